This design comes from an exercise in tuning for small area and a short achievable clock period on the open sky130 flow, not from production work.
In this exercise RTL edits were held to simulation tests only and were not proved equivalent to the original.
Runs are listed by start time; runs that overlapped did not see each other's results, and the first one shown may already differ from the original design.
The series may have gaps, and a smaller design here may also do less where the tests do not look.

--- run.sh ---
#!/bin/bash
# synth_recipe.tcl (not shown) runs the flow's synth.tcl, then flattens the netlist and writes it again
# the make line also repeats each setting of config.mk as NAME=value (left out here)
make -C /OpenROAD-flow-scripts/flow DESIGN_CONFIG=/design/flow/config.mk WORK_HOME=/design/flow/orfs CLKGATE_MAP_FILE= SYNTH_SCRIPT=/design/flow/synth_recipe.tcl finish
--- config.mk ---
export PLATFORM = sky130hd
export DESIGN_NAME = wdc_acq_top
export DESIGN_NICKNAME = wdc_acq_top
export VERILOG_FILES = /design/flow/design.v
export SDC_FILE = /design/flow/constraint.sdc
export NUM_CORES = 4
export LEC_CHECK = 0
export CAP_MARGIN = 20
export CORE_MARGIN = 2
export CORE_UTILIZATION = 40
export SLEW_MARGIN = 20
--- constraint.sdc ---
create_clock -name core_clock -period 4.0 [get_ports {lclk}]
set_input_delay 0.8000 -clock core_clock [delete_from_list [all_inputs] [get_ports {lclk}]]
set_output_delay 0.8000 -clock core_clock [all_outputs]
set_load 0.01 [all_outputs]
--- design.v ---
package wdc_pkg;
  typedef logic [12-1:0] sample_t;
  typedef logic [48-1:0] ltc_t;
  typedef struct packed {
    sample_t thresh;
    logic    gt;
    logic    lt;
    logic    thresh_en;
    logic    link_en;
  } trig_conf_t;
  typedef struct packed {
    sample_t samp;
    logic    trig;
  } trig_word_t;
  typedef struct packed {
    logic chan;
    logic link;
    ltc_t ltc;
  } hdr_t;
  typedef struct packed {
    logic sop;
    logic eop;
    logic chan;
    logic link;
    ltc_t payload;
  } rd_word_t;
endpackage
`timescale 1ns/1ps
module wvb_fifo #(
  parameter int W = 1,
  parameter int DEPTH = 4
) (
  input  logic                       lclk,
  input  logic                       lclk_rst,
  input  logic                       i_wr,
  input  logic [W-1:0]               i_data,
  input  logic                       i_pop,
  output logic [W-1:0]               o_data,
  output logic                       o_empty,
  output logic [$clog2(DEPTH+1)-1:0] o_count
);
  localparam int AW = $clog2(DEPTH);
  localparam int CW = $clog2(DEPTH + 1);
  logic [W-1:0] mem [DEPTH];
  logic [AW-1:0] wr_ptr;
  logic [AW-1:0] rd_ptr;
  logic [CW-1:0] count;
  logic wr_ok;
  logic pop_ok;
  assign wr_ok  = i_wr && (count != CW'(DEPTH));
  assign pop_ok = i_pop && (count != '0);
  always_ff @(posedge lclk) begin
    if (wr_ok) begin
      mem[wr_ptr] <= i_data;
    end
  end
  always_ff @(posedge lclk) begin
    if (lclk_rst) begin
      wr_ptr <= '0;
      rd_ptr <= '0;
      count  <= '0;
    end else begin
      if (wr_ok) begin
        wr_ptr <= wr_ptr + 1'b1;
      end
      if (pop_ok) begin
        rd_ptr <= rd_ptr + 1'b1;
      end
      count <= count + CW'(wr_ok) - CW'(pop_ok);
    end
  end
  assign o_data  = mem[rd_ptr];
  assign o_empty = (count == '0);
  assign o_count = count;
endmodule
`timescale 1ns/1ps
module thresh_trigger (
  input  logic                lclk,
  input  logic                lclk_rst,
  input  wdc_pkg::sample_t    i_samp,
  input  wdc_pkg::trig_conf_t i_conf,
  output wdc_pkg::trig_word_t o_word
);
  wdc_pkg::sample_t samp_q;
  logic trig_q;
  logic above;
  logic below;
  logic above_q;
  logic below_q;
  logic gt_cross;
  logic lt_cross;
  assign above = i_samp > i_conf.thresh;
  assign below = i_samp < i_conf.thresh;
  assign gt_cross = i_conf.gt && above && !above_q;
  assign lt_cross = i_conf.lt && below && !below_q;
  always_ff @(posedge lclk) begin
    samp_q <= i_samp;
  end
  always_ff @(posedge lclk) begin
    if (lclk_rst) begin
      trig_q  <= 1'b0;
      above_q <= 1'b1;
      below_q <= 1'b1;
    end else begin
      trig_q  <= i_conf.thresh_en && (gt_cross || lt_cross);
      above_q <= above;
      below_q <= below;
    end
  end
  assign o_word = {samp_q, trig_q};
endmodule
`timescale 1ns/1ps
module wvf_capture #(
  parameter int CHAN = 0
) (
  input  logic                lclk,
  input  logic                lclk_rst,
  input  wdc_pkg::trig_word_t i_word,
  input  logic                i_link_trig,
  input  wdc_pkg::ltc_t       i_ltc,
  input  logic                i_hdr_pop,
  input  logic                i_samp_pop,
  output wdc_pkg::hdr_t       o_hdr,
  output logic                o_hdr_empty,
  output wdc_pkg::sample_t    o_samp,
  output logic                o_overflow
);
  localparam int HC_W = $clog2(4 + 1);
  localparam int SC_W = $clog2(64 + 1);
  localparam int WC_W = $clog2((4 + 12));
  wdc_pkg::sample_t dly [4];
  logic busy;
  logic [WC_W-1:0] cnt;
  logic start_req;
  logic room;
  logic start;
  wdc_pkg::hdr_t hdr_in;
  logic [HC_W-1:0] hdr_count;
  logic [SC_W-1:0] samp_count;
  always_ff @(posedge lclk) begin
    dly[0] <= i_word.samp;
    for (int k = 1; k < 4; k++) begin
      dly[k] <= dly[k-1];
    end
  end
  assign start_req = !busy && (i_word.trig || i_link_trig);
  assign room = (hdr_count < HC_W'(4)) &&
                (samp_count <= SC_W'(64 - (4 + 12)));
  assign start = start_req && room;
  assign hdr_in = {1'(CHAN), !i_word.trig, i_ltc};
  always_ff @(posedge lclk) begin
    if (lclk_rst) begin
      busy       <= 1'b0;
      cnt        <= '0;
      o_overflow <= 1'b0;
    end else begin
      if (start) begin
        busy <= 1'b1;
        cnt  <= WC_W'(1);
      end else if (busy) begin
        cnt <= cnt + 1'b1;
        if (cnt == WC_W'((4 + 12) - 1)) begin
          busy <= 1'b0;
        end
      end
      if (start_req && !room) begin
        o_overflow <= 1'b1;
      end
    end
  end
  wvb_fifo #(.W(12), .DEPTH(64)) u_samp_fifo (
    .lclk     (lclk),
    .lclk_rst (lclk_rst),
    .i_wr     (start || busy),
    .i_data   (dly[4-1]),
    .i_pop    (i_samp_pop),
    .o_data   (o_samp),
    .o_empty  (),
    .o_count  (samp_count)
  );
  wvb_fifo #(.W(48 + 2), .DEPTH(4)) u_hdr_fifo (
    .lclk     (lclk),
    .lclk_rst (lclk_rst),
    .i_wr     (start),
    .i_data   (hdr_in),
    .i_pop    (i_hdr_pop),
    .o_data   (o_hdr),
    .o_empty  (o_hdr_empty),
    .o_count  (hdr_count)
  );
endmodule
`timescale 1ns/1ps
module wvb_readout (
  input  logic                                lclk,
  input  logic                                lclk_rst,
  input  logic                                i_rd_en,
  input  logic [2*(48+2)-1:0] i_hdr,
  input  logic             [2-1:0]  i_hdr_empty,
  input  logic [2*12-1:0] i_samp,
  output logic             [2-1:0]  o_hdr_pop,
  output logic             [2-1:0]  o_samp_pop,
  output logic                                o_rd_valid,
  output logic [48+3:0]               o_rd_word
);
  localparam int CH_W = $clog2(2);
  localparam int EC_W = $clog2((4 + 12) + 1);
  logic busy;
  logic [EC_W-1:0] cnt;
  logic [CH_W-1:0] cur;
  logic [CH_W-1:0] last;
  logic [CH_W-1:0] cand;
  logic [CH_W-1:0] pick;
  logic found;
  logic ev_chan;
  logic ev_link;
  wdc_pkg::hdr_t cur_hdr;
  wdc_pkg::sample_t cur_samp;
  assign cur_hdr  = i_hdr[cur*(48+2) +: (48+2)];
  assign cur_samp = i_samp[cur*12 +: 12];
  always_comb begin
    pick  = last;
    found = 1'b0;
    cand  = last;
    for (int k = 1; k <= 2; k++) begin
      cand = CH_W'((int'(last) + k) % 2);
      if (!found && !i_hdr_empty[cand]) begin
        pick  = cand;
        found = 1'b1;
      end
    end
  end
  always_comb begin
    o_hdr_pop  = '0;
    o_samp_pop = '0;
    if (busy) begin
      if (cnt == '0) begin
        o_hdr_pop[cur] = 1'b1;
      end else begin
        o_samp_pop[cur] = 1'b1;
      end
    end
  end
  always_ff @(posedge lclk) begin
    if (lclk_rst) begin
      busy       <= 1'b0;
      cnt        <= '0;
      cur        <= '0;
      last       <= CH_W'(2 - 1);
      o_rd_valid <= 1'b0;
      o_rd_word  <= '0;
    end else begin
      o_rd_valid    <= 1'b0;
      o_rd_word[48+3] <= 1'b0;
      o_rd_word[48+2] <= 1'b0;
      if (!busy) begin
        if (i_rd_en && found) begin
          busy <= 1'b1;
          cnt  <= '0;
          cur  <= pick;
          last <= pick;
        end
      end else begin
        o_rd_valid <= 1'b1;
        cnt        <= cnt + 1'b1;
        if (cnt == '0) begin
          o_rd_word <= {1'b1, 1'b0, cur_hdr.chan,
                         cur_hdr.link, cur_hdr.ltc};
          ev_chan   <= cur_hdr.chan;
          ev_link   <= cur_hdr.link;
        end else begin
          o_rd_word <= {1'b0, (cnt == EC_W'((4 + 12))),
                         ev_chan, ev_link,
                         {{(48 - 12){1'b0}}, cur_samp}};
        end
        if (cnt == EC_W'((4 + 12))) begin
          busy <= 1'b0;
        end
      end
    end
  end
endmodule
`timescale 1ns/1ps
module wdc_acq_top (
  input  logic                                  lclk,
  input  logic                                  lclk_rst,
  input  logic [2*12-1:0]  i_adc_samp,
  input  logic [2*16-1:0]             i_trig_conf,
  input  logic                                  i_rd_en,
  input  logic                                  i_ltc_set,
  input  logic [48-1:0]                 i_ltc_val,
  output logic                                  o_rd_valid,
  output logic [48+3:0]                 o_rd_word,
  output logic [2-1:0]                o_overflow
);
  wdc_pkg::ltc_t ltc;
  logic [2*(12+1)-1:0] trig_word;
  logic [2-1:0] link_trig;
  logic [2*(48+2)-1:0] hdr;
  logic [2-1:0] hdr_empty;
  logic [2*12-1:0] samp;
  logic       [2-1:0] hdr_pop;
  logic       [2-1:0] samp_pop;
  always_ff @(posedge lclk) begin
    if (lclk_rst) begin
      ltc <= '0;
    end else if (i_ltc_set) begin
      ltc <= i_ltc_val;
    end else begin
      ltc <= ltc + 1'b1;
    end
  end
  for (genvar c = 0; c < 2; c++) begin : g_chan
    thresh_trigger u_trig (
      .lclk     (lclk),
      .lclk_rst (lclk_rst),
      .i_samp   (i_adc_samp[c*12 +: 12]),
      .i_conf   (i_trig_conf[c*16 +: 16]),
      .o_word   (trig_word[c*(12+1) +: (12+1)])
    );
    assign link_trig[c] = trig_word[((c + 1) % 2)*(12+1)] && i_trig_conf[c*16];
    wvf_capture #(.CHAN(c)) u_capture (
      .lclk        (lclk),
      .lclk_rst    (lclk_rst),
      .i_word      (trig_word[c*(12+1) +: (12+1)]),
      .i_link_trig (link_trig[c]),
      .i_ltc       (ltc),
      .i_hdr_pop   (hdr_pop[c]),
      .i_samp_pop  (samp_pop[c]),
      .o_hdr       (hdr[c*(48+2) +: (48+2)]),
      .o_hdr_empty (hdr_empty[c]),
      .o_samp      (samp[c*12 +: 12]),
      .o_overflow  (o_overflow[c])
    );
  end
  wvb_readout u_readout (
    .lclk        (lclk),
    .lclk_rst    (lclk_rst),
    .i_rd_en     (i_rd_en),
    .i_hdr       (hdr),
    .i_hdr_empty (hdr_empty),
    .i_samp      (samp),
    .o_hdr_pop   (hdr_pop),
    .o_samp_pop  (samp_pop),
    .o_rd_valid  (o_rd_valid),
    .o_rd_word   (o_rd_word)
  );
endmodule
==> key figures, run 1 <==
Run status
  – Status: finished clean

STA
  – RSZ-0062 raised after global routing: false
  – Slew Limit Headroom: 0.235
  – Share of the clock period used by the worst path: 0.865
  – Max Fclk: between 200 and 300 MHz
  – Slew Viols, Final: 0
  – Worst Tran Pin Value: 1.15 ns
  – Min cycle time layout: roughly 3.5 ns
  – Hold_ws: ~0.29 ns
  – Final Hold Fails: 0
  – Setup ws final: 0.539 ns
  – Finish-stage setup viols: 0
  – Final Skew: 0.0608 ns
  – Post-route setup TNS: 0 ns

Clock network
  – Cts repair resizes: 0
  – H-tree levels: 4
  – Cts hold-fix bufs: 0
  – CTS clock-pin slew for the worst setup and hold paths: 0.06 ns
  – Latest clock arrival within the worst-skew pair: just under 0.9 ns
  – CTS tree: done
  – Post-CTS Setup Inserts: 0
  – CTS Sinks: ~2200
  – Root Buffer: clkbuf_16
  – CTS Buf Count: around 220
  – Clk buf depth: 3

Synthesis
  – Cell count after synthesis: 4584
  – Synth top area share: 0.675
  – Register area share after synthesis: 0.748
  – Synth unique cells: between 60 and 70
  – Post-synth EDFFs: a little under 2000
  – Netlist Area Pre-Place: roughly 86000 sq um
  – Cell taking the most area after synthesis: edfxtp_1
  – FFs w/ async S/R, synth: 0
  – Number of synthesized register bits: about 2200
  – Ranking of synthesized cells by area: edfxtp_1 67%, mux4_2 10%, dfxtp_1 7.3%, mux2i_1 2.6%, nor2_1 1.5%
  – Top cells by count, synth: 1930 x edfxtp_1, 400 x mux4_2, 348 x nor2_1
  – Syn_area_per_cell: 18.7 sq um
  – Yosys warnings: 11
  – Top FF cell, synth: edfxtp_1
  – Top-count cell post-synth: edfxtp_1
  – Mapped Nets: between 4000 and 5000

Global routing
  – Overflow after GRT: 0
  – GRT Total Usage: 0.194
  – Met3 usage: 0.0344
  – Met1 Track Usage GR: 0.276
  – Initial antenna violation count: 4
  – Vias in the first global route: 44300
  – Largest net degree at the start of global routing: 75
  – First-pass GRT wire length: between 300000 and 400000 microns
  – GR peak layer: met2
  – M2 GR Usage: 0.313

Hold path
  – Hold/Removal Path Class: reg2reg
  – Worst Hold Depth: 0
  – Hold EP: g_chan[0].u_capture.dly[3][11]$_DFF_P_
  – Hold_sp: g_chan[0].u_capture.dly[2][11]$_DFF_P_

Finish
  – Filler cells: between 15000 and 20000
  – Multi-input gate area: 20100 sq um
  – Register Area: 64300 sq um
  – Share of layout cells above drive strength 1: 0.226
  – Syn-to-layout area delta: 15.9%
  – Final #Nets: slightly above 5000
  – Final core occ: 0.465

Critical path
  – Crit Path Max Fanout: 7
  – Worst Reg-to-Reg Cells: 17
  – CP max stage delay: 0.43 ns
  – Worst flop-to-flop path endpoint: g_chan[0].u_capture.u_samp_fifo.count[6]$_SDFF_PP0_
  – Required @ worst endpoint: 4.70 ns
  – Stages on the worst setup path: 17
  – FF-to-FF setup slack: between 0.5 and 0.6 ns
  – CP max-delay cell: fa_1
  – FF-to-FF Start: u_readout.cnt[0]$_SDFFE_PP0P_
  – Crit path cell chain: inv_1 > ha_1 > nor3b_1 > nor2b_1 > a2111oi_2 > buf_4 > ha_1 > inv_1 > ha_1 > fa_1 > a21oi_1 > o21bai_1 > a21oi_1 > nor2_1 > nor2_1 > xor2_1 > nor2_1
  – Crit path kind: reg2reg
  – Startpoint Class: register
  – Largest delay share family, worst path: adder cells
  – Worst EP arrival: around 4.2 ns
  – CP endpoint kind: register
  – WP buf/inv: 3

Detailed routing
  – DRC: 0
  – Post-route ant nets: 0
  – Pre-Repair DR Iteration Count: 6
  – Iteration-0 DRC Markers: ~4700
  – Vias: around 44000
  – Avg WL per Cell: around 27 microns
  – Via/cell ratio: 5.49
  – DRT Wirelength: 213000 microns

Floorplanning
  – Die span in y: 467 microns
  – CORE AREA: approximately 210000 sq um
  – Starting density of the core: 0.401
  – Die Area: 218000 sq um
  – Row cnt: 170
  – Num ports: between 150 and 200
  – Die Width: between 400 and 500 microns

Place
  – Post-DP HPWL: 134000 microns
  – Final Wtd Congestion: 0.844
  – Worst slack, placed: ~0.39 ns
  – PortBufs: approximately 160

Job
  – Max-Cap Viols: 0
kinds of logic after synthesis:
group / Yosys count / synth area share
AO/OA/AOI/OAI: 447 / 0.0348
XOR/XNOR: 89 / 0.00908
adder cells (fa/ha/maj): 71 / 0.0107
buffers and inverters: 331 / 0.0177
flip-flops: 2245 / 0.748
multiplexers: 716 / 0.143
AND/OR/NAND/NOR: 685 / 0.0364
state kept, by name (all words and copies together) (netlist names), 2 cells and up, named ones only:
register	flops
g_chan.u_capture.u_samp_fifo.mem	1536
g_chan.u_capture.u_hdr_fifo.mem	392
g_chan.u_capture.dly	96
u_readout.o_rd_word	52
ltc	48
g_chan.u_trig.samp_q	24
g_chan.u_capture.u_samp_fifo.count	14
g_chan.u_capture.u_samp_fifo.rd_ptr	12
g_chan.u_capture.u_samp_fifo.wr_ptr	12
g_chan.u_capture.cnt	8
g_chan.u_capture.u_hdr_fifo.count	6
u_readout.cnt	5
g_chan.u_capture.u_hdr_fifo.rd_ptr	4
g_chan.u_capture.u_hdr_fifo.wr_ptr	4
g_chan.u_capture.busy	2
g_chan.u_capture.o_overflow	2
g_chan.u_trig.above_q	2
g_chan.u_trig.below_q	2
g_chan.u_trig.trig_q	2
layer usage:
layer | vias to the layer above | share of wire
li1 | 19100 | -
met1 | 23300 | 0.43
met2 | 1429 | 0.49
met3 | 264 | 0.064
met4 | 2 | 0.020
met5 | - | 0.000052
per-stage QoR:
step / instances / area (sq um)
floorplan: 4584 / 85900
global placement: 7616 / 92400
detailed placement: 7616 / 92400
CTS: 8032 / 99500
global route: 8034 / 99500
finish: 8036 / 99500
layout by cell type (no fill, tap or decap), drive strengths merged, types with 30 or more instances in the layout:
cell,synthesis,routed
a211oi,34,34
nand2,110,110
dfxtp,315,315
nand3,53,53
xnor2,42,42
clkbuf,120,298
clkinv,2,87
mux2,92,92
xor2,47,47
nor2,349,349
inv,76,87
mux2i,224,224
a21oi,88,88
o21ai,86,86
ha,67,67
buf,133,287
edfxtp,1930,1930
mux4,400,400
clkdlybuf4s50,0,160
nor2b,30,30
a22oi,80,80
a221oi,43,43
worst max-delay path by stage:
stage                                                                      to                           from  slack [ns]
final                     g_chan[0].u_capture.u_samp_fifo.count[6]$_SDFF_PP0_  u_readout.cnt[0]$_SDFFE_PP0P_        0.54
after global routing      g_chan[0].u_capture.u_samp_fifo.count[6]$_SDFF_PP0_  u_readout.cnt[0]$_SDFFE_PP0P_        0.30
after CTS                                 u_readout.o_rd_word[5]$_SDFFE_PP0P_                       register        0.52
after detailed placement  g_chan[1].u_capture.u_samp_fifo.count[6]$_SDFF_PP0_                i_trig_conf[16]        0.39
after global placement    g_chan[1].u_capture.u_samp_fifo.count[6]$_SDFF_PP0_                i_trig_conf[16]        0.36
after floorplan           g_chan[0].u_capture.u_samp_fifo.count[6]$_SDFF_PP0_  u_readout.cnt[0]$_SDFFE_PP0P_        0.65
layout make-up:
cell class                      instances  share of cell area
Sequential cell                      2245               0.647
Multi-Input combinational cell       2008               0.202
Clock buffer                          298              0.0615
Timing Repair Buffer                  447              0.0406
Tap cell                             2838              0.0357
Clock inverter                        118              0.0105
Inverter                               78             0.00294
Antenna cell                            4            0.000101
Power of run 1 is not shown: the default activity estimate is doubtful for this run.
==> inputs of run 2 (changes only) <==
==> design.v (replaced) <==
package wdc_pkg;
  typedef logic [12-1:0] sample_t;
  typedef logic [48-1:0] ltc_t;
  typedef struct packed {
    sample_t thresh;
    logic    gt;
    logic    lt;
    logic    thresh_en;
    logic    link_en;
  } trig_conf_t;
  typedef struct packed {
    sample_t samp;
    logic    trig;
  } trig_word_t;
  typedef struct packed {
    logic chan;
    logic link;
    ltc_t ltc;
  } hdr_t;
  typedef struct packed {
    logic sop;
    logic eop;
    logic chan;
    logic link;
    ltc_t payload;
  } rd_word_t;
endpackage
`timescale 1ns/1ps
module wvb_fifo #(
  parameter int W  = 12,
  parameter int HW = 48 + 5
) (
  input  logic                    lclk,
  input  logic                    i_wr,
  input  logic [W-1:0]            i_din,
  input  logic                    i_hwe,
  input  logic [HW-1:0]           i_hdr,
  input  logic                    i_sel,
  input  logic [(4 + 12)-1:0] i_psel,
  output logic [W-1:0]            o_samp,
  output logic [HW-1:0]           o_hdr
);
  localparam int N = (4 + 12);
  logic [N*W-1:0] ring;
  logic [HW-1:0]  hdr;
  always_ff @(posedge lclk) begin
    ring <= {ring[(N-1)*W-1:0], i_wr ? i_din : ring[N*W-1 -: W]};
  end
  always_ff @(posedge lclk) begin
    if (i_hwe) begin
      hdr <= i_hdr;
    end
  end
  always_comb begin
    o_samp = '0;
    for (int j = 0; j < N; j++) begin
      o_samp = o_samp | ({W{i_psel[j]}} & ring[j*W +: W]);
    end
    o_samp = o_samp & {W{i_sel}};
  end
  assign o_hdr = hdr & {HW{i_sel}};
endmodule
`timescale 1ns/1ps
module thresh_trigger (
  input  logic                lclk,
  input  logic                lclk_rst,
  input  wdc_pkg::sample_t    i_samp,
  input  wdc_pkg::trig_conf_t i_conf,
  output wdc_pkg::trig_word_t o_word
);
  wdc_pkg::sample_t samp_q;
  logic trig_q;
  logic above;
  logic below;
  logic above_q;
  logic below_q;
  logic gt_cross;
  logic lt_cross;
  assign above = i_samp > i_conf.thresh;
  assign below = i_samp < i_conf.thresh;
  assign gt_cross = i_conf.gt && above && !above_q;
  assign lt_cross = i_conf.lt && below && !below_q;
  always_ff @(posedge lclk) begin
    samp_q <= i_samp;
  end
  always_ff @(posedge lclk) begin
    if (lclk_rst) begin
      trig_q  <= 1'b0;
      above_q <= 1'b1;
      below_q <= 1'b1;
    end else begin
      trig_q  <= i_conf.thresh_en && (gt_cross || lt_cross);
      above_q <= above;
      below_q <= below;
    end
  end
  assign o_word = {samp_q, trig_q};
endmodule
`timescale 1ns/1ps
module wvf_capture (
  input  logic                    lclk,
  input  logic                    lclk_rst,
  input  wdc_pkg::sample_t        i_samp,
  input  wdc_pkg::trig_conf_t     i_conf,
  input  logic                    i_other_trig,
  input  wdc_pkg::ltc_t           i_ltc,
  input  logic [3:0]              i_tc,
  input  logic                    i_hdr_pop,
  input  logic                    i_samp_pop,
  input  logic [3:0]              i_sel,
  input  logic [(4 + 12)-1:0] i_psel,
  output logic                    o_trig,
  output logic                    o_hdr_empty,
  output logic [48+4:0]   o_hdr,
  output wdc_pkg::sample_t        o_samp,
  output logic                    o_overflow
);
  localparam int HW = 48 + 5;
  wdc_pkg::trig_word_t tw;
  wdc_pkg::sample_t d0, d1, d2, d3;
  logic busy;
  logic [3:0] cnt;
  logic [2:0] hdr_count;
  logic [6:0] samp_count;
  logic [1:0] ws;
  logic start_req;
  logic room;
  logic start;
  logic [12-1:0] samp_s [4];
  logic [HW-1:0] hdr_s [4];
  thresh_trigger u_trig (
    .lclk     (lclk),
    .lclk_rst (lclk_rst),
    .i_samp   (i_samp),
    .i_conf   (i_conf),
    .o_word   (tw)
  );
  assign o_trig = tw.trig;
  always_ff @(posedge lclk) begin
    d0 <= tw.samp;
    d1 <= d0;
    d2 <= d1;
    d3 <= d2;
  end
  assign start_req = !busy && (tw.trig || (i_other_trig && i_conf.link_en));
  assign room = (hdr_count < 3'd4) && (samp_count <= 7'd48);
  assign start = start_req && room;
  always_ff @(posedge lclk) begin
    if (lclk_rst) begin
      busy       <= 1'b0;
      o_overflow <= 1'b0;
      hdr_count  <= '0;
      samp_count <= '0;
      ws         <= '0;
    end else begin
      if (start) begin
        busy <= 1'b1;
      end else if (busy && cnt == 4'd15) begin
        busy <= 1'b0;
        ws   <= ws + 1'b1;
      end
      if (start_req && !room) begin
        o_overflow <= 1'b1;
      end
      hdr_count  <= hdr_count + 3'(start) - 3'(i_hdr_pop);
      samp_count <= samp_count + 7'(start || busy) - 7'(i_samp_pop);
    end
  end
  always_ff @(posedge lclk) begin
    if (start) begin
      cnt <= 4'd1;
    end else begin
      cnt <= cnt + 1'b1;
    end
  end
  for (genvar s = 0; s < 4; s++) begin : g_slot
    wvb_fifo u_slot (
      .lclk   (lclk),
      .i_wr   ((busy || room) && ws == 2'(s)),
      .i_din  (d3),
      .i_hwe  (!busy && room && ws == 2'(s)),
      .i_hdr  ({i_tc, !tw.trig, i_ltc}),
      .i_sel  (i_sel[s]),
      .i_psel (i_psel),
      .o_samp (samp_s[s]),
      .o_hdr  (hdr_s[s])
    );
  end
  assign o_samp = samp_s[0] | samp_s[1] | samp_s[2] | samp_s[3];
  assign o_hdr  = hdr_s[0] | hdr_s[1] | hdr_s[2] | hdr_s[3];
  assign o_hdr_empty = (hdr_count == '0);
endmodule
`timescale 1ns/1ps
module wvb_readout (
  input  logic                    lclk,
  input  logic                    lclk_rst,
  input  logic                    i_rd_en,
  input  logic [3:0]              i_tc,
  input  logic [1:0]              i_hdr_empty,
  input  logic [48+4:0]   i_hdr,
  input  wdc_pkg::sample_t        i_samp,
  output logic [1:0]              o_hdr_pop,
  output logic [1:0]              o_samp_pop,
  output logic [7:0]              o_sel,
  output logic [(4 + 12)-1:0] o_psel,
  output logic                    o_rd_valid,
  output logic [48+3:0]   o_rd_word
);
  logic busy;
  logic [4:0] cnt;
  logic cur;
  logic last;
  logic pick;
  logic found;
  logic [1:0] rs [2];
  logic [3:0] ph;
  always_comb begin
    found = 1'b1;
    if (!i_hdr_empty[!last]) begin
      pick = !last;
    end else begin
      pick  = last;
      found = !i_hdr_empty[last];
    end
  end
  always_comb begin
    o_hdr_pop  = '0;
    o_samp_pop = '0;
    if (busy) begin
      if (cnt == '0) begin
        o_hdr_pop[cur] = 1'b1;
      end else begin
        o_samp_pop[cur] = 1'b1;
      end
    end
  end
  assign ph = i_tc - i_hdr[48+4 -: 4];
  always_ff @(posedge lclk) begin
    if (lclk_rst) begin
      busy       <= 1'b0;
      cur        <= 1'b0;
      last       <= 1'b1;
      rs[0]      <= '0;
      rs[1]      <= '0;
      o_rd_valid <= 1'b0;
    end else begin
      o_rd_valid <= busy;
      if (!busy) begin
        if (i_rd_en && found) begin
          busy     <= 1'b1;
          cur      <= pick;
          last     <= pick;
          rs[pick] <= rs[pick] + 1'b1;
        end
      end else if (cnt == 5'd16) begin
        busy <= 1'b0;
      end
    end
  end
  always_ff @(posedge lclk) begin
    if (!busy) begin
      cnt   <= '0;
      o_sel <= 8'(1) << {pick, rs[pick]};
    end else begin
      cnt <= cnt + 1'b1;
    end
  end
  always_ff @(posedge lclk) begin
    if (busy) begin
      if (cnt == '0) begin
        o_psel    <= (4 + 12)'(1) << ph;
        o_rd_word <= {1'b1, 1'b0, cur, i_hdr[48], i_hdr[48-1:0]};
      end else begin
        o_rd_word[48+3:48+2] <= {1'b0, cnt == 5'd16};
        o_rd_word[48-1:0] <= {{(48 - 12){1'b0}}, i_samp};
      end
    end
  end
endmodule
`timescale 1ns/1ps
module wdc_acq_top (
  input  logic                                  lclk,
  input  logic                                  lclk_rst,
  input  logic [2*12-1:0]  i_adc_samp,
  input  logic [2*16-1:0]             i_trig_conf,
  input  logic                                  i_rd_en,
  input  logic                                  i_ltc_set,
  input  logic [48-1:0]                 i_ltc_val,
  output logic                                  o_rd_valid,
  output logic [48+3:0]                 o_rd_word,
  output logic [2-1:0]                o_overflow
);
  localparam int HW = 48 + 5;
  wdc_pkg::ltc_t ltc;
  logic [3:0] tc;
  logic [1:0] trig;
  logic [1:0] hdr_empty;
  logic [1:0] hdr_pop;
  logic [1:0] samp_pop;
  logic [7:0] sel;
  logic [(4 + 12)-1:0] psel;
  logic [HW-1:0] hdr_c [2];
  wdc_pkg::sample_t samp_c [2];
  always_ff @(posedge lclk) begin
    if (lclk_rst) begin
      ltc <= '0;
      tc  <= '0;
    end else begin
      tc <= tc + 1'b1;
      if (i_ltc_set) begin
        ltc <= i_ltc_val;
      end else begin
        ltc <= ltc + 1'b1;
      end
    end
  end
  for (genvar c = 0; c < 2; c++) begin : g_chan
    wvf_capture u_capture (
      .lclk         (lclk),
      .lclk_rst     (lclk_rst),
      .i_samp       (i_adc_samp[c*12 +: 12]),
      .i_conf       (i_trig_conf[c*16 +: 16]),
      .i_other_trig (trig[1-c]),
      .i_ltc        (ltc),
      .i_tc         (tc),
      .i_hdr_pop    (hdr_pop[c]),
      .i_samp_pop   (samp_pop[c]),
      .i_sel        (sel[c*4 +: 4]),
      .i_psel       (psel),
      .o_trig       (trig[c]),
      .o_hdr_empty  (hdr_empty[c]),
      .o_hdr        (hdr_c[c]),
      .o_samp       (samp_c[c]),
      .o_overflow   (o_overflow[c])
    );
  end
  wvb_readout u_readout (
    .lclk        (lclk),
    .lclk_rst    (lclk_rst),
    .i_rd_en     (i_rd_en),
    .i_tc        (tc),
    .i_hdr_empty (hdr_empty),
    .i_hdr       (hdr_c[0] | hdr_c[1]),
    .i_samp      (samp_c[0] | samp_c[1]),
    .o_hdr_pop   (hdr_pop),
    .o_samp_pop  (samp_pop),
    .o_sel       (sel),
    .o_psel      (psel),
    .o_rd_valid  (o_rd_valid),
    .o_rd_word   (o_rd_word)
  );
endmodule
==> run 2 against run 1 <==
Register-to-register slack improved by 0.08 ns. Via count fell by 12%. Design area fell by 21%. Setup slack improved by 0.077 ns. Die area fell by 22%. Still clean. Flip-flop and latch count rose by 18. Global-route usage rose by 0.46 points. Hold slack improved by 0.028 ns.
==> key figures, run 2 <==
STA
  – Finish-stage setup viols: 0 (unchanged)
  – Final Hold Fails: 0 (unchanged)
  – Max Fclk: 296 MHz (+2.3%)
  – Setup ws final: 0.616 ns (+0.0768 ns)
  – Min cycle time layout: 3.38 ns (-0.0768 ns)
  – Post-route setup TNS: 0 ns (unchanged)
  – RSZ-0062 raised after global routing: false
  – Slew Viols, Final: 0 (unchanged)
  – Final Skew: 0.0218 ns (-0.0391 ns)
  – Slew Limit Headroom: 0.218 (-0.0164)
  – Share of the clock period used by the worst path: 0.846 (-0.0192)
  – Worst Tran Pin Value: 1.17 ns (+0.0259 ns)

Finish
  – Syn-to-layout area delta: 17.5%
  – Design Area, Final: 78300 sq um (-21%)
  – Most common cell after layout, fill and taps aside: dfxtp_1
  – Biggest register: g_chan.u_capture.g_slot.u_slot.ring
  – Share of layout cells above drive strength 1: 0.119 (-0.107)
  – Post-Layout Cell Count: 7071 (-12%)
  – Top Registers: g_chan.u_capture.g_slot.u_slot.ring: 1536 flops, g_chan.u_capture.g_slot.u_slot.hdr: 424 flops, u_readout.o_rd_word: 52 flops
  – Most frequent cells in the layout: 1758 x dfxtp_1, 504 x edfxtp_1, 420 x a22o_1, 420 x a221oi_1, 220 x clkbuf_16
  – Number of flip-flops in the largest register: 1536 (unchanged)
  – Final #Nets: 4888 (-5.7%)

Place
  – Final Wtd Congestion: 0.788 (-6.6%)
  – DP Cell Count: 6683 (-12%)
  – PortBufs: 162 (unchanged)
  – Area post-placement: 71300 sq um (-23%)
  – Worst slack, placed: 0.386 ns (-0.00475 ns)
  – Post-DP HPWL: 99000 microns (-26%)

Synthesis
  – Adder-Cell Fraction of Synth Area: 0.0145 (+0.00377)
  – Mapped Nets: 4672 (-1.9%)
  – Post-synth EDFFs: 504 (-74%)
  – Netlist Area Pre-Place: 66600 sq um (-22%)
  – Ranking of synthesized cells by area: dfxtp_1 53%, edfxtp_1 23%, a221oi_1 5.5%, a22o_1 5.5%, a22oi_1 1.8%
  – Compound-Gate Fraction of Synth Area: 0.145 (+0.111)
  – Top FF cell, synth: dfxtp_1
  – Cell taking the most area after synthesis: dfxtp_1
  – Syn_area_per_cell: 14.8 sq um (-21%)
  – Cell count after synthesis: 4490 (-2.1%)
  – Post-synthesis mux area share: 0.0187 (-0.124)
  – Post-synthesis simple-gate area fraction: 0.0371 (+0.000669)
  – Synth top area share: 0.529 (-0.146)
  – Yosys warnings: 9 (-2)
  – Top-count cell post-synth: dfxtp_1
  – Register area share after synthesis: 0.756 (+0.00785)
  – Synth unique cells: 52 (-19%)
  – Number of synthesized register bits: 2263 (+0.80%)
  – Main combinational cell family by area after synthesis: compound AO/OA/AOI/OAI gates
  – Post-synthesis xor/xnor area fraction: 0.00789 (-0.00118)
  – Top cells by count, synth: 1759 x dfxtp_1, 504 x edfxtp_1, 420 x a221oi_1, 420 x a22o_1, 208 x clkbuf_1
  – FFs w/ async S/R, synth: 0 (unchanged)

Detailed routing
  – Pre-Repair DR Iteration Count: 8 (+2)
  – Avg WL per Cell: 24.3 microns (-8.5%)
  – Post-route ant nets: 0 (unchanged)
  – Iteration-0 DRC Markers: 3099 (-34%)
  – DRT Wirelength: 172000 microns (-19%)
  – Vias: 38900 (-12%)
  – DRC: 0 (unchanged)
  – Via/cell ratio: 5.50 (+0.19%)

Global routing
  – Overflow after GRT: 0 (unchanged)
  – Largest net degree at the start of global routing: 79 (+5.3%)
  – First-pass GRT wire length: 255000 microns (-18%)
  – GRT Total Usage: 0.199 (+0.00459)
  – Vias in the first global route: 39900 (-9.7%)
  – Initial antenna violation count: 3 (-1)

Clock network
  – Latest clock arrival within the worst-skew pair: 0.82 ns (-0.05 ns)
  – Clk buf depth: 3 (unchanged)
  – H-tree levels: 4 (unchanged)
  – CTS Buf Count: 210 (-5.4%)
  – CTS clock-pin slew for the worst setup and hold paths: 0.06 ns (about the same)
  – CTS tree: done
  – Cts repair resizes: 0 (unchanged)
  – Cts hold-fix bufs: 0 (unchanged)
  – Post-CTS Setup Inserts: 0 (unchanged)
  – Root Buffer: clkbuf_16
  – CTS Sinks: 2263 (+0.80%)

Floorplanning
  – Die Area: 170000 sq um (-22%)
  – CORE AREA: 165000 sq um (-23%)
  – Num ports: 163 (unchanged)
  – Die Width: 412 microns (-12%)
  – Row cnt: 149 (-12%)
  – Starting density of the core: 0.403 (+0.00179)
  – Die span in y: 412 microns (-12%)

Critical path
  – Required @ worst endpoint: 4.71 ns (about the same)
  – Worst EP arrival: 4.10 ns (-0.06 ns)
  – Largest delay share family, worst path: simple AND/OR/NAND/NOR gates
  – FF-to-FF setup slack: 0.62 ns (+0.08 ns)
  – CP max stage delay: 0.41 ns (-0.02 ns)
  – Crit Path Max Fanout: 6 (-1)
  – CP endpoint kind: register
  – WP buf/inv: 1 (-2)
  – Crit path cell chain: ha_1 > nand4bb_1 > a311o_1 > nor2_1 > and2_1 > or2_2 > ha_1 > inv_1 > fa_1 > nand2b_1 > a21oi_1 > o21a_1 > o21a_1 > o21ai_0 > and3b_1
  – CP max-delay cell: fa_1
  – Startpoint Class: register
  – Crit path kind: reg2reg

Job
  – Max-Cap Viols: 0 (unchanged)

Run status
  – Status: finished clean

Hold path
  – Hold/Removal Path Class: reg2reg
run 2: cell count changes after synthesis, moves of 56 or more:
cell / before / now
nor2_1: 348 / 110
nand2_1: 110 / 44
clkbuf_1: 120 / 208
edfxtp_1: 1930 / 504
mux2i_1: 224 / 12
mux4_2: 400 / 0
buf_2: 66 / 10
dfxtp_1: 315 / 1759
a221oi_1: 43 / 420
a22o_1: 0 / 420
nand4_1: 20 / 133
a22oi_1: 80 / 164
run 2: cells by family (layout without fill, tap and decap cells):
group                    Yosys count  in the layout
AO/OA/AOI/OAI                   1175           1175
AND/OR/NAND/NOR                  453            453
multiplexers                     112            112
buffers and inverters            353            744
flip-flops                      2263           2263
adder cells (fa/ha/maj)           74             74
other                              0              1
XOR/XNOR                          60             60
run 2: cell type report:
class                           instances  area, sq um
Antenna cell                            1         2.50
Clock buffer                          307         6280
Clock inverter                         80          709
Fill cell                           14300        86900
Inverter                               76          285
Multi-Input combinational cell       1874        14900
Sequential cell                      2263        50300
Tap cell                             2189         2740
Timing Repair Buffer                  281         2980
run 2: stage by stage:
step / hold WS, ns / utilization
5_1_grt: 0.327 / 0.474
3_3_place_gp: 0.310 / 0.431
4_1_cts: 0.321 / 0.474
2_1_floorplan: 0.310 / -
6_report: 0.319 / 0.474
3_5_place_dp: 0.312 / 0.431
run 2: worst paths after layout:
check / to / cells after the start / start
worst min-delay path: g_chan[1].u_capture.d2[10]$_DFF_P_ / 0 / g_chan[1].u_capture.d1[10]$_DFF_P_
worst min register to register: g_chan[1].u_capture.d2[10]$_DFF_P_ / 0 / g_chan[1].u_capture.d1[10]$_DFF_P_
worst max register to register: g_chan[1].u_capture.samp_count[6]$_SDFF_PP0_ / 15 / g_chan[1].u_capture.samp_count[4]$_SDFF_PP0_
worst max-delay path: g_chan[1].u_capture.samp_count[6]$_SDFF_PP0_ / 15 / g_chan[1].u_capture.samp_count[4]$_SDFF_PP0_
run 2: routing by layer:
| layer | vias to the layer above | share of wire | GRT usage |
|---|---|---|---|
| li1 | 17700 | - | - |
| met1 | 19800 | 0.44 | 0.267 |
| met2 | 1196 | 0.48 | 0.331 |
| met3 | 259 | 0.054 | 0.0308 |
| met4 | 2 | 0.026 | 0.0604 |
| met5 | - | 0.000076 | 0 |
Power of run 2 is not shown: the default activity estimate is doubtful for this run.
==> inputs of run 3 (changes only) <==
--- a/design.v
+++ b/design.v
@@ -105,8 +105,8 @@
   input  logic                    i_other_trig,
   input  wdc_pkg::ltc_t           i_ltc,
   input  logic [3:0]              i_tc,
-  input  logic                    i_hdr_pop,
-  input  logic                    i_samp_pop,
+  input  logic [3:0]              i_hdr_free,
+  input  logic [3:0]              i_samp_free,
   input  logic [3:0]              i_sel,
   input  logic [(4 + 12)-1:0] i_psel,
   output logic                    o_trig,
@@ -120,8 +120,8 @@
   wdc_pkg::sample_t d0, d1, d2, d3;
   logic busy;
   logic [3:0] cnt;
-  logic [2:0] hdr_count;
-  logic [6:0] samp_count;
+  logic [3:0] hdr_occ;
+  logic [3:0] samp_occ;
   logic [1:0] ws;
   logic start_req;
   logic room;
@@ -143,14 +143,14 @@
     d3 <= d2;
   end
   assign start_req = !busy && (tw.trig || (i_other_trig && i_conf.link_en));
-  assign room = (hdr_count < 3'd4) && (samp_count <= 7'd48);
+  assign room = !(&hdr_occ) && !(&samp_occ);
   assign start = start_req && room;
   always_ff @(posedge lclk) begin
     if (lclk_rst) begin
       busy       <= 1'b0;
       o_overflow <= 1'b0;
-      hdr_count  <= '0;
-      samp_count <= '0;
+      hdr_occ    <= '0;
+      samp_occ   <= '0;
       ws         <= '0;
     end else begin
       if (start) begin
@@ -162,8 +162,15 @@
       if (start_req && !room) begin
         o_overflow <= 1'b1;
       end
-      hdr_count  <= hdr_count + 3'(start) - 3'(i_hdr_pop);
-      samp_count <= samp_count + 7'(start || busy) - 7'(i_samp_pop);
+      for (int s = 0; s < 4; s++) begin
+        if (start && ws == 2'(s)) begin
+          hdr_occ[s]  <= 1'b1;
+          samp_occ[s] <= 1'b1;
+        end else begin
+          if (i_hdr_free[s]) hdr_occ[s] <= 1'b0;
+          if (i_samp_free[s]) samp_occ[s] <= 1'b0;
+        end
+      end
     end
   end
   always_ff @(posedge lclk) begin
@@ -188,7 +195,7 @@
   end
   assign o_samp = samp_s[0] | samp_s[1] | samp_s[2] | samp_s[3];
   assign o_hdr  = hdr_s[0] | hdr_s[1] | hdr_s[2] | hdr_s[3];
-  assign o_hdr_empty = (hdr_count == '0);
+  assign o_hdr_empty = !(|hdr_occ);
 endmodule
 `timescale 1ns/1ps
 module wvb_readout (
@@ -199,8 +206,8 @@
   input  logic [1:0]              i_hdr_empty,
   input  logic [48+4:0]   i_hdr,
   input  wdc_pkg::sample_t        i_samp,
-  output logic [1:0]              o_hdr_pop,
-  output logic [1:0]              o_samp_pop,
+  output logic [7:0]              o_hdr_free,
+  output logic [7:0]              o_samp_free,
   output logic [7:0]              o_sel,
   output logic [(4 + 12)-1:0] o_psel,
   output logic                    o_rd_valid,
@@ -223,17 +230,8 @@
       found = !i_hdr_empty[last];
     end
   end
-  always_comb begin
-    o_hdr_pop  = '0;
-    o_samp_pop = '0;
-    if (busy) begin
-      if (cnt == '0) begin
-        o_hdr_pop[cur] = 1'b1;
-      end else begin
-        o_samp_pop[cur] = 1'b1;
-      end
-    end
-  end
+  assign o_hdr_free  = o_sel & {8{busy && cnt == 5'd0}};
+  assign o_samp_free = o_sel & {8{busy && cnt == 5'd16}};
   assign ph = i_tc - i_hdr[48+4 -: 4];
   always_ff @(posedge lclk) begin
     if (lclk_rst) begin
@@ -295,8 +293,8 @@
   logic [3:0] tc;
   logic [1:0] trig;
   logic [1:0] hdr_empty;
-  logic [1:0] hdr_pop;
-  logic [1:0] samp_pop;
+  logic [7:0] hdr_free;
+  logic [7:0] samp_free;
   logic [7:0] sel;
   logic [(4 + 12)-1:0] psel;
   logic [HW-1:0] hdr_c [2];
@@ -323,8 +321,8 @@
       .i_other_trig (trig[1-c]),
       .i_ltc        (ltc),
       .i_tc         (tc),
-      .i_hdr_pop    (hdr_pop[c]),
-      .i_samp_pop   (samp_pop[c]),
+      .i_hdr_free   (hdr_free[c*4 +: 4]),
+      .i_samp_free  (samp_free[c*4 +: 4]),
       .i_sel        (sel[c*4 +: 4]),
       .i_psel       (psel),
       .o_trig       (trig[c]),
@@ -342,8 +340,8 @@
     .i_hdr_empty (hdr_empty),
     .i_hdr       (hdr_c[0] | hdr_c[1]),
     .i_samp      (samp_c[0] | samp_c[1]),
-    .o_hdr_pop   (hdr_pop),
-    .o_samp_pop  (samp_pop),
+    .o_hdr_free  (hdr_free),
+    .o_samp_free (samp_free),
     .o_sel       (sel),
     .o_psel      (psel),
     .o_rd_valid  (o_rd_valid),
==> run 3 against run 2 <==
Die area down 0.84%. Clock skew grew 0.065 ns. Synthesized area is 0.85% lower. Synthesized cell count shrank 1.2%. Flip-flop and latch count decreased by 4. Sequential share of layout area up 0.70 points. Design area decreased by 1.2%. Core utilization shrank 0.37 points. Largest cell class unchanged.
==> key figures, run 3 <==
Finish
  – Number of flip-flops in the largest register: 1536 (unchanged)
  – Post-Layout Cell Count: 6989 (-1.2%)
  – Most common cell after layout, fill and taps aside: dfxtp_1
  – Most frequent cells in the layout: 1754 x dfxtp_1, 504 x edfxtp_1, 384 x a22o_1, 384 x a221oi_1, 236 x a22oi_1
  – Top Registers: g_chan.u_capture.g_slot.u_slot.ring: 1536 flops, g_chan.u_capture.g_slot.u_slot.hdr: 424 flops, u_readout.o_rd_word: 52 flops
  – Share of layout cells above drive strength 1: 0.116 (-0.00253)
  – Final core occ: 0.470 (-0.00370)
  – Filler cells: 14400 (+0.34%)
  – Final #Nets: 4776 (-2.3%)
  – Design Area, Final: 77300 sq um (-1.2%)
  – Biggest register: g_chan.u_capture.g_slot.u_slot.ring
  – Syn-to-layout area delta: 17.1%

STA
  – Share of the clock period used by the worst path: 0.759 (-0.0870)
  – Min cycle time layout: 3.04 ns (-0.348 ns)
  – Slew Viols, Final: 0 (unchanged)
  – Final Skew: 0.0870 ns (+0.0653 ns)
  – Max Fclk: 329 MHz (+11%)
  – Post-route setup TNS: 0 ns (unchanged)
  – Worst Tran Pin Value: 1.13 ns (-0.0425 ns)
  – Final Hold Fails: 0 (unchanged)
  – RSZ-0062 raised after global routing: false
  – Slew Limit Headroom: 0.247 (+0.0283)
  – Finish-stage setup viols: 0 (unchanged)

Floorplanning
  – CORE AREA: 164000 sq um (-0.45%)
  – Starting density of the core: 0.402 (-0.00160)
  – Num ports: 163 (unchanged)
  – Die Area: 168000 sq um (-0.84%)
  – Die Width: 410 microns (-0.42%)
  – Row cnt: 149 (unchanged)
  – Die span in y: 410 microns (-0.42%)

Detailed routing
  – Pre-Repair DR Iteration Count: 6 (-2)
  – Vias: 38800 (-0.18%)
  – Post-route ant nets: 0 (unchanged)
  – DRC: 0 (unchanged)
  – DRT Wirelength: 177000 microns (+3.1%)
  – Via/cell ratio: 5.55 (+0.99%)
  – Iteration-0 DRC Markers: 3004 (-3.1%)
  – Avg WL per Cell: 25.3 microns (+4.3%)

Critical path
  – Worst Reg-to-Reg Cells: 8 (-7)
  – FF-to-FF setup slack: 0.96 ns (+0.35 ns)
  – CP endpoint kind: register
  – Worst EP arrival: 3.56 ns (-0.54 ns)
  – Worst flop-to-flop path endpoint: u_readout.o_rd_word[1]$_DFFE_PP_
  – Crit path kind: reg2reg
  – Startpoint Class: register
  – Crit Path Max Fanout: 37 (+31)
  – Required @ worst endpoint: 4.52 ns (-0.19 ns)
  – FF-to-FF Start: u_readout.o_psel[4]$_SDFFCE_PP0P_

Global routing
  – Largest net degree at the start of global routing: 97 (+23%)
  – Vias in the first global route: 39900 (-0.22%)
  – First-pass GRT wire length: 262000 microns (+2.4%)
  – Overflow after GRT: 0 (unchanged)
  – Initial antenna violation count: 5 (+2)
  – GRT Total Usage: 0.206 (+0.00748)

Place
  – Area post-placement: 70300 sq um (-1.4%)
  – PortBufs: 162 (unchanged)
  – DP Cell Count: 6603 (-1.2%)
  – Post-DP HPWL: 96800 microns (-2.2%)
  – Final Wtd Congestion: 0.788 (about the same)

Clock network
  – H-tree levels: 4 (unchanged)
  – CTS Buf Count: 206 (-1.9%)
  – CTS tree: done
  – Cts hold-fix bufs: 0 (unchanged)
  – Latest clock arrival within the worst-skew pair: 0.84 ns (+0.02 ns)
  – Root Buffer: clkbuf_16
  – Post-CTS Setup Inserts: 0 (unchanged)
  – Cts repair resizes: 0 (unchanged)
  – Clk buf depth: 3 (unchanged)
  – CTS Sinks: 2259 (-0.18%)
  – CTS clock-pin slew for the worst setup and hold paths: 0.07 ns (about the same)

Synthesis
  – Netlist Area Pre-Place: 66000 sq um (-0.85%)
  – Ranking of synthesized cells by area: dfxtp_1 53%, edfxtp_1 23%, a221oi_1 5.1%, a22o_1 5.1%, a22oi_1 2.7%
  – Top FF cell, synth: dfxtp_1
  – FFs w/ async S/R, synth: 0 (unchanged)
  – Yosys warnings: 9 (unchanged)
  – Cell count after synthesis: 4434 (-1.2%)
  – Mapped Nets: 4588 (-1.8%)
  – Synth unique cells: 61 (+17%)
  – Top cells by count, synth: 1755 x dfxtp_1, 504 x edfxtp_1, 384 x a221oi_1, 384 x a22o_1, 236 x a22oi_1
  – Syn_area_per_cell: 14.9 sq um (+0.41%)
  – Register area share after synthesis: 0.761 (+0.00523)
  – Top-count cell post-synth: dfxtp_1
  – Post-synth EDFFs: 504 (unchanged)
  – Synth top area share: 0.532 (+0.00330)
  – Cell taking the most area after synthesis: dfxtp_1
  – Number of synthesized register bits: 2259 (-0.18%)

Job
  – Max-Cap Viols: 0 (unchanged)

Hold path
  – Hold EP: g_chan[0].u_capture.g_slot[3].u_slot.ring[19]$_DFF_P_
  – Hold/Removal Path Class: reg2reg
  – Worst Hold Depth: 0 (unchanged)
  – Hold_sp: g_chan[0].u_capture.g_slot[3].u_slot.ring[7]$_DFF_P_

Run status
  – Status: finished clean
## run 3: cell count changes after synthesis, moves of 15 or more
cell      before  now
ha_1          69   45
a41oi_1        0   37
a22oi_1      164  236
nor2b_1       24    9
inv_1         76   48
a21oi_1       52   72
a31oi_1       38    0
o21ai_0       26    8
a221oi_1     420  384
a22o_1       420  384
a211oi_1       6   21
nand2_1       44   95
## run 3: how the worst max path moves through the flow
stage,endpoint,slack (ns),start
final,u_readout.o_rd_word[1]$_DFFE_PP_,0.96,u_readout.o_psel[4]$_SDFFCE_PP0P_
after global routing,u_readout.o_rd_word[1]$_DFFE_PP_,0.75,u_readout.o_psel[4]$_SDFFCE_PP0P_
after CTS,u_readout.o_rd_word[1]$_DFFE_PP_,0.91,u_readout.o_psel[4]$_SDFFCE_PP0P_
after detailed placement,g_chan[0].u_capture.u_trig.trig_q$_SDFF_PP0_,0.84,i_trig_conf[13]
after global placement,g_chan[0].u_capture.u_trig.trig_q$_SDFF_PP0_,0.83,i_trig_conf[13]
after floorplan,u_readout.o_psel[0]$_SDFFCE_PP0P_,0.14,u_readout.busy$_SDFF_PP0_
## run 3: cell families after synthesis
kind of cell,after synthesis,share of synthesized area
xor+xnor,58,0.00769
compound gates,1175,0.147
fa+ha+maj,46,0.00883
mux,108,0.0182
buf+inv,325,0.0188
simple gates,463,0.0386
flops,2259,0.761
## run 3: layer usage
| layer | wire [microns] | share of wire | track usage |
|---|---|---|---|
| met5 | 13 | 0.000073 | 0 |
| met4 | 4230 | 0.024 | 0.0615 |
| met3 | 11100 | 0.063 | 0.0333 |
| met2 | 82500 | 0.47 | 0.332 |
| met1 | 79300 | 0.45 | 0.286 |
## run 3: critical path, stage by stage, from the launching register on
cell and delay (ns):
edfxtp_1 0.69, buf_12 0.36, buf_4 0.21, a22o_1 0.21, a221oi_1 0.25, nand4_1 0.15
a222oi_1 0.43, and3_1 0.31, a21oi_1 0.08
## run 3: layout make-up
class                      count  area [sq um]  area share
multi-input combinational   1850         14500       0.188
tap                         2189          2740      0.0354
clock buffer                 307          6100      0.0789
inverter                      51           191     0.00248
clock inverter                77           903      0.0117
sequential                  2259         50300       0.650
timing repair buffer         254          2550      0.0330
antenna                        2          5.00   0.0000648
## run 3: stage by stage
step / hold slack [ns] / worst slack, ns
after floorplan: 0.310 / 0.136
after global placement: 0.311 / 0.831
after detailed placement: 0.312 / 0.840
after CTS: 0.267 / 0.914
after global routing: 0.276 / 0.754
final: 0.271 / 0.964
Power of run 3 is not shown: the default activity estimate is doubtful for this run.
==> inputs of run 4 (changes only) <==
--- a/config.mk
+++ b/config.mk
@@ -7,5 +7,7 @@
 export LEC_CHECK = 0
 export CAP_MARGIN = 20
 export CORE_MARGIN = 2
-export CORE_UTILIZATION = 40
+export CORE_UTILIZATION = 60
+export CTS_BUF_LIST = sky130_fd_sc_hd__clkbuf_4 sky130_fd_sc_hd__clkbuf_8
+export CTS_CLUSTER_SIZE = 30
 export SLEW_MARGIN = 20
==> run 4 against run 3 <==
Hold slack gained 0.024 ns. Still clean on timing, DRC and antenna. Critical path depth shrank 1. Wire length shrank 2.9%.
==> key figures, run 4 <==
Global routing
  – Met1 Track Usage GR: 0.416 (+0.130)
  – Initial antenna violation count: 7 (+2)
  – GR peak layer: met2
  – Met3 usage: 0.0547 (+0.0214)
  – Largest net degree at the start of global routing: 97 (unchanged)
  – Overflow after GRT: 0 (unchanged)
  – GRT Total Usage: 0.303 (+0.0972)
  – Vias in the first global route: 41100 (+3.1%)
  – M2 GR Usage: 0.486 (+0.153)
  – First-pass GRT wire length: 255000 microns (-2.4%)

Detailed routing
  – DRT Wirelength: 172000 microns (-2.9%)
  – Vias: 39800 (+2.5%)
  – Pre-Repair DR Iteration Count: 6 (unchanged)
  – Post-route ant nets: 0 (unchanged)
  – Avg WL per Cell: 26.7 microns (+5.4%)
  – DRC: 0 (unchanged)
  – Iteration-0 DRC Markers: 3337 (+11%)
  – Via/cell ratio: 6.18 (+11%)

Synthesis
  – Top FF cell, synth: dfxtp_1
  – Cell taking the most area after synthesis: dfxtp_1
  – Register area share after synthesis: 0.761 (unchanged)
  – Yosys warnings: 9 (unchanged)
  – FFs w/ async S/R, synth: 0 (unchanged)
  – Synth top area share: 0.532 (unchanged)
  – Mapped Nets: 4588 (unchanged)
  – Number of synthesized register bits: 2259 (unchanged)
  – Cell count after synthesis: 4434 (unchanged)
  – Synth unique cells: 61 (unchanged)
  – Top-count cell post-synth: dfxtp_1
  – Netlist Area Pre-Place: 66000 sq um (unchanged)
  – Post-synth EDFFs: 504 (unchanged)
  – Ranking of synthesized cells by area: dfxtp_1 53%, edfxtp_1 23%, a221oi_1 5.1%, a22o_1 5.1%, a22oi_1 2.7%
  – Top cells by count, synth: 1755 x dfxtp_1, 504 x edfxtp_1, 384 x a221oi_1, 384 x a22o_1, 236 x a22oi_1
  – Syn_area_per_cell: 14.9 sq um (unchanged)

STA
  – Slew Viols, Final: 0 (unchanged)
  – Share of the clock period used by the worst path: 0.754 (-0.00537)
  – Final Hold Fails: 0 (unchanged)
  – Post-route setup TNS: 0 ns (unchanged)
  – RSZ-0062 raised after global routing: false
  – Final Skew: 0.0608 ns (-0.0262 ns)
  – Max Fclk: 332 MHz (+0.71%)
  – Worst Tran Pin Value: 1.12 ns (-0.0115 ns)
  – Slew Limit Headroom: 0.254 (+0.00769)
  – Min cycle time layout: 3.01 ns (-0.0215 ns)
  – Finish-stage setup viols: 0 (unchanged)

Floorplanning
  – Die Width: 336 microns (-18%)
  – CORE AREA: 109000 sq um (-34%)
  – Row cnt: 121 (-19%)
  – Die span in y: 336 microns (-18%)
  – Num ports: 163 (unchanged)
  – Die Area: 113000 sq um (-33%)
  – Starting density of the core: 0.606 (+0.204)

Job
  – Max-Cap Viols: 0 (unchanged)

Run status
  – Status: finished clean

Place
  – Post-DP HPWL: 93600 microns (-3.3%)
  – PortBufs: 162 (unchanged)
  – Final Wtd Congestion: 0.781 (-0.93%)

Finish
  – Most frequent cells in the layout: 1754 x dfxtp_1, 504 x edfxtp_1, 446 x clkbuf_8
  – Biggest register: g_chan.u_capture.g_slot.u_slot.ring
  – Syn-to-layout area delta: 16.0%
  – Final #Nets: 4906 (+2.7%)
  – Share of layout cells above drive strength 1: 0.165 (+0.0484)
  – Most common cell after layout, fill and taps aside: dfxtp_1
  – Top Registers: g_chan.u_capture.g_slot.u_slot.ring: 1536 flops, g_chan.u_capture.g_slot.u_slot.hdr: 424 flops, u_readout.o_rd_word: 52 flops
  – Number of flip-flops in the largest register: 1536 (unchanged)

Clock network
  – H-tree levels: 5 (+1)
  – Post-CTS Setup Inserts: 0 (unchanged)
  – CTS Sinks: 2259 (unchanged)
  – Latest clock arrival within the worst-skew pair: 1.00 ns (+0.16 ns)
  – CTS Buf Count: 352 (+71%)
  – Clk buf depth: 4 (+1)
  – CTS clock-pin slew for the worst setup and hold paths: 0.06 ns (about the same)
  – Root Buffer: clkbuf_8
  – CTS tree: done
  – Cts hold-fix bufs: 0 (unchanged)
  – Cts repair resizes: 0 (unchanged)

Critical path
  – Worst EP arrival: 3.72 ns (+0.16 ns)
  – FF-to-FF Start: u_readout.o_psel[2]$_SDFFCE_PP0P_
  – CP max stage delay: 0.71 ns (+0.02 ns)
  – Startpoint Class: register
  – Crit path kind: reg2reg
  – CP endpoint kind: register
  – Crit path cell chain: buf_12 > a22o_1 > a221oi_1 > nand4_1 > a22oi_1 > and3_1 > a21oi_1
  – Worst Reg-to-Reg Cells: 7 (-1)
  – Worst flop-to-flop path endpoint: u_readout.o_rd_word[7]$_DFFE_PP_
  – Crit Path Max Fanout: 45 (+22%)
  – CP max-delay cell: edfxtp_1
  – WP buf/inv: 1 (-1)
  – Required @ worst endpoint: 4.70 ns (+0.18 ns)
  – FF-to-FF setup slack: 0.99 ns (+0.02 ns)
  – Largest delay share family, worst path: compound AO/OA/AOI/OAI gates

Hold path
  – Hold_sp: i_adc_samp[0]
  – Hold/Removal Path Class: in2reg
  – Worst Hold Depth: 1 (+1)
  – Hold EP: g_chan[0].u_capture.u_trig.samp_q[0]$_DFF_P_
-- run 4: cell counts after synthesis --
No cell type changed its count.
-- run 4: how the worst max path moves through the flow --
stage	end	depth (start not counted)	slack, ns	from
finish	u_readout.o_rd_word[7]$_DFFE_PP_	7	0.99	u_readout.o_psel[2]$_SDFFCE_PP0P_
global route	ltc[29]$_SDFF_PP0_	6	0.82	ltc[10]$_SDFF_PP0_
CTS	u_readout.o_rd_word[11]$_DFFE_PP_	8	1.04	u_readout.o_psel[2]$_SDFFCE_PP0P_
detailed placement	g_chan[0].u_capture.u_trig.trig_q$_SDFF_PP0_	9	0.98	i_trig_conf[13]
global placement	g_chan[0].u_capture.u_trig.trig_q$_SDFF_PP0_	9	0.98	i_trig_conf[13]
floorplan	u_readout.o_psel[0]$_SDFFCE_PP0P_	2	0.14	u_readout.busy$_SDFF_PP0_
-- run 4: layout make-up --
| cell class | count | area [sq um] |
|---|---|---|
| Sequential cell | 2259 | 50300 |
| Fill cell | 7515 | 32400 |
| Multi-Input combinational cell | 1850 | 14500 |
| Clock buffer | 564 | 7020 |
| Timing Repair Buffer | 238 | 2310 |
| Tap cell | 1414 | 1770 |
| Clock inverter | 59 | 462 |
| Inverter | 51 | 191 |
| Antenna cell | 2 | 5.00 |
-- run 4: per-stage QoR --
stage	area [sq um]	cells	setup WS, ns	utilization	hold WS [ns]
finish	76600	6437	0.986	0.702	0.296
global route	76600	6437	0.821	0.702	0.256
CTS	76600	6435	1.04	0.702	0.224
detailed placement	69100	5812	0.980	0.634	0.312
global placement	69100	5812	0.980	0.634	0.311
floorplan	66000	4434	0.136	-	0.310
-- run 4: kinds of logic after synthesis --
kind of cell               Yosys count  share of synthesized area
DFF                               2259                      0.761
muxes                              108                     0.0182
AOI/OAI and AO/OA                 1175                      0.147
and+or+nand+nor                    463                     0.0386
xor gates and xnor gates            58                    0.00769
buffers and inverters              325                     0.0188
adders and majority gates           46                    0.00883
-- run 4: metal layers --
metal	routed length, microns	up-vias
li1	-	17800
met1	74100	20000
met2	80200	1679
met3	12600	338
met4	5000	6
met5	41	-
Power of run 4 is not shown: the default activity estimate is doubtful for this run.
==> inputs of run 5 (changes only) <==
--- a/config.mk
+++ b/config.mk
@@ -7,7 +7,6 @@
 export LEC_CHECK = 0
 export CAP_MARGIN = 20
 export CORE_MARGIN = 2
-export CORE_UTILIZATION = 60
-export CTS_BUF_LIST = sky130_fd_sc_hd__clkbuf_4 sky130_fd_sc_hd__clkbuf_8
-export CTS_CLUSTER_SIZE = 30
+export CORE_UTILIZATION = 40
+export SETUP_SLACK_MARGIN = 1.5
 export SLEW_MARGIN = 20
==> run 5 against run 4 <==
Synthesized area is the same. Synthesized cell count unchanged. Flip-flop and latch count unchanged. Sequential share of layout area fell by 2.3 points. Design area grew 3.6%. Register-to-register slack improved by 0.40 ns. Via count fell by 0.11%.
==> key figures, run 5 <==
Run status
  – Status: finished clean

Finish
  – Final #Nets: 4879 (-0.55%)
  – Share of layout cells above drive strength 1: 0.157 (-0.00761)
  – Design Area, Final: 79300 sq um (+3.6%)
  – Most common cell after layout, fill and taps aside: dfxtp_1
  – Top Registers: g_chan.u_capture.g_slot.u_slot.ring: 1536 flops, g_chan.u_capture.g_slot.u_slot.hdr: 424 flops, u_readout.o_rd_word: 52 flops
  – Biggest register: g_chan.u_capture.g_slot.u_slot.ring
  – Most frequent cells in the layout: 1745 x dfxtp_1, 504 x edfxtp_1, 384 x a22o_1
  – Syn-to-layout area delta: 20.2%
  – Number of flip-flops in the largest register: 1536 (unchanged)

Synthesis
  – Number of synthesized register bits: 2259 (unchanged)
  – Netlist Area Pre-Place: 66000 sq um (unchanged)
  – Mapped Nets: 4588 (unchanged)
  – Top cells by count, synth: 1755 x dfxtp_1, 504 x edfxtp_1, 384 x a221oi_1, 384 x a22o_1, 236 x a22oi_1
  – Cell count after synthesis: 4434 (unchanged)
  – Ranking of synthesized cells by area: dfxtp_1 53%, edfxtp_1 23%, a221oi_1 5.1%, a22o_1 5.1%, a22oi_1 2.7%
  – Top-count cell post-synth: dfxtp_1
  – Register area share after synthesis: 0.761 (unchanged)
  – Top FF cell, synth: dfxtp_1
  – Cell taking the most area after synthesis: dfxtp_1
  – Post-synth EDFFs: 504 (unchanged)
  – Synth unique cells: 61 (unchanged)
  – Syn_area_per_cell: 14.9 sq um (unchanged)
  – FFs w/ async S/R, synth: 0 (unchanged)
  – Yosys warnings: 9 (unchanged)
  – Synth top area share: 0.532 (unchanged)

STA
  – Slew Viols, Final: 0 (unchanged)
  – Final Hold Fails: 0 (unchanged)
  – Setup ws final: 1.39 ns (+0.405 ns)
  – Worst Tran Pin Value: 1.08 ns (-0.0417 ns)
  – Hold_ws: 0.285 ns (-0.0105 ns)
  – Slew Limit Headroom: 0.282 (+0.0278)
  – Max Fclk: 383 MHz (+16%)
  – Min cycle time layout: 2.61 ns (-0.405 ns)
  – RSZ-0062 raised after global routing: true
  – Post-route setup TNS: 0 ns (unchanged)
  – Share of the clock period used by the worst path: 0.652 (-0.101)
  – Finish-stage setup viols: 0 (unchanged)
  – Final Skew: 0.0705 ns (+0.00976 ns)

Detailed routing
  – Via/cell ratio: 5.61 (-9.2%)
  – Iteration-0 DRC Markers: 3289 (-1.4%)
  – Routed length on met1: 82400 microns (+11%)
  – Vias: 39700 (-0.11%)
  – Pre-Repair DR Iteration Count: 5 (-1)
  – Metal2 WL: 87400 microns (+9.0%)
  – DRC: 0 (unchanged)
  – Post-route ant nets: 0 (unchanged)
  – DR WL met3: 12500 microns (-0.52%)
  – Avg WL per Cell: 26.4 microns (-1.0%)
  – Top Layer Used: met5
  – DRT Wirelength: 187000 microns (+8.9%)

Global routing
  – Overflow after GRT: 0 (unchanged)
  – Vias in the first global route: 40300 (-2.0%)
  – Largest net degree at the start of global routing: 69 (-29%)
  – GRT Total Usage: 0.216 (-0.0877)
  – First-pass GRT wire length: 271000 microns (+6.1%)
  – Initial antenna violation count: 3 (-4)

Place
  – Worst slack, placed: 0.864 ns (-0.116 ns)
  – Final Wtd Congestion: 0.788 (+0.87%)
  – PortBufs: 162 (unchanged)
  – Area post-placement: 70200 sq um (+1.6%)
  – Post-DP HPWL: 99900 microns (+6.7%)

Floorplanning
  – Die span in y: 410 microns (+22%)
  – Die Area: 168000 sq um (+49%)
  – CORE AREA: 164000 sq um (+51%)
  – Row cnt: 149 (+23%)
  – Die Width: 410 microns (+22%)
  – Starting density of the core: 0.402 (-0.204)
  – Num ports: 163 (unchanged)

Hold path
  – Hold EP: g_chan[0].u_capture.g_slot[0].u_slot.ring[61]$_DFF_P_
  – Worst Hold Depth: 0 (-1)
  – Hold_sp: g_chan[0].u_capture.g_slot[0].u_slot.ring[49]$_DFF_P_
  – Hold/Removal Path Class: reg2reg

Critical path
  – Crit path kind: reg2reg
  – Crit Path Max Fanout: 30 (-33%)
  – Worst Reg-to-Reg Cells: 7 (unchanged)
  – Worst EP arrival: 3.15 ns (-0.57 ns)
  – CP max-delay cell: edfxtp_1
  – CP endpoint kind: register
  – Crit path cell chain: buf_4 > a22o_1 > a221oi_1 > nand4_1 > a22oi_2 > and3_4 > a21oi_1
  – Startpoint Class: register
  – CP max stage delay: 0.45 ns (-0.26 ns)
  – FF-to-FF Start: u_readout.o_psel[5]$_SDFFCE_PP0P_
  – Worst flop-to-flop path endpoint: u_readout.o_rd_word[5]$_DFFE_PP_
  – Required @ worst endpoint: 4.54 ns (-0.16 ns)
  – FF-to-FF setup slack: 1.39 ns (+0.40 ns)

Clock network
  – CTS Buf Count: 205 (-42%)
  – H-tree levels: 4 (-1)
  – Clk buf depth: 3 (-1)
  – CTS clock-pin slew for the worst setup and hold paths: 0.07 ns (about the same)
  – Latest clock arrival within the worst-skew pair: 0.85 ns (-0.15 ns)
  – Cts hold-fix bufs: 0 (unchanged)
  – Root Buffer: clkbuf_16
  – CTS tree: done
  – CTS Sinks: 2259 (unchanged)

Job
  – Max-Cap Viols: 0 (unchanged)
-- run 5: worst max-delay path: cells and delay by family, from the launching register on --
kind | cells | cell delay (ns)
flops | 1 | 0.45
buf+inv | 1 | 0.35
compound gates | 4 | 1.02
simple gates | 2 | 0.46
-- run 5: through the flow --
stage,instances,util
3_3_place_gp,6606,0.427
2_1_floorplan,4434,-
3_5_place_dp,6606,0.427
5_1_grt,7084,0.483
6_report,7085,0.483
4_1_cts,7067,0.478
-- run 5: layer usage --
metal,vias up,global-route usage
met5,-,0
met2,1465,0.351
met3,291,0.0361
met1,20300,0.296
met4,2,0.0627
li1,17700,-
-- run 5: what timing repair did --
action	CTS	global route
pin swaps	27	63
gates cloned	19	5
setup endpoints to repair	137	47
setup buffers	65	12
gates resized for setup	165	117
-- run 5: worst max path at each step --
stage                                                  from  depth (start not counted)                                      endpoint
after detailed placement                    i_trig_conf[13]                          9  g_chan[0].u_capture.u_trig.trig_q$_SDFF_PP0_
after global routing      u_readout.o_psel[2]$_SDFFCE_PP0P_                          7              u_readout.o_rd_word[5]$_DFFE_PP_
after floorplan                   u_readout.busy$_SDFF_PP0_                          2             u_readout.o_psel[0]$_SDFFCE_PP0P_
after global placement                      i_trig_conf[13]                          9  g_chan[0].u_capture.u_trig.trig_q$_SDFF_PP0_
after CTS                 u_readout.o_psel[4]$_SDFFCE_PP0P_                          8              u_readout.o_rd_word[5]$_DFFE_PP_
final                     u_readout.o_psel[5]$_SDFFCE_PP0P_                          7              u_readout.o_rd_word[5]$_DFFE_PP_
-- run 5: cell families (layout without fill, tap and decap cells) --
logic type / count (synthesis) / count (layout) / share of synthesized area
mux: 108 / 108 / 0.0182
fa+ha+maj: 46 / 46 / 0.00883
flops: 2259 / 2259 / 0.761
other cells: 0 / 1 / 0
compound gates: 1175 / 1175 / 0.147
xor+xnor: 58 / 58 / 0.00769
simple gates: 463 / 464 / 0.0386
buf+inv: 325 / 785 / 0.0188
-- run 5: layout make-up --
cell class,count,area (sq um)
Clock inverter,75,1030
Clock buffer,302,6010
Timing Repair Buffer,357,4010
Multi-Input combinational cell,1851,15100
Antenna cell,1,2.50
Tap cell,2189,2740
Sequential cell,2259,50300
Inverter,51,191
Fill cell,14000,85100
Power of run 5 is not shown: the default activity estimate is doubtful for this run.
==> inputs of run 6 (changes only) <==
--- a/design.v
+++ b/design.v
@@ -28,17 +28,19 @@
 `timescale 1ns/1ps
 module wvb_fifo #(
   parameter int W  = 12,
-  parameter int HW = 48 + 5
+  parameter int HW = 48 + 1
 ) (
   input  logic                    lclk,
   input  logic                    i_wr,
   input  logic [W-1:0]            i_din,
   input  logic                    i_hwe,
+  input  logic [3:0]              i_tc,
   input  logic [HW-1:0]           i_hdr,
   input  logic                    i_sel,
   input  logic [(4 + 12)-1:0] i_psel,
   output logic [W-1:0]            o_samp,
-  output logic [HW-1:0]           o_hdr
+  output logic [HW-1:0]           o_hdr,
+  output logic [3:0]              o_ph
 );
   localparam int N = (4 + 12);
   logic [N*W-1:0] ring;
@@ -48,7 +50,8 @@
   end
   always_ff @(posedge lclk) begin
     if (i_hwe) begin
-      hdr <= i_hdr;
+      hdr  <= i_hdr;
+      o_ph <= i_tc;
     end
   end
   always_comb begin
@@ -111,11 +114,12 @@
   input  logic [(4 + 12)-1:0] i_psel,
   output logic                    o_trig,
   output logic                    o_hdr_empty,
-  output logic [48+4:0]   o_hdr,
+  output logic [48:0]     o_hdr,
+  output logic [3:0][3:0]         o_ph,
   output wdc_pkg::sample_t        o_samp,
   output logic                    o_overflow
 );
-  localparam int HW = 48 + 5;
+  localparam int HW = 48 + 1;
   wdc_pkg::trig_word_t tw;
   wdc_pkg::sample_t d0, d1, d2, d3;
   logic busy;
@@ -186,11 +190,13 @@
       .i_wr   ((busy || room) && ws == 2'(s)),
       .i_din  (d3),
       .i_hwe  (!busy && room && ws == 2'(s)),
-      .i_hdr  ({i_tc, !tw.trig, i_ltc}),
+      .i_tc   (i_tc),
+      .i_hdr  ({!tw.trig, i_ltc}),
       .i_sel  (i_sel[s]),
       .i_psel (i_psel),
       .o_samp (samp_s[s]),
-      .o_hdr  (hdr_s[s])
+      .o_hdr  (hdr_s[s]),
+      .o_ph   (o_ph[s])
     );
   end
   assign o_samp = samp_s[0] | samp_s[1] | samp_s[2] | samp_s[3];
@@ -204,7 +210,8 @@
   input  logic                    i_rd_en,
   input  logic [3:0]              i_tc,
   input  logic [1:0]              i_hdr_empty,
-  input  logic [48+4:0]   i_hdr,
+  input  logic [7:0][3:0]         i_ph,
+  input  logic [48:0]     i_hdr,
   input  wdc_pkg::sample_t        i_samp,
   output logic [7:0]              o_hdr_free,
   output logic [7:0]              o_samp_free,
@@ -220,7 +227,9 @@
   logic pick;
   logic found;
   logic [1:0] rs [2];
+  logic [2:0] slot;
   logic [3:0] ph;
+  wdc_pkg::sample_t samp_q;
   always_comb begin
     found = 1'b1;
     if (!i_hdr_empty[!last]) begin
@@ -230,9 +239,10 @@
       found = !i_hdr_empty[last];
     end
   end
+  assign slot = {pick, rs[pick]};
+  assign ph = i_tc - i_ph[slot];
   assign o_hdr_free  = o_sel & {8{busy && cnt == 5'd0}};
   assign o_samp_free = o_sel & {8{busy && cnt == 5'd16}};
-  assign ph = i_tc - i_hdr[48+4 -: 4];
   always_ff @(posedge lclk) begin
     if (lclk_rst) begin
       busy       <= 1'b0;
@@ -257,21 +267,22 @@
   end
   always_ff @(posedge lclk) begin
     if (!busy) begin
-      cnt   <= '0;
-      o_sel <= 8'(1) << {pick, rs[pick]};
+      cnt    <= '0;
+      o_sel  <= 8'(1) << slot;
+      o_psel <= (4 + 12)'(1) << ph;
     end else begin
       cnt <= cnt + 1'b1;
     end
   end
   always_ff @(posedge lclk) begin
-    if (busy) begin
-      if (cnt == '0) begin
-        o_psel    <= (4 + 12)'(1) << ph;
-        o_rd_word <= {1'b1, 1'b0, cur, i_hdr[48], i_hdr[48-1:0]};
-      end else begin
-        o_rd_word[48+3:48+2] <= {1'b0, cnt == 5'd16};
-        o_rd_word[48-1:0] <= {{(48 - 12){1'b0}}, i_samp};
-      end
+    samp_q <= i_samp;
+    o_rd_word[48+3] <= (cnt == '0);
+    o_rd_word[48+2] <= (cnt == 5'd16);
+    o_rd_word[48+1] <= cur;
+    if (cnt == '0) begin
+      o_rd_word[48:0] <= i_hdr;
+    end else begin
+      o_rd_word[48-1:0] <= {{(48 - 12){1'b0}}, samp_q};
     end
   end
 endmodule
@@ -288,7 +299,7 @@
   output logic [48+3:0]                 o_rd_word,
   output logic [2-1:0]                o_overflow
 );
-  localparam int HW = 48 + 5;
+  localparam int HW = 48 + 1;
   wdc_pkg::ltc_t ltc;
   logic [3:0] tc;
   logic [1:0] trig;
@@ -298,7 +309,15 @@
   logic [7:0] sel;
   logic [(4 + 12)-1:0] psel;
   logic [HW-1:0] hdr_c [2];
+  logic [7:0][3:0] ph;
   wdc_pkg::sample_t samp_c [2];
+  wdc_pkg::ltc_t ltc_carry;
+  always_comb begin
+    ltc_carry[0] = 1'b1;
+    for (int k = 1; k < 48; k++) begin
+      ltc_carry[k] = ltc_carry[k-1] & ltc[k-1];
+    end
+  end
   always_ff @(posedge lclk) begin
     if (lclk_rst) begin
       ltc <= '0;
@@ -308,7 +327,7 @@
       if (i_ltc_set) begin
         ltc <= i_ltc_val;
       end else begin
-        ltc <= ltc + 1'b1;
+        ltc <= ltc ^ ltc_carry;
       end
     end
   end
@@ -328,6 +347,7 @@
       .o_trig       (trig[c]),
       .o_hdr_empty  (hdr_empty[c]),
       .o_hdr        (hdr_c[c]),
+      .o_ph         (ph[c*4 +: 4]),
       .o_samp       (samp_c[c]),
       .o_overflow   (o_overflow[c])
     );
@@ -338,6 +358,7 @@
     .i_rd_en     (i_rd_en),
     .i_tc        (tc),
     .i_hdr_empty (hdr_empty),
+    .i_ph        (ph),
     .i_hdr       (hdr_c[0] | hdr_c[1]),
     .i_samp      (samp_c[0] | samp_c[1]),
     .o_hdr_free  (hdr_free),
--- a/config.mk
+++ b/config.mk
@@ -8,5 +8,4 @@
 export CAP_MARGIN = 20
 export CORE_MARGIN = 2
 export CORE_UTILIZATION = 40
-export SETUP_SLACK_MARGIN = 1.5
 export SLEW_MARGIN = 20
==> run 6 against run 5 <==
The layout now fails its checks (negative setup slack). Cell count fell by 2.7%. First-iteration DRC count shrank 18%. Clock-buffer cell count decreased by 10. Synthesized cell count fell by 2.3%. Non-clock buffer count is 79 lower. Fmax shrank 67%. Global-route usage decreased by 1.9 points. Clock skew up 0.017 ns. Critical endpoint is now ltc[47]$_SDFF_PP0_.
==> key figures, run 6 <==
STA
  – Share of the clock period used by the worst path: 1.99 (+1.34)
  – Min cycle time layout: 7.97 ns (+5.36 ns)
  – Hold_ws: 0.271 ns (-0.0138 ns)
  – Slew Limit Headroom: 0.313 (+0.0308)
  – RSZ-0062 raised after global routing: true
  – Slew Viols, Final: 0 (unchanged)
  – Setup ws final: -3.97 ns (-5.36 ns)
  – Worst Tran Pin Value: 1.03 ns (-0.0461 ns)
  – Finish-stage setup viols: 26 (+26)
  – Post-route setup TNS: -53.96 ns (-53.96 ns)
  – Max Fclk: 126 MHz (-67%)
  – Final Hold Fails: 0 (unchanged)
  – Final Skew: 0.0876 ns (+0.0171 ns)

Global routing
  – Largest net degree at the start of global routing: 97 (+41%)
  – Overflow after GRT: 0 (unchanged)
  – Vias in the first global route: 39400 (-2.2%)
  – Initial antenna violation count: 1 (-2)
  – GRT Total Usage: 0.197 (-0.0190)
  – First-pass GRT wire length: 252000 microns (-7.1%)

Synthesis
  – Ranking of synthesized cells by area: dfxtp_1 55%, edfxtp_1 21%, a221oi_1 5.4%, a22o_1 5.4%, a22oi_1 2.4%
  – Top-count cell post-synth: dfxtp_1
  – Cell count after synthesis: 4334 (-2.3%)
  – Synth top area share: 0.554 (+0.0216)
  – Post-synth EDFFs: 453 (-10%)
  – Number of synthesized register bits: 2271 (+0.53%)
  – Yosys warnings: 9 (unchanged)
  – Top cells by count, synth: 1818 x dfxtp_1, 453 x edfxtp_1, 408 x a221oi_1, 408 x a22o_1, 219 x clkbuf_1
  – Netlist Area Pre-Place: 65700 sq um (-0.44%)
  – Syn_area_per_cell: 15.2 sq um (+1.9%)
  – Top FF cell, synth: dfxtp_1
  – Synth unique cells: 57 (-6.6%)
  – Register area share after synthesis: 0.761 (about the same)
  – Mapped Nets: 4533 (-1.2%)
  – FFs w/ async S/R, synth: 0 (unchanged)
  – Cell taking the most area after synthesis: dfxtp_1

Critical path
  – Worst Setup SP: ltc[0]$_SDFF_PP0_
  – Worst path most repeated cell: ha_4
  – CP endpoint kind: register
  – Worst Reg-to-Reg Cells: 50 (+43)
  – Stages on the worst setup path: 50 (+43)
  – Worst flop-to-flop path endpoint: ltc[47]$_SDFF_PP0_
  – Startpoint Class: register
  – CP max-delay cell: dfxtp_4
  – Crit path kind: reg2reg
  – Worst EP arrival: 8.65 ns (+5.50 ns)
  – Required @ worst endpoint: 4.69 ns (+0.15 ns)
  – FF-to-FF Start: ltc[0]$_SDFF_PP0_
  – CP max stage delay: 0.35 ns (-0.10 ns)
  – WP buf/inv: 0 (-1)
  – Largest delay share family, worst path: adder cells
  – Crit Path Max Fanout: 2 (-93%)
  – FF-to-FF setup slack: -3.97 ns (-5.36 ns)
  – Critical path capture point: ltc[47]$_SDFF_PP0_

Clock network
  – Clk buf depth: 3 (unchanged)
  – CTS tree: done
  – Root Buffer: clkbuf_16
  – CTS Buf Count: 205 (unchanged)
  – Cts hold-fix bufs: 0 (unchanged)
  – CTS clock-pin slew for the worst setup and hold paths: 0.06 ns (about the same)
  – Latest clock arrival within the worst-skew pair: 0.84 ns (about the same)
  – H-tree levels: 4 (unchanged)
  – CTS Sinks: 2271 (+0.53%)

Floorplanning
  – Die Width: 409 microns (-0.22%)
  – Row cnt: 148 (-0.67%)
  – Starting density of the core: 0.403 (+0.00184)
  – CORE AREA: 163000 sq um (-0.90%)
  – Die Area: 168000 sq um (-0.44%)
  – Num ports: 163 (unchanged)
  – Die span in y: 409 microns (-0.22%)

Detailed routing
  – Avg WL per Cell: 24.4 microns (-7.8%)
  – Iteration-0 DRC Markers: 2702 (-18%)
  – Via/cell ratio: 5.50 (-2.0%)
  – Vias: 37900 (-4.6%)
  – DRT Wirelength: 168000 microns (-10%)
  – DRC: 0 (unchanged)
  – Post-route ant nets: 0 (unchanged)
  – Pre-Repair DR Iteration Count: 5 (unchanged)

Finish
  – Share of layout cells above drive strength 1: 0.132 (-0.0254)
  – Most frequent cells in the layout: 1816 x dfxtp_1, 453 x edfxtp_1, 408 x a22o_1, 408 x a221oi_1, 212 x a22oi_1
  – Final #Nets: 4746 (-2.7%)
  – Multi-input gate area: 15100 sq um (+0.26%)
  – Most common cell after layout, fill and taps aside: dfxtp_1
  – Top Registers: g_chan.u_capture.g_slot.u_slot.ring: 1536 flops, g_chan.u_capture.g_slot.u_slot.hdr: 392 flops, u_readout.o_rd_word: 52 flops
  – Number of flip-flops in the largest register: 1536 (unchanged)
  – Filler cells: 14000 (+0.45%)
  – Biggest register: g_chan.u_capture.g_slot.u_slot.ring
  – Final core occ: 0.479 (-0.00384)
  – Syn-to-layout area delta: 18.7%
  – Register Area: 50000 sq um (-0.56%)

Run status
  – Failed Checks: negative setup slack
  – Status: complete, but fails checks

Place
  – Post-DP HPWL: 90800 microns (-9.1%)
  – Worst slack, placed: -4.00 ns (-4.87 ns)
  – Final Wtd Congestion: 0.775 (-1.6%)
  – PortBufs: 162 (unchanged)

Hold path
  – Hold/Removal Path Class: reg2reg
  – Hold_sp: g_chan[1].u_capture.g_slot[1].u_slot.ring[129]$_DFF_P_

Job
  – Max-Cap Viols: 0 (unchanged)
run 6: cell types whose count changed after synthesis, sizes merged, moves of 34 or more:
cell    previous run  this run
nand2             95        36
a21oi             72        16
ha                45        90
edfxtp           504       453
mux2i              9        71
xnor2             42         8
dfxtp           1755      1818
run 6: layout make-up:
type,count,share of cell area
Sequential cell,2271,0.641
Antenna cell,1,0.0000321
Clock inverter,85,0.0154
Timing Repair Buffer,278,0.0371
Multi-Input combinational cell,1751,0.194
Tap cell,2175,0.0349
Inverter,40,0.00192
Clock buffer,292,0.0757
run 6: through the flow:
stage / instances / cell area, sq um
5_1_grt: 6892 / 78000
2_1_floorplan: 4334 / 66300
3_5_place_dp: 6515 / 70900
6_report: 6893 / 78000
4_1_cts: 6892 / 78000
3_3_place_gp: 6515 / 70900
run 6: kinds of logic (layout without fill, tap and decap cells):
family,Yosys count,count (layout),share of synthesized area
flip-flops,2271,2271,0.761
AO/OA/AOI/OAI,1128,1128,0.144
AND/OR/NAND/NOR,343,343,0.0277
buffers and inverters,312,695,0.0184
multiplexers,175,175,0.0299
adder cells (fa/ha/maj),91,91,0.0174
XOR/XNOR,14,14,0.00187
other,0,1,0
run 6: worst register-to-register path, delay by kind of cell (launching register included):
| family | cells | cell delay (ns) |
|---|---|---|
| AOI/OAI and AO/OA | 1 | 0.11 |
| xor gates and xnor gates | 1 | 0.11 |
| adders and majority gates | 46 | 7.16 |
| DFF | 1 | 0.35 |
| and+or+nand+nor | 2 | 0.10 |
run 6: repair_timing:
item                       4_1_cts  5_1_grt
setup buffers                    0        0
resized for setup                1        0
setup endpoints to repair       26       27
pin swaps                        3        6
run 6: how the worst min path moves through the flow:
stage	to	slack, ns	depth (start not counted)
2_1_floorplan	g_chan[0].u_capture.d0[0]$_DFF_P_	0.31	0
3_3_place_gp	g_chan[0].u_capture.d0[2]$_DFF_P_	0.31	0
3_5_place_dp	g_chan[0].u_capture.d2[1]$_DFF_P_	0.31	0
4_1_cts	g_chan[1].u_capture.g_slot[2].u_slot.ring[57]$_DFF_P_	0.26	0
5_1_grt	g_chan[1].u_capture.g_slot[2].u_slot.ring[189]$_DFF_P_	0.28	0
6_report	g_chan[1].u_capture.g_slot[1].u_slot.ring[141]$_DFF_P_	0.27	0
run 6: per-layer routing:
metal	up-vias	track usage	part of all wire
met5	-	0	0
met4	0	0.0520	0.020
met3	262	0.0325	0.060
met2	1173	0.318	0.46
met1	19300	0.274	0.46
li1	17100	-	-
Power of run 6 is not shown: the default activity estimate is doubtful for this run.
==> inputs of run 7 (changes only) <==
--- a/design.v
+++ b/design.v
@@ -34,7 +34,6 @@
   input  logic                    i_wr,
   input  logic [W-1:0]            i_din,
   input  logic                    i_hwe,
-  input  logic [3:0]              i_tc,
   input  logic [HW-1:0]           i_hdr,
   input  logic                    i_sel,
   input  logic [(4 + 12)-1:0] i_psel,
@@ -50,8 +49,14 @@
   end
   always_ff @(posedge lclk) begin
     if (i_hwe) begin
-      hdr  <= i_hdr;
-      o_ph <= i_tc;
+      hdr <= i_hdr;
+    end
+  end
+  always_ff @(posedge lclk) begin
+    if (i_hwe) begin
+      o_ph <= 4'd1;
+    end else begin
+      o_ph <= o_ph + 1'b1;
     end
   end
   always_comb begin
@@ -107,7 +112,6 @@
   input  wdc_pkg::trig_conf_t     i_conf,
   input  logic                    i_other_trig,
   input  wdc_pkg::ltc_t           i_ltc,
-  input  logic [3:0]              i_tc,
   input  logic [3:0]              i_hdr_free,
   input  logic [3:0]              i_samp_free,
   input  logic [3:0]              i_sel,
@@ -126,7 +130,10 @@
   logic [3:0] cnt;
   logic [3:0] hdr_occ;
   logic [3:0] samp_occ;
-  logic [1:0] ws;
+  logic [3:0] ws;
+  logic [3:0] hdr_occ_n;
+  logic [3:0] samp_occ_n;
+  logic hdr_any;
   logic start_req;
   logic room;
   logic start;
@@ -147,34 +154,36 @@
     d3 <= d2;
   end
   assign start_req = !busy && (tw.trig || (i_other_trig && i_conf.link_en));
-  assign room = !(&hdr_occ) && !(&samp_occ);
   assign start = start_req && room;
+  always_comb begin
+    for (int s = 0; s < 4; s++) begin
+      hdr_occ_n[s]  = (start && ws[s]) || (hdr_occ[s] && !i_hdr_free[s]);
+      samp_occ_n[s] = (start && ws[s]) || (samp_occ[s] && !i_samp_free[s]);
+    end
+  end
   always_ff @(posedge lclk) begin
     if (lclk_rst) begin
       busy       <= 1'b0;
       o_overflow <= 1'b0;
       hdr_occ    <= '0;
       samp_occ   <= '0;
-      ws         <= '0;
+      room       <= 1'b1;
+      hdr_any    <= 1'b0;
+      ws         <= 4'b0001;
     end else begin
       if (start) begin
         busy <= 1'b1;
       end else if (busy && cnt == 4'd15) begin
         busy <= 1'b0;
-        ws   <= ws + 1'b1;
+        ws   <= {ws[2:0], ws[3]};
       end
       if (start_req && !room) begin
         o_overflow <= 1'b1;
       end
-      for (int s = 0; s < 4; s++) begin
-        if (start && ws == 2'(s)) begin
-          hdr_occ[s]  <= 1'b1;
-          samp_occ[s] <= 1'b1;
-        end else begin
-          if (i_hdr_free[s]) hdr_occ[s] <= 1'b0;
-          if (i_samp_free[s]) samp_occ[s] <= 1'b0;
-        end
-      end
+      hdr_occ  <= hdr_occ_n;
+      samp_occ <= samp_occ_n;
+      room     <= !(&hdr_occ_n) && !(&samp_occ_n);
+      hdr_any  <= |hdr_occ_n;
     end
   end
   always_ff @(posedge lclk) begin
@@ -187,10 +196,9 @@
   for (genvar s = 0; s < 4; s++) begin : g_slot
     wvb_fifo u_slot (
       .lclk   (lclk),
-      .i_wr   ((busy || room) && ws == 2'(s)),
+      .i_wr   ((busy || room) && ws[s]),
       .i_din  (d3),
-      .i_hwe  (!busy && room && ws == 2'(s)),
-      .i_tc   (i_tc),
+      .i_hwe  (!busy && room && ws[s]),
       .i_hdr  ({!tw.trig, i_ltc}),
       .i_sel  (i_sel[s]),
       .i_psel (i_psel),
@@ -201,18 +209,17 @@
   end
   assign o_samp = samp_s[0] | samp_s[1] | samp_s[2] | samp_s[3];
   assign o_hdr  = hdr_s[0] | hdr_s[1] | hdr_s[2] | hdr_s[3];
-  assign o_hdr_empty = !(|hdr_occ);
+  assign o_hdr_empty = !hdr_any;
 endmodule
 `timescale 1ns/1ps
 module wvb_readout (
   input  logic                    lclk,
   input  logic                    lclk_rst,
   input  logic                    i_rd_en,
-  input  logic [3:0]              i_tc,
   input  logic [1:0]              i_hdr_empty,
   input  logic [7:0][3:0]         i_ph,
   input  logic [48:0]     i_hdr,
-  input  wdc_pkg::sample_t        i_samp,
+  input  logic [1:0][12-1:0] i_samp,
   output logic [7:0]              o_hdr_free,
   output logic [7:0]              o_samp_free,
   output logic [7:0]              o_sel,
@@ -226,10 +233,11 @@
   logic last;
   logic pick;
   logic found;
-  logic [1:0] rs [2];
-  logic [2:0] slot;
+  logic [3:0] rs [2];
   logic [3:0] ph;
-  wdc_pkg::sample_t samp_q;
+  logic [3:0] ph_q;
+  logic ev_link;
+  logic [1:0][12-1:0] samp_q;
   always_comb begin
     found = 1'b1;
     if (!i_hdr_empty[!last]) begin
@@ -239,8 +247,13 @@
       found = !i_hdr_empty[last];
     end
   end
-  assign slot = {pick, rs[pick]};
-  assign ph = i_tc - i_ph[slot];
+  always_comb begin
+    ph = '0;
+    for (int s = 0; s < 4; s++) begin
+      ph = ph | (i_ph[pick*4 + s] & {4{rs[pick][s]}});
+    end
+  end
+  assign o_sel = cur ? {rs[1], 4'b0} : {4'b0, rs[0]};
   assign o_hdr_free  = o_sel & {8{busy && cnt == 5'd0}};
   assign o_samp_free = o_sel & {8{busy && cnt == 5'd16}};
   always_ff @(posedge lclk) begin
@@ -248,8 +261,8 @@
       busy       <= 1'b0;
       cur        <= 1'b0;
       last       <= 1'b1;
-      rs[0]      <= '0;
-      rs[1]      <= '0;
+      rs[0]      <= 4'b0001;
+      rs[1]      <= 4'b0001;
       o_rd_valid <= 1'b0;
     end else begin
       o_rd_valid <= busy;
@@ -258,31 +271,34 @@
           busy     <= 1'b1;
           cur      <= pick;
           last     <= pick;
-          rs[pick] <= rs[pick] + 1'b1;
         end
       end else if (cnt == 5'd16) begin
-        busy <= 1'b0;
+        busy    <= 1'b0;
+        rs[cur] <= {rs[cur][2:0], rs[cur][3]};
       end
     end
   end
   always_ff @(posedge lclk) begin
     if (!busy) begin
-      cnt    <= '0;
-      o_sel  <= 8'(1) << slot;
-      o_psel <= (4 + 12)'(1) << ph;
+      cnt  <= '0;
+      ph_q <= ph;
     end else begin
       cnt <= cnt + 1'b1;
     end
   end
   always_ff @(posedge lclk) begin
+    o_psel <= (4 + 12)'(1) << (busy ? ph_q : ph);
+  end
+  always_ff @(posedge lclk) begin
     samp_q <= i_samp;
     o_rd_word[48+3] <= (cnt == '0);
     o_rd_word[48+2] <= (cnt == 5'd16);
     o_rd_word[48+1] <= cur;
     if (cnt == '0) begin
+      ev_link <= i_hdr[48];
       o_rd_word[48:0] <= i_hdr;
     end else begin
-      o_rd_word[48-1:0] <= {{(48 - 12){1'b0}}, samp_q};
+      o_rd_word[48:0] <= {ev_link, {(48 - 12){1'b0}}, samp_q[0] | samp_q[1]};
     end
   end
 endmodule
@@ -301,7 +317,6 @@
 );
   localparam int HW = 48 + 1;
   wdc_pkg::ltc_t ltc;
-  logic [3:0] tc;
   logic [1:0] trig;
   logic [1:0] hdr_empty;
   logic [7:0] hdr_free;
@@ -311,23 +326,45 @@
   logic [HW-1:0] hdr_c [2];
   logic [7:0][3:0] ph;
   wdc_pkg::sample_t samp_c [2];
-  wdc_pkg::ltc_t ltc_carry;
+  logic lo_max;
+  logic mid_max;
+  logic [15:0] inc_lo;
+  logic [15:0] inc_mid;
+  logic [15:0] inc_hi;
+  wdc_pkg::ltc_t pre [5];
   always_comb begin
-    ltc_carry[0] = 1'b1;
-    for (int k = 1; k < 48; k++) begin
-      ltc_carry[k] = ltc_carry[k-1] & ltc[k-1];
+    pre[0] = ltc;
+    for (int l = 0; l < 4; l++) begin
+      for (int i = 0; i < 48; i++) begin
+        if ((i >> l) & 1) begin
+          pre[l+1][i] = pre[l][i] & pre[l][((i >> l) << l) - 1];
+        end else begin
+          pre[l+1][i] = pre[l][i];
+        end
+      end
     end
+    inc_lo  = ltc[15:0]  ^ {pre[4][14:0], 1'b1};
+    inc_mid = ltc[31:16] ^ {pre[4][30:16], 1'b1};
+    inc_hi  = ltc[47:32] ^ {pre[4][46:32], 1'b1};
   end
   always_ff @(posedge lclk) begin
     if (lclk_rst) begin
-      ltc <= '0;
-      tc  <= '0;
+      ltc     <= '0;
+      lo_max  <= 1'b0;
+      mid_max <= 1'b0;
+    end else if (i_ltc_set) begin
+      ltc     <= i_ltc_val;
+      lo_max  <= &i_ltc_val[15:0];
+      mid_max <= &i_ltc_val[31:16];
     end else begin
-      tc <= tc + 1'b1;
-      if (i_ltc_set) begin
-        ltc <= i_ltc_val;
-      end else begin
-        ltc <= ltc ^ ltc_carry;
+      ltc[15:0] <= inc_lo;
+      lo_max    <= (ltc[15:0] == 16'hfffe);
+      if (lo_max) begin
+        ltc[31:16] <= inc_mid;
+        mid_max    <= (ltc[31:16] == 16'hfffe);
+      end
+      if (lo_max && mid_max) begin
+        ltc[47:32] <= inc_hi;
       end
     end
   end
@@ -339,7 +376,6 @@
       .i_conf       (i_trig_conf[c*16 +: 16]),
       .i_other_trig (trig[1-c]),
       .i_ltc        (ltc),
-      .i_tc         (tc),
       .i_hdr_free   (hdr_free[c*4 +: 4]),
       .i_samp_free  (samp_free[c*4 +: 4]),
       .i_sel        (sel[c*4 +: 4]),
@@ -356,11 +392,10 @@
     .lclk        (lclk),
     .lclk_rst    (lclk_rst),
     .i_rd_en     (i_rd_en),
-    .i_tc        (tc),
     .i_hdr_empty (hdr_empty),
     .i_ph        (ph),
     .i_hdr       (hdr_c[0] | hdr_c[1]),
-    .i_samp      (samp_c[0] | samp_c[1]),
+    .i_samp      ({samp_c[1], samp_c[0]}),
     .o_hdr_free  (hdr_free),
     .o_samp_free (samp_free),
     .o_sel       (sel),
--- a/config.mk
+++ b/config.mk
@@ -7,5 +7,9 @@
 export LEC_CHECK = 0
 export CAP_MARGIN = 20
 export CORE_MARGIN = 2
-export CORE_UTILIZATION = 40
+export CORE_UTILIZATION = 60
+export CTS_BUF_LIST = sky130_fd_sc_hd__clkbuf_16
+export CTS_CLUSTER_DIAMETER = 100
+export CTS_CLUSTER_SIZE = 25
+export SETUP_SLACK_MARGIN = 2.0
 export SLEW_MARGIN = 20
==> run 7 against run 6 <==
Critical endpoint is now u_readout.o_rd_word[7]$_DFF_P_. Non-clock buffer count up 113. Largest cell class unchanged. Flip-flop and latch count grew 20. Global-route usage up 13 points. The run now finishes clean.
==> key figures, run 7 <==
Run status
  – Status: finished clean

Finish
  – Post-Layout Cell Count: 6365 (-7.7%)
  – # diodes: 0 (-1)
  – Most frequent cells in the layout: 1810 x dfxtp_1, 437 x a22oi_1, 401 x edfxtp_1
  – Most common cell after layout, fill and taps aside: dfxtp_1
  – Design Area, Final: 74800 sq um (-4.1%)
  – Final core occ: 0.684 (+0.206)
  – Final #Nets: 5014 (+5.6%)
  – Syn-to-layout area delta: 12.8%
  – Top Registers: g_chan.u_capture.g_slot.u_slot.ring: 1536 flops, g_chan.u_capture.g_slot.u_slot.hdr: 392 flops, u_readout.o_rd_word: 52 flops
  – Biggest register: g_chan.u_capture.g_slot.u_slot.ring
  – Share of layout cells above drive strength 1: 0.136 (+0.00457)
  – Filler cells: 7884 (-44%)
  – Number of flip-flops in the largest register: 1536 (unchanged)

Synthesis
  – Top cells by count, synth: 1890 x dfxtp_1, 437 x a22oi_1, 401 x edfxtp_1
  – Synth top area share: 0.571 (+0.0169)
  – Register area share after synthesis: 0.752 (-0.00847)
  – FFs w/ async S/R, synth: 0 (unchanged)
  – Netlist Area Pre-Place: 66300 sq um (+0.88%)
  – Synth unique cells: 66 (+16%)
  – Number of synthesized register bits: 2291 (+0.88%)
  – Cell taking the most area after synthesis: dfxtp_1
  – Top-count cell post-synth: dfxtp_1
  – Mapped Nets: 4789 (+5.6%)
  – Post-synth EDFFs: 401 (-11%)
  – Yosys warnings: 11 (+2)
  – Cell count after synthesis: 4631 (+6.9%)
  – Top FF cell, synth: dfxtp_1
  – Ranking of synthesized cells by area: dfxtp_1 57%, edfxtp_1 18%, a22oi_1 4.9%, a22o_1 3.9%, a221oi_1 3.7%
  – Syn_area_per_cell: 14.3 sq um (-5.6%)

Detailed routing
  – Iteration-0 DRC Markers: 4116 (+52%)
  – DRT Wirelength: 190000 microns (+13%)
  – Via/cell ratio: 6.35 (+15%)
  – Vias: 40400 (+6.6%)
  – Post-route ant nets: 0 (unchanged)
  – Avg WL per Cell: 29.9 microns (+23%)
  – Pre-Repair DR Iteration Count: 6 (+1)
  – DRC: 0 (unchanged)

Clock network
  – CTS tree: done
  – CTS clock-pin slew for the worst setup and hold paths: 0.10 ns (+0.04 ns)
  – CTS Buf Count: 101 (-51%)
  – Latest clock arrival within the worst-skew pair: 0.74 ns (-0.10 ns)
  – H-tree levels: 3 (-1)
  – Cts hold-fix bufs: 0 (unchanged)
  – Clk buf depth: 3 (unchanged)
  – CTS Sinks: 2291 (+0.88%)
  – Root Buffer: clkbuf_16

Critical path
  – Largest delay share family, worst path: simple AND/OR/NAND/NOR gates
  – Crit path cell chain: or4b_4 > clkinv_16 > buf_4 > nand4_1 > o31a_1
  – CP endpoint kind: register
  – CP max stage delay: 0.72 ns (+0.37 ns)
  – FF-to-FF Start: u_readout.cnt[2]$_SDFF_PN0_
  – Worst Reg-to-Reg Cells: 5 (-90%)
  – Startpoint Class: register
  – Required @ worst endpoint: 4.64 ns (-0.05 ns)
  – Crit path kind: reg2reg
  – Worst EP arrival: 2.70 ns (-5.95 ns)
  – FF-to-FF setup slack: 1.94 ns (+5.90 ns)
  – WP buf/inv: 2 (+2)
  – Worst flop-to-flop path endpoint: u_readout.o_rd_word[7]$_DFF_P_
  – Crit Path Max Fanout: 7 (+5)
  – CP max-delay cell: or4b_4

STA
  – Max Fclk: 485 MHz (+290%)
  – Worst Tran Pin Value: 0.884 ns (-0.146 ns)
  – Final Hold Fails: 0 (unchanged)
  – Finish-stage setup viols: 0 (-100%)
  – Share of the clock period used by the worst path: 0.516 (-1.48)
  – Post-route setup TNS: 0 ns (+53.96 ns)
  – Final Skew: 0.0259 ns (-0.0617 ns)
  – Min cycle time layout: 2.06 ns (-5.90 ns)
  – Slew Viols, Final: 0 (unchanged)
  – Slew Limit Headroom: 0.411 (+0.0976)
  – RSZ-0062 raised after global routing: true

Hold path
  – Hold EP: g_chan[1].u_capture.u_trig.samp_q[5]$_DFF_P_
  – Hold/Removal Path Class: in2reg
  – Hold_sp: i_adc_samp[17]
  – Worst Hold Depth: 1 (+1)

Global routing
  – Largest net degree at the start of global routing: 61 (-37%)
  – GRT Total Usage: 0.328 (+0.131)
  – Initial antenna violation count: 2 (+1)
  – First-pass GRT wire length: 270000 microns (+7.1%)
  – Overflow after GRT: 0 (unchanged)
  – Vias in the first global route: 39400 (+0.074%)

Job
  – Max-Cap Viols: 0 (unchanged)

Floorplanning
  – Die Width: 336 microns (-18%)
  – Starting density of the core: 0.607 (+0.203)
  – Row cnt: 121 (-18%)
  – Die span in y: 336 microns (-18%)
  – Die Area: 113000 sq um (-32%)
  – CORE AREA: 109000 sq um (-33%)
  – Num ports: 163 (unchanged)

Place
  – PortBufs: 162 (unchanged)
  – DP Cell Count: 6065 (-6.9%)
  – Post-DP HPWL: 96900 microns (+6.6%)
  – Final Wtd Congestion: 0.823 (+6.2%)
  – Area post-placement: 69700 sq um (-1.7%)
==> run 7: changes by cell type in the layout (fill, tap and decap cells not counted), moves of 52 or more <==
cell,change
nand3_1,+121
a22o_1,-116
clkdlybuf4s50_1,-61
buf_6,+66
edfxtp_1,-52
a221oi_1,-133
buf_4,+71
clkbuf_16,-104
a22oi_1,+225
==> run 7: cells by family (layout without fill, tap and decap cells) <==
kind of cell	Yosys count	count (layout)	share of synthesized area
buffers and inverters	340	590	0.0210
XOR/XNOR	55	55	0.00726
AO/OA/AOI/OAI	1219	1219	0.146
AND/OR/NAND/NOR	547	555	0.0432
adder cells (fa/ha/maj)	50	50	0.00943
multiplexers	129	129	0.0213
flip-flops	2291	2291	0.752
==> run 7: stage by stage <==
step	setup WS [ns]	hold WS, ns
floorplan	1.91	0.310
global placement	1.18	0.311
detailed placement	1.16	0.312
CTS	1.88	0.334
global route	1.91	0.261
finish	1.94	0.259
==> run 7: layer usage <==
metal | share of wire | vias up | global-route usage
li1 | - | 17900 | -
met1 | 0.43 | 20500 | 0.468
met2 | 0.46 | 1749 | 0.527
met3 | 0.076 | 327 | 0.0464
met4 | 0.032 | 0 | 0.0944
met5 | 0 | - | 0
==> run 7: what timing repair did <==
| item | in CTS | in global routing |
|---|---|---|
| gates cloned | 15 | 3 |
| setup buffers | 77 | 69 |
| gates resized for setup | 379 | 54 |
| pin swaps | 7 | 14 |
| setup endpoints to repair | 514 | 364 |
==> run 7: how the worst max path moves through the flow <==
stage | start | end | slack (ns) | cells after the start
floorplan | i_trig_conf[26] | g_chan[1].u_capture.u_trig.trig_q$_SDFF_PP0_ | 1.91 | 6
finish | u_readout.cnt[2]$_SDFF_PN0_ | u_readout.o_rd_word[7]$_DFF_P_ | 1.94 | 5
global route | u_readout.o_rd_word[1]$_DFF_P_ | o_rd_word[1] | 1.91 | 1
detailed placement | i_trig_conf[26] | g_chan[1].u_capture.u_trig.trig_q$_SDFF_PP0_ | 1.16 | 7
CTS | g_chan[0].u_capture.busy$_SDFFE_PP0P_ | g_chan[0].u_capture.g_slot[0].u_slot.hdr[25]$_DFFE_PP_ | 1.88 | 5
global placement | i_trig_conf[26] | g_chan[1].u_capture.u_trig.trig_q$_SDFF_PP0_ | 1.18 | 8
==> run 7: worst register-to-register path, cell delays in order, from the launching register on <==
cell and delay (ns):
dfxtp_1 0.47, or4b_4 0.72, clkinv_16 0.12, buf_4 0.12, nand4_1 0.32, o31a_1 0.22
==> run 7: final cells by class <==
| type | instances | area [sq um] | share of cell area |
|---|---|---|---|
| multi-input cells | 2008 | 15400 | 0.206 |
| repair buffers | 391 | 4310 | 0.0576 |
| inverters | 56 | 275 | 0.00368 |
| clock inverters | 32 | 209 | 0.00279 |
| clock buffers | 104 | 2600 | 0.0348 |
| flip-flops and latches | 2291 | 50100 | 0.669 |
| well taps | 1476 | 1850 | 0.0247 |
| repair inverters | 7 | 65.1 | 0.000870 |
Power of run 7 is not shown: the default activity estimate is doubtful for this run.
==> inputs of run 8 (changes only) <==
--- a/config.mk
+++ b/config.mk
@@ -11,5 +11,5 @@
 export CTS_BUF_LIST = sky130_fd_sc_hd__clkbuf_16
 export CTS_CLUSTER_DIAMETER = 100
 export CTS_CLUSTER_SIZE = 25
-export SETUP_SLACK_MARGIN = 2.0
+export SETUP_SLACK_MARGIN = 1.7
 export SLEW_MARGIN = 20
==> run 8 against run 7 <==
Still clean on timing, DRC and antenna. Fmax down 11%. Setup slack worse by 0.27 ns. Clock skew up 0.0075 ns. Critical path depth down 3. Critical path type unchanged. Critical endpoint is now g_chan[0].u_capture.g_slot[2].u_slot.hdr[22]$_DFFE_PP_. Highest routed layer unchanged.
==> key figures, run 8 <==
Run status
  – Status: finished clean

STA
  – Final Skew: 0.0334 ns (+0.00748 ns)
  – Worst Tran Pin Value: 0.965 ns (+0.0805 ns)
  – Finish-stage setup viols: 0 (unchanged)
  – Min cycle time layout: 2.33 ns (+0.267 ns)
  – Slew Limit Headroom: 0.357 (-0.0537)
  – Slew Viols, Final: 0 (unchanged)
  – Post-route setup TNS: 0 ns (unchanged)
  – Max Fclk: 429 MHz (-11%)
  – RSZ-0062 raised after global routing: true
  – Final Hold Fails: 0 (unchanged)
  – Share of the clock period used by the worst path: 0.582 (+0.0666)

Critical path
  – Crit Path Max Fanout: 29 (+22)
  – FF-to-FF Start: g_chan[0].u_capture.room$_SDFF_PP1_
  – Worst flop-to-flop path endpoint: g_chan[0].u_capture.g_slot[2].u_slot.hdr[22]$_DFFE_PP_
  – Worst EP arrival: 2.68 ns (-0.02 ns)
  – Required @ worst endpoint: 4.35 ns (-0.29 ns)
  – FF-to-FF setup slack: 1.67 ns (-0.27 ns)
  – Startpoint Class: register
  – Worst Reg-to-Reg Cells: 2 (-3)
  – Crit path kind: reg2reg
  – CP endpoint kind: register

Global routing
  – Largest net degree at the start of global routing: 61 (unchanged)
  – Initial antenna violation count: 6 (+4)
  – First-pass GRT wire length: 252000 microns (-6.5%)
  – Vias in the first global route: 38500 (-2.4%)
  – Overflow after GRT: 0 (unchanged)
  – GRT Total Usage: 0.300 (-0.0276)

Detailed routing
  – DRC: 0 (unchanged)
  – Pre-Repair DR Iteration Count: 5 (-1)
  – DRT Wirelength: 175000 microns (-7.8%)
  – Via/cell ratio: 6.25 (-1.6%)
  – Vias: 38900 (-3.8%)
  – Avg WL per Cell: 28.2 microns (-5.7%)
  – Iteration-0 DRC Markers: 3647 (-11%)
  – Post-route ant nets: 0 (unchanged)

Clock network
  – Clk buf depth: 3 (unchanged)
  – CTS tree: done
  – CTS Buf Count: 101 (unchanged)
  – H-tree levels: 3 (unchanged)
  – CTS clock-pin slew for the worst setup and hold paths: 0.10 ns (about the same)
  – Cts hold-fix bufs: 0 (unchanged)
  – Root Buffer: clkbuf_16
  – Latest clock arrival within the worst-skew pair: 0.74 ns (about the same)
  – CTS Sinks: 2291 (unchanged)

Synthesis
  – Top cells by count, synth: 1890 x dfxtp_1, 437 x a22oi_1, 401 x edfxtp_1
  – FFs w/ async S/R, synth: 0 (unchanged)
  – Top FF cell, synth: dfxtp_1
  – Top-count cell post-synth: dfxtp_1
  – Mapped Nets: 4789 (unchanged)
  – Cell count after synthesis: 4631 (unchanged)
  – Ranking of synthesized cells by area: dfxtp_1 57%, edfxtp_1 18%, a22oi_1 4.9%, a22o_1 3.9%, a221oi_1 3.7%
  – Number of synthesized register bits: 2291 (unchanged)
  – Register area share after synthesis: 0.752 (unchanged)
  – Yosys warnings: 11 (unchanged)
  – Cell taking the most area after synthesis: dfxtp_1
  – Synth unique cells: 66 (unchanged)
  – Syn_area_per_cell: 14.3 sq um (unchanged)
  – Netlist Area Pre-Place: 66300 sq um (unchanged)
  – Post-synth EDFFs: 401 (unchanged)
  – Synth top area share: 0.571 (unchanged)

Floorplanning
  – Die span in y: 336 microns (unchanged)
  – Die Area: 113000 sq um (unchanged)
  – Starting density of the core: 0.607 (unchanged)
  – Num ports: 163 (unchanged)
  – CORE AREA: 109000 sq um (unchanged)
  – Row cnt: 121 (unchanged)
  – Die Width: 336 microns (unchanged)

Finish
  – Top Registers: g_chan.u_capture.g_slot.u_slot.ring: 1536 flops, g_chan.u_capture.g_slot.u_slot.hdr: 392 flops, u_readout.o_rd_word: 52 flops
  – Most frequent cells in the layout: 1859 x dfxtp_1, 437 x a22oi_1, 401 x edfxtp_1
  – Number of flip-flops in the largest register: 1536 (unchanged)
  – Most common cell after layout, fill and taps aside: dfxtp_1
  – Biggest register: g_chan.u_capture.g_slot.u_slot.ring
  – Final core occ: 0.663 (-0.0209)
  – Post-Layout Cell Count: 6219 (-2.3%)
  – Share of layout cells above drive strength 1: 0.0797 (-0.0565)
  – Final #Nets: 4868 (-2.9%)
  – Syn-to-layout area delta: 9.33%

Place
  – DP Cell Count: 6063 (-0.033%)
  – Post-DP HPWL: 96100 microns (-0.74%)
  – PortBufs: 162 (unchanged)
  – Final Wtd Congestion: 0.823 (unchanged)

Hold path
  – Worst Hold Depth: 0 (-1)
  – Hold EP: g_chan[1].u_capture.d2[4]$_DFF_P_
  – Hold_sp: g_chan[1].u_capture.d1[4]$_DFF_P_
  – Hold/Removal Path Class: reg2reg

Job
  – Max-Cap Viols: 0 (unchanged)
run 8: cell types whose count changed in the layout (fill, tap and decap cells not counted), sizes merged, moves of 4 or more:
cell,delta
buf,-190
dlygate4sd2,+52
clkinvlp,-10
clkdlybuf4s50,+6
inv,+6
dlymetal6s2s,-5
clkbuf,-4
run 8: area by class of cell:
class                      count  area, sq um
tap                         1476         1850
timing repair buffer         253         2550
inverter                      56          224
clock inverter                33          178
fill                        8083        36800
clock buffer                 101         2530
antenna                        2         5.00
multi-input combinational   2007        15200
sequential                  2291        50000
run 8: worst max path at each step:
| stage | startpoint | endpoint | slack (ns) |
|---|---|---|---|
| 2_1_floorplan | i_trig_conf[27] | g_chan[1].u_capture.u_trig.trig_q$_SDFF_PP0_ | 1.71 |
| 3_3_place_gp | i_trig_conf[27] | g_chan[1].u_capture.u_trig.trig_q$_SDFF_PP0_ | 1.07 |
| 3_5_place_dp | i_trig_conf[27] | g_chan[1].u_capture.u_trig.trig_q$_SDFF_PP0_ | 1.05 |
| 4_1_cts | g_chan[0].u_capture.room$_SDFF_PP1_ | g_chan[0].u_capture.g_slot[2].u_slot.hdr[22]$_DFFE_PP_ | 1.68 |
| 5_1_grt | g_chan[0].u_capture.room$_SDFF_PP1_ | g_chan[0].u_capture.g_slot[2].u_slot.hdr[22]$_DFFE_PP_ | 1.60 |
| 6_report | g_chan[0].u_capture.room$_SDFF_PP1_ | g_chan[0].u_capture.g_slot[2].u_slot.hdr[22]$_DFFE_PP_ | 1.67 |
run 8: kinds of logic after synthesis:
logic type | count (synthesis) | synth area share
buffers and inverters | 340 | 0.0210
adder cells (fa/ha/maj) | 50 | 0.00943
AND/OR/NAND/NOR | 547 | 0.0432
flip-flops | 2291 | 0.752
AO/OA/AOI/OAI | 1219 | 0.146
multiplexers | 129 | 0.0213
XOR/XNOR | 55 | 0.00726
run 8: layer usage:
metal / GRT usage / up-vias / routed length [microns]
li1: - / 17600 / -
met1: 0.424 / 19600 / 77200
met2: 0.499 / 1460 / 82100
met3: 0.0367 / 259 / 11300
met4: 0.0709 / 0 / 4490
met5: 0 / - / 0
run 8: critical path, stage by stage (launching register included):
cell and delay (ns):
dfxtp_1 0.63, and3b_4 0.68, buf_4 0.56
run 8: metrics by stage:
| step | hold slack, ns | worst slack, ns | cell area [sq um] |
|---|---|---|---|
| after global routing | 0.336 | 1.60 | 72500 |
| final | 0.326 | 1.67 | 72500 |
| after floorplan | 0.310 | 1.71 | 66300 |
| after CTS | 0.330 | 1.68 | 72300 |
| after global placement | 0.311 | 1.07 | 69500 |
| after detailed placement | 0.312 | 1.05 | 69500 |
run 8: timing repair:
action	CTS	global route
endpoints found under the setup margin	255	157
gates cloned	5	2
pin swaps	4	0
gates resized for setup	74	8
setup buffers	4	9
Power of run 8 is not shown: the default activity estimate is doubtful for this run.
==> inputs of run 9 (changes only) <==
--- a/config.mk
+++ b/config.mk
@@ -11,5 +11,5 @@
 export CTS_BUF_LIST = sky130_fd_sc_hd__clkbuf_16
 export CTS_CLUSTER_DIAMETER = 100
 export CTS_CLUSTER_SIZE = 25
-export SETUP_SLACK_MARGIN = 1.7
+export SETUP_SLACK_MARGIN = 2.3
 export SLEW_MARGIN = 20
==> run 9 against run 8 <==
Register-to-register slack improved by 0.27 ns. Largest cell class unchanged. Design area up 11%. Critical path type unchanged. Synthesized cell count did not move.
==> key figures, run 9 <==
Run status
  – Status: finished clean

Clock network
  – Clk buf depth: 3 (unchanged)
  – CTS Sinks: 2291 (unchanged)
  – CTS Buf Count: 101 (unchanged)
  – CTS clock-pin slew for the worst setup and hold paths: 0.10 ns (about the same)
  – Latest clock arrival within the worst-skew pair: 0.74 ns (about the same)
  – Root Buffer: clkbuf_16
  – H-tree levels: 3 (unchanged)
  – CTS tree: done

Synthesis
  – Cell taking the most area after synthesis: dfxtp_1
  – Yosys warnings: 11 (unchanged)
  – Syn_area_per_cell: 14.3 sq um (unchanged)
  – Cell count after synthesis: 4631 (unchanged)
  – Synth top area share: 0.571 (unchanged)
  – Register area share after synthesis: 0.752 (unchanged)
  – Top FF cell, synth: dfxtp_1
  – Mapped Nets: 4789 (unchanged)
  – Ranking of synthesized cells by area: dfxtp_1 57%, edfxtp_1 18%, a22oi_1 4.9%, a22o_1 3.9%, a221oi_1 3.7%
  – Number of synthesized register bits: 2291 (unchanged)
  – Netlist Area Pre-Place: 66300 sq um (unchanged)
  – Post-synth EDFFs: 401 (unchanged)
  – Top cells by count, synth: 1890 x dfxtp_1, 437 x a22oi_1, 401 x edfxtp_1
  – FFs w/ async S/R, synth: 0 (unchanged)
  – Synth unique cells: 66 (unchanged)
  – Top-count cell post-synth: dfxtp_1

Detailed routing
  – Avg WL per Cell: 31.5 microns (+12%)
  – Via/cell ratio: 6.43 (+2.9%)
  – Iteration-0 DRC Markers: 4441 (+22%)
  – Vias: 42300 (+8.7%)
  – Post-route ant nets: 0 (unchanged)
  – DRC: 0 (unchanged)
  – Pre-Repair DR Iteration Count: 6 (+1)
  – DRT Wirelength: 207000 microns (+18%)

Finish
  – Number of flip-flops in the largest register: 1536 (unchanged)
  – Filler cells: 7087 (-12%)
  – Share of layout cells above drive strength 1: 0.234 (+0.154)
  – Most frequent cells in the layout: 1782 x dfxtp_1, 415 x a22oi_1, 401 x edfxtp_1
  – Syn-to-layout area delta: 21.1%
  – Top Registers: g_chan.u_capture.g_slot.u_slot.ring: 1536 flops, g_chan.u_capture.g_slot.u_slot.hdr: 392 flops, u_readout.o_rd_word: 52 flops
  – Biggest register: g_chan.u_capture.g_slot.u_slot.ring
  – Final #Nets: 5216 (+7.1%)
  – Most common cell after layout, fill and taps aside: dfxtp_1

Floorplanning
  – Row cnt: 121 (unchanged)
  – CORE AREA: 109000 sq um (unchanged)
  – Starting density of the core: 0.607 (unchanged)
  – Die span in y: 336 microns (unchanged)
  – Die Area: 113000 sq um (unchanged)
  – Die Width: 336 microns (unchanged)
  – Num ports: 163 (unchanged)

Global routing
  – Largest net degree at the start of global routing: 90 (+48%)
  – First-pass GRT wire length: 291000 microns (+16%)
  – GRT Total Usage: 0.357 (+0.0561)
  – Overflow after GRT: 0 (unchanged)
  – Vias in the first global route: 41300 (+7.3%)
  – Initial antenna violation count: 7 (+1)

Critical path
  – Crit path cell chain: inv_2 > ha_4 > or4b_4 > clkinv_16 > nand4_1 > o31a_1
  – WP buf/inv: 2 (+1)
  – Worst EP arrival: 2.67 ns (about the same)
  – Crit path kind: reg2reg
  – Startpoint Class: register
  – CP endpoint kind: register
  – CP max stage delay: 0.62 ns (-0.06 ns)
  – CP max-delay cell: or4b_4
  – Crit Path Max Fanout: 7 (-76%)
  – Largest delay share family, worst path: simple AND/OR/NAND/NOR gates
  – Required @ worst endpoint: 4.61 ns (+0.26 ns)

STA
  – Share of the clock period used by the worst path: 0.514 (-0.0686)
  – Post-route setup TNS: 0 ns (unchanged)
  – Slew Viols, Final: 0 (unchanged)
  – Max Fclk: 487 MHz (+13%)
  – Min cycle time layout: 2.05 ns (-0.275 ns)
  – RSZ-0062 raised after global routing: true
  – Slew Limit Headroom: 0.433 (+0.0758)
  – Final Hold Fails: 0 (unchanged)
  – Worst Tran Pin Value: 0.851 ns (-0.114 ns)
  – Finish-stage setup viols: 0 (unchanged)
  – Final Skew: 0.0240 ns (-0.00932 ns)

Hold path
  – Hold/Removal Path Class: in2reg

Job
  – Max-Cap Viols: 0 (unchanged)

Place
  – Final Wtd Congestion: 0.822 (about the same)
  – PortBufs: 162 (unchanged)
  – Post-DP HPWL: 99700 microns (+3.7%)
-- run 9: logic make-up after synthesis --
logic type,Yosys count,share of synthesized area
compound gates,1219,0.146
fa+ha+maj,50,0.00943
xor+xnor,55,0.00726
mux,129,0.0213
buf+inv,340,0.0210
flops,2291,0.752
simple gates,547,0.0432
-- run 9: final timing paths --
kind / from / to / slack [ns] / depth (start not counted)
max: u_readout.cnt[0]$_SDFF_PN0_ / u_readout.o_rd_word[4]$_DFF_P_ / 1.95 / 6
min: i_adc_samp[18] / g_chan[1].u_capture.u_trig.samp_q[6]$_DFF_P_ / 0.21 / 1
max reg2reg: u_readout.cnt[0]$_SDFF_PN0_ / u_readout.o_rd_word[4]$_DFF_P_ / 1.95 / 6
min reg2reg: g_chan[1].u_capture.d0[9]$_DFF_P_ / g_chan[1].u_capture.d1[9]$_DFF_P_ / 0.33 / 0
-- run 9: worst reg2reg max path, cell delays in order, from the launching register on --
cell,delay (ns)
dfxtp_2,0.33
inv_2,0.06
ha_4,0.13
or4b_4,0.62
clkinv_16,0.14
nand4_1,0.41
o31a_1,0.25
-- run 9: layout make-up --
type / count / area (sq um) / area share
Sequential cell: 2291 / 50100 / 0.624
Multi-Input combinational cell: 2015 / 17500 / 0.218
Timing Repair Buffer: 585 / 7600 / 0.0947
Inverter: 56 / 282 / 0.00350
Tap cell: 1476 / 1850 / 0.0230
Antenna cell: 3 / 7.51 / 0.0000935
Clock inverter: 35 / 221 / 0.00276
Clock buffer: 103 / 2580 / 0.0321
Timing Repair inverter: 8 / 100 / 0.00125
-- run 9: timing repair --
item,4_1_cts,5_1_grt
setup buffers,236,62
pin swaps,184,149
gates cloned,54,7
resized for setup,829,252
hold endpoints to repair,0,0
endpoints found under the setup margin,657,243
hold buffers,0,0
-- run 9: layer usage --
metal  share of wire  vias to the layer above  GRT usage
li1                -                    18400          -
met1            0.41                    21400      0.489
met2            0.46                     2031      0.577
met3           0.081                      450     0.0552
met4           0.047                        8      0.132
met5         0.00028                        -          0
-- run 9: metrics by stage --
stage | util | std cells | area (sq um) | setup WS [ns] | hold WS, ns
floorplan | - | 4631 | 66600 | 1.91 | 0.310
global placement | 0.639 | 6072 | 69900 | 1.15 | 0.310
detailed placement | 0.639 | 6072 | 69900 | 1.15 | 0.312
CTS | 0.717 | 6500 | 78400 | 1.92 | 0.270
global route | 0.735 | 6572 | 80300 | 1.92 | 0.178
finish | 0.735 | 6572 | 80300 | 1.95 | 0.206
Power of run 9 is not shown: the default activity estimate is doubtful for this run.
==> inputs of run 10 (changes only) <==
--- a/config.mk
+++ b/config.mk
@@ -7,9 +7,9 @@
 export LEC_CHECK = 0
 export CAP_MARGIN = 20
 export CORE_MARGIN = 2
-export CORE_UTILIZATION = 60
+export CORE_UTILIZATION = 70
 export CTS_BUF_LIST = sky130_fd_sc_hd__clkbuf_16
 export CTS_CLUSTER_DIAMETER = 100
 export CTS_CLUSTER_SIZE = 25
-export SETUP_SLACK_MARGIN = 2.3
+export SETUP_SLACK_MARGIN = 2.0
 export SLEW_MARGIN = 20
==> run 10 against run 9 <==
Largest cell class unchanged. Via count is 2.8% lower. Non-clock buffer count is 220 lower. Wire length is 9.9% lower. Synthesized cell count stayed put. Core utilization is 5.8 points higher. Cell count is 7.0% lower. Synthesized area stayed put. Critical path type is now reg2out. Clock skew is 0.0083 ns higher. Hold slack better by 0.086 ns. Global-route usage is 2.1 points higher. Fmax is 2.4% lower.
==> key figures, run 10 <==
Place
  – Post-DP HPWL: 97100 microns (-2.7%)
  – Final Wtd Congestion: 0.866 (+5.3%)
  – Worst slack, placed: 1.17 ns (+0.0195 ns)
  – DP Cell Count: 5838 (-3.9%)
  – PortBufs: 162 (unchanged)

STA
  – Post-route setup TNS: 0 ns (unchanged)
  – Final Skew: 0.0323 ns (+0.00828 ns)
  – RSZ-0062 raised after global routing: true
  – Slew Limit Headroom: 0.205 (-0.228)
  – Hold_ws: 0.292 ns (+0.0862 ns)
  – Worst Tran Pin Value: 1.19 ns (+0.337 ns)
  – Slew Viols, Final: 0 (unchanged)
  – Share of the clock period used by the worst path: 0.526 (+0.0125)
  – Setup ws final: 1.90 ns (-0.0502 ns)
  – Final Hold Fails: 0 (unchanged)
  – Min cycle time layout: 2.10 ns (+0.0502 ns)
  – Finish-stage setup viols: 0 (unchanged)
  – Max Fclk: 475 MHz (-2.4%)

Synthesis
  – Synth unique cells: 66 (unchanged)
  – Register area share after synthesis: 0.752 (unchanged)
  – Number of synthesized register bits: 2291 (unchanged)
  – Syn_area_per_cell: 14.3 sq um (unchanged)
  – Post-synth EDFFs: 401 (unchanged)
  – Synth top area share: 0.571 (unchanged)
  – Cell count after synthesis: 4631 (unchanged)
  – Top cells by count, synth: 1890 x dfxtp_1, 437 x a22oi_1, 401 x edfxtp_1
  – Netlist Area Pre-Place: 66300 sq um (unchanged)
  – Top FF cell, synth: dfxtp_1
  – FFs w/ async S/R, synth: 0 (unchanged)
  – Yosys warnings: 11 (unchanged)
  – Cell taking the most area after synthesis: dfxtp_1
  – Top-count cell post-synth: dfxtp_1
  – Mapped Nets: 4789 (unchanged)
  – Ranking of synthesized cells by area: dfxtp_1 57%, edfxtp_1 18%, a22oi_1 4.9%, a22o_1 3.9%, a221oi_1 3.7%

Hold path
  – Hold/Removal Path Class: in2reg

Detailed routing
  – Via/cell ratio: 6.72 (+4.5%)
  – Vias: 41100 (-2.8%)
  – DRT Wirelength: 187000 microns (-9.9%)
  – Post-route ant nets: 0 (unchanged)
  – Iteration-0 DRC Markers: 4818 (+8.5%)
  – DRC: 0 (unchanged)
  – Avg WL per Cell: 30.5 microns (-3.1%)
  – Pre-Repair DR Iteration Count: 6 (unchanged)

Finish
  – Most frequent cells in the layout: 1814 x dfxtp_1, 432 x a22oi_1, 401 x edfxtp_1
  – Post-Layout Cell Count: 6113 (-7.0%)
  – Filler cells: 5530 (-22%)
  – Syn-to-layout area delta: 11.9%
  – Number of flip-flops in the largest register: 1536 (unchanged)
  – Biggest register: g_chan.u_capture.g_slot.u_slot.ring
  – Share of layout cells above drive strength 1: 0.131 (-0.103)
  – Most common cell after layout, fill and taps aside: dfxtp_1
  – Final #Nets: 4982 (-4.5%)
  – Top Registers: g_chan.u_capture.g_slot.u_slot.ring: 1536 flops, g_chan.u_capture.g_slot.u_slot.hdr: 392 flops, u_readout.o_rd_word: 52 flops

Clock network
  – CTS Sinks: 2291 (unchanged)
  – Clk buf depth: 3 (unchanged)
  – Cts hold-fix bufs: 0 (unchanged)
  – Latest clock arrival within the worst-skew pair: 0.73 ns (about the same)
  – H-tree levels: 3 (unchanged)
  – Root Buffer: clkbuf_16
  – CTS clock-pin slew for the worst setup and hold paths: 0.10 ns (about the same)
  – CTS Buf Count: 101 (unchanged)
  – CTS tree: done

Critical path
  – Required @ worst endpoint: 3.20 ns (-1.41 ns)
  – CP max-delay cell: dfxtp_4
  – Crit path kind: reg2out
  – Worst EP arrival: 1.30 ns (-1.37 ns)
  – Crit Path Max Fanout: 1 (-6)
  – WP buf/inv: 1 (-1)
  – CP max stage delay: 0.44 ns (-0.18 ns)
  – CP endpoint kind: output port
  – Crit path cell chain: buf_6
  – Startpoint Class: register
  – Largest delay share family, worst path: flip-flops

Floorplanning
  – Die span in y: 312 microns (-7.3%)
  – Die Width: 312 microns (-7.3%)
  – CORE AREA: 93600 sq um (-14%)
  – Starting density of the core: 0.708 (+0.102)
  – Num ports: 163 (unchanged)
  – Row cnt: 112 (-7.4%)
  – Die Area: 97200 sq um (-14%)

Global routing
  – Initial antenna violation count: 10 (+3)
  – Largest net degree at the start of global routing: 62 (-31%)
  – GRT Total Usage: 0.377 (+0.0205)
  – First-pass GRT wire length: 271000 microns (-7.1%)
  – Overflow after GRT: 0 (unchanged)
  – Vias in the first global route: 40800 (-1.4%)

Run status
  – Status: finished clean

Job
  – Max-Cap Viols: 0 (unchanged)
run 10: cell counts after synthesis:
No cell type changed its count.
run 10: area by class of cell:
cell class / count / area (sq um) / share of cell area
timing repair buffer: 365 / 4010 / 0.0540
timing repair inverter: 4 / 38.8 / 0.000523
clock buffer: 103 / 2580 / 0.0347
antenna: 1 / 2.50 / 0.0000337
tap: 1254 / 1570 / 0.0211
sequential: 2291 / 50100 / 0.675
clock inverter: 34 / 170 / 0.00229
inverter: 56 / 273 / 0.00368
multi-input combinational: 2005 / 15500 / 0.209
run 10: cells by family (layout without fill, tap and decap cells):
kind of cell | Yosys count | in the layout | synth area share
AND/OR/NAND/NOR | 547 | 552 | 0.0432
multiplexers | 129 | 129 | 0.0213
adder cells (fa/ha/maj) | 50 | 50 | 0.00943
buffers and inverters | 340 | 562 | 0.0210
other | 0 | 1 | 0
AO/OA/AOI/OAI | 1219 | 1219 | 0.146
flip-flops | 2291 | 2291 | 0.752
XOR/XNOR | 55 | 55 | 0.00726
run 10: through the flow:
stage / area (sq um) / util
5_1_grt: 74200 / 0.793
2_1_floorplan: 66500 / -
3_3_place_gp: 69400 / 0.741
6_report: 74200 / 0.793
3_5_place_dp: 69400 / 0.741
4_1_cts: 73700 / 0.787
run 10: path summary, 6_finish.rpt:
path	from	end	slack (ns)	depth (start not counted)
max	u_readout.o_rd_word[6]$_DFF_P_	o_rd_word[6]	1.90	1
min	i_adc_samp[17]	g_chan[1].u_capture.u_trig.samp_q[5]$_DFF_P_	0.29	1
max reg2reg	u_readout.o_psel[13]$_SDFF_PN0_	u_readout.samp_q[9]$_DFF_P_	1.99	6
min reg2reg	g_chan[0].u_capture.d0[11]$_DFF_P_	g_chan[0].u_capture.d1[11]$_DFF_P_	0.33	0
run 10: repair_timing:
action                     4_1_cts  5_1_grt
resized for setup              375       59
setup endpoints to repair      490      135
cloned                          11        0
setup buffers                   90       36
pin swaps                       12       12
run 10: metal layers:
| metal | up-vias | GRT usage | wire length, microns |
|---|---|---|---|
| li1 | 17800 | - | - |
| met1 | 20500 | 0.517 | 73000 |
| met2 | 2294 | 0.594 | 85100 |
| met3 | 491 | 0.0657 | 19500 |
| met4 | 10 | 0.170 | 8880 |
| met5 | - | 0 | 72 |
Power of run 10 is not shown: the default activity estimate is doubtful for this run.
==> inputs of run 11 (changes only) <==
==> flow/run.sh (new file) <==
#!/bin/bash
set -euo pipefail
export BUFFER_PORTS_ARGS="-buffer_cell sky130_fd_sc_hd__buf_1"
bash standard.sh > flow_make.log 2>&1
==> standard.sh (new file) <==
#!/bin/bash
# synth_recipe.tcl (not shown) runs the flow's synth.tcl, then flattens the netlist and writes it again
# the make line also repeats each setting of config.mk as NAME=value (left out here)
make -C /OpenROAD-flow-scripts/flow DESIGN_CONFIG=/design/flow/config.mk WORK_HOME=/design/flow/orfs CLKGATE_MAP_FILE= SYNTH_SCRIPT=/design/flow/synth_recipe.tcl "${@:-finish}"
removed: run.sh
==> run 11 against run 10 <==
Still clean on timing, DRC and antenna. Via count grew 1.2%. Die area is the same. First-iteration DRC count grew 11%. Non-clock buffer count grew 11. Core utilization shrank 0.48 points. Synthesized cell count is the same. Critical path depth is the same. Fmax grew 0.58%. Design area shrank 0.60%. Clock-buffer cell count is the same. Wire length grew 2.3%. Sequential share of layout area grew 0.40 points. Highest routed layer unchanged.
==> key figures, run 11 <==
Critical path
  – Crit path kind: reg2out
  – CP endpoint kind: output port
  – Crit Path Max Fanout: 1 (unchanged)
  – Worst EP arrival: 1.29 ns (about the same)
  – CP max stage delay: 0.44 ns (about the same)
  – Largest delay share family, worst path: flip-flops
  – Startpoint Class: register
  – Required @ worst endpoint: 3.20 ns (about the same)
  – WP buf/inv: 1 (unchanged)
  – Crit path cell chain: buf_6
  – CP max-delay cell: dfxtp_4

Synthesis
  – Top FF cell, synth: dfxtp_1
  – Synth unique cells: 66 (unchanged)
  – Adder-Cell Fraction of Synth Area: 0.00943 (unchanged)
  – Top cells by count, synth: 1890 x dfxtp_1, 437 x a22oi_1, 401 x edfxtp_1
  – Main combinational cell family by area after synthesis: compound AO/OA/AOI/OAI gates
  – Number of synthesized register bits: 2291 (unchanged)
  – Yosys warnings: 11 (unchanged)
  – Mapped Nets: 4789 (unchanged)
  – Post-synthesis xor/xnor area fraction: 0.00726 (unchanged)
  – Syn_area_per_cell: 14.3 sq um (unchanged)
  – Post-synthesis mux area share: 0.0213 (unchanged)
  – Compound-Gate Fraction of Synth Area: 0.146 (unchanged)
  – FFs w/ async S/R, synth: 0 (unchanged)
  – Synth top area share: 0.571 (unchanged)
  – Top-count cell post-synth: dfxtp_1
  – Post-synthesis simple-gate area fraction: 0.0432 (unchanged)
  – Register area share after synthesis: 0.752 (unchanged)
  – Ranking of synthesized cells by area: dfxtp_1 57%, edfxtp_1 18%, a22oi_1 4.9%, a22o_1 3.9%, a221oi_1 3.7%
  – Post-synth EDFFs: 401 (unchanged)
  – Cell taking the most area after synthesis: dfxtp_1
  – Cell count after synthesis: 4631 (unchanged)
  – Netlist Area Pre-Place: 66300 sq um (unchanged)

Job
  – Max-Cap Viols: 0 (unchanged)

Floorplanning
  – Die Width: 312 microns (unchanged)
  – Die span in y: 312 microns (unchanged)
  – Die Area: 97200 sq um (unchanged)
  – Row cnt: 112 (unchanged)
  – Starting density of the core: 0.708 (unchanged)
  – CORE AREA: 93600 sq um (unchanged)
  – Num ports: 163 (unchanged)

Hold path
  – Hold/Removal Path Class: in2reg

STA
  – Min cycle time layout: 2.09 ns (-0.0122 ns)
  – Finish-stage setup viols: 0 (unchanged)
  – Final Hold Fails: 0 (unchanged)
  – Post-route setup TNS: 0 ns (unchanged)
  – Slew Viols, Final: 0 (unchanged)
  – Slew Limit Headroom: 0.277 (+0.0722)
  – Worst Tran Pin Value: 1.08 ns (-0.108 ns)
  – Final Skew: 0.0228 ns (-0.00951 ns)
  – Max Fclk: 478 MHz (+0.58%)
  – Share of the clock period used by the worst path: 0.523 (-0.00306)
  – RSZ-0062 raised after global routing: true

Detailed routing
  – Via/cell ratio: 6.77 (+0.85%)
  – Routed length on met1: 74300 microns (+1.7%)
  – Vias: 41600 (+1.2%)
  – DR WL met3: 20900 microns (+7.2%)
  – Metal2 WL: 86000 microns (+1.1%)
  – Post-route ant nets: 0 (unchanged)
  – Pre-Repair DR Iteration Count: 6 (unchanged)
  – Iteration-0 DRC Markers: 5335 (+11%)
  – DRT Wirelength: 191000 microns (+2.3%)
  – Top Layer Used: met5
  – Avg WL per Cell: 31.1 microns (+1.9%)
  – DRC: 0 (unchanged)

Clock network
  – Root Buffer: clkbuf_16
  – CTS clock-pin slew for the worst setup and hold paths: 0.09 ns (about the same)
  – CTS Sinks: 2291 (unchanged)
  – CTS tree: done
  – Clk buf depth: 3 (unchanged)
  – H-tree levels: 3 (unchanged)
  – CTS Buf Count: 101 (unchanged)
  – Cts hold-fix bufs: 0 (unchanged)
  – Latest clock arrival within the worst-skew pair: 0.73 ns (about the same)

Finish
  – Filler cells: 5575 (+0.81%)
  – Number of flip-flops in the largest register: 1536 (unchanged)
  – Syn-to-layout area delta: 11.2%
  – Most frequent cells in the layout: 1809 x dfxtp_1, 432 x a22oi_1, 401 x edfxtp_1
  – Post-Layout Cell Count: 6135 (+0.36%)
  – Final #Nets: 4999 (+0.34%)
  – Top Registers: g_chan.u_capture.g_slot.u_slot.ring: 1536 flops, g_chan.u_capture.g_slot.u_slot.hdr: 392 flops, u_readout.o_rd_word: 52 flops
  – Most common cell after layout, fill and taps aside: dfxtp_1
  – Share of layout cells above drive strength 1: 0.135 (+0.00408)
  – Biggest register: g_chan.u_capture.g_slot.u_slot.ring

Global routing
  – Initial antenna violation count: 7 (-3)
  – Vias in the first global route: 40800 (+0.14%)
  – First-pass GRT wire length: 273000 microns (+0.96%)
  – Largest net degree at the start of global routing: 61 (-1.6%)
  – Overflow after GRT: 0 (unchanged)
  – GRT Total Usage: 0.382 (+0.00473)

Place
  – Post-DP HPWL: 97700 microns (+0.62%)
  – Final Wtd Congestion: 0.847 (-2.1%)
  – DP Cell Count: 5845 (+0.12%)
  – PortBufs: 162 (unchanged)

Run status
  – Status: finished clean
## run 11: cell counts after synthesis
No cell type changed its count.
## run 11: layout make-up
type	instances	area (sq um)	share of cell area
multi-input combinational	2012	15600	0.211
antenna	7	17.5	0.000237
clock buffer	103	2580	0.0349
tap	1254	1570	0.0213
clock inverter	33	175	0.00237
timing repair inverter	3	23.8	0.000322
inverter	56	259	0.00351
timing repair buffer	376	3510	0.0476
sequential	2291	50100	0.679
## run 11: final timing paths
kind / slack [ns] / cells past startpoint / endpoint / from
setup / recovery: 1.91 / 1 / o_rd_word[4] / u_readout.o_rd_word[4]$_DFF_P_
hold / removal: 0.21 / 1 / g_chan[1].u_capture.u_trig.samp_q[10]$_DFF_P_ / i_adc_samp[22]
setup reg to reg: 2.00 / 6 / g_chan[1].u_capture.room$_SDFF_PP1_ / u_readout.rs[1][1]$_SDFFCE_PN0P_
hold reg to reg: 0.32 / 0 / g_chan[0].u_capture.d1[11]$_DFF_P_ / g_chan[0].u_capture.d0[11]$_DFF_P_
## run 11: cell families after synthesis
family	count (synthesis)
DFF	2291
AOI/OAI and AO/OA	1219
xor gates and xnor gates	55
buffers and inverters	340
adders and majority gates	50
and+or+nand+nor	547
muxes	129
## run 11: through the flow
step	util	instance area (sq um)	hold slack (ns)	setup slack [ns]
6_report	0.788	73800	0.209	1.91
5_1_grt	0.788	73700	0.187	1.88
4_1_cts	0.780	73000	0.182	1.90
3_5_place_dp	0.731	68400	0.312	1.46
3_3_place_gp	0.731	68400	0.310	1.50
2_1_floorplan	-	66500	0.310	1.91
## run 11: timing repair
| action | CTS | global route |
|---|---|---|
| pin swaps | 6 | 18 |
| setup buffers | 85 | 44 |
| cloned | 16 | 2 |
| setup endpoints to repair | 440 | 213 |
| gates resized for setup | 218 | 56 |
## run 11: routing by layer
metal	global-route usage	vias to the layer above
met5	0	-
met4	0.151	2
met3	0.0759	520
met2	0.601	2458
met1	0.526	20800
li1	-	17800
Power of run 11 is not shown: the default activity estimate is doubtful for this run.
==> inputs of run 12 (changes only) <==
==> run.sh (new file) <==
#!/bin/bash
# synth_recipe.tcl (not shown) runs the flow's synth.tcl, then flattens the netlist and writes it again
# the make line also repeats each setting of config.mk as NAME=value (left out here)
make -C /OpenROAD-flow-scripts/flow DESIGN_CONFIG=/design/flow/config.mk WORK_HOME=/design/flow/orfs CLKGATE_MAP_FILE= SYNTH_SCRIPT=/design/flow/synth_recipe.tcl finish
--- a/config.mk
+++ b/config.mk
@@ -7,7 +7,7 @@
 export LEC_CHECK = 0
 export CAP_MARGIN = 20
 export CORE_MARGIN = 2
-export CORE_UTILIZATION = 70
+export CORE_UTILIZATION = 80
 export CTS_BUF_LIST = sky130_fd_sc_hd__clkbuf_16
 export CTS_CLUSTER_DIAMETER = 100
 export CTS_CLUSTER_SIZE = 25
removed: flow/run.sh
removed: standard.sh
==> run 12 against run 11 <==
Global-route usage rose by 8.2 points. Critical path depth increased by 5. Sequential share of layout area fell by 0.71 points. Wire length increased by 11%. Clock skew increased by 0.018 ns. Synthesized area stayed put. Hold slack improved by 0.065 ns. Register-to-register slack got worse by 0.34 ns. Synthesized cell count unchanged. Design area increased by 1.0%. Die area is 12% lower. Via count rose by 9.1%.
==> key figures, run 12 <==
Run status
  – Status: finished clean

Finish
  – Final #Nets: 5014 (+0.30%)
  – Final core occ: 0.908 (+0.120)
  – Biggest register: g_chan.u_capture.g_slot.u_slot.ring
  – Design Area, Final: 74500 sq um (+1.0%)
  – Filler cells: 2828 (-49%)
  – Most frequent cells in the layout: 1802 x dfxtp_1, 428 x a22oi_1, 401 x edfxtp_1
  – Most common cell after layout, fill and taps aside: dfxtp_1
  – Top Registers: g_chan.u_capture.g_slot.u_slot.ring: 1536 flops, g_chan.u_capture.g_slot.u_slot.hdr: 392 flops, u_readout.o_rd_word: 52 flops
  – Number of flip-flops in the largest register: 1536 (unchanged)
  – Share of layout cells above drive strength 1: 0.148 (+0.0125)
  – Syn-to-layout area delta: 12.4%

Place
  – Post-DP HPWL: 99300 microns (+1.7%)
  – Final Wtd Congestion: 0.848 (about the same)
  – Area post-placement: 69200 sq um (+1.2%)
  – PortBufs: 162 (unchanged)

Global routing
  – First-pass GRT wire length: 289000 microns (+5.9%)
  – Largest net degree at the start of global routing: 59 (-3.3%)
  – Initial antenna violation count: 19 (+12)
  – Overflow after GRT: 0 (unchanged)
  – Vias in the first global route: 44400 (+8.8%)
  – GRT Total Usage: 0.463 (+0.0816)

STA
  – Min cycle time layout: 2.34 ns (+0.252 ns)
  – Final Hold Fails: 0 (unchanged)
  – Max Fclk: 427 MHz (-11%)
  – Share of the clock period used by the worst path: 0.586 (+0.0629)
  – Final Skew: 0.0407 ns (+0.0179 ns)
  – Worst Tran Pin Value: 1.07 ns (-0.0115 ns)
  – RSZ-0062 raised after global routing: true
  – Finish-stage setup viols: 0 (unchanged)
  – Slew Limit Headroom: 0.285 (+0.00771)
  – Post-route setup TNS: 0 ns (unchanged)
  – Slew Viols, Final: 0 (unchanged)

Synthesis
  – Number of synthesized register bits: 2291 (unchanged)
  – Top cells by count, synth: 1890 x dfxtp_1, 437 x a22oi_1, 401 x edfxtp_1
  – FFs w/ async S/R, synth: 0 (unchanged)
  – Post-synthesis xor/xnor area fraction: 0.00726 (unchanged)
  – Post-synthesis simple-gate area fraction: 0.0432 (unchanged)
  – Register area share after synthesis: 0.752 (unchanged)
  – Synth unique cells: 66 (unchanged)
  – Mapped Nets: 4789 (unchanged)
  – Netlist Area Pre-Place: 66300 sq um (unchanged)
  – Synth top area share: 0.571 (unchanged)
  – Ranking of synthesized cells by area: dfxtp_1 57%, edfxtp_1 18%, a22oi_1 4.9%, a22o_1 3.9%, a221oi_1 3.7%
  – Top-count cell post-synth: dfxtp_1
  – Syn_area_per_cell: 14.3 sq um (unchanged)
  – Adder-Cell Fraction of Synth Area: 0.00943 (unchanged)
  – Cell taking the most area after synthesis: dfxtp_1
  – Main combinational cell family by area after synthesis: compound AO/OA/AOI/OAI gates
  – Top FF cell, synth: dfxtp_1
  – Cell count after synthesis: 4631 (unchanged)
  – Post-synth EDFFs: 401 (unchanged)
  – Yosys warnings: 11 (unchanged)
  – Compound-Gate Fraction of Synth Area: 0.146 (unchanged)
  – Post-synthesis mux area share: 0.0213 (unchanged)

Floorplanning
  – Die Width: 292 microns (-6.4%)
  – Die Area: 85200 sq um (-12%)
  – CORE AREA: 82100 sq um (-12%)
  – Num ports: 163 (unchanged)
  – Starting density of the core: 0.808 (+0.0992)
  – Row cnt: 105 (-6.3%)
  – Die span in y: 292 microns (-6.4%)

Detailed routing
  – Vias: 45300 (+9.1%)
  – Iteration-0 DRC Markers: 6915 (+30%)
  – DRC: 0 (unchanged)
  – Via/cell ratio: 7.59 (+12%)
  – Pre-Repair DR Iteration Count: 6 (unchanged)
  – Avg WL per Cell: 35.6 microns (+14%)
  – DRT Wirelength: 213000 microns (+11%)
  – Post-route ant nets: 0 (unchanged)

Clock network
  – CTS tree: done
  – Latest clock arrival within the worst-skew pair: 0.75 ns (+0.02 ns)
  – Root Buffer: clkbuf_16
  – CTS clock-pin slew for the worst setup and hold paths: 0.11 ns (+0.02 ns)
  – Clk buf depth: 3 (unchanged)
  – CTS Buf Count: 101 (unchanged)
  – CTS Sinks: 2291 (unchanged)
  – H-tree levels: 3 (unchanged)
  – Cts hold-fix bufs: 0 (unchanged)

Critical path
  – Crit Path Max Fanout: 29 (+28)
  – Startpoint Class: register
  – Crit path kind: reg2reg
  – Largest delay share family, worst path: compound AO/OA/AOI/OAI gates
  – WP buf/inv: 1 (unchanged)
  – Crit path cell chain: buf_12 > a22o_1 > a221oi_1 > nand4_1 > a22oi_1 > nand3_1
  – CP max stage delay: 0.59 ns (+0.15 ns)
  – Required @ worst endpoint: 4.60 ns (+1.40 ns)
  – Worst EP arrival: 2.94 ns (+1.65 ns)
  – CP endpoint kind: register
  – CP max-delay cell: a221oi_1

Job
  – Max-Cap Viols: 0 (unchanged)

Hold path
  – Hold/Removal Path Class: in2reg
-- run 12: cell counts after synthesis --
No cell type changed its count.
-- run 12: area by class of cell --
class	instances	area (sq um)	area share
clock buffer	104	2600	0.0349
sequential	2291	50100	0.672
timing repair inverter	5	46.3	0.000621
antenna	16	40.0	0.000537
timing repair buffer	394	4170	0.0559
multi-input combinational	2007	15800	0.212
tap	1070	1340	0.0180
clock inverter	32	209	0.00280
inverter	56	272	0.00364
-- run 12: logic make-up (layout without fill, tap and decap cells) --
logic type	count (synthesis)	count (layout)
simple gates	547	554
flops	2291	2291
xor+xnor	55	55
buf+inv	340	591
other cells	0	16
compound gates	1219	1219
mux	129	129
fa+ha+maj	50	50
-- run 12: through the flow --
| step | setup WS (ns) | cells | hold slack (ns) |
|---|---|---|---|
| 4_1_cts | 1.68 | 5904 | 0.325 |
| 6_report | 1.66 | 5975 | 0.274 |
| 2_1_floorplan | 1.91 | 4631 | 0.310 |
| 5_1_grt | 1.76 | 5959 | 0.265 |
| 3_3_place_gp | 1.21 | 5672 | 0.310 |
| 3_5_place_dp | 1.17 | 5672 | 0.312 |
-- run 12: worst paths after layout --
kind                                           startpoint                                            to  slack [ns]  cells past startpoint
min                                        i_adc_samp[13]  g_chan[1].u_capture.u_trig.samp_q[1]$_DFF_P_        0.27                      1
min reg2reg  g_chan[0].u_capture.u_trig.samp_q[2]$_DFF_P_             g_chan[0].u_capture.d0[2]$_DFF_P_        0.32                      0
max                        u_readout.o_psel[8]$_SDFF_PN0_                   u_readout.samp_q[1]$_DFF_P_        1.66                      6
max reg2reg                u_readout.o_psel[8]$_SDFF_PN0_                   u_readout.samp_q[1]$_DFF_P_        1.66                      6
-- run 12: repair_timing --
item                                    CTS  global route
endpoints found under the setup margin  481           445
setup buffers                            84            55
cloned                                   12             0
resized for setup                       393           114
pin swaps                                15            25
-- run 12: metal layers --
layer  vias up  global-route usage  part of all wire
met4        25               0.317             0.091
met5         -                   0            0.0012
met3      1348               0.126              0.14
li1      17900                   -                 -
met1     21800               0.576              0.32
met2      4245               0.714              0.44
Power of run 12 is not shown: the default activity estimate is doubtful for this run.
==> inputs of run 13 (changes only) <==
--- a/design.v
+++ b/design.v
@@ -134,6 +134,11 @@
   logic [3:0] hdr_occ_n;
   logic [3:0] samp_occ_n;
   logic hdr_any;
+  logic busy_n;
+  logic room_n;
+  logic [3:0] ws_n;
+  logic [3:0] wr_q;
+  logic [3:0] hwe_q;
   logic start_req;
   logic room;
   logic start;
@@ -160,6 +165,15 @@
       hdr_occ_n[s]  = (start && ws[s]) || (hdr_occ[s] && !i_hdr_free[s]);
       samp_occ_n[s] = (start && ws[s]) || (samp_occ[s] && !i_samp_free[s]);
     end
+    busy_n = busy;
+    ws_n   = ws;
+    if (start) begin
+      busy_n = 1'b1;
+    end else if (busy && cnt == 4'd15) begin
+      busy_n = 1'b0;
+      ws_n   = {ws[2:0], ws[3]};
+    end
+    room_n = !(&hdr_occ_n) && !(&samp_occ_n);
   end
   always_ff @(posedge lclk) begin
     if (lclk_rst) begin
@@ -170,19 +184,19 @@
       room       <= 1'b1;
       hdr_any    <= 1'b0;
       ws         <= 4'b0001;
+      wr_q       <= 4'b0001;
+      hwe_q      <= 4'b0001;
     end else begin
-      if (start) begin
-        busy <= 1'b1;
-      end else if (busy && cnt == 4'd15) begin
-        busy <= 1'b0;
-        ws   <= {ws[2:0], ws[3]};
-      end
+      busy  <= busy_n;
+      ws    <= ws_n;
+      wr_q  <= ws_n & {4{busy_n || room_n}};
+      hwe_q <= ws_n & {4{!busy_n && room_n}};
       if (start_req && !room) begin
         o_overflow <= 1'b1;
       end
       hdr_occ  <= hdr_occ_n;
       samp_occ <= samp_occ_n;
-      room     <= !(&hdr_occ_n) && !(&samp_occ_n);
+      room     <= room_n;
       hdr_any  <= |hdr_occ_n;
     end
   end
@@ -196,9 +210,9 @@
   for (genvar s = 0; s < 4; s++) begin : g_slot
     wvb_fifo u_slot (
       .lclk   (lclk),
-      .i_wr   ((busy || room) && ws[s]),
+      .i_wr   (wr_q[s]),
       .i_din  (d3),
-      .i_hwe  (!busy && room && ws[s]),
+      .i_hwe  (hwe_q[s]),
       .i_hdr  ({!tw.trig, i_ltc}),
       .i_sel  (i_sel[s]),
       .i_psel (i_psel),
--- a/config.mk
+++ b/config.mk
@@ -7,7 +7,7 @@
 export LEC_CHECK = 0
 export CAP_MARGIN = 20
 export CORE_MARGIN = 2
-export CORE_UTILIZATION = 80
+export CORE_UTILIZATION = 70
 export CTS_BUF_LIST = sky130_fd_sc_hd__clkbuf_16
 export CTS_CLUSTER_DIAMETER = 100
 export CTS_CLUSTER_SIZE = 25
==> run 13 against run 12 <==
Hold slack got worse by 0.0019 ns. Global-route usage down 10 points. Clock skew fell by 0.014 ns. Critical path depth is 5 lower. Core utilization down 12 points. Sequential share of layout area increased by 0.41 points. Setup slack improved by 0.32 ns. Die area up 14%. Via count decreased by 10%. Highest routed layer unchanged.
==> key figures, run 13 <==
Run status
  – Status: finished clean

STA
  – Max Fclk: 495 MHz (+16%)
  – Post-route setup TNS: 0 ns (unchanged)
  – Final Hold Fails: 0 (unchanged)
  – Min cycle time layout: 2.02 ns (-0.324 ns)
  – Worst Tran Pin Value: 1.11 ns (+0.0402 ns)
  – Finish-stage setup viols: 0 (unchanged)
  – Share of the clock period used by the worst path: 0.505 (-0.0811)
  – Slew Viols, Final: 0 (unchanged)
  – RSZ-0062 raised after global routing: true
  – Final Skew: 0.0264 ns (-0.0143 ns)
  – Slew Limit Headroom: 0.261 (-0.0241)

Detailed routing
  – Avg WL per Cell: 29.5 microns (-17%)
  – Via/cell ratio: 6.64 (-12%)
  – Post-route ant nets: 0 (unchanged)
  – DRC: 0 (unchanged)
  – DRT Wirelength: 180000 microns (-15%)
  – Vias: 40700 (-10%)
  – Iteration-0 DRC Markers: 4669 (-32%)
  – Pre-Repair DR Iteration Count: 6 (unchanged)

Synthesis
  – Yosys warnings: 11 (unchanged)
  – Post-synth EDFFs: 401 (unchanged)
  – Number of synthesized register bits: 2307 (+0.70%)
  – Synth top area share: 0.574 (+0.00303)
  – Mapped Nets: 4781 (-0.17%)
  – Synth unique cells: 58 (-12%)
  – Cell taking the most area after synthesis: dfxtp_1
  – Top-count cell post-synth: dfxtp_1
  – Ranking of synthesized cells by area: dfxtp_1 57%, edfxtp_1 18%, a22oi_1 4.6%, a22o_1 4.0%, a221oi_1 3.9%
  – Cell count after synthesis: 4623 (-0.17%)
  – Syn_area_per_cell: 14.4 sq um (+0.49%)
  – FFs w/ async S/R, synth: 0 (unchanged)
  – Netlist Area Pre-Place: 66500 sq um (+0.31%)
  – Top cells by count, synth: 1906 x dfxtp_1, 412 x a22oi_1, 401 x edfxtp_1
  – Top FF cell, synth: dfxtp_1
  – Register area share after synthesis: 0.755 (+0.00247)

Finish
  – Most common cell after layout, fill and taps aside: dfxtp_1
  – Most frequent cells in the layout: 1818 x dfxtp_1, 404 x a22oi_1, 401 x edfxtp_1
  – Final #Nets: 4982 (-0.64%)
  – Syn-to-layout area delta: 12.1%
  – Share of layout cells above drive strength 1: 0.140 (-0.00806)
  – Biggest register: g_chan.u_capture.g_slot.u_slot.ring
  – Number of flip-flops in the largest register: 1536 (unchanged)
  – Top Registers: g_chan.u_capture.g_slot.u_slot.ring: 1536 flops, g_chan.u_capture.g_slot.u_slot.hdr: 392 flops, u_readout.o_rd_word: 52 flops

Clock network
  – Clk buf depth: 3 (unchanged)
  – H-tree levels: 3 (unchanged)
  – CTS Buf Count: 102 (+0.99%)
  – CTS tree: done
  – Root Buffer: clkbuf_16
  – Cts hold-fix bufs: 0 (unchanged)
  – CTS Sinks: 2307 (+0.70%)
  – Latest clock arrival within the worst-skew pair: 0.72 ns (-0.03 ns)
  – CTS clock-pin slew for the worst setup and hold paths: 0.09 ns (-0.02 ns)

Global routing
  – Largest net degree at the start of global routing: 62 (+5.1%)
  – Overflow after GRT: 0 (unchanged)
  – Initial antenna violation count: 10 (-9)
  – Vias in the first global route: 40500 (-8.9%)
  – First-pass GRT wire length: 260000 microns (-10%)
  – GRT Total Usage: 0.359 (-0.104)

Floorplanning
  – Die Width: 312 microns (+7.0%)
  – CORE AREA: 94600 sq um (+15%)
  – Die Area: 97500 sq um (+14%)
  – Num ports: 163 (unchanged)
  – Row cnt: 113 (+7.6%)
  – Starting density of the core: 0.703 (-0.104)
  – Die span in y: 312 microns (+7.0%)

Critical path
  – Crit path kind: reg2out
  – Required @ worst endpoint: 3.20 ns (-1.40 ns)
  – Largest delay share family, worst path: flip-flops
  – Crit path cell chain: buf_6
  – Worst EP arrival: 1.22 ns (-1.72 ns)
  – CP endpoint kind: output port
  – Startpoint Class: register
  – CP max stage delay: 0.40 ns (-0.19 ns)
  – CP max-delay cell: dfxtp_4
  – Crit Path Max Fanout: 1 (-97%)
  – WP buf/inv: 1 (unchanged)

Place
  – Final Wtd Congestion: 0.822 (-3.0%)
  – PortBufs: 162 (unchanged)
  – Post-DP HPWL: 93700 microns (-5.6%)

Job
  – Max-Cap Viols: 0 (unchanged)

Hold path
  – Hold/Removal Path Class: in2reg
[run 13: changes by cell type after synthesis, moves of 17 or more]
cell and delta:
buf_2 -35, clkbuf_1 +18, a22oi_1 -25, nand2b_1 +17, inv_1 -19, a221oi_1 +20
[run 13: kinds of logic after synthesis]
family,count (synthesis),synth area share
muxes,129,0.0213
adders and majority gates,50,0.00940
buffers and inverters,317,0.0189
and+or+nand+nor,544,0.0427
AOI/OAI and AO/OA,1220,0.146
xor gates and xnor gates,56,0.00737
DFF,2307,0.755
[run 13: area by class of cell]
cell class                      instances  area [sq um]
Clock buffer                          102          2550
Fill cell                            5491         20000
Inverter                               38           180
Multi-Input combinational cell       2003         15600
Timing Repair Buffer                  372          4020
Sequential cell                      2307         50400
Antenna cell                            6          15.0
Tap cell                             1265          1580
Clock inverter                         34           186
[run 13: timing repair]
action	CTS	global route
pin swaps	9	13
gates resized for setup	363	98
setup endpoints to repair	180	116
setup buffers	63	51
cloned	3	1
[run 13: path summary, 6_finish.rpt]
check	depth (start not counted)	from	endpoint	slack (ns)
hold reg to reg	0	g_chan[0].u_capture.d1[2]$_DFF_P_	g_chan[0].u_capture.d2[2]$_DFF_P_	0.33
setup reg to reg	4	u_readout.cur$_SDFFE_PP0P_	u_readout.o_rd_word[43]$_SDFF_PN0_	2.00
setup / recovery	1	u_readout.o_rd_word[10]$_DFF_P_	o_rd_word[10]	1.98
hold / removal	1	i_adc_samp[5]	g_chan[0].u_capture.u_trig.samp_q[5]$_DFF_P_	0.27
[run 13: worst register-to-register path, stage by stage, from the launching register on]
cell	delay (ns)
dfxtp_4	0.42
buf_16	0.18
nor2b_2	0.83
a22oi_1	0.14
a41oi_1	0.33
[run 13: per-stage QoR]
step / util / setup WS [ns] / instance area (sq um) / cells / hold WS [ns]
final: 0.789 / 1.98 / 74600 / 6127 / 0.272
after global routing: 0.788 / 1.91 / 74600 / 6122 / 0.258
after CTS: 0.779 / 1.94 / 73700 / 6069 / 0.333
after detailed placement: 0.738 / 0.982 / 69800 / 5867 / 0.312
after global placement: 0.738 / 0.973 / 69800 / 5867 / 0.310
after floorplan: - / 1.82 / 66700 / 4623 / 0.310
[run 13: per-layer routing]
layer / global-route usage / wire length (microns)
met5: 0 / 35
met4: 0.152 / 8970
met3: 0.0593 / 16800
met2: 0.570 / 82600
met1: 0.496 / 72100
Power of run 13 is not shown: the default activity estimate is doubtful for this run.
==> inputs of run 14 (changes only) <==
--- a/config.mk
+++ b/config.mk
@@ -11,5 +11,5 @@
 export CTS_BUF_LIST = sky130_fd_sc_hd__clkbuf_16
 export CTS_CLUSTER_DIAMETER = 100
 export CTS_CLUSTER_SIZE = 25
-export SETUP_SLACK_MARGIN = 2.0
+export SETUP_SLACK_MARGIN = 2.15
 export SLEW_MARGIN = 20
==> run 14 against run 13 <==
Still clean. Via count up 1.3%. Synthesized cell count unchanged. Register-to-register slack improved by 0.03 ns. Cell count up 0.88%. Hold slack got worse by 0.027 ns. Non-clock buffer count rose by 55. Clock-buffer cell count is 1 higher. Flip-flop and latch count unchanged.
==> key figures, run 14 <==
Run status
  – Status: finished clean

Place
  – Final Wtd Congestion: 0.836 (+1.6%)
  – DP Cell Count: 5858 (-0.15%)
  – PortBufs: 162 (unchanged)
  – Worst slack, placed: 0.938 ns (-0.0444 ns)
  – Post-DP HPWL: 94400 microns (+0.71%)

Critical path
  – Crit path kind: reg2out
  – Crit path cell chain: buf_6
  – WP buf/inv: 1 (unchanged)
  – CP endpoint kind: output port
  – CP max-delay cell: dfxtp_4
  – CP max stage delay: 0.38 ns (-0.02 ns)
  – Required @ worst endpoint: 3.20 ns (about the same)
  – Startpoint Class: register
  – Worst EP arrival: 1.22 ns (about the same)
  – Crit Path Max Fanout: 1 (unchanged)
  – Largest delay share family, worst path: flip-flops

Floorplanning
  – Starting density of the core: 0.703 (unchanged)
  – Die span in y: 312 microns (unchanged)
  – Num ports: 163 (unchanged)
  – Row cnt: 113 (unchanged)
  – Die Area: 97500 sq um (unchanged)
  – CORE AREA: 94600 sq um (unchanged)
  – Die Width: 312 microns (unchanged)

Synthesis
  – Synth unique cells: 58 (unchanged)
  – Number of synthesized register bits: 2307 (unchanged)
  – Register area share after synthesis: 0.755 (unchanged)
  – Top-count cell post-synth: dfxtp_1
  – Post-synth EDFFs: 401 (unchanged)
  – Top FF cell, synth: dfxtp_1
  – Top cells by count, synth: 1906 x dfxtp_1, 412 x a22oi_1, 401 x edfxtp_1
  – Yosys warnings: 11 (unchanged)
  – Synth top area share: 0.574 (unchanged)
  – Cell taking the most area after synthesis: dfxtp_1
  – Syn_area_per_cell: 14.4 sq um (unchanged)
  – Cell count after synthesis: 4623 (unchanged)
  – Mapped Nets: 4781 (unchanged)
  – Netlist Area Pre-Place: 66500 sq um (unchanged)
  – FFs w/ async S/R, synth: 0 (unchanged)
  – Ranking of synthesized cells by area: dfxtp_1 57%, edfxtp_1 18%, a22oi_1 4.6%, a22o_1 4.0%, a221oi_1 3.9%

Clock network
  – CTS Buf Count: 102 (unchanged)
  – H-tree levels: 3 (unchanged)
  – CTS clock-pin slew for the worst setup and hold paths: 0.10 ns (about the same)
  – Root Buffer: clkbuf_16
  – Cts hold-fix bufs: 0 (unchanged)
  – Latest clock arrival within the worst-skew pair: 0.72 ns (about the same)
  – Clk buf depth: 3 (unchanged)
  – CTS tree: done
  – CTS Sinks: 2307 (unchanged)

STA
  – Min cycle time layout: 2.02 ns (+0.00172 ns)
  – Final Hold Fails: 0 (unchanged)
  – Finish-stage setup viols: 0 (unchanged)
  – Slew Limit Headroom: 0.303 (+0.0427)
  – Max Fclk: 495 MHz (about the same)
  – Final Skew: 0.0252 ns (-0.00111 ns)
  – Slew Viols, Final: 0 (unchanged)
  – Setup ws final: 1.98 ns (-0.00172 ns)
  – Share of the clock period used by the worst path: 0.505 (about the same)
  – Worst Tran Pin Value: 1.04 ns (-0.0640 ns)
  – RSZ-0062 raised after global routing: true
  – Post-route setup TNS: 0 ns (unchanged)

Global routing
  – Vias in the first global route: 40800 (+0.72%)
  – First-pass GRT wire length: 266000 microns (+2.3%)
  – Overflow after GRT: 0 (unchanged)
  – Largest net degree at the start of global routing: 67 (+8.1%)
  – Initial antenna violation count: 7 (-3)
  – GRT Total Usage: 0.368 (+0.00884)

Detailed routing
  – Via/cell ratio: 6.67 (+0.42%)
  – Avg WL per Cell: 30.5 microns (+3.4%)
  – Pre-Repair DR Iteration Count: 6 (unchanged)
  – Vias: 41200 (+1.3%)
  – Post-route ant nets: 0 (unchanged)
  – DRT Wirelength: 188000 microns (+4.3%)
  – Iteration-0 DRC Markers: 4498 (-3.7%)
  – DRC: 0 (unchanged)

Finish
  – Top Registers: g_chan.u_capture.g_slot.u_slot.ring: 1536 flops, g_chan.u_capture.g_slot.u_slot.hdr: 392 flops, u_readout.o_rd_word: 52 flops
  – Post-Layout Cell Count: 6181 (+0.88%)
  – Final #Nets: 5038 (+1.1%)
  – Share of layout cells above drive strength 1: 0.185 (+0.0450)
  – Most common cell after layout, fill and taps aside: dfxtp_1
  – Number of flip-flops in the largest register: 1536 (unchanged)
  – Biggest register: g_chan.u_capture.g_slot.u_slot.ring
  – Most frequent cells in the layout: 1797 x dfxtp_1, 401 x edfxtp_1, 394 x a22oi_1
  – Syn-to-layout area delta: 15.3%

Job
  – Max-Cap Viols: 0 (unchanged)

Hold path
  – Hold/Removal Path Class: in2reg
==> run 14: cell counts after synthesis <==
Identical to the previous run, type by type.
==> run 14: cell type report <==
cell class / instances / area [sq um]
Multi-Input combinational cell: 2004 / 16600
Inverter: 38 / 176
Antenna cell: 3 / 7.51
Timing Repair Buffer: 427 / 5120
Sequential cell: 2307 / 50400
Fill cell: 5222 / 17900
Clock buffer: 103 / 2580
Tap cell: 1265 / 1580
Clock inverter: 34 / 179
==> run 14: cells by family after synthesis <==
family | after synthesis | share of synthesized area
compound gates | 1220 | 0.146
xor+xnor | 56 | 0.00737
fa+ha+maj | 50 | 0.00940
buf+inv | 317 | 0.0189
flops | 2307 | 0.755
mux | 129 | 0.0213
simple gates | 544 | 0.0427
==> run 14: repair_timing <==
item,CTS,global route
gates cloned,7,7
pin swaps,27,101
resized for setup,460,308
endpoints found under the setup margin,225,176
setup buffers,115,54
==> run 14: stage by stage <==
stage	util	instance area, sq um	hold slack, ns
after global placement	0.739	69900	0.310
after global routing	0.811	76700	0.247
after floorplan	-	66700	0.310
final	0.811	76700	0.245
after CTS	0.791	74800	0.329
after detailed placement	0.739	69900	0.312
==> run 14: path summary, 6_finish.rpt <==
check                                    startpoint                                            to  slack, ns  cells past startpoint
hold / removal                       i_adc_samp[16]  g_chan[1].u_capture.u_trig.samp_q[4]$_DFF_P_       0.24                      1
setup / recovery     u_readout.o_rd_word[6]$_DFF_P_                                  o_rd_word[6]       1.98                      1
setup reg to reg    u_readout.o_psel[10]$_SDFF_PN0_                   u_readout.samp_q[0]$_DFF_P_       2.03                      6
hold reg to reg   g_chan[1].u_capture.d1[5]$_DFF_P_             g_chan[1].u_capture.d2[5]$_DFF_P_       0.33                      0
==> run 14: layer usage <==
layer	GRT usage	up-vias	part of all wire
met3	0.0727	492	0.097
met2	0.584	2202	0.46
met1	0.503	20600	0.40
met5	0	-	0.00022
li1	-	17900	-
met4	0.152	6	0.047
Power of run 14 is not shown: the default activity estimate is doubtful for this run.
==> inputs of run 15 (changes only) <==
--- a/design.v
+++ b/design.v
@@ -56,7 +56,7 @@
     if (i_hwe) begin
       o_ph <= 4'd1;
     end else begin
-      o_ph <= o_ph + 1'b1;
+      o_ph <= {o_ph[2:0], o_ph[3] ^ o_ph[2] ^ (o_ph[2:0] == 3'd0)};
     end
   end
   always_comb begin
@@ -301,7 +301,24 @@
     end
   end
   always_ff @(posedge lclk) begin
-    o_psel <= (4 + 12)'(1) << (busy ? ph_q : ph);
+    case (busy ? ph_q : ph)
+      4'd0:    o_psel <= 16'h0001;
+      4'd1:    o_psel <= 16'h0002;
+      4'd2:    o_psel <= 16'h0004;
+      4'd4:    o_psel <= 16'h0008;
+      4'd9:    o_psel <= 16'h0010;
+      4'd3:    o_psel <= 16'h0020;
+      4'd6:    o_psel <= 16'h0040;
+      4'd13:   o_psel <= 16'h0080;
+      4'd10:   o_psel <= 16'h0100;
+      4'd5:    o_psel <= 16'h0200;
+      4'd11:   o_psel <= 16'h0400;
+      4'd7:    o_psel <= 16'h0800;
+      4'd15:   o_psel <= 16'h1000;
+      4'd14:   o_psel <= 16'h2000;
+      4'd12:   o_psel <= 16'h4000;
+      default: o_psel <= 16'h8000;
+    endcase
   end
   always_ff @(posedge lclk) begin
     samp_q <= i_samp;
--- a/config.mk
+++ b/config.mk
@@ -11,5 +11,5 @@
 export CTS_BUF_LIST = sky130_fd_sc_hd__clkbuf_16
 export CTS_CLUSTER_DIAMETER = 100
 export CTS_CLUSTER_SIZE = 25
-export SETUP_SLACK_MARGIN = 2.15
+export SETUP_SLACK_MARGIN = 2.0
 export SLEW_MARGIN = 20
==> run 15 against run 14 <==
Still clean. Via count is 0.96% lower. Cell count fell by 0.99%. Register-to-register slack got worse by 0.09 ns. First-iteration DRC count decreased by 0.82%. Setup slack got worse by 0.034 ns. Non-clock buffer count shrank 59. Fmax shrank 1.6%. Synthesized area about the same. Core utilization decreased by 2.5 points. Die area is essentially flat. Wire length fell by 4.4%. Flip-flop and latch count unchanged.
==> key figures, run 15 <==
Run status
  – Status: finished clean

Finish
  – Post-Layout Cell Count: 6120 (-0.99%)
  – Multi-input gate area: 15600 sq um (-6.5%)
  – Filler cells: 5563 (+6.5%)
  – Biggest register: g_chan.u_capture.g_slot.u_slot.ring
  – Most common cell after layout, fill and taps aside: dfxtp_1
  – Register Area: 50400 sq um (about the same)
  – Design Area, Final: 74400 sq um (-3.0%)
  – Syn-to-layout area delta: 11.8%
  – Final #Nets: 4971 (-1.3%)
  – Number of flip-flops in the largest register: 1536 (unchanged)
  – Top Registers: g_chan.u_capture.g_slot.u_slot.ring: 1536 flops, g_chan.u_capture.g_slot.u_slot.hdr: 392 flops, u_readout.o_rd_word: 52 flops
  – Most frequent cells in the layout: 1818 x dfxtp_1, 405 x a22oi_1, 401 x edfxtp_1
  – Share of layout cells above drive strength 1: 0.138 (-0.0472)
  – Final core occ: 0.786 (-0.0247)

Place
  – Final Wtd Congestion: 0.845 (+1.1%)
  – Area post-placement: 69800 sq um (-0.12%)
  – PortBufs: 162 (unchanged)
  – Post-DP HPWL: 95700 microns (+1.4%)
  – DP Cell Count: 5859 (+0.017%)

Clock network
  – Root Buffer: clkbuf_16
  – CTS clock-pin slew for the worst setup and hold paths: 0.10 ns (about the same)
  – CTS Buf Count: 102 (unchanged)
  – H-tree levels: 3 (unchanged)
  – Cts hold-fix bufs: 0 (unchanged)
  – Latest clock arrival within the worst-skew pair: 0.72 ns (about the same)
  – Clk buf depth: 3 (unchanged)
  – CTS Sinks: 2307 (unchanged)
  – CTS tree: done

Detailed routing
  – Iteration-0 DRC Markers: 4461 (-0.82%)
  – DRT Wirelength: 180000 microns (-4.4%)
  – Pre-Repair DR Iteration Count: 6 (unchanged)
  – Vias: 40800 (-0.96%)
  – Avg WL per Cell: 29.4 microns (-3.4%)
  – Via/cell ratio: 6.67 (about the same)
  – Post-route ant nets: 0 (unchanged)
  – DRC: 0 (unchanged)

STA
  – Slew Viols, Final: 0 (unchanged)
  – Slew Limit Headroom: 0.290 (-0.0138)
  – Finish-stage setup viols: 0 (unchanged)
  – Share of the clock period used by the worst path: 0.514 (+0.00842)
  – Final Hold Fails: 0 (unchanged)
  – Post-route setup TNS: 0 ns (unchanged)
  – Worst Tran Pin Value: 1.07 ns (+0.0207 ns)
  – Max Fclk: 487 MHz (-1.6%)
  – Final Skew: 0.0355 ns (+0.0103 ns)
  – Min cycle time layout: 2.06 ns (+0.0337 ns)
  – RSZ-0062 raised after global routing: true

Synthesis
  – Synth unique cells: 62 (+6.9%)
  – Cell taking the most area after synthesis: dfxtp_1
  – Cell count after synthesis: 4626 (+0.065%)
  – Post-synthesis mux area share: 0.0224 (+0.00111)
  – Top FF cell, synth: dfxtp_1
  – Post-synthesis simple-gate area fraction: 0.0433 (+0.000650)
  – Post-synthesis xor/xnor area fraction: 0.00527 (-0.00211)
  – Ranking of synthesized cells by area: dfxtp_1 57%, edfxtp_1 18%, a22oi_1 4.6%, a22o_1 4.0%, a221oi_1 3.9%
  – FFs w/ async S/R, synth: 0 (unchanged)
  – Top-count cell post-synth: dfxtp_1
  – Adder-Cell Fraction of Synth Area: 0.00790 (-0.00151)
  – Register area share after synthesis: 0.754 (about the same)
  – Compound-Gate Fraction of Synth Area: 0.147 (+0.00155)
  – Main combinational cell family by area after synthesis: compound AO/OA/AOI/OAI gates
  – Mapped Nets: 4776 (-0.10%)
  – Post-synth EDFFs: 401 (unchanged)
  – Netlist Area Pre-Place: 66500 sq um (about the same)
  – Yosys warnings: 11 (unchanged)
  – Synth top area share: 0.573 (about the same)
  – Syn_area_per_cell: 14.4 sq um (about the same)
  – Top cells by count, synth: 1906 x dfxtp_1, 410 x a22oi_1, 401 x edfxtp_1
  – Number of synthesized register bits: 2307 (unchanged)

Floorplanning
  – Die span in y: 312 microns (about the same)
  – Die Area: 97500 sq um (about the same)
  – Row cnt: 113 (unchanged)
  – Starting density of the core: 0.703 (about the same)
  – Num ports: 163 (unchanged)
  – CORE AREA: 94600 sq um (unchanged)
  – Die Width: 312 microns (about the same)

Critical path
  – Crit path kind: reg2reg
  – Required @ worst endpoint: 4.61 ns (+1.41 ns)
  – Crit path cell chain: a22o_1 > a221oi_1 > mux2_2 > o21ai_4 > or2_2 > nor2_1
  – Worst Reg-to-Reg Cells: 6 (unchanged)
  – Startpoint Class: register
  – Worst EP arrival: 2.67 ns (+1.45 ns)
  – Worst Setup SP: u_readout.rs[0][1]$_SDFFCE_PN0P_
  – Worst flop-to-flop path endpoint: u_readout.o_psel[2]$_SDFF_PP0_
  – FF-to-FF Start: u_readout.rs[0][1]$_SDFFCE_PN0P_
  – CP endpoint kind: register
  – Crit Path Max Fanout: 5 (+4)
  – CP max stage delay: 0.49 ns (+0.11 ns)
  – FF-to-FF setup slack: 1.94 ns (-0.09 ns)
  – CP max-delay cell: edfxtp_1

Hold path
  – Worst Hold Depth: 1 (unchanged)
  – Hold/Removal Path Class: in2reg
  – Hold_sp: i_adc_samp[8]
  – Hold EP: g_chan[0].u_capture.u_trig.samp_q[8]$_DFF_P_

Global routing
  – Largest net degree at the start of global routing: 88 (+31%)
  – Vias in the first global route: 40500 (-0.61%)
  – GRT Total Usage: 0.361 (-0.00729)
  – Overflow after GRT: 0 (unchanged)
  – Initial antenna violation count: 5 (-2)
  – First-pass GRT wire length: 261000 microns (-1.9%)

Job
  – Max-Cap Viols: 0 (unchanged)
-- run 15: cell types whose count changed in the layout (fill, tap and decap cells not counted), sizes merged, moves of 9 or more --
cell and change:
nor2b +16, o21ai +9, nand2 -10, xor2 -10
nand3 -14, buf -57
-- run 15: area by class of cell --
class	instances	area share
multi-input combinational	2002	0.209
antenna	2	0.0000673
inverter	40	0.00232
clock buffer	102	0.0343
timing repair buffer	368	0.0529
clock inverter	34	0.00251
sequential	2307	0.677
tap	1265	0.0213
-- run 15: logic make-up after synthesis --
family          after synthesis
mux                         136
xor+xnor                     40
fa+ha+maj                    42
compound gates             1235
flops                      2307
buf+inv                     323
simple gates                543
-- run 15: repair_timing --
item / in CTS / in global routing
pin swaps: 7 / 21
setup endpoints to repair: 160 / 111
cloned: 6 / 2
resized for setup: 360 / 75
setup buffers: 61 / 54
-- run 15: metal layers --
| metal | GRT usage | vias to the layer above | part of all wire |
|---|---|---|---|
| li1 | - | 17800 | - |
| met1 | 0.505 | 20400 | 0.40 |
| met5 | 0 | - | 0.00030 |
| met3 | 0.0524 | 415 | 0.095 |
| met4 | 0.137 | 8 | 0.041 |
| met2 | 0.578 | 2211 | 0.46 |
-- run 15: how the worst max path moves through the flow --
stage                                                         endpoint  slack [ns]
final                                   u_readout.o_psel[2]$_SDFF_PP0_        1.94
after global routing                    u_readout.o_psel[2]$_SDFF_PP0_        1.89
after CTS                                                o_rd_word[10]        1.93
after detailed placement  g_chan[0].u_capture.u_trig.trig_q$_SDFF_PP0_        1.19
after global placement    g_chan[0].u_capture.u_trig.trig_q$_SDFF_PP0_        1.21
after floorplan           g_chan[0].u_capture.u_trig.trig_q$_SDFF_PP0_        1.90
-- run 15: metrics by stage --
step	setup slack [ns]	hold WS [ns]
global route	1.89	0.256
finish	1.94	0.255
global placement	1.21	0.311
detailed placement	1.19	0.312
floorplan	1.90	0.310
CTS	1.93	0.319
-- run 15: critical path: cells and delay by family (launching register included) --
family             cells  cell delay, ns
AOI/OAI and AO/OA      3            0.67
DFF                    1            0.49
muxes                  1            0.28
and+or+nand+nor        2            0.52
Power of run 15 is not shown: the default activity estimate is doubtful for this run.
==> inputs of run 16 (changes only) <==
--- a/config.mk
+++ b/config.mk
@@ -11,5 +11,5 @@
 export CTS_BUF_LIST = sky130_fd_sc_hd__clkbuf_16
 export CTS_CLUSTER_DIAMETER = 100
 export CTS_CLUSTER_SIZE = 25
-export SETUP_SLACK_MARGIN = 2.0
+export SETUP_SLACK_MARGIN = 1.9
 export SLEW_MARGIN = 20
==> run 16 against run 15 <==
Design area fell by 1.4%. Critical path type unchanged. First-iteration DRC count is 9.5% higher. Synthesized cell count is the same.
==> key figures, run 16 <==
Global routing
  – Largest net degree at the start of global routing: 88 (unchanged)
  – GRT Total Usage: 0.347 (-0.0144)
  – Vias in the first global route: 39700 (-2.0%)
  – Initial antenna violation count: 2 (-3)
  – First-pass GRT wire length: 253000 microns (-3.3%)
  – Overflow after GRT: 0 (unchanged)

Critical path
  – Startpoint Class: register
  – Crit Path Max Fanout: 27 (+22)
  – CP endpoint kind: register
  – Crit path cell chain: or2_1 > or2_2 > inv_4 > nor3_1 > a31oi_1
  – WP buf/inv: 1 (+1)
  – Worst EP arrival: 2.70 ns (+0.03 ns)
  – Largest delay share family, worst path: simple AND/OR/NAND/NOR gates
  – Crit path kind: reg2reg
  – CP max-delay cell: nor3_1
  – Required @ worst endpoint: 4.57 ns (-0.04 ns)
  – CP max stage delay: 0.66 ns (+0.17 ns)

STA
  – Worst Tran Pin Value: 1.01 ns (-0.0511 ns)
  – Post-route setup TNS: 0 ns (unchanged)
  – Slew Viols, Final: 0 (unchanged)
  – Min cycle time layout: 2.13 ns (+0.0764 ns)
  – Finish-stage setup viols: 0 (unchanged)
  – RSZ-0062 raised after global routing: true
  – Final Skew: 0.0348 ns (-0.000717 ns)
  – Final Hold Fails: 0 (unchanged)
  – Slew Limit Headroom: 0.324 (+0.0340)
  – Share of the clock period used by the worst path: 0.533 (+0.0191)
  – Max Fclk: 469 MHz (-3.6%)

Finish
  – Final #Nets: 4903 (-1.4%)
  – Biggest register: g_chan.u_capture.g_slot.u_slot.ring
  – Filler cells: 5683 (+2.2%)
  – Number of flip-flops in the largest register: 1536 (unchanged)
  – Share of layout cells above drive strength 1: 0.118 (-0.0193)
  – Most frequent cells in the layout: 1826 x dfxtp_1, 409 x a22oi_1, 401 x edfxtp_1
  – Syn-to-layout area delta: 10.2%
  – Top Registers: g_chan.u_capture.g_slot.u_slot.ring: 1536 flops, g_chan.u_capture.g_slot.u_slot.hdr: 392 flops, u_readout.o_rd_word: 52 flops
  – Most common cell after layout, fill and taps aside: dfxtp_1

Detailed routing
  – Pre-Repair DR Iteration Count: 6 (unchanged)
  – Top Layer Used: met4
  – DRC: 0 (unchanged)
  – Vias: 40200 (-1.6%)
  – Metal2 WL: 81000 microns (-2.8%)
  – DRT Wirelength: 177000 microns (-1.7%)
  – Avg WL per Cell: 29.2 microns (-0.59%)
  – DR WL met3: 16300 microns (-4.5%)
  – Routed length on met1: 72700 microns (+0.88%)
  – Via/cell ratio: 6.64 (-0.50%)
  – Iteration-0 DRC Markers: 4886 (+9.5%)
  – Post-route ant nets: 0 (unchanged)

Floorplanning
  – Die Width: 312 microns (unchanged)
  – CORE AREA: 94600 sq um (unchanged)
  – Die Area: 97500 sq um (unchanged)
  – Starting density of the core: 0.703 (unchanged)
  – Num ports: 163 (unchanged)
  – Row cnt: 113 (unchanged)
  – Die span in y: 312 microns (unchanged)

Clock network
  – CTS tree: done
  – Latest clock arrival within the worst-skew pair: 0.73 ns (about the same)
  – CTS clock-pin slew for the worst setup and hold paths: 0.09 ns (about the same)
  – Clk buf depth: 3 (unchanged)
  – Root Buffer: clkbuf_16
  – CTS Buf Count: 102 (unchanged)
  – CTS Sinks: 2307 (unchanged)
  – Cts hold-fix bufs: 0 (unchanged)
  – H-tree levels: 3 (unchanged)

Synthesis
  – Top FF cell, synth: dfxtp_1
  – Synth top area share: 0.573 (unchanged)
  – Register area share after synthesis: 0.754 (unchanged)
  – Top-count cell post-synth: dfxtp_1
  – Mapped Nets: 4776 (unchanged)
  – Synth unique cells: 62 (unchanged)
  – Netlist Area Pre-Place: 66500 sq um (unchanged)
  – Syn_area_per_cell: 14.4 sq um (unchanged)
  – Ranking of synthesized cells by area: dfxtp_1 57%, edfxtp_1 18%, a22oi_1 4.6%, a22o_1 4.0%, a221oi_1 3.9%
  – Yosys warnings: 11 (unchanged)
  – Post-synth EDFFs: 401 (unchanged)
  – Number of synthesized register bits: 2307 (unchanged)
  – Top cells by count, synth: 1906 x dfxtp_1, 410 x a22oi_1, 401 x edfxtp_1
  – Cell count after synthesis: 4626 (unchanged)
  – FFs w/ async S/R, synth: 0 (unchanged)
  – Cell taking the most area after synthesis: dfxtp_1

Run status
  – Status: finished clean

Hold path
  – Hold/Removal Path Class: reg2reg

Place
  – Final Wtd Congestion: 0.840 (-0.63%)
  – Post-DP HPWL: 93200 microns (-2.6%)
  – PortBufs: 162 (unchanged)

Job
  – Max-Cap Viols: 0 (unchanged)
## run 16: cell counts after synthesis
Identical to the previous run, type by type.
## run 16: path summary, 6_finish.rpt
path                                                    startpoint                                 end  slack (ns)  cells past startpoint
worst max-delay path                   u_readout.cnt[2]$_SDFF_PN0_      u_readout.o_rd_word[9]$_DFF_P_        1.87                      5
worst min register to register  g_chan[1].u_capture.d0[11]$_DFF_P_  g_chan[1].u_capture.d1[11]$_DFF_P_        0.33                      0
worst min-delay path            g_chan[1].u_capture.d0[11]$_DFF_P_  g_chan[1].u_capture.d1[11]$_DFF_P_        0.33                      0
worst max register to register         u_readout.cnt[2]$_SDFF_PN0_      u_readout.o_rd_word[9]$_DFF_P_        1.87                      5
## run 16: what timing repair did
item,in CTS,in global routing
setup buffers,27,38
cloned,3,3
gates resized for setup,271,30
pin swaps,2,5
endpoints found under the setup margin,169,101
## run 16: through the flow
step	hold WS [ns]	setup slack [ns]	util	cells	area, sq um
after global placement	0.310	1.18	0.736	5843	69600
final	0.329	1.87	0.775	6050	73300
after detailed placement	0.312	1.21	0.736	5843	69600
after global routing	0.329	1.84	0.775	6049	73300
after CTS	0.327	1.90	0.769	6008	72800
after floorplan	0.310	1.90	-	4626	66700
## run 16: routing by layer
layer / vias up / track usage
met1: 20200 / 0.486
met2: 1976 / 0.553
li1: 17700 / -
met4: 0 / 0.113
met3: 372 / 0.0627
met5: - / 0
## run 16: final cells by class
class / instances / area (sq um) / share of cell area
clock buffers: 103 / 2580 / 0.0351
clock inverters: 32 / 178 / 0.00242
well taps: 1265 / 1580 / 0.0216
inverters: 40 / 168 / 0.00229
diodes: 1 / 2.50 / 0.0000341
repair buffers: 301 / 3100 / 0.0422
multi-input cells: 2001 / 15400 / 0.210
flip-flops and latches: 2307 / 50400 / 0.687
## run 16: logic make-up after synthesis
family                     count (synthesis)  share of synthesized area
buffers and inverters                    323                     0.0193
xor gates and xnor gates                  40                    0.00527
muxes                                    136                     0.0224
adders and majority gates                 42                    0.00790
AOI/OAI and AO/OA                       1235                      0.147
and+or+nand+nor                          543                     0.0433
DFF                                     2307                      0.754
Power of run 16 is not shown: the default activity estimate is doubtful for this run.

[static timing again, ports no longer ideal]
How much do the figures lean on ideal ports? The routed layouts below were timed once more, with nothing changed but the port constraints.
Step 1, drivers: a clkbuf_16 drives lclk and a buf_2 each remaining input, both assumed.
Step 2, shift: input delay + t, output delay - t, t = (earliest + latest rising clock arrival at the registers) / 2. This alone moves slack from input paths to output paths.
Three values: ideal, step 1, step 2; two values: the first two.
| run | shift t [ns] | setup WS [ns] | worst hold slack (ns) | latest minus earliest clock arrival (ns) | worst slew at a driven data input, ns |
|---|---|---|---|---|---|
| run 1 | 0.917 | 0.539 / 0.539 / 0.331 | 0.291 / 0.291 / 0.291 | 0.062 / 0.061 | 0.15 |
| run 2 | 0.897 | 0.616 / 0.616 / 0.391 | 0.319 / 0.319 / 0.319 | 0.029 / 0.029 | 0.06 |
| run 3 | 0.879 | 0.964 / 0.964 / 0.854 | 0.271 / 0.271 / 0.271 | 0.090 / 0.090 | 0.08 |
| run 4 | 1.027 | 0.986 / 0.986 / 0.978 | 0.296 / 0.266 / 0.316 | 0.076 / 0.076 | 0.15 |
| run 5 | 0.902 | 1.391 / 1.391 / 0.853 | 0.285 / 0.285 / 0.285 | 0.080 / 0.080 | 0.08 |
| run 6 | 0.882 | -3.966 / -3.966 / -3.966 | 0.271 / 0.271 / 0.271 | 0.102 / 0.102 | 0.06 |
| run 7 | 0.809 | 1.937 / 1.869 / 1.323 | 0.259 / 0.214 / 0.329 | 0.027 / 0.027 | 0.05 |
| run 8 | 0.793 | 1.671 / 1.671 / 1.004 | 0.326 / 0.326 / 0.326 | 0.036 / 0.036 | 0.07 |
| run 9 | 0.813 | 1.945 / 1.870 / 1.495 | 0.206 / 0.155 / 0.330 | 0.031 / 0.030 | 0.08 |
| run 10 | 0.787 | 1.895 / 1.818 / 1.261 | 0.292 / 0.239 / 0.330 | 0.035 / 0.034 | 0.08 |
| run 11 | 0.794 | 1.907 / 1.829 / 1.472 | 0.209 / 0.165 / 0.318 | 0.026 / 0.027 | 0.05 |
| run 12 | 0.806 | 1.655 / 1.655 / 1.240 | 0.274 / 0.221 / 0.322 | 0.046 / 0.046 | 0.07 |
| run 13 | 0.782 | 1.980 / 1.905 / 1.300 | 0.272 / 0.221 / 0.332 | 0.033 / 0.033 | 0.11 |
| run 14 | 0.792 | 1.978 / 1.897 / 1.377 | 0.245 / 0.192 / 0.330 | 0.028 / 0.028 | 0.07 |
| run 15 | 0.774 | 1.945 / 1.912 / 1.317 | 0.255 / 0.204 / 0.315 | 0.038 / 0.039 | 0.06 |
| run 16 | 0.794 | 1.868 / 1.860 / 1.222 | 0.329 / 0.329 / 0.329 | 0.043 / 0.043 | 0.06 |
For run 13, which loses most, drivers alone change the setup slack by -0.075 ns; drivers and shift together by -0.680 ns.
